This is an optimization exercise on Yosys and OpenROAD, whose aim is small area, a short achievable clock period and few clock cycles, not a production implementation. RTL that was checked went through simulation tests only; none was proved equivalent to the original. Runs are listed by start time; runs that overlapped did not see each other's results, and the first one shown may already differ from the original design. Some runs may be left out. An edit can pass the tests and still lose a function that they never use. For runs 2 and 3, only the layout was checked, not whether the RTL still works.

==> config.mk <==
export PLATFORM = sky130hd
export DESIGN_NAME = start_length_end_deframer_unit
export DESIGN_NICKNAME = start_length_end_deframer_unit
export VERILOG_FILES = /design/flow/design.v
export SDC_FILE = /design/flow/constraint.sdc
export NUM_CORES = 4
export LEC_CHECK = 0
export CAP_MARGIN = 20
export CORE_MARGIN = 2
export CORE_UTILIZATION = 40
export SLEW_MARGIN = 20
==> constraint.sdc <==
create_clock -name core_clock -period 5.5 [get_ports {clk}]
set_input_delay 1.1000 -clock core_clock [delete_from_list [all_inputs] [get_ports {clk}]]
set_output_delay 1.1000 -clock core_clock [all_outputs]
set_load 0.01 [all_outputs]
==> design.v <==
package sled_pkg;
  localparam int BUF_BYTES = 64;
  localparam int PTR_W     = $clog2(BUF_BYTES);
  localparam int CNT_W     = $clog2(BUF_BYTES + 1);
  localparam int WRAP_W    = $clog2(BUF_BYTES + 1) + 1;
  localparam int SUM_W     = ((CNT_W > 8) ? CNT_W : 8) + 2;
  localparam int Q_DEPTH   = 2;
  localparam int QCNT_W    = $clog2(Q_DEPTH + 1);
  localparam int QIDX_W    = $clog2(Q_DEPTH);
  localparam logic [7:0] START_MARK = 8'h50;
  localparam logic [7:0] END_MARK   = 8'h45;
  localparam logic [1:0] FRAME_OVH  = 2'd2;
  typedef enum logic [1:0] {
    KIND_PAYLOAD  = 2'd0,
    KIND_EMPTY    = 2'd1,
    KIND_OVERFLOW = 2'd2
  } kind_t;
  typedef struct packed {
    logic       valid;
    logic [7:0] data;
  } sled_q_t;
endpackage
module sled_ram #(
  parameter int WIDTH = 8,
  parameter int DEPTH = 64
) (
  input  logic                     clk,
  input  logic                     we,
  input  logic [$clog2(DEPTH)-1:0] waddr,
  input  logic [WIDTH-1:0]         wdata,
  input  logic [$clog2(DEPTH)-1:0] raddr,
  output logic [WIDTH-1:0]         rdata
);
  logic [WIDTH-1:0] mem [DEPTH];
  always_ff @(posedge clk) begin
    if (we) begin
      mem[waddr] <= wdata;
    end
    rdata <= mem[raddr];
  end
endmodule
import sled_pkg::*;
module sled_front (
  input  logic       clk,
  input  logic       rst_n,
  input  logic       in_tvalid,
  output logic       in_tready,
  input  logic [7:0] in_tdata,
  output logic       q_valid,
  output logic [7:0] q_data,
  input  logic       q_pop
);
  logic [7:0]        slot_r [Q_DEPTH];
  logic [QCNT_W-1:0] cnt_r;
  logic              push;
  logic [QCNT_W-1:0] wpos;
  assign in_tready   = (cnt_r < QCNT_W'(Q_DEPTH));
  assign push        = in_tvalid && in_tready;
  assign wpos        = q_pop ? cnt_r - QCNT_W'(1) : cnt_r;
  assign q_valid = (cnt_r != '0);
  assign q_data  = slot_r[0];
  always_ff @(posedge clk) begin
    if (!rst_n) begin
      cnt_r <= '0;
    end else begin
      cnt_r <= cnt_r + QCNT_W'(push) - QCNT_W'(q_pop);
    end
    if (q_pop) begin
      for (int k = 0; k < Q_DEPTH - 1; k++) begin
        slot_r[k] <= slot_r[k+1];
      end
    end
    if (push) begin
      slot_r[wpos[QIDX_W-1:0]] <= in_tdata;
    end
  end
endmodule
import sled_pkg::*;
module sled_back (
  input  logic       clk,
  input  logic       rst_n,
  input  logic       q_valid,
  input  logic [7:0] q_data,
  output logic       q_pop,
  output logic       out_tvalid,
  input  logic       out_tready,
  output logic [7:0] out_tdata,
  output logic       out_tlast,
  output logic [1:0] out_tuser
);
  function automatic logic [PTR_W-1:0] wrap_add(input logic [PTR_W-1:0] base,
                                                input logic [CNT_W-1:0] off);
    logic [CNT_W:0] sum;
    sum = {{(CNT_W + 1 - PTR_W){1'b0}}, base} + {1'b0, off};
    if (sum >= WRAP_W'(BUF_BYTES)) begin
      sum = sum - WRAP_W'(BUF_BYTES);
    end
    wrap_add = sum[PTR_W-1:0];
  endfunction
  typedef enum logic [3:0] {
    S_IDLE, S_SCAN, S_P, S_L, S_E, S_D, S_EMPTY, S_OVF, S_DROP
  } state_t;
  state_t           state_r;
  logic [PTR_W-1:0] head_r;
  logic [CNT_W-1:0] cnt_r;
  logic [CNT_W-1:0] i_r;
  logic [7:0]       len_r;
  logic [7:0]       j_r;
  logic [SUM_W-1:0] end_r;
  logic             drop_r;
  logic             ovalid_r;
  logic [7:0]       obyte_r;
  logic             olast_r;
  logic [1:0]       okind_r;
  logic             full;
  logic             out_free;
  logic             emit;
  logic             we;
  logic [PTR_W-1:0] waddr;
  logic [PTR_W-1:0] raddr;
  logic [7:0]       rdata;
  logic [SUM_W-1:0] end_nxt;
  logic [CNT_W-1:0] pay_off;
  logic             pay_last;
  assign full     = (cnt_r == CNT_W'(BUF_BYTES));
  assign out_free = !ovalid_r || out_tready;
  assign emit     = out_free &&
                    (state_r == S_D || state_r == S_EMPTY || state_r == S_OVF);
  assign q_pop    = (state_r == S_IDLE) && q_valid;
  assign we       = q_pop;
  assign waddr    = full ? head_r : wrap_add(head_r, cnt_r);
  assign end_nxt  = SUM_W'(i_r) + SUM_W'(rdata) + SUM_W'(FRAME_OVH);
  assign pay_off  = i_r + CNT_W'(FRAME_OVH) + CNT_W'(j_r);
  assign pay_last = ({1'b0, j_r} + 9'd1) == {1'b0, len_r};
  assign out_tvalid = ovalid_r;
  assign out_tdata  = obyte_r;
  assign out_tlast  = olast_r;
  assign out_tuser  = okind_r;
  always_comb begin
    case (state_r)
      S_SCAN:  raddr = wrap_add(head_r, i_r);
      S_P:     raddr = wrap_add(head_r, i_r + CNT_W'(1));
      S_L:     raddr = wrap_add(head_r, end_nxt[CNT_W-1:0]);
      S_E:     raddr = wrap_add(head_r, i_r + CNT_W'(FRAME_OVH));
      S_D:     raddr = wrap_add(head_r, out_free ? pay_off + CNT_W'(1) : pay_off);
      default: raddr = '0;
    endcase
  end
  sled_ram #(.WIDTH(8), .DEPTH(BUF_BYTES)) u_ram (
    .clk   (clk),
    .we    (we),
    .waddr (waddr),
    .wdata (q_data),
    .raddr (raddr),
    .rdata (rdata)
  );
  always_ff @(posedge clk) begin
    if (!rst_n) begin
      state_r  <= S_IDLE;
      head_r   <= '0;
      cnt_r    <= '0;
      drop_r   <= 1'b0;
      ovalid_r <= 1'b0;
    end else begin
      if (emit) begin
        ovalid_r <= 1'b1;
      end else if (out_tready) begin
        ovalid_r <= 1'b0;
      end
      case (state_r)
        S_IDLE: begin
          if (q_valid) begin
            if (full) begin
              head_r <= wrap_add(head_r, CNT_W'(1));
            end else begin
              cnt_r <= cnt_r + CNT_W'(1);
            end
            drop_r  <= full;
            i_r     <= '0;
            state_r <= S_SCAN;
          end
        end
        S_SCAN: begin
          if (i_r + CNT_W'(1) < cnt_r) begin
            state_r <= S_P;
          end else begin
            state_r <= drop_r ? S_OVF : S_IDLE;
          end
        end
        S_P: begin
          if (rdata == START_MARK) begin
            state_r <= S_L;
          end else begin
            i_r     <= i_r + CNT_W'(1);
            state_r <= S_SCAN;
          end
        end
        S_L: begin
          len_r <= rdata;
          end_r <= end_nxt;
          if (end_nxt < SUM_W'(cnt_r)) begin
            state_r <= S_E;
          end else begin
            i_r     <= i_r + CNT_W'(1);
            state_r <= S_SCAN;
          end
        end
        S_E: begin
          j_r <= '0;
          if (rdata == END_MARK) begin
            state_r <= (len_r == 8'd0) ? S_EMPTY : S_D;
          end else begin
            i_r     <= i_r + CNT_W'(1);
            state_r <= S_SCAN;
          end
        end
        S_D: begin
          if (out_free) begin
            obyte_r  <= rdata;
            olast_r  <= pay_last;
            okind_r  <= KIND_PAYLOAD;
            j_r      <= j_r + 8'd1;
            if (pay_last) begin
              state_r <= S_DROP;
            end
          end
        end
        S_EMPTY: begin
          if (out_free) begin
            obyte_r  <= 8'd0;
            olast_r  <= 1'b1;
            okind_r  <= KIND_EMPTY;
            state_r  <= S_DROP;
          end
        end
        S_OVF: begin
          if (out_free) begin
            obyte_r  <= 8'd0;
            olast_r  <= 1'b1;
            okind_r  <= KIND_OVERFLOW;
            state_r  <= S_IDLE;
          end
        end
        S_DROP: begin
          head_r  <= wrap_add(head_r, end_r[CNT_W-1:0] + CNT_W'(1));
          cnt_r   <= cnt_r - end_r[CNT_W-1:0] - CNT_W'(1);
          state_r <= S_IDLE;
        end
        default: state_r <= S_IDLE;
      endcase
    end
  end
endmodule
import sled_pkg::*;
module start_length_end_deframer_unit (
  input  logic       clk,
  input  logic       rst_n,
  input  logic       in_tvalid,
  output logic       in_tready,
  input  logic [7:0] in_tdata,    
  output logic       out_tvalid,
  input  logic       out_tready,
  output logic [7:0] out_tdata,   
  output logic       out_tlast,
  output logic [1:0] out_tuser    
);
  logic       q_valid;
  logic [7:0] q_data;
  logic    q_pop;
  sled_front u_front (
    .clk       (clk),
    .rst_n     (rst_n),
    .in_tvalid (in_tvalid),
    .in_tready (in_tready),
    .in_tdata  (in_tdata),
    .q_valid   (q_valid),
    .q_data    (q_data),
    .q_pop     (q_pop)
  );
  sled_back u_back (
    .clk        (clk),
    .rst_n      (rst_n),
    .q_valid    (q_valid),
    .q_data     (q_data),
    .q_pop      (q_pop),
    .out_tvalid (out_tvalid),
    .out_tready (out_tready),
    .out_tdata  (out_tdata),
    .out_tlast  (out_tlast),
    .out_tuser  (out_tuser)
  );
endmodule
==> run.sh <==
#!/bin/bash
# synth_recipe.tcl (not shown) runs the flow's synth.tcl, then flattens the netlist and writes it again
# the make line also repeats each setting of config.mk as NAME=value (left out here)
make -C /OpenROAD-flow-scripts/flow DESIGN_CONFIG=/design/flow/config.mk WORK_HOME=/design/flow/orfs CLKGATE_MAP_FILE= SYNTH_SCRIPT=/design/flow/synth_recipe.tcl finish
==> qor.txt, run 1 <==
Max Freq -> 192 MHz
Worst setup SP type -> register
Layout Skew -> 0.0289 ns
Mean Syn Cell Area -> 15.2 µm²
DRT Pass-1 Iters -> 7
drt first-iter violations -> 1,410
Skew-Pair Late Insertion Delay -> 0.64 ns
Synth-to-Final Area Change -> 13.3%
Synth Flop Type -> edfxtp_1
Mapped Cells -> 1,718
detailed placement HPWL -> 41,300 µm
Placed Instances -> 2,572
TritonCTS clock tree -> done
Final Cycle Share -> 94.5%
H-tree lvl count -> 2
clk slew on worst S/H paths -> 0.06 ns
slew margin rel. -> 21.8%
Tightest Pin Transition -> 1.16 ns
largest net degree at the start of global routing -> 65
row count -> 93
core area -> 0.0645 mm²
commonest non-fill, non-tap cell in the layout -> edfxtp_1
crit-path cells -> inv_1 > ha_1 > inv_1 > ha_1 > inv_1 > fa_1 > nor3_2 > xnor2_1 > a221o_1 > ha_1 > o21a_1 > a2111oi_2 > nor3_2 > a2111oi_2 > mux2i_1 > nand2_4 > buf_12 > mux2_2 > o22ai_1 > nor3_1
final wirelength -> 65,100 µm
Slew Viols, Final -> 0
commonest non-fill, non-tap cells in the layout -> edfxtp_1 (569), nand2_1 (159), nor2_1 (117), ha_1 (66), mux4_2 (64)
TritonCTS Sinks -> 598
Async SR Flop Fraction -> 0%
number of global-route vias before repair -> 15,100
Final Core Density -> 45.8%
CP required -> 6.00 ns
status -> no timing/DRC/antenna violations
register area share after synthesis -> 67.8%
Vias -> 15,200
Max Buffers Root-to-Sink -> 3
reg2reg start -> u_back.j_r[1]
YS warnings -> 3
maxcap violations -> 0
hold_sp -> u_front.slot_r[1][4]
post-route insts no fill -> 2,688
share of cells above drive strength 1 -> 14.5%
Crit path arrival time -> 5.70 ns
initial cell density of the core -> 40.4%
CP max stage cell -> fa_1
CP max stage delay -> 0.53 ns
Routed WL per cell -> 24.2 µm
IO Port Bufs -> 24
Hold Path Class -> register to register
GR Overflow Total -> 0
Post-synth EDFFs -> 569
Critical path origin -> u_back.j_r[1]
Crit Path Max Fanout -> 45
post-synthesis net count -> 1,802
# hold bufs at CTS -> 0
Hold Vio Cnt, Final -> 0
number of setup violations in the final report -> 0
Placer Congestion -> 0.899
Tmin final -> 5.20 ns
antenna violations before repair -> 0
Die ar. -> 0.0672 mm²
diode count -> 0
Clock Tree Root -> clkbuf_16
Die X -> 259 µm
CTS Buf Count -> 61
GRT Total Usage -> 19.5%
first-pass GRT wire length -> 98,200 µm
Yosys cell types -> 76
Filler Cells Inserted -> 5,614
post-layout net count -> 1,866
flops & latches, synth -> 598
Routed Antenna Nets -> 0
DIE HEIGHT -> 259 µm
Top Ports -> 25
vias per inst -> 5.65
Netlist Area Pre-Place -> 0.0261 mm²
DRC -> 0
critical path class -> register to register
CP endpoint kind -> register
worst max-delay path: cells and delay by family, from the launching register on:
family	cells	cell delay (ns)
XOR/XNOR	1	0.10
flip-flops	1	0.45
AND/OR/NAND/NOR	4	0.69
multiplexers	2	0.56
adder cells (fa/ha/maj)	4	1.31
AO/OA/AOI/OAI	5	1.47
buffers and inverters	4	0.46
path summary, 6_finish.rpt:
path / endpoint / slack [ns] / cells past startpoint
setup / recovery: u_back.u_ram.rdata[3] / 0.30 / 20
hold / removal: u_front.slot_r[0][4] / 0.55 / 1
setup reg to reg: u_back.u_ram.rdata[3] / 0.30 / 20
hold reg to reg: u_front.slot_r[0][4] / 0.55 / 1
Yosys cell counts (all sizes together), types with 23 or more instances:
cell type	instances	area [µm²]
nor2	119	457
edfxtp	569	17100
inv	46	173
dfxtp	29	581
xnor2	42	368
o221ai	36	322
a21oi	39	195
mux2	23	259
clkbuf	33	125
and2	24	150
buf	48	290
nor3	29	180
a31oi	30	188
o22ai	32	200
ha	66	826
nand3	53	265
mux4	64	1440
nand2	163	622
mux2i	49	490
cells by family (layout without fill, tap and decap cells):
logic type	Yosys count	after routing	share of synthesized area, %
AO/OA/AOI/OAI	276	276	7.81
buffers and inverters	127	242	2.26
XOR/XNOR	64	64	2.20
AND/OR/NAND/NOR	445	445	7.88
adder cells (fa/ha/maj)	72	72	3.63
multiplexers	136	136	8.41
flip-flops	598	598	67.8
layer usage:
layer,wire length [µm],vias to the layer above,share of wire (%),track usage [%]
met3,3560,134,5.5,2.87
li1,-,6826,-,-
met2,30000,502,46,30.3
met1,28900,7718,44,27.5
met4,2600,0,4.0,7.85
met5,0,-,0,0
final cells by class:
cell class	instances	area, µm²	share of cell area, %
Clock buffer	69	1580	5.34
Timing Repair Buffer	82	792	2.68
Sequential cell	598	17700	59.8
Inverter	46	173	0.585
Clock inverter	45	415	1.41
Multi-Input combinational cell	993	7830	26.5
Tap cell	855	1070	3.62
timing repair:
item,CTS,global route
setup buffers,0,2
resized for setup,0,4
endpoints found under the setup margin,0,7
registers in the layout (all words and copies together), names as in the netlist:
| signal | count |
|---|---|
| u_back.state_r | 4 |
| u_back.j_r | 8 |
| u_front.cnt_r | 2 |
| u_back.ovalid_r | 1 |
| u_back.cnt_r | 7 |
| u_back.drop_r | 1 |
| u_back.obyte_r | 8 |
| u_back.len_r | 8 |
| u_back.end_r | 7 |
| u_front.slot_r | 16 |
| u_back.olast_r | 1 |
| u_back.i_r | 7 |
| u_back.u_ram.mem | 512 |
| u_back.head_r | 6 |
| u_back.u_ram.rdata | 8 |
| u_back.okind_r | 2 |
stage by stage:
| step | TNS [ns] | area, µm² | hold WS, ns | worst slack (ns) |
|---|---|---|---|---|
| floorplan | 0 | 26100 | 0.431 | 0.999 |
| global placement | 0 | 27500 | 0.531 | 0.284 |
| detailed placement | 0 | 27500 | 0.538 | 0.175 |
| CTS | 0 | 29500 | 0.557 | 0.276 |
| global route | -0.0219 | 29500 | 0.567 | -0.0219 |
| finish | 0 | 29500 | 0.552 | 0.300 |
Testbench counts, summed over its fixed seeds: cycles 434,953.
Power of run 1 is not shown: the default activity estimate is doubtful for this run.
==> run 2, diff against run 1 <==
==> design.v (replaced) <==
package sled_pkg;
  localparam int BUF_BYTES = 64;    
  localparam int STORE     = 62;    
  localparam int CNT_W     = 7;     
  localparam int AGE_W     = 6;     
  localparam int NDESC     = 3;     
  localparam logic [7:0] START_MARK = 8'h50;
  localparam logic [7:0] END_MARK   = 8'h45;
  localparam logic [1:0] KIND_PAYLOAD  = 2'd0;
  localparam logic [1:0] KIND_EMPTY    = 2'd1;
  localparam logic [1:0] KIND_OVERFLOW = 2'd2;
endpackage
import sled_pkg::*;
module sled_ram #(
  parameter int DEPTH = STORE
) (
  input  logic               clk,
  input  logic               shift,
  input  logic [7:0]         wdata,
  output logic [DEPTH*8-1:0] bytes_o
);
  logic [DEPTH*8-1:0] sr;
  always_ff @(posedge clk) begin
    if (shift) begin
      sr <= {sr[(DEPTH-1)*8-1:0], wdata};
    end
  end
  assign bytes_o = sr;
endmodule
import sled_pkg::*;
module sled_front (
  input  logic       clk,
  input  logic       rst_n,
  input  logic       in_tvalid,
  output logic       in_tready,
  input  logic [7:0] in_tdata,
  output logic       q_valid,
  output logic [7:0] q_data,
  output logic       q_is_end,
  input  logic       q_ok
);
  logic       v_r;
  logic [7:0] d_r;
  logic       e_r;
  assign in_tready = !v_r || q_ok;
  assign q_valid   = v_r;
  assign q_data    = d_r;
  assign q_is_end  = e_r;
  always_ff @(posedge clk) begin
    if (!rst_n) begin
      v_r <= 1'b0;
    end else if (in_tready) begin
      v_r <= in_tvalid;
    end
    if (in_tready && in_tvalid) begin
      d_r <= in_tdata;
      e_r <= (in_tdata == END_MARK);
    end
  end
endmodule
import sled_pkg::*;
module sled_back (
  input  logic               clk,
  input  logic               rst_n,
  input  logic               q_valid,
  input  logic [7:0]         q_data,
  input  logic               q_is_end,
  output logic               q_ok,
  output logic               shift,
  input  logic [STORE*8-1:0] bytes_i,
  output logic               out_tvalid,
  input  logic               out_tready,
  output logic [7:0]         out_tdata,
  output logic               out_tlast,
  output logic [1:0]         out_tuser
);
  logic [CNT_W-1:0] cnt_r;
  logic             has_r;
  logic [AGE_W-1:0] best_r;
  logic             dv_r [NDESC];
  logic [1:0]       dk_r [NDESC];
  logic [AGE_W-1:0] dp_r [NDESC];
  logic [AGE_W-1:0] dn_r [NDESC];
  logic             ovalid_r;
  logic [7:0]       obyte_r;
  logic             olast_r;
  logic [1:0]       okind_r;
  logic [7:0] b [STORE];
  always_comb begin
    for (int k = 0; k < STORE; k++) b[k] = bytes_i[k*8 +: 8];
  end
  logic full, qfull, pstall, might, consume, complete, ovf, push;
  logic out_free, pop, retire;
  assign full = (cnt_r == CNT_W'(BUF_BYTES));
  always_comb begin
    qfull  = 1'b1;
    pstall = 1'b0;
    for (int k = 0; k < NDESC; k++) begin
      qfull  = qfull && dv_r[k];
      pstall = pstall || (dv_r[k] && dk_r[k] == KIND_PAYLOAD &&
                          dp_r[k] == AGE_W'(STORE - 1));
    end
  end
  assign might    = (q_is_end && has_r) || full;
  assign q_ok     = !pstall && !(qfull && might);
  assign consume  = q_valid && q_ok;
  assign shift    = consume;
  assign complete = consume && q_is_end && has_r;
  assign ovf      = consume && !complete && full;
  assign push     = complete || ovf;
  assign out_free = !ovalid_r || out_tready;
  assign pop      = out_free && dv_r[0];
  assign retire   = pop && (dk_r[0] != KIND_PAYLOAD || dn_r[0] == AGE_W'(1));
  logic [STORE-1:0] cand;
  logic             has_n;
  logic [AGE_W-1:0] best_n;
  always_comb begin
    cand[0] = (q_data == 8'd0) && (b[0] == START_MARK) && (cnt_r != '0);
    for (int q = 1; q < STORE; q++) begin
      cand[q] = (b[q-1] == 8'(q)) && (b[q] == START_MARK) && (cnt_r > CNT_W'(q));
    end
    has_n  = 1'b0;
    best_n = '0;
    for (int q = 0; q < STORE; q++) begin
      if (cand[q]) begin
        has_n  = 1'b1;
        best_n = AGE_W'(q);
      end
    end
  end
  logic             dv_n [NDESC];
  logic [1:0]       dk_n [NDESC];
  logic [AGE_W-1:0] dp_n [NDESC];
  logic [AGE_W-1:0] dn_n [NDESC];
  logic             placed;
  always_comb begin
    for (int k = 0; k < NDESC; k++) begin
      dv_n[k] = dv_r[k];
      dk_n[k] = dk_r[k];
      dp_n[k] = dp_r[k];
      dn_n[k] = dn_r[k];
    end
    if (pop && !retire) begin
      dp_n[0] = dp_r[0] - AGE_W'(1);
      dn_n[0] = dn_r[0] - AGE_W'(1);
    end
    if (retire) begin
      for (int k = 0; k < NDESC - 1; k++) begin
        dv_n[k] = dv_r[k+1];
        dk_n[k] = dk_r[k+1];
        dp_n[k] = dp_r[k+1];
        dn_n[k] = dn_r[k+1];
      end
      dv_n[NDESC-1] = 1'b0;
    end
    if (consume) begin
      for (int k = 0; k < NDESC; k++) dp_n[k] = dp_n[k] + AGE_W'(1);
    end
    placed = 1'b0;
    if (push) begin
      for (int k = 0; k < NDESC; k++) begin
        if (!dv_n[k] && !placed) begin
          placed  = 1'b1;
          dv_n[k] = 1'b1;
          dk_n[k] = complete ? ((best_r == '0) ? KIND_EMPTY : KIND_PAYLOAD)
                             : KIND_OVERFLOW;
          dp_n[k] = best_r;
          dn_n[k] = best_r;
        end
      end
    end
  end
  always_ff @(posedge clk) begin
    if (!rst_n) begin
      cnt_r    <= '0;
      has_r    <= 1'b0;
      ovalid_r <= 1'b0;
      for (int k = 0; k < NDESC; k++) dv_r[k] <= 1'b0;
    end else begin
      if (consume) begin
        if (complete) begin
          cnt_r <= '0;
        end else if (!full) begin
          cnt_r <= cnt_r + CNT_W'(1);
        end
        has_r <= has_n && !complete;
      end
      for (int k = 0; k < NDESC; k++) dv_r[k] <= dv_n[k];
      if (pop) begin
        ovalid_r <= 1'b1;
      end else if (out_tready) begin
        ovalid_r <= 1'b0;
      end
    end
    if (consume) best_r <= best_n;
    for (int k = 0; k < NDESC; k++) begin
      dk_r[k] <= dk_n[k];
      dp_r[k] <= dp_n[k];
      dn_r[k] <= dn_n[k];
    end
    if (pop) begin
      obyte_r <= (dk_r[0] == KIND_PAYLOAD) ? b[dp_r[0]] : 8'd0;
      olast_r <= (dk_r[0] != KIND_PAYLOAD) || (dn_r[0] == AGE_W'(1));
      okind_r <= dk_r[0];
    end
  end
  assign out_tvalid = ovalid_r;
  assign out_tdata  = obyte_r;
  assign out_tlast  = olast_r;
  assign out_tuser  = okind_r;
endmodule
import sled_pkg::*;
module start_length_end_deframer_unit (
  input  logic       clk,
  input  logic       rst_n,
  input  logic       in_tvalid,
  output logic       in_tready,
  input  logic [7:0] in_tdata,    
  output logic       out_tvalid,
  input  logic       out_tready,
  output logic [7:0] out_tdata,   
  output logic       out_tlast,
  output logic [1:0] out_tuser    
);
  logic               q_valid;
  logic [7:0]         q_data;
  logic               q_is_end;
  logic               q_ok;
  logic               shift;
  logic [STORE*8-1:0] bytes;
  sled_front u_front (
    .clk       (clk),
    .rst_n     (rst_n),
    .in_tvalid (in_tvalid),
    .in_tready (in_tready),
    .in_tdata  (in_tdata),
    .q_valid   (q_valid),
    .q_data    (q_data),
    .q_is_end  (q_is_end),
    .q_ok      (q_ok)
  );
  sled_ram u_ram (
    .clk     (clk),
    .shift   (shift),
    .wdata   (q_data),
    .bytes_o (bytes)
  );
  sled_back u_back (
    .clk        (clk),
    .rst_n      (rst_n),
    .q_valid    (q_valid),
    .q_data     (q_data),
    .q_is_end   (q_is_end),
    .q_ok       (q_ok),
    .shift      (shift),
    .bytes_i    (bytes),
    .out_tvalid (out_tvalid),
    .out_tready (out_tready),
    .out_tdata  (out_tdata),
    .out_tlast  (out_tlast),
    .out_tuser  (out_tuser)
  );
endmodule
==> run 2 against run 1 <==
Still clean on timing, DRC and antenna. Count of clock-buffer cells in the layout up 9. Worst setup slack better by 0.44 ns. Via count up 44%. Routed wire length up 120%. Die area down 0.47%. Global-route usage up 23 points. Register-to-register slack better by 0.44 ns. Fmax up 9.1%. Area after synthesis down 0.48%. Synthesized cell count up 16%. Sequential cell count down 21. Largest cell class unchanged.
==> qor.txt, run 2 <==
Worst setup SP type -> register
CP required -> 5.98 ns (-0.02 ns)
Mapped Cells -> 1,996 (+16%)
commonest non-fill, non-tap cell in the layout -> edfxtp_1
RSZ-0062 raised after global routing -> no
YS warnings -> 12 (+9)
slew margin rel. -> 17.0% (-4.9 points)
CP max stage delay -> 1.12 ns (+0.59 ns)
first-pass GRT wire length -> 186,000 µm (+90%)
GRT Total Usage -> 42.2% (+23 points)
DRC -> 0 (unchanged)
Hold Vio Cnt, Final -> 0 (unchanged)
Final Cycle Share -> 86.6% (-7.9 points)
IO Port Bufs -> 24 (unchanged)
H-tree lvl count -> 3 (+1)
post-synth top area share -> 61.4% (-4.2 points)
Setup TNS -> 0 ns (unchanged)
Tightest Pin Transition -> 1.21 ns (+0.0537 ns)
Crit Path Max Fanout -> 22 (-51%)
core area -> 0.0642 mm² (-0.36%)
final wirelength -> 142,000 µm (+120%)
# hold bufs at CTS -> 0 (unchanged)
register area share after synthesis -> 65.0% (-2.8 points)
post-CTS setup repair buffer count -> 0 (unchanged)
commonest non-fill, non-tap cells in the layout -> edfxtp_1 (530), a22oi_1 (218), nand2_1 (144), nor2_1 (140), buf_4 (88)
most numerous cell in the Yosys netlist -> edfxtp_1
Die ar. -> 0.0669 mm² (-0.47%)
Slew Viols, Final -> 0 (unchanged)
Netlist Area Pre-Place -> 0.0259 mm² (-0.48%)
DIE HEIGHT -> 259 µm (-0.24%)
Hold Path Class -> register to register
CP max stage cell -> a2111oi_0
critical path class -> register to register
clk slew on worst S/H paths -> 0.06 ns (about the same)
crit-path most repeated cell -> a2111oi_0
top cell type by total area after synthesis -> edfxtp_1
drt first-iter violations -> 4,237 (+200%)
initial cell density of the core -> 40.4% (-0.046 points)
Skew-Pair Late Insertion Delay -> 0.64 ns (about the same)
crit-path cells -> inv_1 > ha_1 > o21ba_2 > or4_1 > nand4b_1 > a2111oi_0 > o311ai_0 > a2111oi_0 > o31ai_1 > a21oi_1
number of setup violations in the final report -> 0 (unchanged)
row count -> 93 (unchanged)
number of global-route vias before repair -> 20,000 (+33%)
post-layout net count -> 2,148 (+15%)
share of cells above drive strength 1 -> 12.7% (-1.8 points)
Register Area -> 0.0169 mm² (-4.6%)
antenna violations before repair -> 14 (+14)
Mean Syn Cell Area -> 13.0 µm² (-14%)
Routed Antenna Nets -> 0 (unchanged)
Placer Congestion -> 1.11 (+24%)
Vias -> 21,800 (+44%)
post-synthesis net count -> 2,023 (+12%)
Top Ports -> 25 (unchanged)
Top Registers -> u_ram.sr x496, u_back.dn_r x18, u_back.dp_r x18
TritonCTS Sinks -> 577 (-3.5%)
DRT Pass-1 Iters -> 6 (-1)
Max Freq -> 210 MHz (+9.1%)
Filler Cells Inserted -> 5,733 (+2.1%)
vias per inst -> 7.19 (+27%)
maxcap violations -> 0 (unchanged)
Synth-to-Final Area Change -> 15.9%
Die X -> 259 µm (-0.24%)
Yosys cell types -> 102 (+34%)
Routed WL per cell -> 46.8 µm (+93%)
Largest Register -> u_ram.sr
Max Buffers Root-to-Sink -> 3 (unchanged)
flops & latches, synth -> 577 (-3.5%)
Layout Skew -> 0.0189 ns (-0.0100 ns)
post-CTS sizing -> 0 (unchanged)
CP endpoint kind -> register
TritonCTS clock tree -> done
most frequent cells after synthesis -> edfxtp_1 (530), a22oi_1 (218), nor2_1 (152)
Async SR Flop Fraction -> 0% (unchanged)
Area contributors post-synth -> edfxtp_1 (61%), a22oi_1 (6.3%), dfxtp_1 (3.6%)
detailed placement HPWL -> 112,000 µm (+170%)
Crit path arrival time -> 5.24 ns (-0.46 ns)
Synth Flop Type -> edfxtp_1
GR Overflow Total -> 0 (unchanged)
status -> no timing/DRC/antenna violations
Tmin final -> 4.76 ns (-0.435 ns)
Clock Tree Root -> clkbuf_16
Multi-input gate area -> 0.00880 mm² (+12%)
Post-synth EDFFs -> 530 (-6.9%)
largest net degree at the start of global routing -> 150 (+130%)
CTS Buf Count -> 66 (+8.2%)
Largest register FFs -> 496 (-3.1%)
## run 2: per-layer routing
layer  GRT usage [%]  part of all wire, %  wire (µm)
met1            55.6                   38      53400
met2            57.8                   40      57300
met3            14.3                   13      18900
met4            30.2                  8.8      12500
met5           0.712                0.085        121
## run 2: worst max-delay path: cells and delay by family (launching register included)
kind,cells,cell delay (ns)
adder cells (fa/ha/maj),1,0.41
buffers and inverters,1,0.20
flip-flops,1,0.86
AND/OR/NAND/NOR,2,0.33
AO/OA/AOI/OAI,6,2.79
## run 2: layout make-up
type	count	share of cell area [%]
timing repair buffer	116	3.22
clock inverter	41	1.58
tap	855	3.56
inverter	29	0.387
sequential	577	56.1
clock buffer	78	5.82
multi-input combinational	1331	29.3
antenna	9	0.0749
## run 2: metrics by stage
step	util, %	hold slack (ns)	instances	worst slack, ns	area, µm²
finish	46.8	0.461	3036	0.736	30100
global route	46.8	0.470	3029	0.651	30000
CTS	46.7	0.453	3026	1.02	30000
detailed placement	43.3	0.440	2907	1.07	27800
global placement	43.3	0.437	2907	1.03	27800
floorplan	-	0.423	1996	0.423	25900
## run 2: path summary, 6_finish.rpt
kind | startpoint | endpoint | slack, ns | depth (start not counted)
setup / recovery | u_back.cnt_r[1] | u_back.best_r[0] | 0.74 | 10
hold reg to reg | u_back.dk_r[0][1] | u_back.okind_r[1] | 0.46 | 0
setup reg to reg | u_back.cnt_r[1] | u_back.best_r[0] | 0.74 | 10
hold / removal | u_back.dk_r[0][1] | u_back.okind_r[1] | 0.46 | 0
## run 2: logic make-up after synthesis
logic type	synth area share [%]
simple gates	18.4
flops	65.0
compound gates	13.2
buf+inv	1.52
xor+xnor	0.608
fa+ha+maj	0.724
mux	0.516
Power of run 2 is not shown: the default activity estimate is doubtful for this run.
==> run 3, diff against run 2 <==
--- a/config.mk
+++ b/config.mk
@@ -8,4 +8,5 @@
 export CAP_MARGIN = 20
 export CORE_MARGIN = 2
 export CORE_UTILIZATION = 40
+export SETUP_SLACK_MARGIN = 3.0
 export SLEW_MARGIN = 20
==> run 3 against run 2 <==
Still clean. Critical path depth grew 1. Register-to-register slack better by 1.3 ns. Sequential cell count unchanged. First-iteration DRC count increased by 5.3%. Cell count rose by 8.5%. Fmax rose by 39%. Highest routed layer unchanged.
==> qor.txt, run 3 <==
Netlist Area Pre-Place -> 0.0259 mm² (unchanged)
row count -> 93 (unchanged)
drt first-iter violations -> 4,460 (+5.3%)
DIE HEIGHT -> 259 µm (unchanged)
Slew Viols, Final -> 0 (unchanged)
post-layout net count -> 2,406 (+12%)
Filler Cells Inserted -> 5,342 (-6.8%)
Critical path origin -> u_back.cnt_r[3]
Post-synth EDFFs -> 530 (unchanged)
GRT Total Usage -> 44.2% (+2.0 points)
Largest register FFs -> 496 (unchanged)
post-synth top area share -> 61.4% (unchanged)
CP max stage cell -> a2111oi_1
first-pass GRT wire length -> 196,000 µm (+5.4%)
Max Freq -> 292 MHz (+39%)
Routed Antenna Nets -> 0 (unchanged)
DRT Pass-1 Iters -> 9 (+3)
Placer Congestion -> 1.13 (+1.2%)
Worst setup SP type -> register
CTS Buf Count -> 61 (-7.6%)
core area -> 0.0642 mm² (unchanged)
maxcap violations -> 0 (unchanged)
Skew-Pair Late Insertion Delay -> 0.66 ns (+0.02 ns)
initial cell density of the core -> 40.4% (unchanged)
share of cells above drive strength 1 -> 32.0% (+19 points)
Crit path arrival time -> 3.93 ns (-1.31 ns)
YS warnings -> 12 (unchanged)
Routed WL per cell -> 47.3 µm (+0.98%)
Layout Skew -> 0.0175 ns (-0.00140 ns)
TritonCTS clock tree -> done
Clock Tree Root -> clkbuf_16
detailed placement HPWL -> 112,000 µm (+0.60%)
IO Port Bufs -> 24 (unchanged)
Max Buffers Root-to-Sink -> 3 (unchanged)
DRC -> 0 (unchanged)
Vias -> 24,100 (+10%)
Top Ports -> 25 (unchanged)
top cell type by total area after synthesis -> edfxtp_1
Die ar. -> 0.0669 mm² (unchanged)
slew margin rel. -> 34.6% (+18 points)
Hold Path Class -> register to register
antenna violations before repair -> 22 (+8)
flops & latches, synth -> 577 (unchanged)
register area share after synthesis -> 65.0% (unchanged)
RSZ-0062 raised after global routing -> yes
Top Registers -> u_ram.sr x496, u_back.dn_r x18, u_back.dp_r x18
commonest non-fill, non-tap cell in the layout -> edfxtp_1
largest net degree at the start of global routing -> 77 (-49%)
TritonCTS Sinks -> 577 (unchanged)
most frequent cells after synthesis -> edfxtp_1 (530), a22oi_1 (218), nor2_1 (152)
reg2reg start -> u_back.cnt_r[3]
H-tree lvl count -> 2 (-1)
Area contributors post-synth -> edfxtp_1 (61%), a22oi_1 (6.3%), dfxtp_1 (3.6%)
Tightest Pin Transition -> 0.980 ns (-0.233 ns)
Synth Flop Type -> edfxtp_1
number of setup violations in the final report -> 0 (unchanged)
Largest Register -> u_ram.sr
Die X -> 259 µm (unchanged)
Synth-to-Final Area Change -> 34.6%
Final Cycle Share -> 62.2% (-24 points)
Crit Path Max Fanout -> 4 (-82%)
number of global-route vias before repair -> 20,900 (+4.4%)
Async SR Flop Fraction -> 0% (unchanged)
Setup TNS -> 0 ns (unchanged)
vias per inst -> 7.30 (+1.5%)
Multi-input gate area -> 0.0105 mm² (+19%)
Yosys cell types -> 102 (unchanged)
post-synthesis net count -> 2,023 (unchanged)
Tmin final -> 3.42 ns (-1.34 ns)
Register Area -> 0.0169 mm² (+0.31%)
Hold Vio Cnt, Final -> 0 (unchanged)
clk slew on worst S/H paths -> 0.06 ns (about the same)
commonest non-fill, non-tap cells in the layout -> edfxtp_1 (530), buf_4 (216), a22oi_1 (184), nand2_1 (133), nor2_1 (119)
Mean Syn Cell Area -> 13.0 µm² (unchanged)
CP max stage delay -> 0.60 ns (-0.52 ns)
crit-path cells -> buf_12 > buf_4 > buf_6 > or4_4 > nand4_1 > a311oi_2 > a2111oi_1 > o311ai_2 > a2111oi_4 > o31ai_1 > a21oi_1
hold_sp -> u_front.d_r[2]
GR Overflow Total -> 0 (unchanged)
final wirelength -> 156,000 µm (+9.6%)
most numerous cell in the Yosys netlist -> edfxtp_1
CP endpoint kind -> register
status -> no timing/DRC/antenna violations
Mapped Cells -> 1,996 (unchanged)
critical path class -> register to register
CP required -> 6.01 ns (+0.03 ns)
[run 3: cell counts after synthesis]
No cell type changed its count.
[run 3: worst paths after layout]
path	end	slack, ns	depth (start not counted)
worst max-delay path	u_back.best_r[0]	2.08	11
worst min-delay path	u_ram.sr[2]	0.46	0
worst max register to register	u_back.best_r[0]	2.08	11
worst min register to register	u_ram.sr[2]	0.46	0
[run 3: stage by stage]
stage	utilization, %	std cells	setup WS (ns)	hold WS [ns]	area (µm²)
6_report	54.3	3294	2.08	0.457	34900
4_1_cts	49.9	3121	2.15	0.450	32100
3_3_place_gp	43.3	2895	1.05	0.435	27800
2_1_floorplan	-	1996	2.13	0.423	26200
3_5_place_dp	43.3	2895	1.05	0.435	27800
5_1_grt	54.3	3281	2.02	0.466	34900
[run 3: logic make-up after synthesis]
family,count (synthesis),share of synthesized area (%)
adders and majority gates,15,0.724
and+or+nand+nor,814,18.4
buffers and inverters,88,1.52
xor gates and xnor gates,18,0.608
AOI/OAI and AO/OA,471,13.2
DFF,577,65.0
muxes,13,0.516
[run 3: critical path, delay by kind of cell (launching register included)]
| family | cells | cell delay (ns) |
|---|---|---|
| AO/OA/AOI/OAI | 6 | 1.82 |
| buffers and inverters | 3 | 0.37 |
| AND/OR/NAND/NOR | 2 | 0.74 |
| flip-flops | 1 | 0.35 |
[run 3: what timing repair did]
item,in CTS,in global routing
gates cloned,9,51
resized for setup,302,235
hold buffers,0,0
setup buffers,107,109
endpoints found under the setup margin,593,562
pin swaps,59,70
[run 3: cell type report]
| cell class | count | share of cell area, % |
|---|---|---|
| timing repair inverter | 12 | 0.710 |
| clock buffer | 77 | 4.66 |
| clock inverter | 33 | 1.00 |
| multi-input combinational | 1335 | 30.0 |
| tap | 855 | 3.07 |
| inverter | 29 | 0.545 |
| antenna | 13 | 0.0932 |
| timing repair buffer | 363 | 11.5 |
| sequential | 577 | 48.5 |
[run 3: per-layer routing]
layer | wire length [µm] | track usage, % | vias up
met2 | 62000 | 61.6 | 2414
met4 | 14900 | 30.4 | 12
met3 | 21800 | 15.0 | 656
li1 | - | - | 9001
met5 | 123 | 0 | -
met1 | 56900 | 58.0 | 12000
Power of run 3 is not shown: the default activity estimate is doubtful for this run.
==> run 4, diff against run 3 <==
==> design.v (replaced) <==
package sled_pkg;
  localparam int BUF_BYTES = 64;    
  localparam int STORE     = 62;    
  localparam int CNT_W     = 7;     
  localparam int AGE_W     = 6;     
  localparam int NDESC     = 3;     
  localparam int GRP       = 16;    
  localparam int GRP_W     = $clog2(GRP);
  localparam int NGRP      = 64 / GRP;
  localparam logic [7:0] START_MARK = 8'h50;
  localparam logic [7:0] END_MARK   = 8'h45;
  localparam logic [1:0] KIND_PAYLOAD  = 2'd0;
  localparam logic [1:0] KIND_EMPTY    = 2'd1;
  localparam logic [1:0] KIND_OVERFLOW = 2'd2;
endpackage
import sled_pkg::*;
module sled_ram #(
  parameter int DEPTH = STORE
) (
  input  logic               clk,
  input  logic               shift,
  input  logic [7:0]         wdata,
  output logic [DEPTH*8-1:0] bytes_o
);
  logic [DEPTH*8-1:0] sr;
  always_ff @(posedge clk) begin
    if (shift) begin
      sr <= {sr[(DEPTH-1)*8-1:0], wdata};
    end
  end
  assign bytes_o = sr;
endmodule
import sled_pkg::*;
module sled_front (
  input  logic       clk,
  input  logic       rst_n,
  input  logic       in_tvalid,
  output logic       in_tready,
  input  logic [7:0] in_tdata,
  output logic       q_valid,
  output logic [7:0] q_data,
  output logic       q_is_end,
  input  logic       q_pop
);
  logic       v0_r, v1_r, rdy_r;
  logic [7:0] d0_r, d1_r;
  logic       e0_r, e1_r;
  logic       push;
  logic       in_end;
  assign in_tready = rdy_r;
  assign push      = in_tvalid && rdy_r;
  assign in_end    = (in_tdata == END_MARK);
  assign q_valid   = v0_r;
  assign q_data    = d0_r;
  assign q_is_end  = e0_r;
  logic v0_n, v1_n;
  always_comb begin
    v0_n = v0_r;
    v1_n = v1_r;
    if (q_pop) begin
      v0_n = v1_r;
      v1_n = 1'b0;
    end
    if (push) begin
      if (!v0_n) v0_n = 1'b1;
      else       v1_n = 1'b1;
    end
  end
  always_ff @(posedge clk) begin
    if (!rst_n) begin
      v0_r  <= 1'b0;
      v1_r  <= 1'b0;
      rdy_r <= 1'b0;
    end else begin
      v0_r  <= v0_n;
      v1_r  <= v1_n;
      rdy_r <= !v1_n;
    end
    if (q_pop || !v0_r) begin
      if (v1_r) begin
        d0_r <= d1_r;
        e0_r <= e1_r;
      end else begin
        d0_r <= in_tdata;
        e0_r <= in_end;
      end
    end
    if (push && v0_r && !(q_pop && !v1_r)) begin
      d1_r <= in_tdata;
      e1_r <= in_end;
    end
  end
endmodule
import sled_pkg::*;
module sled_back (
  input  logic               clk,
  input  logic               rst_n,
  input  logic               q_valid,
  input  logic [7:0]         q_data,
  input  logic               q_is_end,
  output logic               shift,
  input  logic [STORE*8-1:0] bytes_i,
  output logic               out_tvalid,
  input  logic               out_tready,
  output logic [7:0]         out_tdata,
  output logic               out_tlast,
  output logic [1:0]         out_tuser
);
  logic [CNT_W-1:0] cnt_r;
  logic             full_r;       
  logic             has_r;
  logic             gh_r [NGRP];
  logic [GRP_W-1:0] gi_r [NGRP];
  logic             dv_r [NDESC];
  logic [1:0]       dk_r [NDESC];
  logic [AGE_W-1:0] dp_r [NDESC];
  logic [AGE_W-1:0] dn_r [NDESC];
  logic             qfull_r;      
  logic             pstall_r;     
  logic             ovalid_r;
  logic [7:0]       obyte_r;
  logic             olast_r;
  logic [1:0]       okind_r;
  logic [7:0] b [STORE];
  always_comb begin
    for (int k = 0; k < STORE; k++) b[k] = bytes_i[k*8 +: 8];
  end
  logic consume, complete, ovf, push;
  logic out_free, pop, retire;
  assign consume  = q_valid && !pstall_r &&
                    !(qfull_r && ((q_is_end && has_r) || full_r));
  assign shift    = consume;
  assign complete = consume && q_is_end && has_r;
  assign ovf      = consume && !complete && full_r;
  assign push     = complete || ovf;
  assign out_free = !ovalid_r || out_tready;
  assign pop      = out_free && dv_r[0];
  assign retire   = pop && (dk_r[0] != KIND_PAYLOAD || dn_r[0] == AGE_W'(1));
  logic [STORE-1:0] cand;
  always_comb begin
    cand[0] = (q_data == 8'd0) && (b[0] == START_MARK) && (cnt_r != '0);
    for (int q = 1; q < STORE; q++) begin
      cand[q] = (b[q-1] == 8'(q)) && (b[q] == START_MARK) && (cnt_r > CNT_W'(q));
    end
  end
  logic             has_n;
  logic             gh_n [NGRP];
  logic [GRP_W-1:0] gi_n [NGRP];
  always_comb begin
    for (int g = 0; g < NGRP; g++) begin
      gh_n[g] = 1'b0;
      gi_n[g] = '0;
      for (int k = 0; k < GRP; k++) begin
        if (g * GRP + k < STORE && cand[g*GRP+k]) begin
          gh_n[g] = 1'b1;
          gi_n[g] = GRP_W'(k);
        end
      end
    end
    has_n = 1'b0;
    for (int g = 0; g < NGRP; g++) has_n = has_n || gh_n[g];
  end
  logic [AGE_W-1:0] best;
  always_comb begin
    best = '0;
    for (int g = 0; g < NGRP; g++) begin
      if (gh_r[g]) best = {(AGE_W-GRP_W)'(g), gi_r[g]};
    end
  end
  logic             dv_n [NDESC];
  logic [1:0]       dk_n [NDESC];
  logic [AGE_W-1:0] dp_n [NDESC];
  logic [AGE_W-1:0] dn_n [NDESC];
  logic [AGE_W-1:0] p_inc [NDESC];
  logic [AGE_W-1:0] p_dec;
  logic [AGE_W-1:0] n_dec;
  logic             placed;
  always_comb begin
    for (int k = 0; k < NDESC; k++) p_inc[k] = dp_r[k] + AGE_W'(1);
    p_dec = dp_r[0] - AGE_W'(1);
    n_dec = dn_r[0] - AGE_W'(1);
    dv_n[0] = dv_r[0];
    dk_n[0] = dk_r[0];
    dn_n[0] = pop ? n_dec : dn_r[0];
    case ({consume, pop})
      2'b10:   dp_n[0] = p_inc[0];
      2'b01:   dp_n[0] = p_dec;
      default: dp_n[0] = dp_r[0];
    endcase
    for (int k = 1; k < NDESC; k++) begin
      dv_n[k] = dv_r[k];
      dk_n[k] = dk_r[k];
      dn_n[k] = dn_r[k];
      dp_n[k] = consume ? p_inc[k] : dp_r[k];
    end
    if (retire) begin
      for (int k = 0; k < NDESC - 1; k++) begin
        dv_n[k] = dv_r[k+1];
        dk_n[k] = dk_r[k+1];
        dn_n[k] = dn_r[k+1];
        dp_n[k] = consume ? p_inc[k+1] : dp_r[k+1];
      end
      dv_n[NDESC-1] = 1'b0;
    end
    placed = 1'b0;
    if (push) begin
      for (int k = 0; k < NDESC; k++) begin
        if (!dv_n[k] && !placed) begin
          placed  = 1'b1;
          dv_n[k] = 1'b1;
          dk_n[k] = complete ? ((best == '0) ? KIND_EMPTY : KIND_PAYLOAD)
                             : KIND_OVERFLOW;
          dp_n[k] = best;
          dn_n[k] = best;
        end
      end
    end
  end
  logic qfull_n;
  logic pstall_n;
  always_comb begin
    qfull_n = 1'b1;
    for (int k = 0; k < NDESC; k++) qfull_n = qfull_n && dv_n[k];
    pstall_n = complete && (best >= AGE_W'(STORE - 2));
    for (int k = 0; k < NDESC; k++) begin
      pstall_n = pstall_n || (dv_r[k] && dk_r[k] == KIND_PAYLOAD &&
                              dp_r[k] >= AGE_W'(STORE - 2));
    end
  end
  logic [7:0] sel_lo, sel_hi;
  logic [7:0] rd_grp [8];
  logic [7:0] rd_byte;
  always_comb begin
    for (int k = 0; k < 8; k++) begin
      sel_lo[k] = (dp_r[0][2:0] == 3'(k));
      sel_hi[k] = (dp_r[0][5:3] == 3'(k));
    end
    for (int j = 0; j < 8; j++) begin
      rd_grp[j] = '0;
      for (int k = 0; k < 8; k++) begin
        if (8 * j + k < STORE) rd_grp[j] = rd_grp[j] | (b[8*j+k] & {8{sel_lo[k]}});
      end
    end
    rd_byte = '0;
    for (int j = 0; j < 8; j++) rd_byte = rd_byte | (rd_grp[j] & {8{sel_hi[j]}});
  end
  always_ff @(posedge clk) begin
    if (!rst_n) begin
      cnt_r    <= '0;
      full_r   <= 1'b0;
      has_r    <= 1'b0;
      qfull_r  <= 1'b0;
      pstall_r <= 1'b0;
      ovalid_r <= 1'b0;
      for (int k = 0; k < NDESC; k++) dv_r[k] <= 1'b0;
    end else begin
      if (consume) begin
        if (complete) begin
          cnt_r  <= '0;
          full_r <= 1'b0;
        end else if (!full_r) begin
          cnt_r  <= cnt_r + CNT_W'(1);
          full_r <= (cnt_r == CNT_W'(BUF_BYTES - 1));
        end
        has_r <= has_n && !complete;
      end
      for (int k = 0; k < NDESC; k++) dv_r[k] <= dv_n[k];
      qfull_r  <= qfull_n;
      pstall_r <= pstall_n;
      if (pop) begin
        ovalid_r <= 1'b1;
      end else if (out_tready) begin
        ovalid_r <= 1'b0;
      end
    end
    if (consume) begin
      for (int g = 0; g < NGRP; g++) begin
        gh_r[g] <= gh_n[g];
        gi_r[g] <= gi_n[g];
      end
    end
    for (int k = 0; k < NDESC; k++) begin
      dk_r[k] <= dk_n[k];
      dp_r[k] <= dp_n[k];
      dn_r[k] <= dn_n[k];
    end
    if (pop) begin
      obyte_r <= (dk_r[0] == KIND_PAYLOAD) ? rd_byte : 8'd0;
      olast_r <= (dk_r[0] != KIND_PAYLOAD) || (dn_r[0] == AGE_W'(1));
      okind_r <= dk_r[0];
    end
  end
  assign out_tvalid = ovalid_r;
  assign out_tdata  = obyte_r;
  assign out_tlast  = olast_r;
  assign out_tuser  = okind_r;
endmodule
import sled_pkg::*;
module start_length_end_deframer_unit (
  input  logic       clk,
  input  logic       rst_n,
  input  logic       in_tvalid,
  output logic       in_tready,
  input  logic [7:0] in_tdata,    
  output logic       out_tvalid,
  input  logic       out_tready,
  output logic [7:0] out_tdata,   
  output logic       out_tlast,
  output logic [1:0] out_tuser    
);
  logic               q_valid;
  logic [7:0]         q_data;
  logic               q_is_end;
  logic               shift;
  logic [STORE*8-1:0] bytes;
  sled_front u_front (
    .clk       (clk),
    .rst_n     (rst_n),
    .in_tvalid (in_tvalid),
    .in_tready (in_tready),
    .in_tdata  (in_tdata),
    .q_valid   (q_valid),
    .q_data    (q_data),
    .q_is_end  (q_is_end),
    .q_pop     (shift)
  );
  sled_ram u_ram (
    .clk     (clk),
    .shift   (shift),
    .wdata   (q_data),
    .bytes_o (bytes)
  );
  sled_back u_back (
    .clk        (clk),
    .rst_n      (rst_n),
    .q_valid    (q_valid),
    .q_data     (q_data),
    .q_is_end   (q_is_end),
    .shift      (shift),
    .bytes_i    (bytes),
    .out_tvalid (out_tvalid),
    .out_tready (out_tready),
    .out_tdata  (out_tdata),
    .out_tlast  (out_tlast),
    .out_tuser  (out_tuser)
  );
endmodule
==> run 4 against run 3 <==
Sequential cell count up 28. Die area up 2.4%. Synthesized cell count down 0.30%. Via count down 14%. Worst setup slack better by 0.77 ns. Utilization down 3.7 points. Critical path depth down 1. Cell count down 6.0%. Clock skew up 0.012 ns. Routed wire length down 42%. Critical endpoint is now u_back.has_r. Highest routed layer is now met4.
==> qor.txt, run 4 <==
Tightest Pin Transition -> 0.904 ns (-0.0763 ns)
Filler Cells Inserted -> 5,400 (+1.1%)
mux cell area share after synthesis -> 0.938% (+0.42 points)
most numerous cell in the Yosys netlist -> edfxtp_1
initial cell density of the core -> 40.4% (about the same)
register area share after synthesis -> 66.5% (+1.4 points)
most frequent cells after synthesis -> edfxtp_1 (553), a22oi_1 (220), nand2_1 (129)
Tmin final -> 2.65 ns (-0.773 ns)
Layout Skew -> 0.0294 ns (+0.0119 ns)
Hold Path Class -> register to register
DIE HEIGHT -> 262 µm (+1.2%)
Mapped Cells -> 1,990 (-0.30%)
Placer Congestion -> 0.927 (-18%)
post-synthesis net count -> 2,016 (-0.35%)
Hold Vio Cnt, Final -> 0 (unchanged)
core area -> 0.0657 mm² (+2.4%)
Synth-to-Final Area Change -> 25.4%
post-synthesis compound-gate area fraction -> 14.2% (+1.0 points)
Top Registers -> u_ram.sr x496, u_back.dn_r x18, u_back.dp_r x18
# hold bufs at CTS -> 0 (unchanged)
Routed Antenna Nets -> 0 (unchanged)
simple-gate share of the synthesized area -> 14.9% (-3.5 points)
Mean Syn Cell Area -> 13.3 µm² (+2.7%)
final wirelength -> 89,800 µm (-42%)
vias per inst -> 6.66 (-8.8%)
row count -> 94 (+1.1%)
RSZ-0062 raised after global routing -> yes
xor and xnor area share after synthesis -> 0.759% (+0.15 points)
IO Port Bufs -> 24 (unchanged)
H-tree lvl count -> 3 (+1)
CTS Buf Count -> 66 (+8.2%)
TritonCTS Sinks -> 605 (+4.9%)
Slew Viols, Final -> 0 (unchanged)
Clock Tree Root -> clkbuf_16
share of cells above drive strength 1 -> 23.6% (-8.4 points)
antenna violations before repair -> 0 (-100%)
clk slew on worst S/H paths -> 0.06 ns (about the same)
DRC -> 0 (unchanged)
Die X -> 262 µm (+1.2%)
commonest non-fill, non-tap cell in the layout -> edfxtp_1
Synth Flop Type -> edfxtp_1
Setup TNS -> 0 ns (unchanged)
Crit Path Max Fanout -> 15 (+11)
Top Ports -> 25 (unchanged)
flops & latches, synth -> 605 (+4.9%)
DRT Pass-1 Iters -> 6 (-3)
Crit path arrival time -> 3.14 ns (-0.79 ns)
maxcap violations -> 0 (unchanged)
Adder-Cell Fraction of Synth Area -> 0.688% (-0.036 points)
detailed placement HPWL -> 54,200 µm (-52%)
Routed WL per cell -> 29.0 µm (-39%)
main combinational cell family by area after synthesis -> simple AND/OR/NAND/NOR gates
CP required -> 5.99 ns (-0.02 ns)
Die ar. -> 0.0685 mm² (+2.4%)
post-layout net count -> 2,204 (-8.4%)
number of setup violations in the final report -> 0 (unchanged)
Netlist Area Pre-Place -> 0.0266 mm² (+2.4%)
Worst setup SP type -> register
TritonCTS clock tree -> done
Skew-Pair Late Insertion Delay -> 0.61 ns (-0.05 ns)
Final Cycle Share -> 48.2% (-14 points)
drt first-iter violations -> 3,134 (-30%)
largest net degree at the start of global routing -> 115 (+49%)
Async SR Flop Fraction -> 0% (unchanged)
first-pass GRT wire length -> 126,000 µm (-36%)
Max Freq -> 377 MHz (+29%)
Area contributors post-synth -> edfxtp_1 (63%), a22oi_1 (6.2%), dfxtp_1 (3.9%)
Largest register FFs -> 496 (unchanged)
Yosys cell types -> 93 (-8.8%)
number of global-route vias before repair -> 19,200 (-8.3%)
Largest Register -> u_ram.sr
slew margin rel. -> 39.2% (+4.5 points)
Post-synth EDFFs -> 553 (+4.3%)
status -> no timing/DRC/antenna violations
top cell type by total area after synthesis -> edfxtp_1
Max Buffers Root-to-Sink -> 3 (unchanged)
CP endpoint kind -> register
GRT Total Usage -> 24.6% (-20 points)
commonest non-fill, non-tap cells in the layout -> edfxtp_1 (553), a22oi_1 (206), nand2_1 (123), buf_4 (120), nand4_1 (92)
critical path class -> register to register
GR Overflow Total -> 0 (unchanged)
Vias -> 20,600 (-14%)
post-synth top area share -> 62.5% (+1.2 points)
YS warnings -> 20 (+8)
## run 4: cell type report
type,instances,area (µm²),area share (%)
antenna,1,2.50,0.00752
timing repair inverter,1,11.3,0.0338
clock inverter,38,360,1.08
tap,864,1080,3.25
multi-input combinational,1268,9650,29.0
clock buffer,82,1830,5.50
timing repair buffer,215,2530,7.60
inverter,21,136,0.410
sequential,605,17700,53.1
## run 4: per-layer routing
| layer | vias to the layer above | GRT usage (%) | wire length (µm) | share of wire (%) |
|---|---|---|---|---|
| met3 | 273 | 5.17 | 10600 | 12 |
| met2 | 1594 | 37.4 | 40300 | 45 |
| met5 | - | 0 | 0 | 0 |
| li1 | 8594 | - | - | - |
| met1 | 10200 | 34.3 | 34400 | 38 |
| met4 | 0 | 10.5 | 4500 | 5.0 |
## run 4: worst paths after layout
| path | startpoint | endpoint | slack (ns) | cells past startpoint |
|---|---|---|---|---|
| worst max-delay path | u_back.cnt_r[5] | u_back.has_r | 2.85 | 10 |
| worst min-delay path | u_front.d0_r[2] | u_ram.sr[2] | 0.45 | 0 |
| worst max register to register | u_back.cnt_r[5] | u_back.has_r | 2.85 | 10 |
| worst min register to register | u_front.d0_r[2] | u_ram.sr[2] | 0.45 | 0 |
## run 4: kinds of logic (layout without fill, tap and decap cells)
family	Yosys count	in the layout
AO/OA/AOI/OAI	532	532
AND/OR/NAND/NOR	672	678
flip-flops	605	605
XOR/XNOR	23	23
adder cells (fa/ha/maj)	14	14
other	0	1
buffers and inverters	123	357
multiplexers	21	21
## run 4: worst max-delay path, stage by stage (launching register included)
cell      delay [ns]
dfxtp_4         0.38
buf_12          0.16
nor3b_4         0.22
buf_4           0.14
and2_1          0.16
a211oi_1        0.11
o21ai_0         0.32
nand2_1         0.13
or4_4           0.56
nor4_4          0.26
o21ai_1         0.08
## run 4: stage by stage
step | area, µm² | worst slack [ns] | hold WS (ns) | utilization, % | instances
6_report | 33300 | 2.85 | 0.449 | 50.6 | 3095
5_1_grt | 33300 | 2.77 | 0.462 | 50.6 | 3094
4_1_cts | 31800 | 2.83 | 0.457 | 48.4 | 3026
3_5_place_dp | 28000 | 1.59 | 0.440 | 42.6 | 2811
3_3_place_gp | 28000 | 1.69 | 0.437 | 42.6 | 2811
2_1_floorplan | 26800 | 2.44 | 0.423 | - | 1990
## run 4: timing repair
item / 4_1_cts / 5_1_grt
setup buffers: 85 / 52
cloned: 10 / 16
gates resized for setup: 202 / 135
pin swaps: 40 / 82
setup endpoints to repair: 512 / 307
Testbench counts for the RTL of run 4, summed over its fixed seeds: cycles 13,043.
Power of run 4 is not shown: the default activity estimate is doubtful for this run.
==> run 5, diff against run 4 <==
--- a/config.mk
+++ b/config.mk
@@ -8,5 +8,5 @@
 export CAP_MARGIN = 20
 export CORE_MARGIN = 2
 export CORE_UTILIZATION = 40
-export SETUP_SLACK_MARGIN = 3.0
+export SETUP_SLACK_MARGIN = 3.5
 export SLEW_MARGIN = 20
==> run 5 against run 4 <==
Register-to-register slack got worse by 0.07 ns. Utilization increased by 3.7 points. Worst hold slack improved by 0.0096 ns. Cell count increased by 4.3%. Sequential share of layout area decreased by 3.6 points. Routed wire length increased by 7.4%.
==> qor.txt, run 5 <==
worst slack at placement -> 1.54 ns (-0.0562 ns)
post-layout net count -> 2,336 (+6.0%)
Area after DPL -> 0.0282 mm² (+0.64%)
row count -> 94 (unchanged)
Crit path arrival time -> 3.10 ns (-0.04 ns)
Worst setup SP type -> register
Clock Tree Root -> clkbuf_16
most frequent cells after synthesis -> edfxtp_1 (553), a22oi_1 (220), nand2_1 (129)
post-synthesis net count -> 2,016 (unchanged)
CP endpoint kind -> register
initial cell density of the core -> 40.4% (unchanged)
Final Cycle Share -> 49.4% (+1.3 points)
share of cells above drive strength 1 -> 33.4% (+9.8 points)
first-pass GRT wire length -> 137,000 µm (+8.8%)
hold_sp -> u_front.d0_r[6]
commonest non-fill, non-tap cell in the layout -> edfxtp_1
Placer Congestion -> 0.892 (-3.8%)
H-tree lvl count -> 3 (unchanged)
DRC -> 0 (unchanged)
final instance area -> 0.0357 mm² (+7.3%)
Top Ports -> 25 (unchanged)
drt first-iter violations -> 3,370 (+7.5%)
TritonCTS clock tree -> done
maxcap violations -> 0 (unchanged)
Hold Vio Cnt, Final -> 0 (unchanged)
DRT Pass-1 Iters -> 8 (+2)
commonest non-fill, non-tap cells in the layout -> edfxtp_1 (553), a22oi_1 (194), buf_4 (191), nand2_1 (113), nand4_1 (92)
clk slew on worst S/H paths -> 0.07 ns (about the same)
Yosys cell types -> 93 (unchanged)
DIE HEIGHT -> 262 µm (unchanged)
register area share after synthesis -> 66.5% (unchanged)
post-route insts no fill -> 3,227 (+4.3%)
top cell type by total area after synthesis -> edfxtp_1
GR Overflow Total -> 0 (unchanged)
most numerous cell in the Yosys netlist -> edfxtp_1
setup ws final -> 2.78 ns (-0.0702 ns)
Post-synth EDFFs -> 553 (unchanged)
Mean Syn Cell Area -> 13.3 µm² (unchanged)
CTS Buf Count -> 66 (unchanged)
Largest Register -> u_ram.sr
CP required -> 5.88 ns (-0.11 ns)
Mapped Cells -> 1,990 (unchanged)
Placed Instances -> 2,804 (-0.25%)
detailed placement HPWL -> 54,000 µm (-0.43%)
critical path class -> register to register
Die ar. -> 0.0685 mm² (unchanged)
Area contributors post-synth -> edfxtp_1 (63%), a22oi_1 (6.2%), dfxtp_1 (3.9%)
Layout Skew -> 0.0341 ns (+0.00464 ns)
hold path depth -> 0 (unchanged)
Tightest Pin Transition -> 0.744 ns (-0.160 ns)
Vias -> 21,500 (+4.3%)
YS warnings -> 20 (unchanged)
Synth Flop Type -> edfxtp_1
Routed Antenna Nets -> 0 (unchanged)
Max Buffers Root-to-Sink -> 3 (unchanged)
Tmin final -> 2.72 ns (+0.0702 ns)
Max Freq -> 368 MHz (-2.6%)
Netlist Area Pre-Place -> 0.0266 mm² (unchanged)
reg2reg start -> u_ram.sr[302]
status -> no timing/DRC/antenna violations
Hold Path Class -> register to register
Slew Viols, Final -> 0 (unchanged)
Setup TNS -> 0 ns (unchanged)
Critical path origin -> u_ram.sr[302]
Synth-to-Final Area Change -> 34.5%
number of global-route vias before repair -> 20,300 (+5.7%)
# hold bufs at CTS -> 0 (unchanged)
TritonCTS Sinks -> 605 (unchanged)
Filler Cells Inserted -> 5,072 (-6.1%)
slew margin rel. -> 49.1% (+9.9 points)
Reg2Reg Depth -> 8 (-2)
Largest register FFs -> 496 (unchanged)
core area -> 0.0657 mm² (unchanged)
RSZ-0062 raised after global routing -> yes
Crit Path Max Fanout -> 4 (-11)
Routed WL per cell -> 29.9 µm (+3.0%)
Async SR Flop Fraction -> 0% (unchanged)
final wirelength -> 96,500 µm (+7.4%)
Top Registers -> u_ram.sr x496, u_back.dn_r x18, u_back.dp_r x18
number of setup violations in the final report -> 0 (unchanged)
post-synth top area share -> 62.5% (unchanged)
Skew-Pair Late Insertion Delay -> 0.62 ns (about the same)
antenna violations before repair -> 2 (+2)
GRT Total Usage -> 27.2% (+2.6 points)
Die X -> 262 µm (unchanged)
IO Port Bufs -> 24 (unchanged)
vias per inst -> 6.67 (about the same)
flops & latches, synth -> 605 (unchanged)
largest net degree at the start of global routing -> 47 (-59%)
==> run 5: cell counts after synthesis <==
No cell type changed its count.
==> run 5: path summary, 6_finish.rpt <==
kind	to	slack (ns)
hold reg to reg	u_ram.sr[6]	0.46
hold / removal	u_ram.sr[6]	0.46
setup reg to reg	u_back.gi_r[2][0]	2.78
setup / recovery	u_back.gi_r[2][0]	2.78
==> run 5: worst max-delay path, stage by stage (launching register included) <==
cell and delay, ns:
edfxtp_1 0.43, or4b_2 0.74, nor3_4 0.23, a222oi_1 0.15
a221oi_2 0.25, a21oi_1 0.11, a211oi_1 0.20, o21ai_1 0.08
a221o_1 0.29
==> run 5: cell families after synthesis <==
group | share of synthesized area, %
buffers and inverters | 1.99
XOR/XNOR | 0.759
adder cells (fa/ha/maj) | 0.688
flip-flops | 66.5
multiplexers | 0.938
AO/OA/AOI/OAI | 14.2
AND/OR/NAND/NOR | 14.9
==> run 5: area by class of cell <==
type                            count  area (µm²)  share of cell area (%)
Multi-Input combinational cell   1268       10600                    29.6
Inverter                           21         145                   0.406
Clock buffer                       91        1810                    5.06
Sequential cell                   605       17700                    49.5
Clock inverter                     29         329                   0.921
Timing Repair inverter              4        46.3                   0.130
Timing Repair Buffer              344        4050                    11.3
Antenna cell                        1        2.50                 0.00701
Tap cell                          864        1080                    3.03
==> run 5: timing repair <==
action,CTS,global route
setup buffers,182,79
endpoints found under the setup margin,637,436
resized for setup,456,164
pin swaps,124,122
gates cloned,33,8
==> run 5: layer usage <==
metal	GRT usage, %	share of wire [%]
met1	36.9	37
met2	40.8	44
met3	6.53	12
met4	13.7	6.3
met5	0	0.052
==> run 5: metrics by stage <==
step | util (%) | hold slack [ns]
2_1_floorplan | - | 0.423
3_3_place_gp | 42.8 | 0.444
3_5_place_dp | 42.8 | 0.452
4_1_cts | 52.0 | 0.463
5_1_grt | 54.3 | 0.476
6_report | 54.3 | 0.459
Power of run 5 is not shown: the default activity estimate is doubtful for this run.
==> run 6, diff against run 5 <==
--- a/design.v
+++ b/design.v
@@ -40,54 +40,18 @@
   output logic       q_valid,
   output logic [7:0] q_data,
   output logic       q_is_end,
-  input  logic       q_pop
+  input  logic       room_n
 );
-  logic       v0_r, v1_r, rdy_r;
-  logic [7:0] d0_r, d1_r;
-  logic       e0_r, e1_r;
-  logic       push;
-  logic       in_end;
+  logic rdy_r;
   assign in_tready = rdy_r;
-  assign push      = in_tvalid && rdy_r;
-  assign in_end    = (in_tdata == END_MARK);
-  assign q_valid   = v0_r;
-  assign q_data    = d0_r;
-  assign q_is_end  = e0_r;
-  logic v0_n, v1_n;
-  always_comb begin
-    v0_n = v0_r;
-    v1_n = v1_r;
-    if (q_pop) begin
-      v0_n = v1_r;
-      v1_n = 1'b0;
-    end
-    if (push) begin
-      if (!v0_n) v0_n = 1'b1;
-      else       v1_n = 1'b1;
-    end
-  end
+  assign q_valid   = in_tvalid && rdy_r;
+  assign q_data    = in_tdata;
+  assign q_is_end  = (in_tdata == END_MARK);
   always_ff @(posedge clk) begin
     if (!rst_n) begin
-      v0_r  <= 1'b0;
-      v1_r  <= 1'b0;
       rdy_r <= 1'b0;
     end else begin
-      v0_r  <= v0_n;
-      v1_r  <= v1_n;
-      rdy_r <= !v1_n;
-    end
-    if (q_pop || !v0_r) begin
-      if (v1_r) begin
-        d0_r <= d1_r;
-        e0_r <= e1_r;
-      end else begin
-        d0_r <= in_tdata;
-        e0_r <= in_end;
-      end
-    end
-    if (push && v0_r && !(q_pop && !v1_r)) begin
-      d1_r <= in_tdata;
-      e1_r <= in_end;
+      rdy_r <= room_n;
     end
   end
 endmodule
@@ -99,6 +63,7 @@
   input  logic [7:0]         q_data,
   input  logic               q_is_end,
   output logic               shift,
+  output logic               room_n,
   input  logic [STORE*8-1:0] bytes_i,
   output logic               out_tvalid,
   input  logic               out_tready,
@@ -115,8 +80,6 @@
   logic [1:0]       dk_r [NDESC];
   logic [AGE_W-1:0] dp_r [NDESC];
   logic [AGE_W-1:0] dn_r [NDESC];
-  logic             qfull_r;      
-  logic             pstall_r;     
   logic             ovalid_r;
   logic [7:0]       obyte_r;
   logic             olast_r;
@@ -127,8 +90,7 @@
   end
   logic consume, complete, ovf, push;
   logic out_free, pop, retire;
-  assign consume  = q_valid && !pstall_r &&
-                    !(qfull_r && ((q_is_end && has_r) || full_r));
+  assign consume  = q_valid;
   assign shift    = consume;
   assign complete = consume && q_is_end && has_r;
   assign ovf      = consume && !complete && full_r;
@@ -227,6 +189,13 @@
                               dp_r[k] >= AGE_W'(STORE - 2));
     end
   end
+  logic has_nx, full_nx;
+  always_comb begin
+    has_nx  = consume ? (has_n && !complete) : has_r;
+    full_nx = consume ? (!complete && (full_r || cnt_r == CNT_W'(BUF_BYTES - 1)))
+                      : full_r;
+    room_n  = !pstall_n && !(qfull_n && (has_nx || full_nx));
+  end
   logic [7:0] sel_lo, sel_hi;
   logic [7:0] rd_grp [8];
   logic [7:0] rd_byte;
@@ -249,8 +218,6 @@
       cnt_r    <= '0;
       full_r   <= 1'b0;
       has_r    <= 1'b0;
-      qfull_r  <= 1'b0;
-      pstall_r <= 1'b0;
       ovalid_r <= 1'b0;
       for (int k = 0; k < NDESC; k++) dv_r[k] <= 1'b0;
     end else begin
@@ -265,8 +232,6 @@
         has_r <= has_n && !complete;
       end
       for (int k = 0; k < NDESC; k++) dv_r[k] <= dv_n[k];
-      qfull_r  <= qfull_n;
-      pstall_r <= pstall_n;
       if (pop) begin
         ovalid_r <= 1'b1;
       end else if (out_tready) begin
@@ -312,6 +277,7 @@
   logic [7:0]         q_data;
   logic               q_is_end;
   logic               shift;
+  logic               room_n;
   logic [STORE*8-1:0] bytes;
   sled_front u_front (
     .clk       (clk),
@@ -322,7 +288,7 @@
     .q_valid   (q_valid),
     .q_data    (q_data),
     .q_is_end  (q_is_end),
-    .q_pop     (shift)
+    .room_n    (room_n)
   );
   sled_ram u_ram (
     .clk     (clk),
@@ -337,6 +303,7 @@
     .q_data     (q_data),
     .q_is_end   (q_is_end),
     .shift      (shift),
+    .room_n     (room_n),
     .bytes_i    (bytes),
     .out_tvalid (out_tvalid),
     .out_tready (out_tready),
--- a/config.mk
+++ b/config.mk
@@ -5,8 +5,11 @@
 export SDC_FILE = /design/flow/constraint.sdc
 export NUM_CORES = 4
 export LEC_CHECK = 0
+export ABC_AREA = 1
 export CAP_MARGIN = 20
 export CORE_MARGIN = 2
 export CORE_UTILIZATION = 40
-export SETUP_SLACK_MARGIN = 3.5
+export CTS_CLUSTER_DIAMETER = 80
+export CTS_CLUSTER_SIZE = 30
+export SETUP_SLACK_MARGIN = 3.0
 export SLEW_MARGIN = 20
==> run 6 against run 5 <==
Synthesized cell count grew 66%. Sequential share of layout area grew 1.6 points. Register-to-register slack gained 0.13 ns. Fmax up 5.1%. Design area shrank 6.6%. Worst setup slack improved by 0.13 ns. Die area increased by 12%. Critical endpoint is now u_back.obyte_r[2]. Largest cell class unchanged. Highest routed layer unchanged.
==> qor.txt, run 6 <==
status -> no timing/DRC/antenna violations
drt first-iter violations -> 3,567 (+5.8%)
share of cells above drive strength 1 -> 9.84% (-24 points)
Crit path arrival time -> 3.00 ns (-0.10 ns)
maxcap violations -> 0 (unchanged)
Area contributors post-synth -> edfxtp_1 (54%), nand2_1 (9.3%), nor2_1 (5.9%)
Async SR Flop Fraction -> 0% (unchanged)
IO Port Bufs -> 24 (unchanged)
final wirelength -> 103,000 µm (+7.3%)
slew margin rel. -> 27.5% (-22 points)
Yosys cell types -> 61 (-34%)
clk slew on worst S/H paths -> 0.12 ns (+0.05 ns)
diode count -> 0 (-1)
Tmin final -> 2.59 ns (-0.133 ns)
Final Cycle Share -> 47.0% (-2.4 points)
flops & latches, synth -> 583 (-3.6%)
YS warnings -> 20 (unchanged)
Largest register FFs -> 496 (unchanged)
post-synthesis net count -> 3,319 (+65%)
RSZ-0062 raised after global routing -> yes
CTS Buf Count -> 31 (-53%)
Placer Congestion -> 0.984 (+10%)
main combinational cell family by area after synthesis -> simple AND/OR/NAND/NOR gates
Die ar. -> 0.0765 mm² (+12%)
antenna violations before repair -> 4 (+2)
setup ws final -> 2.91 ns (+0.133 ns)
commonest non-fill, non-tap cells in the layout -> nand2_1 (716), edfxtp_1 (535), nor2_1 (452), inv_1 (416), nand3_1 (204)
Max Buffers Root-to-Sink -> 3 (unchanged)
Die X -> 277 µm (+5.7%)
Max Freq -> 387 MHz (+5.1%)
Mean Syn Cell Area -> 9.02 µm² (-32%)
TritonCTS clock tree -> done
Top Registers -> u_ram.sr x496, u_back.dn_r x18, u_back.dp_r x18
DRT Pass-1 Iters -> 6 (-2)
row count -> 99 (+5.3%)
Routed WL per cell -> 23.9 µm (-20%)
first-pass GRT wire length -> 152,000 µm (+11%)
Vias -> 25,300 (+17%)
DRC -> 0 (unchanged)
H-tree lvl count -> 1 (-2)
Crit Path Max Fanout -> 38 (+34)
simple-gate share of the synthesized area -> 26.2% (+11 points)
register area share after synthesis -> 57.3% (-9.2 points)
Layout Skew -> 0.0345 ns (+0.000471 ns)
GRT Total Usage -> 26.1% (-1.0 points)
Synth-to-Final Area Change -> 12.3%
post-synthesis compound-gate area fraction -> 8.48% (-5.7 points)
GR Overflow Total -> 0 (unchanged)
Placed Instances -> 4,240 (+51%)
most numerous cell in the Yosys netlist -> nand2_1
commonest non-fill, non-tap cell in the layout -> nand2_1
Register Area -> 0.0171 mm² (-3.5%)
Skew-Pair Late Insertion Delay -> 0.68 ns (+0.06 ns)
detailed placement HPWL -> 74,400 µm (+38%)
mux cell area share after synthesis -> 0.101% (-0.84 points)
Clock Tree Root -> clkbuf_16
vias per inst -> 5.83 (-13%)
Mapped Cells -> 3,294 (+66%)
CP required -> 5.92 ns (+0.04 ns)
Slew Viols, Final -> 0 (unchanged)
xor and xnor area share after synthesis -> 0.413% (-0.35 points)
post-synth top area share -> 54.1% (-8.5 points)
most frequent cells after synthesis -> nand2_1 (736), edfxtp_1 (535), nor2_1 (469)
Largest Register -> u_ram.sr
Post-synth EDFFs -> 535 (-3.3%)
Adder-Cell Fraction of Synth Area -> 0.573% (-0.12 points)
number of global-route vias before repair -> 23,600 (+17%)
TritonCTS Sinks -> 583 (-3.6%)
Routed Antenna Nets -> 0 (unchanged)
DIE HEIGHT -> 277 µm (+5.7%)
post-layout net count -> 3,374 (+44%)
Top Ports -> 25 (unchanged)
core area -> 0.0732 mm² (+11%)
Synth Flop Type -> edfxtp_1
largest net degree at the start of global routing -> 189 (+300%)
Hold Path Class -> register to register
Netlist Area Pre-Place -> 0.0297 mm² (+12%)
post-route insts no fill -> 4,332 (+34%)
CP endpoint kind -> register
Hold Vio Cnt, Final -> 0 (unchanged)
critical path class -> register to register
Multi-input gate area -> 0.0113 mm² (+7.3%)
number of setup violations in the final report -> 0 (unchanged)
worst slack at placement -> 1.63 ns (+0.0956 ns)
initial cell density of the core -> 40.6% (+0.21 points)
Filler Cells Inserted -> 7,059 (+39%)
Tightest Pin Transition -> 1.09 ns (+0.344 ns)
top cell type by total area after synthesis -> edfxtp_1
Worst setup SP type -> register
## run 6: changes by cell type after synthesis, moves of 42 or more
cell / before / now
nor3_1: 43 / 92
clkbuf_1: 76 / 34
nor2_1: 102 / 469
a22oi_1: 220 / 11
inv_1: 20 / 428
nand2_1: 129 / 736
o22ai_1: 4 / 73
nand3_1: 41 / 214
## run 6: critical path, cell delays in order (launching register included)
cell      delay, ns
dfxtp_4        0.43
inv_2          0.10
nand3_2        0.14
buf_12         0.31
o22ai_1        0.12
o31ai_1        0.46
nand2_1        0.30
a211oi_1       0.36
a21oi_1        0.10
## run 6: area by class of cell
type,count,area share [%]
sequential,583,51.1
inverter,456,5.34
tap,959,3.60
timing repair inverter,2,0.0375
clock inverter,23,0.926
multi-input combinational,2188,34.0
clock buffer,34,2.39
timing repair buffer,87,2.59
## run 6: repair_timing
item | CTS | global route
pin swaps | 11 | 16
endpoints found under the setup margin | 274 | 53
cloned | 1 | 2
resized for setup | 166 | 84
hold buffers | 0 | 0
setup buffers | 6 | 26
## run 6: worst paths after layout
| path | depth (start not counted) | start | end | slack [ns] |
|---|---|---|---|---|
| max reg2reg | 8 | u_back.dp_r[0][2] | u_back.obyte_r[2] | 2.91 |
| min reg2reg | 0 | u_ram.sr[26] | u_ram.sr[34] | 0.43 |
| min | 0 | u_ram.sr[26] | u_ram.sr[34] | 0.43 |
| max | 8 | u_back.dp_r[0][2] | u_back.obyte_r[2] | 2.91 |
## run 6: per-layer routing
| metal | up-vias | GRT usage (%) | wire [µm] | part of all wire [%] |
|---|---|---|---|---|
| li1 | 11500 | - | - | - |
| met1 | 12100 | 37.9 | 43900 | 42 |
| met4 | 4 | 9.51 | 4310 | 4.2 |
| met5 | - | 0 | 26 | 0.025 |
| met2 | 1433 | 39.3 | 44500 | 43 |
| met3 | 252 | 4.50 | 10700 | 10 |
## run 6: logic make-up (layout without fill, tap and decap cells)
family	after synthesis	count (layout)
AO/OA/AOI/OAI	394	394
XOR/XNOR	14	14
adder cells (fa/ha/maj)	13	13
buffers and inverters	524	602
flip-flops	583	583
multiplexers	3	3
AND/OR/NAND/NOR	1763	1764
## run 6: through the flow
step | util, % | cell area [µm²] | TNS [ns] | hold WS (ns)
6_report | 45.6 | 33400 | 0 | 0.435
5_1_grt | 45.6 | 33400 | 0 | 0.457
4_1_cts | 44.8 | 32800 | 0 | 0.436
3_5_place_dp | 42.5 | 31100 | 0 | 0.433
3_3_place_gp | 42.5 | 31100 | 0 | 0.428
2_1_floorplan | - | 29800 | -2192.11 | 0.426
Testbench counts for the RTL of run 6, summed over its fixed seeds: cycles 13,035.
Power of run 6 is not shown: the default activity estimate is doubtful for this run.
==> run 7, diff against run 6 <==
--- a/config.mk
+++ b/config.mk
@@ -11,5 +11,5 @@
 export CORE_UTILIZATION = 40
 export CTS_CLUSTER_DIAMETER = 80
 export CTS_CLUSTER_SIZE = 30
-export SETUP_SLACK_MARGIN = 3.0
+export SETUP_SLACK_MARGIN = 2.7
 export SLEW_MARGIN = 20
==> run 7 against run 6 <==
Synthesized cell count did not move. Area after synthesis did not move. Critical path depth fell by 7. Still clean. Count of clock-buffer cells in the layout did not move. Sequential cell count did not move. Design area fell by 2.1%.
==> qor.txt, run 7 <==
status -> no timing/DRC/antenna violations
post-synthesis net count -> 3,319 (unchanged)
RSZ-0062 raised after global routing -> yes
Area after DPL -> 0.0311 mm² (unchanged)
Post-synth EDFFs -> 535 (unchanged)
Mapped Cells -> 3,294 (unchanged)
critical path class -> register to primary output
commonest non-fill, non-tap cells in the layout -> nand2_1 (725), edfxtp_1 (535), nor2_1 (463), inv_1 (420), nand3_1 (207)
Crit path arrival time -> 1.70 ns (-1.30 ns)
commonest non-fill, non-tap cell in the layout -> nand2_1
Netlist Area Pre-Place -> 0.0297 mm² (unchanged)
# hold bufs at CTS -> 0 (unchanged)
CP max stage delay -> 0.59 ns (+0.13 ns)
antenna violations before repair -> 4 (unchanged)
post-route insts no fill -> 4,306 (-0.60%)
Top Registers -> u_ram.sr x496, u_back.dn_r x18, u_back.dp_r x18
GR Util met3 -> 4.32% (-0.18 points)
core area -> 0.0732 mm² (unchanged)
Async SR Flop Fraction -> 0% (unchanged)
hold_sp -> u_ram.sr[26]
R2R Path End -> u_back.obyte_r[2]
row count -> 99 (unchanged)
M2 GR Usage -> 39.3% (+0.058 points)
register area share after synthesis -> 57.3% (unchanged)
final wirelength -> 103,000 µm (-0.94%)
share of cells above drive strength 1 -> 7.35% (-2.5 points)
Largest Register -> u_ram.sr
final instance area -> 0.0327 mm² (-2.1%)
Hold Vio Cnt, Final -> 0 (unchanged)
Setup TNS -> 0 ns (unchanged)
Final Cycle Share -> 51.0% (+4.0 points)
reg2reg start -> u_back.dp_r[0][2]
most numerous cell in the Yosys netlist -> nand2_1
drt first-iter violations -> 3,479 (-2.5%)
YS warnings -> 20 (unchanged)
CP required -> 4.40 ns (-1.52 ns)
most frequent cells after synthesis -> nand2_1 (736), edfxtp_1 (535), nor2_1 (469)
top cell type by total area after synthesis -> edfxtp_1
Die X -> 277 µm (unchanged)
Max Freq -> 357 MHz (-7.8%)
slew margin rel. -> 27.0% (-0.42 points)
hold path depth -> 0 (unchanged)
detailed placement HPWL -> 74,400 µm (unchanged)
DRT Pass-1 Iters -> 6 (unchanged)
Top Ports -> 25 (unchanged)
Hold Path Class -> register to register
TritonCTS clock tree -> done
Die ar. -> 0.0765 mm² (unchanged)
vias per inst -> 5.78 (-0.79%)
H-tree lvl count -> 1 (unchanged)
GRT Total Usage -> 26.0% (-0.14 points)
hold worst-path end -> u_ram.sr[34]
Crit Path Max Fanout -> 1 (-97%)
Skew-Pair Late Insertion Delay -> 0.68 ns (about the same)
busiest grt layer -> met2
M1 GR Usage -> 37.8% (about the same)
Layout Skew -> 0.0360 ns (+0.00151 ns)
post-layout net count -> 3,347 (-0.80%)
crit-path leading delay family -> buffers and inverters
Slew Viols, Final -> 0 (unchanged)
Largest register FFs -> 496 (unchanged)
IO Port Bufs -> 24 (unchanged)
TritonCTS Sinks -> 583 (unchanged)
Mean Syn Cell Area -> 9.02 µm² (unchanged)
GR Overflow Total -> 0 (unchanged)
Yosys cell types -> 61 (unchanged)
Reg2Reg Depth -> 8 (unchanged)
Max Buffers Root-to-Sink -> 3 (unchanged)
number of setup violations in the final report -> 0 (unchanged)
DIE HEIGHT -> 277 µm (unchanged)
clk slew on worst S/H paths -> 0.12 ns (about the same)
number of global-route vias before repair -> 23,400 (-0.91%)
Tmin final -> 2.80 ns (+0.218 ns)
Clock Tree Root -> clkbuf_16
CP endpoint kind -> primary output
maxcap violations -> 0 (unchanged)
Placer Congestion -> 0.984 (unchanged)
Area contributors post-synth -> edfxtp_1 (54%), nand2_1 (9.3%), nor2_1 (5.9%)
crit-path cells -> clkdlybuf4s50_1
Routed Antenna Nets -> 0 (unchanged)
CP max stage cell -> clkdlybuf4s50_1
Routed WL per cell -> 23.8 µm (-0.35%)
Tightest Pin Transition -> 1.09 ns (+0.00625 ns)
post-synth top area share -> 54.1% (unchanged)
CTS Buf Count -> 31 (unchanged)
reg-to-reg slack, setup -> 2.72 ns (-0.19 ns)
Placed Instances -> 4,240 (unchanged)
Synth-to-Final Area Change -> 9.94%
Worst setup SP type -> register
flops & latches, synth -> 583 (unchanged)
initial cell density of the core -> 40.6% (unchanged)
largest net degree at the start of global routing -> 189 (unchanged)
Synth Flop Type -> edfxtp_1
Vias -> 24,900 (-1.4%)
first-pass GRT wire length -> 151,000 µm (-0.59%)
DRC -> 0 (unchanged)
Worst Path Buf+Inv -> 1 (-1)
## run 7: cell counts after synthesis
Identical to the previous run, type by type.
## run 7: logic make-up (layout without fill, tap and decap cells)
logic type	Yosys count	after routing	share of synthesized area, %
AND/OR/NAND/NOR	1763	1763	26.2
flip-flops	583	583	57.3
buffers and inverters	524	576	6.93
AO/OA/AOI/OAI	394	394	8.48
XOR/XNOR	14	14	0.413
adder cells (fa/ha/maj)	13	13	0.573
multiplexers	3	3	0.101
other	0	1	0
## run 7: worst max-delay path by stage
stage	startpoint	cells past startpoint	slack, ns	endpoint
after floorplan	in_tvalid	8	-4.16	u_back.dp_r[1][1]
after global placement	in_tvalid	11	1.65	u_back.dp_r[0][4]
after detailed placement	in_tvalid	11	1.63	u_back.dp_r[0][4]
after CTS	out_tready	15	2.63	u_back.dp_r[0][4]
after global routing	out_tready	17	2.59	u_back.dp_r[0][5]
final	u_back.obyte_r[4]	1	2.70	out_tdata[4]
## run 7: cell type report
cell class | count | area [µm²]
fill | 7127 | 40500
sequential | 583 | 17000
multi-input combinational | 2187 | 11000
inverter | 456 | 1750
tap | 959 | 1200
clock buffer | 34 | 797
timing repair buffer | 62 | 594
clock inverter | 23 | 309
timing repair inverter | 1 | 7.51
antenna | 1 | 2.50
## run 7: repair_timing
item,in CTS,in global routing
setup buffers,0,7
gates resized for setup,51,57
pin swaps,0,2
setup endpoints to repair,56,44
cloned,0,1
## run 7: through the flow
stage          worst slack, ns  hold WS (ns)  util, %
2_1_floorplan            -4.16         0.426        -
3_3_place_gp              1.65         0.428     42.5
5_1_grt                   2.59         0.457     44.6
6_report                  2.70         0.430     44.6
3_5_place_dp              1.63         0.433     42.5
4_1_cts                   2.63         0.436     44.3
## run 7: per-layer routing
layer	wire, µm	vias up	share of wire, %
li1	-	11400	-
met1	43900	11900	43
met2	44400	1354	43
met3	10300	221	10
met4	3860	4	3.8
met5	15	-	0.015
Power of run 7 is not shown: the default activity estimate is doubtful for this run.
==> run 8, diff against run 7 <==
--- a/design.v
+++ b/design.v
@@ -71,8 +71,9 @@
   output logic               out_tlast,
   output logic [1:0]         out_tuser
 );
-  logic [CNT_W-1:0] cnt_r;
-  logic             full_r;       
+  logic [7:0]       hgt_r;
+  logic [6:0]       lgt_r;
+  logic             full_r;
   logic             has_r;
   logic             gh_r [NGRP];
   logic [GRP_W-1:0] gi_r [NGRP];
@@ -93,16 +94,22 @@
   assign consume  = q_valid;
   assign shift    = consume;
   assign complete = consume && q_is_end && has_r;
+  assign full_r   = hgt_r[7];
   assign ovf      = consume && !complete && full_r;
   assign push     = complete || ovf;
   assign out_free = !ovalid_r || out_tready;
   assign pop      = out_free && dv_r[0];
   assign retire   = pop && (dk_r[0] != KIND_PAYLOAD || dn_r[0] == AGE_W'(1));
+  logic [STORE-1:0] in_buf;
   logic [STORE-1:0] cand;
   always_comb begin
-    cand[0] = (q_data == 8'd0) && (b[0] == START_MARK) && (cnt_r != '0);
+    for (int q = 0; q < STORE; q++) begin
+      in_buf[q] = ((q / 8 == 0) || hgt_r[(q / 8 + 7) % 8]) &&
+                  (hgt_r[q / 8] || ((q % 8 < 7) && lgt_r[(q % 8) % 7]));
+    end
+    cand[0] = (q_data == 8'd0) && (b[0] == START_MARK) && in_buf[0];
     for (int q = 1; q < STORE; q++) begin
-      cand[q] = (b[q-1] == 8'(q)) && (b[q] == START_MARK) && (cnt_r > CNT_W'(q));
+      cand[q] = (b[q-1] == 8'(q)) && (b[q] == START_MARK) && in_buf[q];
     end
   end
   logic             has_n;
@@ -192,7 +199,7 @@
   logic has_nx, full_nx;
   always_comb begin
     has_nx  = consume ? (has_n && !complete) : has_r;
-    full_nx = consume ? (!complete && (full_r || cnt_r == CNT_W'(BUF_BYTES - 1)))
+    full_nx = consume ? (!complete && (full_r || (hgt_r[6] && lgt_r[6])))
                       : full_r;
     room_n  = !pstall_n && !(qfull_n && (has_nx || full_nx));
   end
@@ -215,19 +222,23 @@
   end
   always_ff @(posedge clk) begin
     if (!rst_n) begin
-      cnt_r    <= '0;
-      full_r   <= 1'b0;
+      hgt_r    <= '0;
+      lgt_r    <= '0;
       has_r    <= 1'b0;
       ovalid_r <= 1'b0;
       for (int k = 0; k < NDESC; k++) dv_r[k] <= 1'b0;
     end else begin
       if (consume) begin
         if (complete) begin
-          cnt_r  <= '0;
-          full_r <= 1'b0;
+          hgt_r <= '0;
+          lgt_r <= '0;
         end else if (!full_r) begin
-          cnt_r  <= cnt_r + CNT_W'(1);
-          full_r <= (cnt_r == CNT_W'(BUF_BYTES - 1));
+          if (lgt_r[6]) begin
+            lgt_r <= '0;
+            hgt_r <= {hgt_r[6:0], 1'b1};
+          end else begin
+            lgt_r <= {lgt_r[5:0], 1'b1};
+          end
         end
         has_r <= has_n && !complete;
       end
--- a/config.mk
+++ b/config.mk
@@ -8,8 +8,8 @@
 export ABC_AREA = 1
 export CAP_MARGIN = 20
 export CORE_MARGIN = 2
-export CORE_UTILIZATION = 40
-export CTS_CLUSTER_DIAMETER = 80
-export CTS_CLUSTER_SIZE = 30
-export SETUP_SLACK_MARGIN = 2.7
+export CORE_UTILIZATION = 55
+export CTS_CLUSTER_DIAMETER = 60
+export CTS_CLUSTER_SIZE = 25
+export SETUP_SLACK_MARGIN = 3.0
 export SLEW_MARGIN = 20
==> run 8 against run 7 <==
Still clean on timing, DRC and antenna. Critical path depth rose by 11. Fmax rose by 12%. Worst hold slack improved by 0.023 ns. Die area fell by 32%. First-iteration DRC count fell by 7.8%. Area after synthesis fell by 7.6%. Sequential share of layout area rose by 3.2 points. Utilization rose by 19 points. Global-route usage rose by 7.5 points. Register-to-register slack improved by 0.28 ns. Routed wire length fell by 14%. Critical endpoint is now u_back.obyte_r[4]. Highest routed layer unchanged.
==> qor.txt, run 8 <==
Die X -> 227 µm (-18%)
Skew-Pair Late Insertion Delay -> 0.63 ns (-0.05 ns)
CTS Buf Count -> 43 (+39%)
DIE HEIGHT -> 227 µm (-18%)
number of global-route vias before repair -> 20,200 (-14%)
Filler Cells Inserted -> 4,046 (-43%)
clk slew on worst S/H paths -> 0.09 ns (-0.03 ns)
Top Ports -> 25 (unchanged)
core area -> 0.0492 mm² (-33%)
busiest grt layer -> met1
antenna violations before repair -> 1 (-3)
commonest non-fill, non-tap cells in the layout -> nand2_1 (694), edfxtp_1 (535), nor2_1 (348), inv_1 (346), nand3_1 (125)
number of setup violations in the final report -> 0 (unchanged)
Clock Tree Root -> clkbuf_16
Largest Register -> u_ram.sr
Hold Vio Cnt, Final -> 0 (unchanged)
R2R Path End -> u_back.obyte_r[4]
IO Port Bufs -> 24 (unchanged)
Crit path arrival time -> 2.92 ns (+1.22 ns)
Synth Flop Type -> edfxtp_1
Hold Path Class -> register to register
critical path class -> register to register
TritonCTS clock tree -> done
Vias -> 22,000 (-12%)
M2 GR Usage -> 49.3% (+10 points)
largest net degree at the start of global routing -> 190 (+0.53%)
H-tree lvl count -> 2 (+1)
hold worst-path end -> u_ram.sr[171]
Top Registers -> u_ram.sr x496, u_back.dn_r x18, u_back.dp_r x18
final wirelength -> 88,400 µm (-14%)
YS warnings -> 20 (unchanged)
CP required -> 5.92 ns (+1.52 ns)
DRC -> 0 (unchanged)
drt first-iter violations -> 3,207 (-7.8%)
most numerous cell in the Yosys netlist -> nand2_1
Layout Skew -> 0.0580 ns (+0.0219 ns)
Routed WL per cell -> 24.5 µm (+2.9%)
reg-to-reg slack, setup -> 3.00 ns (+0.28 ns)
Mapped Cells -> 2,814 (-15%)
Largest register FFs -> 496 (unchanged)
GR Overflow Total -> 0 (unchanged)
Async SR Flop Fraction -> 0% (unchanged)
post-synth top area share -> 58.5% (+4.4 points)
# hold bufs at CTS -> 0 (unchanged)
CP endpoint kind -> register
row count -> 81 (-18%)
Final Core Density -> 63.1% (+19 points)
Final Cycle Share -> 45.5% (-5.5 points)
commonest non-fill, non-tap cell in the layout -> nand2_1
Area contributors post-synth -> edfxtp_1 (58%), nand2_1 (9.6%), nor2_1 (4.9%)
Worst setup SP type -> register
detailed placement HPWL -> 59,000 µm (-21%)
first-pass GRT wire length -> 127,000 µm (-16%)
Setup TNS -> 0 ns (unchanged)
GRT Total Usage -> 33.5% (+7.5 points)
Slew Viols, Final -> 0 (unchanged)
Reg2Reg Depth -> 12 (+4)
diode count -> 0 (-1)
maxcap violations -> 0 (unchanged)
Max Freq -> 400 MHz (+12%)
reg2reg start -> u_back.dp_r[0][1]
RSZ-0062 raised after global routing -> yes
status -> no timing/DRC/antenna violations
GR Util met3 -> 5.15% (+0.83 points)
post-layout net count -> 2,934 (-12%)
Placer Congestion -> 0.978 (-0.55%)
hold_sp -> u_ram.sr[163]
hold path depth -> 0 (unchanged)
vias per inst -> 6.10 (+5.5%)
flops & latches, synth -> 590 (+1.2%)
Netlist Area Pre-Place -> 0.0275 mm² (-7.6%)
most frequent cells after synthesis -> nand2_1 (704), edfxtp_1 (535), nor2_1 (357)
register area share after synthesis -> 62.5% (+5.2 points)
Mean Syn Cell Area -> 9.76 µm² (+8.2%)
Routed Antenna Nets -> 0 (unchanged)
Yosys cell types -> 64 (+4.9%)
TritonCTS Sinks -> 590 (+1.2%)
Synth-to-Final Area Change -> 13.0%
Die ar. -> 0.0517 mm² (-32%)
Tightest Pin Transition -> 1.19 ns (+0.0973 ns)
top cell type by total area after synthesis -> edfxtp_1
slew margin rel. -> 20.6% (-6.5 points)
share of cells above drive strength 1 -> 9.94% (+2.6 points)
Max Buffers Root-to-Sink -> 3 (unchanged)
Crit Path Max Fanout -> 11 (+10)
Post-synth EDFFs -> 535 (unchanged)
DRT Pass-1 Iters -> 6 (unchanged)
initial cell density of the core -> 55.9% (+15 points)
Tmin final -> 2.50 ns (-0.304 ns)
post-synthesis net count -> 2,836 (-15%)
M1 GR Usage -> 49.7% (+12 points)
-- run 8: changes by cell type after synthesis, sizes merged, moves of 22 or more --
cell,change
nor2,-126
nand3,-87
inv,-76
nand4,-76
nand2,-45
nor4,-44
nor3,+38
o22ai,-36
clkbuf,-24
buf,+22
-- run 8: worst max-delay path, stage by stage (launching register included) --
cell and delay (ns):
dfxtp_4 0.41, nor2_4 0.26, nand2_2 0.13, inv_4 0.19, buf_4 0.26, nand2_1 0.07, o21ai_0 0.08, a21oi_1 0.09
o2111ai_1 0.10, o21ai_1 0.12, o21ai_1 0.22, nor2_1 0.14, a21oi_2 0.26
-- run 8: metal layers --
metal	up-vias	share of wire, %
li1	9840	-
met1	10600	42
met2	1402	43
met3	213	11
met4	2	4.3
met5	-	0.010
-- run 8: area by class of cell --
class | instances | area [µm²] | share of cell area (%)
Clock inverter | 33 | 395 | 1.27
Clock buffer | 47 | 1110 | 3.58
Multi-Input combinational cell | 1780 | 8790 | 28.3
Inverter | 378 | 1560 | 5.04
Tap cell | 664 | 831 | 2.68
Sequential cell | 590 | 17200 | 55.4
Timing Repair Buffer | 114 | 1100 | 3.54
Timing Repair inverter | 5 | 58.8 | 0.189
-- run 8: cell families (layout without fill, tap and decap cells) --
| kind of cell | after synthesis | in the layout | share of synthesized area (%) |
|---|---|---|---|
| buffers and inverters | 444 | 577 | 6.66 |
| and+or+nand+nor | 1406 | 1406 | 21.5 |
| muxes | 4 | 4 | 0.146 |
| AOI/OAI and AO/OA | 344 | 344 | 8.25 |
| adders and majority gates | 10 | 10 | 0.483 |
| xor gates and xnor gates | 16 | 16 | 0.510 |
| DFF | 590 | 590 | 62.5 |
-- run 8: worst max-delay path by stage --
stage                        endpoint  depth (start not counted)         startpoint  slack, ns
CTS                 u_back.obyte_r[4]                         12  u_back.dp_r[0][1]       2.87
global route        u_back.dp_r[0][5]                         17         out_tready       2.92
global placement    u_back.dn_r[2][2]                         11         out_tready       1.52
finish              u_back.obyte_r[4]                         12  u_back.dp_r[0][1]       3.00
floorplan           u_back.dn_r[1][2]                         12          in_tvalid       1.83
detailed placement  u_back.dn_r[2][5]                         11         out_tready       1.45
-- run 8: repair_timing --
action | 4_1_cts | 5_1_grt
cloned | 2 | 4
pin swaps | 15 | 21
endpoints found under the hold margin | 0 | 0
gates resized for setup | 83 | 84
setup buffers | 16 | 43
endpoints found under the setup margin | 442 | 58
-- run 8: metrics by stage --
| step | worst slack [ns] | instance area, µm² | instances | hold WS [ns] |
|---|---|---|---|---|
| 6_report | 3.00 | 31000 | 3611 | 0.453 |
| 5_1_grt | 2.92 | 31000 | 3611 | 0.458 |
| 4_1_cts | 2.87 | 30400 | 3564 | 0.451 |
| 3_5_place_dp | 1.45 | 28500 | 3466 | 0.432 |
| 3_3_place_gp | 1.52 | 28500 | 3466 | 0.427 |
| 2_1_floorplan | 1.83 | 27500 | 2814 | 0.426 |
Testbench counts for the RTL of run 8, summed over its fixed seeds: cycles 13,035.
Power of run 8 is not shown: the default activity estimate is doubtful for this run.
==> run 9, diff against run 8 <==
==> design.v (replaced) <==
package sled_pkg;
  localparam int BUF_BYTES = 64;    
  localparam int STORE     = 62;    
  localparam int AGE_W     = 6;     
  localparam int GRP       = 16;    
  localparam int GRP_W     = $clog2(GRP);
  localparam int NGRP      = 64 / GRP;
  localparam logic [7:0] START_MARK = 8'h50;
  localparam logic [7:0] END_MARK   = 8'h45;
  localparam logic [1:0] KIND_PAYLOAD  = 2'd0;
  localparam logic [1:0] KIND_EMPTY    = 2'd1;
  localparam logic [1:0] KIND_OVERFLOW = 2'd2;
endpackage
import sled_pkg::*;
module sled_ram #(
  parameter int DEPTH = STORE
) (
  input  logic               clk,
  input  logic [DEPTH-1:0]   en,
  input  logic [7:0]         wdata,
  output logic [DEPTH*8-1:0] bytes_o
);
  logic [7:0] sr [DEPTH];
  always_ff @(posedge clk) begin
    if (en[0]) sr[0] <= wdata;
    for (int k = 1; k < DEPTH; k++) begin
      if (en[k]) sr[k] <= sr[k-1];
    end
  end
  always_comb begin
    for (int k = 0; k < DEPTH; k++) bytes_o[k*8 +: 8] = sr[k];
  end
endmodule
import sled_pkg::*;
module sled_front (
  input  logic       clk,
  input  logic       rst_n,
  input  logic       in_tvalid,
  output logic       in_tready,
  input  logic [7:0] in_tdata,
  output logic       q_valid,
  output logic [7:0] q_data,
  output logic       q_is_end,
  input  logic       room_n
);
  logic rdy_r;
  assign in_tready = rdy_r;
  assign q_valid   = in_tvalid && rdy_r;
  assign q_data    = in_tdata;
  assign q_is_end  = (in_tdata == END_MARK);
  always_ff @(posedge clk) begin
    if (!rst_n) begin
      rdy_r <= 1'b0;
    end else begin
      rdy_r <= room_n;
    end
  end
endmodule
import sled_pkg::*;
module sled_back (
  input  logic               clk,
  input  logic               rst_n,
  input  logic               q_valid,
  input  logic [7:0]         q_data,
  input  logic               q_is_end,
  output logic [STORE-1:0]   en,
  output logic               room_n,
  input  logic [STORE*8-1:0] bytes_i,
  output logic               out_tvalid,
  input  logic               out_tready,
  output logic [7:0]         out_tdata,
  output logic               out_tlast,
  output logic [1:0]         out_tuser
);
  logic [7:0]       hgt_r;
  logic [6:0]       lgt_r;
  logic             full_r;
  logic             has_r;
  logic             gh_r [NGRP];
  logic [GRP_W-1:0] gi_r [NGRP];
  logic [STORE-1:0] tag_r;        
  logic             prev_t_r;     
  logic             prev_z_r;     
  logic             s0v_r, s1v_r;
  logic [7:0]       s0d_r, s1d_r;
  logic             s0l_r, s1l_r;
  logic [1:0]       s0k_r, s1k_r;
  logic [7:0] b [STORE];
  always_comb begin
    for (int k = 0; k < STORE; k++) b[k] = bytes_i[k*8 +: 8];
  end
  logic consume, complete, ovf;
  assign consume  = q_valid;
  assign complete = consume && q_is_end && has_r;
  assign full_r   = hgt_r[7];
  assign ovf      = consume && !complete && full_r;
  logic [STORE-1:0] in_buf;
  logic [STORE-1:0] cand;
  always_comb begin
    for (int q = 0; q < STORE; q++) begin
      in_buf[q] = ((q / 8 == 0) || hgt_r[(q / 8 + 7) % 8]) &&
                  (hgt_r[q / 8] || ((q % 8 < 7) && lgt_r[(q % 8) % 7]));
    end
    cand[0] = (q_data == 8'd0) && (b[0] == START_MARK) && in_buf[0];
    for (int q = 1; q < STORE; q++) begin
      cand[q] = (b[q-1] == 8'(q)) && (b[q] == START_MARK) && in_buf[q];
    end
  end
  logic             has_n;
  logic             gh_n [NGRP];
  logic [GRP_W-1:0] gi_n [NGRP];
  always_comb begin
    for (int g = 0; g < NGRP; g++) begin
      gh_n[g] = 1'b0;
      gi_n[g] = '0;
      for (int k = 0; k < GRP; k++) begin
        if (g * GRP + k < STORE && cand[g*GRP+k]) begin
          gh_n[g] = 1'b1;
          gi_n[g] = GRP_W'(k);
        end
      end
    end
    has_n = 1'b0;
    for (int g = 0; g < NGRP; g++) has_n = has_n || gh_n[g];
  end
  logic [AGE_W-1:0] best;
  always_comb begin
    best = '0;
    for (int g = 0; g < NGRP; g++) begin
      if (gh_r[g]) best = {(AGE_W-GRP_W)'(g), gi_r[g]};
    end
  end
  logic s_full, tap, adv;
  assign s_full = s0v_r && s1v_r;
  assign tap    = tag_r[STORE-1];
  assign adv    = !(tap && s_full);
  always_comb begin
    for (int k = 0; k < STORE; k++) en[k] = consume || (adv && !in_buf[k]);
  end
  logic       tap_empty;
  logic       res_v, res_l;
  logic [7:0] res_d;
  logic [1:0] res_k;
  assign tap_empty = !prev_t_r && prev_z_r;   
  always_comb begin
    res_v = (tap && adv) || ovf;
    if (ovf) begin
      res_d = 8'd0;
      res_l = 1'b1;
      res_k = KIND_OVERFLOW;
    end else if (tap_empty) begin
      res_d = 8'd0;
      res_l = 1'b1;
      res_k = KIND_EMPTY;
    end else begin
      res_d = b[STORE-1];
      res_l = !tag_r[STORE-2];
      res_k = KIND_PAYLOAD;
    end
  end
  logic pop;
  logic s0v_n, s1v_n;
  assign pop = s0v_r && out_tready;
  always_comb begin
    s0v_n = s0v_r;
    s1v_n = s1v_r;
    if (pop) begin
      s0v_n = s1v_r;
      s1v_n = 1'b0;
    end
    if (res_v) begin
      if (!s0v_n) s0v_n = 1'b1;
      else        s1v_n = 1'b1;
    end
    room_n = !(s0v_n && s1v_n);
  end
  always_ff @(posedge clk) begin
    if (!rst_n) begin
      hgt_r    <= '0;
      lgt_r    <= '0;
      has_r    <= 1'b0;
      tag_r    <= '0;
      s0v_r    <= 1'b0;
      s1v_r    <= 1'b0;
    end else begin
      if (consume) begin
        if (complete) begin
          hgt_r <= '0;
          lgt_r <= '0;
        end else if (!full_r) begin
          if (lgt_r[6]) begin
            lgt_r <= '0;
            hgt_r <= {hgt_r[6:0], 1'b1};
          end else begin
            lgt_r <= {lgt_r[5:0], 1'b1};
          end
        end
        has_r <= has_n && !complete;
      end
      if (en[0]) tag_r[0] <= complete && (best == '0);
      for (int k = 1; k < STORE; k++) begin
        if (en[k]) tag_r[k] <= (complete && (best >= AGE_W'(k))) || tag_r[k-1];
      end
      s0v_r <= s0v_n;
      s1v_r <= s1v_n;
    end
    if (consume) begin
      for (int g = 0; g < NGRP; g++) begin
        gh_r[g] <= gh_n[g];
        gi_r[g] <= gi_n[g];
      end
    end
    if (en[STORE-1]) begin
      prev_t_r <= tag_r[STORE-1];
      prev_z_r <= (b[STORE-1] == 8'd0);
    end
    if (pop || !s0v_r) begin
      if (s1v_r) begin
        s0d_r <= s1d_r;
        s0l_r <= s1l_r;
        s0k_r <= s1k_r;
      end else begin
        s0d_r <= res_d;
        s0l_r <= res_l;
        s0k_r <= res_k;
      end
    end
    if (res_v && s0v_r && !(pop && !s1v_r)) begin
      s1d_r <= res_d;
      s1l_r <= res_l;
      s1k_r <= res_k;
    end
  end
  assign out_tvalid = s0v_r;
  assign out_tdata  = s0d_r;
  assign out_tlast  = s0l_r;
  assign out_tuser  = s0k_r;
endmodule
import sled_pkg::*;
module start_length_end_deframer_unit (
  input  logic       clk,
  input  logic       rst_n,
  input  logic       in_tvalid,
  output logic       in_tready,
  input  logic [7:0] in_tdata,    
  output logic       out_tvalid,
  input  logic       out_tready,
  output logic [7:0] out_tdata,   
  output logic       out_tlast,
  output logic [1:0] out_tuser    
);
  logic               q_valid;
  logic [7:0]         q_data;
  logic               q_is_end;
  logic               room_n;
  logic [STORE-1:0]   en;
  logic [STORE*8-1:0] bytes;
  sled_front u_front (
    .clk       (clk),
    .rst_n     (rst_n),
    .in_tvalid (in_tvalid),
    .in_tready (in_tready),
    .in_tdata  (in_tdata),
    .q_valid   (q_valid),
    .q_data    (q_data),
    .q_is_end  (q_is_end),
    .room_n    (room_n)
  );
  sled_ram u_ram (
    .clk     (clk),
    .en      (en),
    .wdata   (q_data),
    .bytes_o (bytes)
  );
  sled_back u_back (
    .clk        (clk),
    .rst_n      (rst_n),
    .q_valid    (q_valid),
    .q_data     (q_data),
    .q_is_end   (q_is_end),
    .en         (en),
    .room_n     (room_n),
    .bytes_i    (bytes),
    .out_tvalid (out_tvalid),
    .out_tready (out_tready),
    .out_tdata  (out_tdata),
    .out_tlast  (out_tlast),
    .out_tuser  (out_tuser)
  );
endmodule
==> run 9 against run 8 <==
Still clean. Area after synthesis shrank 9.2%. Synthesized cell count shrank 23%. Sequential share of layout area grew 8.8 points. Fmax grew 1.4%. Utilization shrank 1.4 points. Die area shrank 9.1%. Via count shrank 27%. Design area shrank 10%. Non-clock buffer count shrank 38. Routed wire length shrank 37%. Clock skew shrank 0.042 ns.
==> qor.txt, run 9 <==
status -> no timing/DRC/antenna violations
Max Buffers Root-to-Sink -> 3 (unchanged)
GRT Total Usage -> 23.8% (-9.7 points)
GR Util met3 -> 3.19% (-2.0 points)
post-synth top area share -> 65.1% (+6.6 points)
CTS Buf Count -> 42 (-2.3%)
maxcap violations -> 0 (unchanged)
DIE HEIGHT -> 217 µm (-4.7%)
commonest non-fill, non-tap cells in the layout -> edfxtp_1 (540), nand2_1 (326), nor2_1 (273), inv_1 (240), o21ai_0 (122)
most frequent cells after synthesis -> edfxtp_1 (540), nand2_1 (331), nor2_1 (279)
most numerous cell in the Yosys netlist -> edfxtp_1
core area -> 0.0451 mm² (-8.3%)
Setup TNS -> 0 ns (unchanged)
DRT Pass-1 Iters -> 5 (-1)
Crit Path Max Fanout -> 33 (+22)
CP endpoint kind -> register
Worst setup SP type -> input pin
clk slew on worst S/H paths -> 0.09 ns (about the same)
Layout Skew -> 0.0159 ns (-0.0420 ns)
Tightest Pin Transition -> 0.683 ns (-0.509 ns)
Placer Congestion -> 0.918 (-6.2%)
Async SR Flop Fraction -> 0% (unchanged)
flops & latches, synth -> 621 (+5.3%)
CP required -> 5.80 ns (-0.12 ns)
top cell type by total area after synthesis -> edfxtp_1
Filler Cells Inserted -> 3,623 (-10%)
Largest register FFs -> 496 (unchanged)
TritonCTS clock tree -> done
Adder-Cell Fraction of Synth Area -> 0% (-0.48 points)
Routed WL per cell -> 19.2 µm (-21%)
YS warnings -> 11 (-45%)
Post-synth EDFFs -> 540 (+0.93%)
slew margin rel. -> 54.5% (+34 points)
Tmin final -> 2.47 ns (-0.0340 ns)
Hold Vio Cnt, Final -> 0 (unchanged)
post-synthesis net count -> 2,168 (-24%)
Vias -> 16,100 (-27%)
Skew-Pair Late Insertion Delay -> 0.60 ns (-0.03 ns)
Multi-input gate area -> 0.00605 mm² (-31%)
Die X -> 217 µm (-4.7%)
TritonCTS Sinks -> 621 (+5.3%)
Hold Path Class -> register to register
first-pass GRT wire length -> 86,500 µm (-32%)
Top Registers -> u_ram.sr x496, u_back.tag_r x62, u_back.gi_r x16
Mapped Cells -> 2,156 (-23%)
Max Freq -> 405 MHz (+1.4%)
largest net degree at the start of global routing -> 61 (-68%)
diode count -> 0 (unchanged)
# hold bufs at CTS -> 0 (unchanged)
Largest Register -> u_ram.sr
register area share after synthesis -> 71.6% (+9.1 points)
DRC -> 0 (unchanged)
vias per inst -> 5.59 (-8.4%)
Slew Viols, Final -> 0 (unchanged)
GR Overflow Total -> 0 (unchanged)
Crit path arrival time -> 2.77 ns (-0.15 ns)
row count -> 78 (-3.7%)
M2 GR Usage -> 37.3% (-12 points)
number of global-route vias before repair -> 15,600 (-23%)
antenna violations before repair -> 0 (-1)
drt first-iter violations -> 1,428 (-55%)
Routed Antenna Nets -> 0 (unchanged)
number of setup violations in the final report -> 0 (unchanged)
Yosys cell types -> 51 (-20%)
main combinational cell family by area after synthesis -> simple AND/OR/NAND/NOR gates
M1 GR Usage -> 34.8% (-15 points)
xor and xnor area share after synthesis -> 0% (-0.51 points)
Synth-to-Final Area Change -> 11.7%
RSZ-0062 raised after global routing -> yes
post-synthesis compound-gate area fraction -> 6.64% (-1.6 points)
mux cell area share after synthesis -> 0% (-0.15 points)
H-tree lvl count -> 2 (unchanged)
share of cells above drive strength 1 -> 10.3% (+0.38 points)
simple-gate share of the synthesized area -> 17.2% (-4.2 points)
initial cell density of the core -> 55.3% (-0.59 points)
Final Cycle Share -> 44.9% (-0.62 points)
critical path class -> input pin to register
Register Area -> 0.0178 mm² (+3.9%)
detailed placement HPWL -> 39,200 µm (-33%)
Mean Syn Cell Area -> 11.6 µm² (+18%)
Top Ports -> 25 (unchanged)
final wirelength -> 55,400 µm (-37%)
Die ar. -> 0.0470 mm² (-9.1%)
IO Port Bufs -> 24 (unchanged)
Clock Tree Root -> clkbuf_16
Synth Flop Type -> edfxtp_1
busiest grt layer -> met2
Netlist Area Pre-Place -> 0.0249 mm² (-9.2%)
post-layout net count -> 2,255 (-23%)
commonest non-fill, non-tap cell in the layout -> edfxtp_1
Area contributors post-synth -> edfxtp_1 (65%), dfxtp_1 (6.5%), nand2_1 (5.0%)
run 9: final cells by class:
type                       instances  area share [%]
clock inverter                    28            1.37
multi-input combinational       1240            21.7
clock buffer                      49            4.14
timing repair inverter             1          0.0270
timing repair buffer              76            2.31
sequential                       621            64.1
tap                              600            2.70
inverter                         261            3.60
run 9: routing by layer:
metal,vias to the layer above,part of all wire [%],routed length [µm]
met3,102,5.7,3160
met4,0,2.7,1490
met2,453,46,25400
li1,7732,-,-
met1,7785,46,25300
met5,-,0,0
run 9: logic make-up after synthesis:
| logic type | Yosys count |
|---|---|
| AOI/OAI and AO/OA | 294 |
| buffers and inverters | 296 |
| DFF | 621 |
| and+or+nand+nor | 945 |
run 9: final timing paths:
path | to | cells after the start | slack [ns] | start
hold / removal | u_ram.sr[23][7] | 0 | 0.44 | u_ram.sr[22][7]
hold reg to reg | u_ram.sr[23][7] | 0 | 0.44 | u_ram.sr[22][7]
setup reg to reg | u_back.has_r | 12 | 3.08 | u_back.lgt_r[3]
setup / recovery | u_back.s1d_r[5] | 7 | 3.03 | in_tvalid
run 9: stage by stage:
| stage | util (%) | hold WS [ns] | std cells | instance area, µm² | setup WS [ns] |
|---|---|---|---|---|---|
| after floorplan | - | 0.417 | 2156 | 24900 | 2.92 |
| after global placement | 57.8 | 0.425 | 2784 | 26100 | 1.98 |
| after detailed placement | 57.8 | 0.427 | 2784 | 26100 | 1.92 |
| after CTS | 61.5 | 0.441 | 2874 | 27700 | 3.00 |
| after global routing | 61.7 | 0.444 | 2876 | 27800 | 2.95 |
| final | 61.7 | 0.441 | 2876 | 27800 | 3.03 |
run 9: what timing repair did:
item,CTS,global route
cloned,1,2
resized for setup,30,34
setup buffers,12,0
endpoints found under the setup margin,365,66
pin swaps,3,3
run 9: worst max-delay path, cell delays in order:
cell and delay (ns):
clkdlybuf4s50_1 0.51, nand2_4 0.11, buf_4 0.27, nor2_2 0.23
nand2_2 0.12, o21ai_2 0.14, and2_2 0.27
Testbench counts for the RTL of run 9, summed over its fixed seeds: cycles 12,679.
Power of run 9 is not shown: the default activity estimate is doubtful for this run.
==> run 10, diff against run 9 <==
--- a/config.mk
+++ b/config.mk
@@ -9,7 +9,7 @@
 export CAP_MARGIN = 20
 export CORE_MARGIN = 2
 export CORE_UTILIZATION = 55
-export CTS_CLUSTER_DIAMETER = 60
-export CTS_CLUSTER_SIZE = 25
-export SETUP_SLACK_MARGIN = 3.0
+export CTS_CLUSTER_DIAMETER = 70
+export CTS_CLUSTER_SIZE = 28
+export SETUP_SLACK_MARGIN = 3.2
 export SLEW_MARGIN = 20
==> run 10 against run 9 <==
Largest cell class unchanged. Worst hold slack got worse by 0.0036 ns. Highest routed layer unchanged. Clock skew grew 0.0034 ns. Count of clock-buffer cells in the layout decreased by 10. Synthesized cell count did not move. Design area grew 0.20%. Sequential share of layout area fell by 0.050 points. Die area stayed put. Non-clock buffer count increased by 15. Area after synthesis stayed put. Routed wire length grew 1.2%. Cell count unchanged. Register-to-register slack better by 0.06 ns.
==> qor.txt, run 10 <==
Mean Syn Cell Area -> 11.6 µm² (unchanged)
Synth-to-Final Area Change -> 11.9%
hold worst-path end -> u_ram.sr[51][3]
clk slew on worst S/H paths -> 0.09 ns (about the same)
Crit path arrival time -> 2.81 ns (+0.04 ns)
top cell type by total area after synthesis -> edfxtp_1
hold_ws -> 0.438 ns (-0.00356 ns)
reg-to-reg slack, setup -> 3.14 ns (+0.06 ns)
Top Ports -> 25 (unchanged)
Slew Viols, Final -> 0 (unchanged)
Yosys cell types -> 51 (unchanged)
hold_sp -> u_ram.sr[50][3]
H-tree lvl count -> 2 (unchanged)
number of global-route vias before repair -> 15,700 (+0.58%)
TritonCTS clock tree -> done
crit-path cells -> nor2_4 > nand2_2 > inv_4 > a22oi_4 > nand3_4 > nor2_4 > nand2_1 > o21ai_0 > a21oi_1
Die X -> 217 µm (unchanged)
register area share after synthesis -> 71.6% (unchanged)
post-layout net count -> 2,263 (+0.35%)
drt first-iter violations -> 1,471 (+3.0%)
Largest register FFs -> 496 (unchanged)
Routed Antenna Nets -> 0 (unchanged)
Async SR Flop Fraction -> 0% (unchanged)
Vias -> 16,100 (+0.24%)
crit-path leading delay family -> simple AND/OR/NAND/NOR gates
vias per inst -> 5.60 (+0.24%)
Worst Path Buf+Inv -> 1 (-1)
IO Port Bufs -> 24 (unchanged)
Max Freq -> 423 MHz (+4.4%)
Netlist Area Pre-Place -> 0.0249 mm² (unchanged)
reg2reg start -> u_back.gh_r[3]
post-synth top area share -> 65.1% (unchanged)
TritonCTS Sinks -> 621 (unchanged)
Skew-Pair Late Insertion Delay -> 0.58 ns (-0.02 ns)
initial cell density of the core -> 55.3% (unchanged)
detailed placement HPWL -> 39,100 µm (-0.42%)
DRC -> 0 (unchanged)
core area -> 0.0451 mm² (unchanged)
CP required -> 5.95 ns (+0.15 ns)
RSZ-0062 raised after global routing -> yes
Layout Skew -> 0.0193 ns (+0.00335 ns)
Post-synth EDFFs -> 540 (unchanged)
maxcap violations -> 0 (unchanged)
Die ar. -> 0.0470 mm² (unchanged)
Area after DPL -> 0.0260 mm² (-0.17%)
hold path depth -> 0 (unchanged)
share of cells above drive strength 1 -> 13.7% (+3.4 points)
Tightest Pin Transition -> 0.825 ns (+0.142 ns)
status -> no timing/DRC/antenna violations
number of setup violations in the final report -> 0 (unchanged)
cell depth of the worst setup path -> 9 (+2)
final instance area -> 0.0279 mm² (+0.20%)
Filler Cells Inserted -> 3,635 (+0.33%)
Top Registers -> u_ram.sr x496, u_back.tag_r x62, u_back.gi_r x16
antenna violations before repair -> 0 (unchanged)
Critical path origin -> u_back.gh_r[3]
largest net degree at the start of global routing -> 61 (unchanged)
DIE HEIGHT -> 217 µm (unchanged)
Largest Register -> u_ram.sr
Max Buffers Root-to-Sink -> 3 (unchanged)
# hold bufs at CTS -> 0 (unchanged)
Synth Flop Type -> edfxtp_1
post-synthesis net count -> 2,168 (unchanged)
flops & latches, synth -> 621 (unchanged)
DRT Pass-1 Iters -> 5 (unchanged)
final wirelength -> 56,000 µm (+1.2%)
Crit Path Max Fanout -> 9 (-73%)
Hold Vio Cnt, Final -> 0 (unchanged)
Worst setup SP type -> register
Reg2Reg Depth -> 9 (-3)
Area contributors post-synth -> edfxtp_1 (65%), dfxtp_1 (6.5%), nand2_1 (5.0%)
GRT Total Usage -> 24.1% (+0.34 points)
crit-path most repeated cell -> nor2_4
Hold Path Class -> register to register
YS warnings -> 11 (unchanged)
commonest non-fill, non-tap cells in the layout -> edfxtp_1 (540), nand2_1 (313), nor2_1 (271), inv_1 (222), o21ai_0 (106)
critical path class -> register to register
slew margin rel. -> 44.6% (-9.8 points)
Setup TNS -> 0 ns (unchanged)
Final Cycle Share -> 43.0% (-1.9 points)
CTS Buf Count -> 35 (-17%)
Clock Tree Root -> clkbuf_16
most frequent cells after synthesis -> edfxtp_1 (540), nand2_1 (331), nor2_1 (279)
Mapped Cells -> 2,156 (unchanged)
CP endpoint kind -> register
commonest non-fill, non-tap cell in the layout -> edfxtp_1
R2R Path End -> u_back.tag_r[1]
first-pass GRT wire length -> 87,500 µm (+1.2%)
row count -> 78 (unchanged)
CP max stage cell -> edfxtp_1
Routed WL per cell -> 19.5 µm (+1.2%)
diode count -> 0 (unchanged)
CP max stage delay -> 0.55 ns (+0.04 ns)
Tmin final -> 2.36 ns (-0.104 ns)
most numerous cell in the Yosys netlist -> edfxtp_1
Placer Congestion -> 0.901 (-1.9%)
GR Overflow Total -> 0 (unchanged)
## run 10: changes by cell type in the layout (fill, tap and decap cells not counted), moves of 8 or more
| cell | previous run | this run |
|---|---|---|
| buf_2 | 0 | 12 |
| clkbuf_16 | 45 | 37 |
| clkdlybuf4s50_1 | 10 | 1 |
| clkinvlp_4 | 5 | 14 |
| dfxtp_1 | 73 | 64 |
| dlygate4sd2_1 | 13 | 4 |
| inv_1 | 240 | 222 |
| inv_2 | 10 | 19 |
| nand2_1 | 326 | 313 |
| nand2_2 | 11 | 23 |
| o21ai_0 | 122 | 106 |
| o21ai_1 | 18 | 28 |
## run 10: metal layers
metal | GRT usage, % | share of wire (%)
met1 | 34.9 | 45
met2 | 38.0 | 46
met3 | 2.96 | 5.6
met4 | 8.52 | 3.3
met5 | 0 | 0
## run 10: stage by stage
step / setup WS (ns) / util [%] / cells
6_report: 3.14 / 61.9 / 2876
5_1_grt: 3.07 / 61.9 / 2876
4_1_cts: 3.14 / 61.1 / 2856
3_5_place_dp: 1.92 / 57.7 / 2773
3_3_place_gp: 1.91 / 57.7 / 2773
2_1_floorplan: 3.12 / - / 2156
## run 10: final cells by class
cell class | count | area (µm²) | share of cell area [%]
Inverter | 261 | 1050 | 3.75
Timing Repair inverter | 1 | 8.76 | 0.0314
Tap cell | 600 | 751 | 2.69
Multi-Input combinational cell | 1240 | 6210 | 22.3
Timing Repair Buffer | 91 | 825 | 2.96
Clock inverter | 23 | 248 | 0.888
Sequential cell | 621 | 17900 | 64.1
Clock buffer | 39 | 933 | 3.35
## run 10: kinds of logic (layout without fill, tap and decap cells)
logic type	count (synthesis)	in the layout	share of synthesized area (%)
AO/OA/AOI/OAI	294	294	6.64
buffers and inverters	296	415	4.59
flip-flops	621	621	71.6
AND/OR/NAND/NOR	945	946	17.2
## run 10: how the worst max path moves through the flow
stage / endpoint / slack, ns
6_report: u_back.tag_r[1] / 3.14
5_1_grt: u_back.tag_r[1] / 3.07
4_1_cts: u_back.tag_r[9] / 3.14
3_5_place_dp: u_back.s1d_r[3] / 1.92
3_3_place_gp: u_back.s1d_r[2] / 1.91
2_1_floorplan: u_back.s0l_r / 3.12
## run 10: worst register-to-register path, cell delays in order (launching register included)
cell and delay [ns]:
edfxtp_1 0.55, nor2_4 0.12, nand2_2 0.11, inv_4 0.08, a22oi_4 0.18, nand3_4 0.19, nor2_4 0.27, nand2_1 0.17
o21ai_0 0.43, a21oi_1 0.13
## run 10: repair_timing
item,in CTS,in global routing
setup endpoints to repair,631,237
gates cloned,3,0
resized for setup,121,60
setup buffers,18,20
pin swaps,13,10
Power of run 10 is not shown: the default activity estimate is doubtful for this run.
==> run 11, diff against run 10 <==
--- a/design.v
+++ b/design.v
@@ -144,7 +144,7 @@
   assign tap_empty = !prev_t_r && prev_z_r;   
   always_comb begin
     res_v = (tap && adv) || ovf;
-    if (ovf) begin
+    if (full_r) begin
       res_d = 8'd0;
       res_l = 1'b1;
       res_k = KIND_OVERFLOW;
@@ -225,7 +225,7 @@
         s0k_r <= res_k;
       end
     end
-    if (res_v && s0v_r && !(pop && !s1v_r)) begin
+    if (pop || !s1v_r) begin
       s1d_r <= res_d;
       s1l_r <= res_l;
       s1k_r <= res_k;
--- a/config.mk
+++ b/config.mk
@@ -9,7 +9,7 @@
 export CAP_MARGIN = 20
 export CORE_MARGIN = 2
 export CORE_UTILIZATION = 55
-export CTS_CLUSTER_DIAMETER = 70
-export CTS_CLUSTER_SIZE = 28
-export SETUP_SLACK_MARGIN = 3.2
+export CTS_CLUSTER_DIAMETER = 60
+export CTS_CLUSTER_SIZE = 25
+export SETUP_SLACK_MARGIN = 3.4
 export SLEW_MARGIN = 20
==> run 11 against run 10 <==
Via count is 2.5% higher. Sequential share of layout area fell by 2.6 points. Routed wire length grew 4.3%. First-iteration DRC count decreased by 5.6%. Sequential cell count unchanged. Largest cell class unchanged.
==> qor.txt, run 11 <==
Largest Register -> u_ram.sr
CP endpoint kind -> register
clk slew on worst S/H paths -> 0.08 ns (about the same)
Async SR Flop Fraction -> 0% (unchanged)
TritonCTS clock tree -> done
share of cells above drive strength 1 -> 19.7% (+6.0 points)
CP required -> 6.02 ns (+0.07 ns)
Mean Syn Cell Area -> 11.5 µm² (-0.78%)
largest net degree at the start of global routing -> 63 (+3.3%)
Max Freq -> 430 MHz (+1.6%)
post-synth top area share -> 65.1% (+0.092 points)
crit-path cells -> buf_6 > or2_4 > nor3_4 > and3_4 > inv_8 > nor2_4 > nand2_4 > buf_12 > nor2_4 > nand2_1 > a31oi_1
Netlist Area Pre-Place -> 0.0249 mm² (-0.14%)
commonest non-fill, non-tap cell in the layout -> edfxtp_1
top cell type by total area after synthesis -> edfxtp_1
CP max stage delay -> 0.37 ns (-0.18 ns)
post-route insts no fill -> 2,908 (+1.1%)
Tightest Pin Transition -> 0.885 ns (+0.0597 ns)
core area -> 0.0444 mm² (-1.5%)
GRT Total Usage -> 24.8% (+0.72 points)
flops & latches, synth -> 621 (unchanged)
vias per inst -> 5.68 (+1.4%)
Area contributors post-synth -> edfxtp_1 (65%), dfxtp_1 (6.5%), nand2_1 (5.2%)
Top Ports -> 25 (unchanged)
Register Area -> 0.0179 mm² (+0.12%)
Worst setup SP type -> input pin
Hold Path Class -> register to register
Placed Instances -> 2,748 (-0.90%)
Crit path arrival time -> 2.85 ns (+0.04 ns)
crit-path leading delay family -> simple AND/OR/NAND/NOR gates
TritonCTS Sinks -> 621 (unchanged)
IO Port Bufs -> 24 (unchanged)
Filler Cells Inserted -> 3,296 (-9.3%)
antenna violations before repair -> 1 (+1)
Routed WL per cell -> 20.1 µm (+3.2%)
Clock Tree Root -> clkbuf_16
DRT Pass-1 Iters -> 5 (unchanged)
Routed Antenna Nets -> 0 (unchanged)
simple-gate share of the synthesized area -> 17.7% (+0.52 points)
row count -> 77 (-1.3%)
Tmin final -> 2.33 ns (-0.0367 ns)
most numerous cell in the Yosys netlist -> edfxtp_1
Slew Viols, Final -> 0 (unchanged)
Hold Vio Cnt, Final -> 0 (unchanged)
Yosys cell types -> 53 (+3.9%)
Setup TNS -> 0 ns (unchanged)
mux cell area share after synthesis -> 0% (unchanged)
DRC -> 0 (unchanged)
H-tree lvl count -> 2 (unchanged)
commonest non-fill, non-tap cells in the layout -> edfxtp_1 (540), nand2_1 (301), nor2_1 (285), inv_1 (203), nand3_1 (101)
slew margin rel. -> 41.0% (-3.7 points)
crit-path most repeated cell -> nor2_4
Largest register FFs -> 496 (unchanged)
YS warnings -> 11 (unchanged)
CP max stage cell -> and3_4
DIE HEIGHT -> 217 µm (about the same)
register area share after synthesis -> 71.7% (+0.10 points)
GR Overflow Total -> 0 (unchanged)
status -> no timing/DRC/antenna violations
Multi-input gate area -> 0.00698 mm² (+12%)
Die X -> 217 µm (about the same)
number of setup violations in the final report -> 0 (unchanged)
Crit Path Max Fanout -> 5 (-4)
Post-synth EDFFs -> 540 (unchanged)
post-synthesis compound-gate area fraction -> 6.27% (-0.37 points)
initial cell density of the core -> 56.0% (+0.76 points)
Vias -> 16,500 (+2.5%)
Layout Skew -> 0.0246 ns (+0.00528 ns)
Adder-Cell Fraction of Synth Area -> 0% (unchanged)
Placer Congestion -> 0.945 (+4.9%)
first-pass GRT wire length -> 89,300 µm (+2.1%)
Synth Flop Type -> edfxtp_1
Final Cycle Share -> 42.3% (-0.67 points)
number of global-route vias before repair -> 16,100 (+2.2%)
Mapped Cells -> 2,170 (+0.65%)
detailed placement HPWL -> 40,200 µm (+3.0%)
RSZ-0062 raised after global routing -> yes
Die ar. -> 0.0470 mm² (-0.14%)
maxcap violations -> 0 (unchanged)
Synth-to-Final Area Change -> 16.9%
post-synthesis net count -> 2,182 (+0.65%)
diode count -> 0 (unchanged)
Skew-Pair Late Insertion Delay -> 0.60 ns (+0.02 ns)
most frequent cells after synthesis -> edfxtp_1 (540), nand2_1 (343), nor2_1 (304)
drt first-iter violations -> 1,389 (-5.6%)
Worst Path Buf+Inv -> 3 (+2)
hold_ws -> 0.446 ns (+0.00819 ns)
Final Core Density -> 65.5% (+3.6 points)
CTS Buf Count -> 41 (+17%)
main combinational cell family by area after synthesis -> simple AND/OR/NAND/NOR gates
critical path class -> input pin to register
Max Buffers Root-to-Sink -> 3 (unchanged)
post-layout net count -> 2,295 (+1.4%)
xor and xnor area share after synthesis -> 0% (unchanged)
final wirelength -> 58,500 µm (+4.3%)
Top Registers -> u_ram.sr x496, u_back.tag_r x62, u_back.gi_r x16
-- run 11: cell types whose count changed after synthesis, sizes merged, moves of 6 or more --
cell / change
inv: -22
nor3b: -7
nand3: +16
a31oi: -11
nand4: -15
nand2: +6
o21ai: -23
nor3: +8
clkbuf: +11
nor2: +30
-- run 11: path summary, 6_finish.rpt --
path | slack, ns | endpoint | depth (start not counted) | start
max | 3.17 | u_back.tag_r[43] | 11 | in_tdata[4]
min | 0.45 | u_ram.sr[38][5] | 0 | u_ram.sr[37][5]
max reg2reg | 3.18 | u_back.tag_r[43] | 12 | u_back.gh_r[3]
min reg2reg | 0.45 | u_ram.sr[38][5] | 0 | u_ram.sr[37][5]
-- run 11: repair_timing --
action,in CTS,in global routing
setup buffers,44,39
gates resized for setup,265,139
hold buffers,0,0
gates cloned,1,0
pin swaps,41,45
endpoints found under the setup margin,619,189
-- run 11: routing by layer --
layer  global-route usage (%)  vias to the layer above  share of wire (%)
li1                         -                     7831                  -
met1                     34.8                     8085                 44
met2                     40.0                      496                 48
met3                     4.46                      102                6.0
met4                     7.49                        0                2.7
met5                        0                        -                  0
-- run 11: layout make-up --
type                    count  share of cell area [%]
flip-flops and latches    621                    61.5
multi-input cells        1268                    24.0
clock inverters            28                    1.30
repair inverters            1                  0.0301
inverters                 238                    3.29
repair buffers            112                    3.53
clock buffers              48                    3.80
well taps                 592                    2.55
-- run 11: cells by family after synthesis --
kind of cell    Yosys count
buf+inv                 281
simple gates            993
flops                   621
compound gates          275
-- run 11: through the flow --
step / setup WS [ns] / area, µm²
after CTS: 3.19 / 28300
after detailed placement: 1.51 / 25800
final: 3.17 / 29100
after global placement: 1.52 / 25800
after floorplan: 3.07 / 25000
after global routing: 3.11 / 29100
-- run 11: worst reg2reg max path, cell delays in order (launching register included) --
cell and delay [ns]:
edfxtp_1 0.55, nor2_4 0.23, nand2_4 0.12, nor2_4 0.14, nand2_1 0.16, nand3_4 0.18, inv_4 0.11, nor2_4 0.15
nand2_4 0.12, buf_12 0.15, nor2_4 0.14, nand2_1 0.08, a31oi_1 0.13
Testbench counts for the RTL of run 11, summed over its fixed seeds: cycles 12,679.
Power of run 11 is not shown: the default activity estimate is doubtful for this run.
==> run 12, diff against run 11 <==
--- a/config.mk
+++ b/config.mk
@@ -11,5 +11,5 @@
 export CORE_UTILIZATION = 55
 export CTS_CLUSTER_DIAMETER = 60
 export CTS_CLUSTER_SIZE = 25
-export SETUP_SLACK_MARGIN = 3.4
+export SETUP_SLACK_MARGIN = 3.6
 export SLEW_MARGIN = 20
==> run 12 against run 11 <==
Still clean on timing, DRC and antenna. Sequential share of layout area down 4.1 points. Global-route usage rose by 0.62 points. Cell count grew 3.1%. Clock skew grew 0.0070 ns. Highest routed layer unchanged.
==> qor.txt, run 12 <==
Placer Congestion -> 0.941 (-0.43%)
Slew Viols, Final -> 0 (unchanged)
slew margin rel. -> 36.1% (-4.8 points)
crit-path leading delay family -> simple AND/OR/NAND/NOR gates
diode count -> 0 (unchanged)
commonest non-fill, non-tap cells in the layout -> edfxtp_1 (540), nand2_1 (279), nor2_1 (263), inv_1 (177), buf_4 (118)
GRT Total Usage -> 25.4% (+0.62 points)
Final Cycle Share -> 41.0% (-1.3 points)
post-layout net count -> 2,386 (+4.0%)
Filler Cells Inserted -> 3,038 (-7.8%)
core area -> 0.0444 mm² (unchanged)
Top Registers -> u_ram.sr x496, u_back.tag_r x62, u_back.gi_r x16
# hold bufs at CTS -> 0 (unchanged)
Final Core Density -> 70.2% (+4.7 points)
largest net degree at the start of global routing -> 63 (unchanged)
TritonCTS clock tree -> done
post-route insts no fill -> 2,998 (+3.1%)
top cell type by total area after synthesis -> edfxtp_1
CP required -> 6.00 ns (-0.02 ns)
post-synthesis net count -> 2,182 (unchanged)
most frequent cells after synthesis -> edfxtp_1 (540), nand2_1 (343), nor2_1 (304)
flops & latches, synth -> 621 (unchanged)
Mapped Cells -> 2,170 (unchanged)
Hold Vio Cnt, Final -> 0 (unchanged)
antenna violations before repair -> 0 (-1)
CP max stage cell -> edfxtp_1
Mean Syn Cell Area -> 11.5 µm² (unchanged)
Worst setup SP type -> register
TritonCTS Sinks -> 621 (unchanged)
register area share after synthesis -> 71.7% (unchanged)
vias per inst -> 5.72 (+0.73%)
highest routing layer actually used -> met4
Netlist Area Pre-Place -> 0.0249 mm² (unchanged)
number of setup violations in the final report -> 0 (unchanged)
IO Port Bufs -> 24 (unchanged)
Post-synth EDFFs -> 540 (unchanged)
Yosys cell types -> 53 (unchanged)
status -> no timing/DRC/antenna violations
Clock Tree Root -> clkbuf_16
number of global-route vias before repair -> 16,400 (+1.9%)
Largest register FFs -> 496 (unchanged)
met2 WL post-DR -> 29,500 µm (+6.0%)
H-tree lvl count -> 2 (unchanged)
post-synth top area share -> 65.1% (unchanged)
Largest Register -> u_ram.sr
first-pass GRT wire length -> 91,600 µm (+2.5%)
CP max stage delay -> 0.54 ns (+0.17 ns)
initial cell density of the core -> 56.0% (unchanged)
Synth-to-Final Area Change -> 25.2%
row count -> 77 (unchanged)
Routed Antenna Nets -> 0 (unchanged)
CP endpoint kind -> register
share of cells above drive strength 1 -> 29.3% (+9.5 points)
Vias -> 17,200 (+3.9%)
Worst Path Buf+Inv -> 4 (+1)
DIE HEIGHT -> 217 µm (unchanged)
Tmin final -> 2.25 ns (-0.0715 ns)
critical path class -> register to register
Layout Skew -> 0.0316 ns (+0.00704 ns)
crit-path cells -> inv_2 > nand2_4 > inv_6 > nand2_2 > nand2_4 > a21oi_4 > nand2_4 > nor2_4 > inv_4 > nor2_4 > nor2_4 > buf_4 > nor3_4 > a21oi_2
detailed placement HPWL -> 39,800 µm (-1.1%)
drt first-iter violations -> 1,558 (+12%)
maxcap violations -> 0 (unchanged)
Routed WL per cell -> 20.9 µm (+3.9%)
Skew-Pair Late Insertion Delay -> 0.61 ns (about the same)
Hold Path Class -> register to register
WL met3 -> 4990 µm (+41%)
DRC -> 0 (unchanged)
Die X -> 217 µm (unchanged)
Async SR Flop Fraction -> 0% (unchanged)
commonest non-fill, non-tap cell in the layout -> edfxtp_1
final wirelength -> 62,600 µm (+7.1%)
YS warnings -> 11 (unchanged)
CTS Buf Count -> 40 (-2.4%)
Area contributors post-synth -> edfxtp_1 (65%), dfxtp_1 (6.5%), nand2_1 (5.2%)
Top Ports -> 25 (unchanged)
DRT Pass-1 Iters -> 5 (unchanged)
GR Overflow Total -> 0 (unchanged)
Die ar. -> 0.0470 mm² (unchanged)
Crit Path Max Fanout -> 5 (unchanged)
Max Freq -> 444 MHz (+3.2%)
Placed Instances -> 2,748 (unchanged)
most numerous cell in the Yosys netlist -> edfxtp_1
Synth Flop Type -> edfxtp_1
Setup TNS -> 0 ns (unchanged)
clk slew on worst S/H paths -> 0.10 ns (+0.02 ns)
Crit path arrival time -> 2.75 ns (-0.10 ns)
Tightest Pin Transition -> 0.957 ns (+0.0723 ns)
Post-Route M1 WL -> 25,700 µm (+0.67%)
RSZ-0062 raised after global routing -> yes
Max Buffers Root-to-Sink -> 3 (unchanged)
run 12: cell counts after synthesis:
No cell type changed its count.
run 12: through the flow:
step                      worst slack [ns]  instance area (µm²)  hold slack (ns)
after detailed placement              1.54                26400            0.424
after floorplan                       3.07                25800            0.417
after global placement                1.59                26400            0.423
final                                 3.25                31200            0.436
after CTS                             3.27                29800            0.433
after global routing                  3.18                31200            0.450
run 12: layout make-up:
cell class	instances	area, µm²	share of cell area, %
clock buffer	41	1030	3.29
clock inverter	33	409	1.31
inverter	238	1040	3.32
multi-input combinational	1269	8160	26.2
sequential	621	17900	57.4
tap	592	741	2.38
timing repair buffer	202	1880	6.04
timing repair inverter	2	18.8	0.0602
run 12: kinds of logic after synthesis:
| logic type | synth area share (%) |
|---|---|
| compound gates | 6.27 |
| buf+inv | 4.34 |
| flops | 71.7 |
| simple gates | 17.7 |
run 12: per-layer routing:
layer  global-route usage, %  vias to the layer above
met5                       0                        -
met4                    8.77                        0
met3                    4.22                      168
met2                    41.1                      663
met1                    35.3                     8304
li1                        -                     8015
run 12: final timing paths:
kind / start / end / slack (ns) / cells past startpoint
setup reg to reg: u_back.gh_r[3] / u_back.tag_r[3] / 3.25 / 14
setup / recovery: u_back.gh_r[3] / u_back.tag_r[3] / 3.25 / 14
hold / removal: u_ram.sr[2][3] / u_ram.sr[3][3] / 0.44 / 0
hold reg to reg: u_ram.sr[2][3] / u_ram.sr[3][3] / 0.44 / 0
run 12: what timing repair did:
item                       CTS  global route
setup endpoints to repair  632           323
cloned                       5             2
gates resized for setup    398           197
pin swaps                   82            88
setup buffers               89            80
Power of run 12 is not shown: the default activity estimate is doubtful for this run.
==> run 13, diff against run 12 <==
--- a/design.v
+++ b/design.v
@@ -144,7 +144,7 @@
   assign tap_empty = !prev_t_r && prev_z_r;   
   always_comb begin
     res_v = (tap && adv) || ovf;
-    if (full_r) begin
+    if (ovf) begin
       res_d = 8'd0;
       res_l = 1'b1;
       res_k = KIND_OVERFLOW;
@@ -225,7 +225,7 @@
         s0k_r <= res_k;
       end
     end
-    if (pop || !s1v_r) begin
+    if (res_v && s0v_r && !(pop && !s1v_r)) begin
       s1d_r <= res_d;
       s1l_r <= res_l;
       s1k_r <= res_k;
--- a/config.mk
+++ b/config.mk
@@ -9,7 +9,7 @@
 export CAP_MARGIN = 20
 export CORE_MARGIN = 2
 export CORE_UTILIZATION = 55
-export CTS_CLUSTER_DIAMETER = 60
-export CTS_CLUSTER_SIZE = 25
-export SETUP_SLACK_MARGIN = 3.6
+export CTS_CLUSTER_DIAMETER = 70
+export CTS_CLUSTER_SIZE = 28
+export SETUP_SLACK_MARGIN = 3.4
 export SLEW_MARGIN = 20
==> run 13 against run 12 <==
Still clean. Clock skew is 0.0038 ns lower. First-iteration DRC count is 3.9% lower. Synthesized cell count is 0.65% lower.
==> qor.txt, run 13 <==
clk slew on worst S/H paths -> 0.10 ns (about the same)
DRC -> 0 (unchanged)
Yosys cell types -> 51 (-3.8%)
Routed Antenna Nets -> 0 (unchanged)
Top Ports -> 25 (unchanged)
GR Overflow Total -> 0 (unchanged)
Final Cycle Share -> 40.7% (-0.27 points)
Netlist Area Pre-Place -> 0.0249 mm² (+0.14%)
commonest non-fill, non-tap cell in the layout -> edfxtp_1
Synth-to-Final Area Change -> 15.6%
Final Core Density -> 63.9% (-6.3 points)
row count -> 78 (+1.3%)
Setup TNS -> 0 ns (unchanged)
RSZ-0062 raised after global routing -> yes
Filler Cells Inserted -> 3,563 (+17%)
largest net degree at the start of global routing -> 61 (-3.2%)
status -> no timing/DRC/antenna violations
Async SR Flop Fraction -> 0% (unchanged)
flops & latches, synth -> 621 (unchanged)
drt first-iter violations -> 1,498 (-3.9%)
critical path class -> register to primary output
detailed placement HPWL -> 38,800 µm (-2.5%)
maxcap violations -> 0 (unchanged)
CP endpoint kind -> primary output
TritonCTS clock tree -> done
Tmin final -> 2.24 ns (-0.0151 ns)
CP max stage cell -> edfxtp_1
Worst Path Buf+Inv -> 1 (-3)
Skew-Pair Late Insertion Delay -> 0.59 ns (-0.02 ns)
antenna violations before repair -> 0 (unchanged)
Max Freq -> 447 MHz (+0.67%)
GRT Total Usage -> 24.3% (-1.1 points)
Layout Skew -> 0.0278 ns (-0.00379 ns)
YS warnings -> 11 (unchanged)
Tightest Pin Transition -> 0.666 ns (-0.291 ns)
core area -> 0.0451 mm² (+1.5%)
register area share after synthesis -> 71.6% (-0.10 points)
crit-path leading delay family -> flip-flops
Largest register FFs -> 496 (unchanged)
initial cell density of the core -> 55.3% (-0.76 points)
final wirelength -> 56,900 µm (-9.2%)
Largest Register -> u_ram.sr
DIE HEIGHT -> 217 µm (about the same)
IO Port Bufs -> 24 (unchanged)
post-synth top area share -> 65.1% (-0.092 points)
diode count -> 0 (unchanged)
Top Registers -> u_ram.sr x496, u_back.tag_r x62, u_back.gi_r x16
first-pass GRT wire length -> 88,200 µm (-3.7%)
hold_ws -> 0.435 ns (-0.00104 ns)
Vias -> 16,400 (-4.6%)
CP max stage delay -> 0.40 ns (-0.14 ns)
number of global-route vias before repair -> 15,800 (-3.7%)
CP required -> 4.40 ns (-1.60 ns)
top cell type by total area after synthesis -> edfxtp_1
slew margin rel. -> 55.6% (+19 points)
commonest non-fill, non-tap cells in the layout -> edfxtp_1 (540), nand2_1 (291), nor2_1 (259), inv_1 (221), nand3_1 (90)
Hold Path Class -> register to register
Crit Path Max Fanout -> 1 (-4)
Routed WL per cell -> 19.5 µm (-6.6%)
Crit path arrival time -> 1.14 ns (-1.61 ns)
H-tree lvl count -> 2 (unchanged)
crit-path cells -> buf_2
Placer Congestion -> 0.910 (-3.3%)
most numerous cell in the Yosys netlist -> edfxtp_1
Slew Viols, Final -> 0 (unchanged)
Die ar. -> 0.0470 mm² (+0.14%)
CTS Buf Count -> 36 (-10%)
Max Buffers Root-to-Sink -> 3 (unchanged)
Mapped Cells -> 2,156 (-0.65%)
Synth Flop Type -> edfxtp_1
Post-synth EDFFs -> 540 (unchanged)
Clock Tree Root -> clkbuf_16
share of cells above drive strength 1 -> 20.1% (-9.2 points)
most frequent cells after synthesis -> edfxtp_1 (540), nand2_1 (331), nor2_1 (279)
Die X -> 217 µm (about the same)
# hold bufs at CTS -> 0 (unchanged)
Hold Vio Cnt, Final -> 0 (unchanged)
Worst setup SP type -> register
Area contributors post-synth -> edfxtp_1 (65%), dfxtp_1 (6.5%), nand2_1 (5.0%)
Mean Syn Cell Area -> 11.6 µm² (+0.79%)
number of setup violations in the final report -> 0 (unchanged)
TritonCTS Sinks -> 621 (unchanged)
post-layout net count -> 2,302 (-3.5%)
DRT Pass-1 Iters -> 5 (unchanged)
post-synthesis net count -> 2,168 (-0.64%)
vias per inst -> 5.61 (-2.0%)
[run 13: cell count changes after synthesis, sizes merged, moves of 7 or more]
cell | before | now
o21ai | 120 | 143
nor2 | 319 | 289
inv | 234 | 256
nand3 | 115 | 99
a31oi | 18 | 29
nor3b | 4 | 11
nor3 | 87 | 79
nand4 | 43 | 58
clkbuf | 33 | 22
[run 13: cell type report]
class | instances | area (µm²) | share of cell area, %
multi-input combinational | 1241 | 6780 | 23.5
tap | 600 | 751 | 2.60
clock inverter | 26 | 325 | 1.13
sequential | 621 | 17900 | 62.1
timing repair inverter | 1 | 8.76 | 0.0304
inverter | 261 | 1060 | 3.69
clock buffer | 39 | 933 | 3.24
timing repair buffer | 128 | 1070 | 3.71
[run 13: cells by family after synthesis]
group / after synthesis / synth area share, %
AND/OR/NAND/NOR: 945 / 17.2
buffers and inverters: 296 / 4.59
AO/OA/AOI/OAI: 294 / 6.64
flip-flops: 621 / 71.6
[run 13: path summary, 6_finish.rpt]
kind	startpoint	to	slack, ns	cells after the start
max	u_back.s0k_r[0]	out_tuser[0]	3.26	1
min reg2reg	u_ram.sr[47][1]	u_ram.sr[48][1]	0.43	0
min	u_ram.sr[47][1]	u_ram.sr[48][1]	0.43	0
max reg2reg	u_back.gh_r[2]	u_back.tag_r[43]	3.32	14
[run 13: through the flow]
| stage | area, µm² | cells | setup WS [ns] |
|---|---|---|---|
| finish | 28800 | 2917 | 3.26 |
| global route | 28800 | 2917 | 3.21 |
| CTS | 28000 | 2865 | 3.21 |
| detailed placement | 26000 | 2751 | 1.78 |
| global placement | 26000 | 2751 | 1.84 |
| floorplan | 25100 | 2156 | 3.15 |
[run 13: per-layer routing]
layer  track usage, %  vias up  wire length [µm]
met4             8.93        0              1850
li1                 -     7824                 -
met3             3.09      111              3540
met2             37.6      522             25800
met5                0        -                 0
met1             35.8     7903             25700
[run 13: worst register-to-register path, stage by stage (launching register included)]
cell	delay, ns
edfxtp_1	0.53
buf_6	0.19
nand2_8	0.08
inv_6	0.05
nand2_2	0.05
nand2_2	0.06
a21oi_4	0.20
nand2_8	0.13
buf_4	0.17
a21oi_1	0.12
inv_1	0.08
nand2_2	0.11
o21ai_2	0.08
nor3b_2	0.17
nor2_1	0.05
[run 13: what timing repair did]
item,4_1_cts,5_1_grt
setup endpoints to repair,645,148
setup buffers,46,52
resized for setup,194,136
pin swaps,20,42
cloned,3,0
Testbench counts for the RTL of run 13, summed over its fixed seeds: cycles 12,679.
Power of run 13 is not shown: the default activity estimate is doubtful for this run.
==> run 14, diff against run 13 <==
--- a/config.mk
+++ b/config.mk
@@ -9,7 +9,7 @@
 export CAP_MARGIN = 20
 export CORE_MARGIN = 2
 export CORE_UTILIZATION = 55
-export CTS_CLUSTER_DIAMETER = 70
-export CTS_CLUSTER_SIZE = 28
-export SETUP_SLACK_MARGIN = 3.4
+export CTS_CLUSTER_DIAMETER = 60
+export CTS_CLUSTER_SIZE = 25
+export SETUP_SLACK_MARGIN = 3.2
 export SLEW_MARGIN = 20
==> run 14 against run 13 <==
Cell count is 0.72% lower. Synthesized cell count stayed put. Design area down 2.5%. Worst setup slack lost 0.072 ns. Die area did not move. Non-clock buffer count decreased by 29.
==> qor.txt, run 14 <==
worst slack at placement -> 1.92 ns (+0.135 ns)
Reg2Reg Depth -> 11 (-3)
GRT Total Usage -> 24.1% (-0.20 points)
DRT Pass-1 Iters -> 5 (unchanged)
Worst Path Buf+Inv -> 2 (+1)
vias per inst -> 5.58 (-0.54%)
CP max stage delay -> 0.55 ns (+0.15 ns)
Hold Path Class -> register to register
Setup TNS -> 0 ns (unchanged)
Routed WL per cell -> 19.3 µm (-1.0%)
R2R Path End -> u_back.tag_r[58]
diode count -> 0 (unchanged)
antenna violations before repair -> 0 (unchanged)
Tightest Pin Transition -> 0.786 ns (+0.120 ns)
Top Registers -> u_ram.sr x496, u_back.tag_r x62, u_back.gi_r x16
DIE HEIGHT -> 217 µm (unchanged)
main combinational cell family by area after synthesis -> simple AND/OR/NAND/NOR gates
# hold bufs at CTS -> 0 (unchanged)
register area share after synthesis -> 71.6% (unchanged)
Area contributors post-synth -> edfxtp_1 (65%), dfxtp_1 (6.5%), nand2_1 (5.0%)
Clock Tree Root -> clkbuf_16
reg-to-reg slack, setup -> 3.19 ns (-0.13 ns)
post-synth top area share -> 65.1% (unchanged)
Synth Flop Type -> edfxtp_1
Final Cycle Share -> 42.0% (+1.3 points)
number of global-route vias before repair -> 15,800 (+0.28%)
clk slew on worst S/H paths -> 0.09 ns (about the same)
first-pass GRT wire length -> 87,600 µm (-0.74%)
cell depth of the worst setup path -> 11 (+10)
number of setup violations in the final report -> 0 (unchanged)
status -> no timing/DRC/antenna violations
row count -> 78 (unchanged)
CTS Buf Count -> 41 (+14%)
detailed placement HPWL -> 39,100 µm (+0.78%)
H-tree lvl count -> 2 (unchanged)
Area after DPL -> 0.0260 mm² (about the same)
GR Overflow Total -> 0 (unchanged)
share of cells above drive strength 1 -> 14.4% (-5.7 points)
Yosys cell types -> 51 (unchanged)
DRC -> 0 (unchanged)
Adder-Cell Fraction of Synth Area -> 0% (unchanged)
crit-path cells -> nor2_4 > nand2_4 > nor2_4 > nand2_1 > nand3_4 > inv_2 > a211oi_1 > o21ai_1 > o21ai_0 > nand2_1 > inv_1
Routed Antenna Nets -> 0 (unchanged)
reg2reg start -> u_back.gh_r[3]
Largest Register -> u_ram.sr
commonest non-fill, non-tap cells in the layout -> edfxtp_1 (540), nand2_1 (311), nor2_1 (272), inv_1 (224), o21ai_0 (108)
IO Port Bufs -> 24 (unchanged)
critical path class -> register to register
Mean Syn Cell Area -> 11.6 µm² (unchanged)
Post-synth EDFFs -> 540 (unchanged)
mux cell area share after synthesis -> 0% (unchanged)
slew margin rel. -> 47.2% (-8.4 points)
initial cell density of the core -> 55.3% (unchanged)
post-layout net count -> 2,277 (-1.1%)
Vias -> 16,200 (-1.3%)
Synth-to-Final Area Change -> 12.7%
CP max stage cell -> edfxtp_1
Crit Path Max Fanout -> 9 (+8)
commonest non-fill, non-tap cell in the layout -> edfxtp_1
Top Ports -> 25 (unchanged)
Slew Viols, Final -> 0 (unchanged)
YS warnings -> 11 (unchanged)
most frequent cells after synthesis -> edfxtp_1 (540), nand2_1 (331), nor2_1 (279)
most numerous cell in the Yosys netlist -> edfxtp_1
Hold Vio Cnt, Final -> 0 (unchanged)
Max Freq -> 433 MHz (-3.1%)
Netlist Area Pre-Place -> 0.0249 mm² (unchanged)
Tmin final -> 2.31 ns (+0.0724 ns)
top cell type by total area after synthesis -> edfxtp_1
post-synthesis compound-gate area fraction -> 6.64% (unchanged)
drt first-iter violations -> 1,582 (+5.6%)
final wirelength -> 55,900 µm (-1.7%)
Layout Skew -> 0.0398 ns (+0.0120 ns)
maxcap violations -> 0 (unchanged)
CP endpoint kind -> register
Crit path arrival time -> 2.86 ns (+1.72 ns)
Largest register FFs -> 496 (unchanged)
setup ws final -> 3.19 ns (-0.0724 ns)
TritonCTS Sinks -> 621 (unchanged)
Worst setup SP type -> register
Critical path origin -> u_back.gh_r[3]
simple-gate share of the synthesized area -> 17.2% (unchanged)
Die X -> 217 µm (unchanged)
core area -> 0.0451 mm² (unchanged)
xor and xnor area share after synthesis -> 0% (unchanged)
Mapped Cells -> 2,156 (unchanged)
Skew-Pair Late Insertion Delay -> 0.61 ns (+0.02 ns)
crit-path leading delay family -> simple AND/OR/NAND/NOR gates
Critical Path Sink -> u_back.tag_r[58]
Placer Congestion -> 0.901 (-1.0%)
Async SR Flop Fraction -> 0% (unchanged)
RSZ-0062 raised after global routing -> yes
final instance area -> 0.0281 mm² (-2.5%)
TritonCTS clock tree -> done
Max Buffers Root-to-Sink -> 3 (unchanged)
Die ar. -> 0.0470 mm² (unchanged)
largest net degree at the start of global routing -> 69 (+13%)
CP required -> 6.05 ns (+1.65 ns)
flops & latches, synth -> 621 (unchanged)
post-synthesis net count -> 2,168 (unchanged)
==> run 14: cell counts after synthesis <==
No cell type changed its count.
==> run 14: routing by layer <==
metal  global-route usage (%)  up-vias  routed length, µm
met1                     35.0     7775              25100
li1                         -     7773                  -
met3                     2.98      108               3250
met4                     9.38        0               1890
met2                     37.7      498              25600
met5                        0        -                  0
==> run 14: area by class of cell <==
class / instances / area [µm²]
timing repair inverter: 1 / 8.76
timing repair buffer: 99 / 807
clock inverter: 29 / 320
sequential: 621 / 17900
inverter: 261 / 1040
clock buffer: 45 / 1100
fill: 3606 / 17000
tap: 600 / 751
multi-input combinational: 1240 / 6190
==> run 14: kinds of logic after synthesis <==
| group | Yosys count |
|---|---|
| AO/OA/AOI/OAI | 294 |
| buffers and inverters | 296 |
| flip-flops | 621 |
| AND/OR/NAND/NOR | 945 |
==> run 14: worst min path at each step <==
stage,endpoint,slack [ns],depth (start not counted),start
2_1_floorplan,u_ram.sr[11][7],0.42,0,u_ram.sr[10][7]
3_3_place_gp,u_ram.sr[38][3],0.42,0,u_ram.sr[37][3]
3_5_place_dp,u_ram.sr[14][7],0.42,0,u_ram.sr[13][7]
4_1_cts,u_ram.sr[48][3],0.44,0,u_ram.sr[47][3]
5_1_grt,u_ram.sr[57][5],0.45,0,u_ram.sr[56][5]
6_report,u_ram.sr[48][3],0.44,0,u_ram.sr[47][3]
==> run 14: per-stage QoR <==
step	utilization, %	std cells	hold WS [ns]
5_1_grt	62.3	2896	0.453
3_5_place_dp	57.7	2773	0.424
3_3_place_gp	57.7	2773	0.422
6_report	62.3	2896	0.437
4_1_cts	61.6	2872	0.437
2_1_floorplan	-	2156	0.417
==> run 14: repair_timing <==
action,CTS,global route
resized for setup,135,43
pin swaps,13,6
gates cloned,2,0
setup endpoints to repair,633,222
setup buffers,23,24
Power of run 14 is not shown: the default activity estimate is doubtful for this run.
==> run 15, diff against run 14 <==
--- a/config.mk
+++ b/config.mk
@@ -8,8 +8,8 @@
 export ABC_AREA = 1
 export CAP_MARGIN = 20
 export CORE_MARGIN = 2
-export CORE_UTILIZATION = 55
-export CTS_CLUSTER_DIAMETER = 60
-export CTS_CLUSTER_SIZE = 25
-export SETUP_SLACK_MARGIN = 3.2
+export CORE_UTILIZATION = 70
+export CTS_CLUSTER_DIAMETER = 70
+export CTS_CLUSTER_SIZE = 28
+export SETUP_SLACK_MARGIN = 3.4
 export SLEW_MARGIN = 20
==> run 15 against run 14 <==
Sequential share of layout area decreased by 0.38 points. Non-clock buffer count unchanged. Register-to-register slack improved by 0.03 ns. Cell count decreased by 5.1%. Fmax increased by 1.4%. Global-route usage increased by 6.6 points. Critical endpoint is now u_back.has_r. Highest routed layer unchanged. Sequential cell count unchanged.
==> qor.txt, run 15 <==
DRC -> 0 (unchanged)
critical path class -> register to register
diode count -> 0 (unchanged)
Skew-Pair Late Insertion Delay -> 0.56 ns (-0.05 ns)
CP max stage delay -> 0.39 ns (-0.16 ns)
DIE HEIGHT -> 193 µm (-11%)
Worst Path Buf+Inv -> 2 (unchanged)
Async SR Flop Fraction -> 0% (unchanged)
Die X -> 193 µm (-11%)
commonest non-fill, non-tap cell in the layout -> edfxtp_1
post-layout net count -> 2,273 (-0.18%)
first-pass GRT wire length -> 87,000 µm (-0.59%)
final wirelength -> 57,100 µm (+2.1%)
Mean Syn Cell Area -> 11.6 µm² (unchanged)
number of setup violations in the final report -> 0 (unchanged)
maxcap violations -> 0 (unchanged)
GRT Total Usage -> 30.7% (+6.6 points)
Routed WL per cell -> 20.8 µm (+7.6%)
number of global-route vias before repair -> 16,200 (+2.8%)
Clock Tree Root -> clkbuf_16
Yosys cell types -> 51 (unchanged)
Worst setup SP type -> register
Largest register FFs -> 496 (unchanged)
Netlist Area Pre-Place -> 0.0249 mm² (unchanged)
Crit path arrival time -> 2.70 ns (-0.16 ns)
R2R Path End -> u_back.has_r
Synth Flop Type -> edfxtp_1
Synth-to-Final Area Change -> 13.5%
Setup TNS -> 0 ns (unchanged)
GR Overflow Total -> 0 (unchanged)
Die ar. -> 0.0371 mm² (-21%)
vias per inst -> 6.16 (+10%)
most numerous cell in the Yosys netlist -> edfxtp_1
Slew Viols, Final -> 0 (unchanged)
H-tree lvl count -> 2 (unchanged)
Reg2Reg Depth -> 12 (+1)
post-route insts no fill -> 2,748 (-5.1%)
crit-path most repeated cell -> nand2_1
Hold Vio Cnt, Final -> 0 (unchanged)
Final Cycle Share -> 41.4% (-0.60 points)
initial cell density of the core -> 70.6% (+15 points)
Tightest Pin Transition -> 0.862 ns (+0.0763 ns)
most frequent cells after synthesis -> edfxtp_1 (540), nand2_1 (331), nor2_1 (279)
post-synth top area share -> 65.1% (unchanged)
status -> no timing/DRC/antenna violations
hold path depth -> 0 (unchanged)
crit-path leading delay family -> simple AND/OR/NAND/NOR gates
IO Port Bufs -> 24 (unchanged)
register area share after synthesis -> 71.6% (unchanged)
YS warnings -> 11 (unchanged)
DRT Pass-1 Iters -> 5 (unchanged)
Top Ports -> 25 (unchanged)
TritonCTS Sinks -> 621 (unchanged)
CP endpoint kind -> register
reg2reg start -> u_back.lgt_r[1]
detailed placement HPWL -> 38,000 µm (-2.6%)
largest net degree at the start of global routing -> 60 (-13%)
hold_ws -> 0.453 ns (+0.0160 ns)
slew margin rel. -> 42.1% (-5.1 points)
CP required -> 5.92 ns (-0.13 ns)
Max Buffers Root-to-Sink -> 3 (unchanged)
reg-to-reg slack, setup -> 3.22 ns (+0.03 ns)
hold_sp -> u_ram.sr[4][3]
RSZ-0062 raised after global routing -> yes
CP max stage cell -> dfxtp_2
top cell type by total area after synthesis -> edfxtp_1
hold worst-path end -> u_ram.sr[5][3]
commonest non-fill, non-tap cells in the layout -> edfxtp_1 (540), nand2_1 (292), nor2_1 (266), inv_1 (221), nand3_1 (87)
Post-synth EDFFs -> 540 (unchanged)
Layout Skew -> 0.0310 ns (-0.00879 ns)
antenna violations before repair -> 0 (unchanged)
core area -> 0.0353 mm² (-22%)
Final Core Density -> 80.1% (+18 points)
Hold Path Class -> register to register
TritonCTS clock tree -> done
drt first-iter violations -> 1,598 (+1.0%)
CTS Buf Count -> 34 (-17%)
Top Registers -> u_ram.sr x496, u_back.tag_r x62, u_back.gi_r x16
# hold bufs at CTS -> 0 (unchanged)
Area contributors post-synth -> edfxtp_1 (65%), dfxtp_1 (6.5%), nand2_1 (5.0%)
Max Freq -> 439 MHz (+1.4%)
row count -> 69 (-12%)
Vias -> 16,900 (+4.8%)
post-synthesis net count -> 2,168 (unchanged)
crit-path cells -> inv_1 > a21oi_1 > nand3_1 > nand2_1 > nor2_1 > nand2_1 > nor2_1 > nand2_1 > inv_1 > nand2_1 > nand2_1 > a21oi_1
Crit Path Max Fanout -> 6 (-3)
Largest Register -> u_ram.sr
clk slew on worst S/H paths -> 0.11 ns (+0.02 ns)
share of cells above drive strength 1 -> 18.1% (+3.7 points)
Placed Instances -> 2,611 (-5.8%)
flops & latches, synth -> 621 (unchanged)
Placer Congestion -> 0.952 (+5.8%)
Mapped Cells -> 2,156 (unchanged)
Tmin final -> 2.28 ns (-0.0329 ns)
Routed Antenna Nets -> 0 (unchanged)
## run 15: cell counts after synthesis
No cell type changed its count.
## run 15: through the flow
step	instance area [µm²]	worst slack (ns)
after floorplan	25100	3.15
after global placement	25800	1.73
after detailed placement	25800	1.70
after CTS	27600	3.28
after global routing	28300	3.12
final	28300	3.22
## run 15: cells by family after synthesis
logic type	count (synthesis)	synth area share, %
flip-flops	621	71.6
AND/OR/NAND/NOR	945	17.2
buffers and inverters	296	4.59
AO/OA/AOI/OAI	294	6.64
## run 15: final cells by class
type / instances / area (µm²)
Timing Repair Buffer: 99 / 858
Inverter: 261 / 1060
Multi-Input combinational cell: 1241 / 6690
Timing Repair inverter: 3 / 25.0
Tap cell: 461 / 577
Clock inverter: 21 / 251
Clock buffer: 41 / 941
Sequential cell: 621 / 17900
Fill cell: 2006 / 7020
## run 15: how the worst max path moves through the flow
stage               startpoint         endpoint  cells after the start  slack (ns)
4_1_cts        u_back.s0d_r[7]     out_tdata[7]                      1        3.28
3_5_place_dp         in_tvalid  u_back.s1d_r[3]                      9        1.70
6_report       u_back.lgt_r[1]     u_back.has_r                     12        3.22
5_1_grt        u_back.lgt_r[1]     u_back.has_r                     12        3.12
3_3_place_gp         in_tvalid  u_back.s1d_r[2]                      9        1.73
2_1_floorplan      in_tdata[1]     u_back.s0l_r                     10        3.15
## run 15: metal layers
layer / vias up / global-route usage, % / share of wire [%]
met5: - / 0 / 0
met4: 0 / 9.63 / 3.3
met3: 155 / 5.18 / 8.9
met2: 852 / 48.9 / 47
met1: 8151 / 43.9 / 40
li1: 7773 / - / -
## run 15: repair_timing
action	4_1_cts	5_1_grt
pin swaps	22	43
setup endpoints to repair	664	291
setup buffers	36	33
resized for setup	180	128
cloned	6	0
## run 15: worst reg2reg max path, stage by stage, from the launching register on
cell and delay, ns:
dfxtp_2 0.39, inv_1 0.40, a21oi_1 0.20, nand3_1 0.15, nand2_1 0.08, nor2_1 0.13, nand2_1 0.07, nor2_1 0.27
nand2_1 0.11, inv_1 0.07, nand2_1 0.07, nand2_1 0.12, a21oi_1 0.09
Power of run 15 is not shown: the default activity estimate is doubtful for this run.
==> run 16, diff against run 15 <==
--- a/config.mk
+++ b/config.mk
@@ -11,5 +11,5 @@
 export CORE_UTILIZATION = 70
 export CTS_CLUSTER_DIAMETER = 70
 export CTS_CLUSTER_SIZE = 28
-export SETUP_SLACK_MARGIN = 3.4
+export SETUP_SLACK_MARGIN = 3.6
 export SLEW_MARGIN = 20
==> run 16 against run 15 <==
Still clean on timing, DRC and antenna. Critical path depth fell by 2. Sequential cell count did not move. Critical endpoint is now u_back.tag_r[59]. Critical path type unchanged. Area after synthesis did not move. Largest cell class unchanged.
==> qor.txt, run 16 <==
Crit path arrival time -> 3.34 ns (+0.64 ns)
Tmin final -> 2.90 ns (+0.617 ns)
TritonCTS clock tree -> done
register area share after synthesis -> 71.6% (unchanged)
critical path class -> register to register
post-layout net count -> 2,418 (+6.4%)
antenna violations before repair -> 2 (+2)
Skew-Pair Late Insertion Delay -> 0.60 ns (+0.04 ns)
DRC -> 0 (unchanged)
Routed Antenna Nets -> 0 (unchanged)
Routed WL per cell -> 27.2 µm (+31%)
Largest Register -> u_ram.sr
DIE HEIGHT -> 193 µm (unchanged)
Vias -> 19,900 (+17%)
Synth-to-Final Area Change -> 26.5%
slew margin rel. -> 29.4% (-13 points)
Setup TNS -> 0 ns (unchanged)
DRT Pass-1 Iters -> 14 (+9)
most frequent cells after synthesis -> edfxtp_1 (540), nand2_1 (331), nor2_1 (279)
Die ar. -> 0.0371 mm² (unchanged)
Netlist Area Pre-Place -> 0.0249 mm² (unchanged)
flops & latches, synth -> 621 (unchanged)
Max Freq -> 345 MHz (-21%)
Area contributors post-synth -> edfxtp_1 (65%), dfxtp_1 (6.5%), nand2_1 (5.0%)
Max Buffers Root-to-Sink -> 3 (unchanged)
Yosys cell types -> 51 (unchanged)
first-pass GRT wire length -> 96,600 µm (+11%)
commonest non-fill, non-tap cells in the layout -> edfxtp_1 (540), nand2_1 (247), nor2_1 (226), inv_1 (201), buf_4 (155)
hold_sp -> u_ram.sr[5][7]
Clock Tree Root -> clkbuf_16
IO Port Bufs -> 24 (unchanged)
commonest non-fill, non-tap cell in the layout -> edfxtp_1
TritonCTS Sinks -> 621 (unchanged)
vias per inst -> 6.86 (+11%)
most numerous cell in the Yosys netlist -> edfxtp_1
Area after DPL -> 0.0261 mm² (+1.2%)
drt first-iter violations -> 3,144 (+97%)
Hold Vio Cnt, Final -> 0 (unchanged)
post-synth top area share -> 65.1% (unchanged)
Layout Skew -> 0.0282 ns (-0.00285 ns)
Top Ports -> 25 (unchanged)
Tightest Pin Transition -> 1.06 ns (+0.194 ns)
Mapped Cells -> 2,156 (unchanged)
CP max stage cell -> edfxtp_1
detailed placement HPWL -> 38,100 µm (+0.18%)
Critical path origin -> u_back.gh_r[3]
initial cell density of the core -> 70.6% (unchanged)
final wirelength -> 78,700 µm (+38%)
GRT Total Usage -> 34.9% (+4.2 points)
Async SR Flop Fraction -> 0% (unchanged)
number of setup violations in the final report -> 0 (unchanged)
final instance area -> 0.0315 mm² (+12%)
CP endpoint kind -> register
row count -> 69 (unchanged)
H-tree lvl count -> 2 (unchanged)
core area -> 0.0353 mm² (unchanged)
Filler Cells Inserted -> 1,284 (-36%)
Mean Syn Cell Area -> 11.6 µm² (unchanged)
largest net degree at the start of global routing -> 60 (unchanged)
status -> no timing/DRC/antenna violations
# hold bufs at CTS -> 0 (unchanged)
reg2reg start -> u_back.gh_r[3]
top cell type by total area after synthesis -> edfxtp_1
Hold Path Class -> register to register
Post-synth EDFFs -> 540 (unchanged)
Top Registers -> u_ram.sr x496, u_back.tag_r x62, u_back.gi_r x16
Final Cycle Share -> 52.7% (+11 points)
RSZ-0062 raised after global routing -> yes
Largest register FFs -> 496 (unchanged)
CP required -> 5.94 ns (+0.02 ns)
crit-path cells -> nor2_4 > nand2_4 > inv_4 > nand2_1 > nand4_4 > nand2_1 > inv_4 > buf_4 > o21ai_2 > a31oi_1
post-synthesis net count -> 2,168 (unchanged)
number of global-route vias before repair -> 17,800 (+9.4%)
Crit Path Max Fanout -> 5 (-1)
maxcap violations -> 0 (unchanged)
YS warnings -> 11 (unchanged)
GR Overflow Total -> 0 (unchanged)
clk slew on worst S/H paths -> 0.11 ns (about the same)
CTS Buf Count -> 34 (unchanged)
Die X -> 193 µm (unchanged)
Worst setup SP type -> register
CP max stage delay -> 0.59 ns (+0.20 ns)
Synth Flop Type -> edfxtp_1
Slew Viols, Final -> 0 (unchanged)
share of cells above drive strength 1 -> 31.7% (+14 points)
Placer Congestion -> 0.956 (+0.40%)
## run 16: cell counts after synthesis
No cell type changed its count.
## run 16: metal layers
layer  global-route usage [%]  wire length (µm)
met5                        0                13
met4                     18.6              6860
met3                     8.15             10500
met2                     55.4             35200
met1                     45.3             26100
## run 16: stage by stage
step / setup WS, ns / hold slack (ns) / cells / utilization, %
after floorplan: 3.17 / 0.417 / 2156 / -
after global placement: 1.70 / 0.423 / 2611 / 74.0
after detailed placement: 1.57 / 0.432 / 2611 / 74.0
after CTS: 3.25 / 0.442 / 2789 / 83.6
after global routing: 2.50 / 0.462 / 2892 / 89.3
final: 2.60 / 0.450 / 2893 / 89.3
## run 16: timing repair
item                                    4_1_cts  5_1_grt
endpoints found under the setup margin      665      397
setup buffers                               111      102
pin swaps                                    88      124
gates cloned                                  6        1
gates resized for setup                     440      270
## run 16: path summary, 6_finish.rpt
kind	to	slack [ns]	depth (start not counted)
worst max-delay path	u_back.tag_r[59]	2.60	10
worst min-delay path	u_ram.sr[6][7]	0.45	0
worst max register to register	u_back.tag_r[59]	2.60	10
worst min register to register	u_ram.sr[6][7]	0.45	0
## run 16: cell type report
cell class                 count  area (µm²)  area share (%)
multi-input combinational   1243        8390            26.6
tap                          461         577            1.83
antenna                        1        2.50         0.00793
timing repair inverter         1        20.0          0.0635
sequential                   621       17900            56.8
timing repair buffer         244        2370            7.53
clock inverter                22         277           0.877
inverter                     261        1110            3.52
clock buffer                  39         891            2.82
## run 16: worst max-delay path: cells and delay by family (launching register included)
| kind | cells | cell delay, ns |
|---|---|---|
| flops | 1 | 0.59 |
| simple gates | 5 | 1.13 |
| buf+inv | 3 | 0.42 |
| compound gates | 2 | 0.59 |
## run 16: cell families after synthesis
logic type,share of synthesized area (%)
AO/OA/AOI/OAI,6.64
AND/OR/NAND/NOR,17.2
flip-flops,71.6
buffers and inverters,4.59
Power of run 16 is not shown: the default activity estimate is doubtful for this run.
==> run 17, diff against run 16 <==
--- a/config.mk
+++ b/config.mk
@@ -8,8 +8,9 @@
 export ABC_AREA = 1
 export CAP_MARGIN = 20
 export CORE_MARGIN = 2
-export CORE_UTILIZATION = 70
+export CORE_UTILIZATION = 55
 export CTS_CLUSTER_DIAMETER = 70
 export CTS_CLUSTER_SIZE = 28
-export SETUP_SLACK_MARGIN = 3.6
+export SETUP_SLACK_MARGIN = 3.4
 export SLEW_MARGIN = 20
+export TNS_END_PERCENT = 10
==> run 17 against run 16 <==
Still clean. Worst hold slack got worse by 0.0032 ns. Routed wire length shrank 26%. Sequential cell count unchanged. First-iteration DRC count shrank 49%. Highest routed layer unchanged. Worst setup slack improved by 0.66 ns. Via count shrank 16%. Critical path type is now register to primary output. Clock skew about the same. Fmax is 30% higher. Register-to-register slack better by 0.72 ns.
==> qor.txt, run 17 <==
status -> no timing/DRC/antenna violations
Yosys cell types -> 51 (unchanged)
# hold bufs at CTS -> 0 (unchanged)
core area -> 0.0451 mm² (+28%)
post-synth top area share -> 65.1% (unchanged)
Routed WL per cell -> 19.8 µm (-27%)
Final Cycle Share -> 40.6% (-12 points)
reg-to-reg slack, setup -> 3.32 ns (+0.72 ns)
largest net degree at the start of global routing -> 60 (unchanged)
Max Freq -> 448 MHz (+30%)
CP required -> 4.40 ns (-1.54 ns)
commonest non-fill, non-tap cell in the layout -> edfxtp_1
GRT Total Usage -> 24.3% (-11 points)
Max Buffers Root-to-Sink -> 3 (unchanged)
Vias -> 16,600 (-16%)
YS warnings -> 11 (unchanged)
worst slack at placement -> 1.90 ns (+0.334 ns)
CP max stage delay -> 0.40 ns (-0.19 ns)
post-synthesis net count -> 2,168 (unchanged)
most frequent cells after synthesis -> edfxtp_1 (540), nand2_1 (331), nor2_1 (279)
Hold Path Class -> register to register
clk slew on worst S/H paths -> 0.10 ns (about the same)
Crit Path Max Fanout -> 1 (-4)
RSZ-0062 raised after global routing -> yes
drt first-iter violations -> 1,612 (-49%)
detailed placement HPWL -> 38,800 µm (+1.8%)
crit-path cells -> buf_2
Tmin final -> 2.23 ns (-0.665 ns)
Slew Viols, Final -> 0 (unchanged)
hold_sp -> u_ram.sr[15][3]
H-tree lvl count -> 2 (unchanged)
Register Area -> 0.0179 mm² (about the same)
maxcap violations -> 0 (unchanged)
IO Port Bufs -> 24 (unchanged)
Worst Path Buf+Inv -> 1 (-2)
R2R Path End -> u_back.has_r
Area contributors post-synth -> edfxtp_1 (65%), dfxtp_1 (6.5%), nand2_1 (5.0%)
post-layout net count -> 2,319 (-4.1%)
Layout Skew -> 0.0280 ns (-0.000170 ns)
vias per inst -> 5.66 (-18%)
Worst setup SP type -> register
Netlist Area Pre-Place -> 0.0249 mm² (unchanged)
antenna violations before repair -> 1 (-1)
Multi-input gate area -> 0.00663 mm² (-21%)
DRC -> 0 (unchanged)
DRT Pass-1 Iters -> 6 (-8)
GR Overflow Total -> 0 (unchanged)
initial cell density of the core -> 55.3% (-15 points)
Largest Register -> u_ram.sr
Reg2Reg Depth -> 12 (+2)
DIE HEIGHT -> 217 µm (+13%)
Die ar. -> 0.0470 mm² (+27%)
CP endpoint kind -> primary output
CP max stage cell -> edfxtp_1
crit-path leading delay family -> flip-flops
Async SR Flop Fraction -> 0% (unchanged)
Top Ports -> 25 (unchanged)
Die X -> 217 µm (+13%)
Top Registers -> u_ram.sr x496, u_back.tag_r x62, u_back.gi_r x16
top cell type by total area after synthesis -> edfxtp_1
final instance area -> 0.0288 mm² (-8.7%)
Synth-to-Final Area Change -> 15.5%
Area after DPL -> 0.0260 mm² (-0.33%)
Crit path arrival time -> 1.13 ns (-2.21 ns)
Largest register FFs -> 496 (unchanged)
number of global-route vias before repair -> 15,600 (-12%)
hold worst-path end -> u_ram.sr[16][3]
Hold Vio Cnt, Final -> 0 (unchanged)
number of setup violations in the final report -> 0 (unchanged)
Placer Congestion -> 0.891 (-6.8%)
Mean Syn Cell Area -> 11.6 µm² (unchanged)
first-pass GRT wire length -> 87,800 µm (-9.1%)
flops & latches, synth -> 621 (unchanged)
row count -> 78 (+13%)
share of cells above drive strength 1 -> 19.0% (-13 points)
register area share after synthesis -> 71.6% (unchanged)
hold path depth -> 0 (unchanged)
diode count -> 0 (-1)
Routed Antenna Nets -> 0 (unchanged)
setup ws final -> 3.27 ns (+0.665 ns)
TritonCTS Sinks -> 621 (unchanged)
Post-synth EDFFs -> 540 (unchanged)
critical path class -> register to primary output
Synth Flop Type -> edfxtp_1
slew margin rel. -> 45.8% (+16 points)
commonest non-fill, non-tap cells in the layout -> edfxtp_1 (540), nand2_1 (299), nor2_1 (256), inv_1 (219), buf_4 (102)
most numerous cell in the Yosys netlist -> edfxtp_1
Filler Cells Inserted -> 3,476 (+170%)
TritonCTS clock tree -> done
cell depth of the worst setup path -> 1 (-9)
CTS Buf Count -> 34 (unchanged)
final wirelength -> 58,000 µm (-26%)
Clock Tree Root -> clkbuf_16
Tightest Pin Transition -> 0.808 ns (-0.248 ns)
reg2reg start -> u_back.lgt_r[4]
Mapped Cells -> 2,156 (unchanged)
Setup TNS -> 0 ns (unchanged)
Skew-Pair Late Insertion Delay -> 0.59 ns (about the same)
## run 17: cell counts after synthesis
Identical to the previous run, type by type.
## run 17: cells by family after synthesis
kind of cell	Yosys count	synth area share [%]
buffers and inverters	296	4.59
and+or+nand+nor	945	17.2
DFF	621	71.6
AOI/OAI and AO/OA	294	6.64
## run 17: what timing repair did
item / 4_1_cts / 5_1_grt
pin swaps: 17 / 46
endpoints found under the setup margin: 665 / 309
setup buffers: 32 / 59
hold endpoints to repair: 0 / 0
gates resized for setup: 154 / 181
cloned: 4 / 1
## run 17: final cells by class
| class | count | share of cell area [%] |
|---|---|---|
| repair buffers | 148 | 4.48 |
| multi-input cells | 1240 | 23.0 |
| clock buffers | 39 | 3.09 |
| inverters | 261 | 3.65 |
| repair inverters | 1 | 0.0304 |
| clock inverters | 21 | 0.990 |
| well taps | 600 | 2.61 |
| flip-flops and latches | 621 | 62.1 |
## run 17: metal layers
| layer | wire length (µm) | share of wire [%] | global-route usage (%) | up-vias |
|---|---|---|---|---|
| met4 | 1870 | 3.2 | 6.62 | 2 |
| met3 | 3730 | 6.4 | 3.63 | 134 |
| met5 | 11 | 0.019 | 0 | - |
| met2 | 26500 | 46 | 38.4 | 532 |
| li1 | - | - | - | 7844 |
| met1 | 25900 | 45 | 35.6 | 8072 |
## run 17: stage by stage
step / util (%) / std cells / hold WS [ns]
4_1_cts: 61.6 / 2871 / 0.451
3_3_place_gp: 57.7 / 2775 / 0.421
5_1_grt: 63.9 / 2931 / 0.460
6_report: 63.9 / 2931 / 0.447
2_1_floorplan: - / 2156 / 0.417
3_5_place_dp: 57.7 / 2775 / 0.427
## run 17: worst max-delay path by stage
stage | start | end | slack, ns
final | u_back.s0d_r[5] | out_tdata[5] | 3.27
after global routing | u_back.s0d_r[7] | out_tdata[7] | 3.21
after floorplan | in_tdata[1] | u_back.s0l_r | 3.12
after detailed placement | in_tdata[3] | u_back.s1d_r[3] | 1.90
after global placement | in_tdata[1] | u_back.s1d_r[2] | 1.91
after CTS | u_back.s0d_r[7] | out_tdata[7] | 3.22
Power of run 17 is not shown: the default activity estimate is doubtful for this run.
==> run 18, diff against run 17 <==
--- a/config.mk
+++ b/config.mk
@@ -11,6 +11,5 @@
 export CORE_UTILIZATION = 55
 export CTS_CLUSTER_DIAMETER = 70
 export CTS_CLUSTER_SIZE = 28
-export SETUP_SLACK_MARGIN = 3.4
+export SETUP_SLACK_MARGIN = 3.5
 export SLEW_MARGIN = 20
-export TNS_END_PERCENT = 10
==> run 18 against run 17 <==
Still clean on timing, DRC and antenna. Design area up 3.4%. Critical path depth rose by 11. Global-route usage is 0.53 points higher. Worst hold slack worse by 0.010 ns. Area after synthesis unchanged. Count of clock-buffer cells in the layout fell by 1. Sequential cell count stayed put. Via count increased by 2.0%. Cell count increased by 0.65%. Fmax is 0.45% higher. Routed wire length is 3.2% higher. Critical endpoint is now u_back.tag_r[23]. Largest cell class unchanged. Highest routed layer is now met4.
==> qor.txt, run 18 <==
DRT Pass-1 Iters -> 5 (-1)
post-layout net count -> 2,336 (+0.73%)
Clock Tree Root -> clkbuf_16
most frequent cells after synthesis -> edfxtp_1 (540), nand2_1 (331), nor2_1 (279)
Netlist Area Pre-Place -> 0.0249 mm² (unchanged)
number of global-route vias before repair -> 15,900 (+2.4%)
Top Registers -> u_ram.sr x496, u_back.tag_r x62, u_back.gi_r x16
Max Freq -> 450 MHz (+0.45%)
Top Ports -> 25 (unchanged)
share of cells above drive strength 1 -> 24.2% (+5.2 points)
Skew-Pair Late Insertion Delay -> 0.59 ns (about the same)
slew margin rel. -> 55.7% (+9.9 points)
largest net degree at the start of global routing -> 61 (+1.7%)
clk slew on worst S/H paths -> 0.10 ns (about the same)
vias per inst -> 5.74 (+1.4%)
Placer Congestion -> 0.886 (-0.55%)
crit-path most repeated cell -> nor2_4
crit-path leading delay family -> simple AND/OR/NAND/NOR gates
Synth-to-Final Area Change -> 19.5%
commonest non-fill, non-tap cells in the layout -> edfxtp_1 (540), nand2_1 (282), nor2_1 (250), inv_1 (217), buf_4 (95)
row count -> 78 (unchanged)
antenna violations before repair -> 0 (-1)
maxcap violations -> 0 (unchanged)
CTS Buf Count -> 37 (+8.8%)
top cell type by total area after synthesis -> edfxtp_1
Placed Instances -> 2,750 (-0.90%)
Crit Path Max Fanout -> 6 (+5)
Final Core Density -> 66.1% (+2.2 points)
Hold Vio Cnt, Final -> 0 (unchanged)
TritonCTS clock tree -> done
Yosys cell types -> 51 (unchanged)
GR Overflow Total -> 0 (unchanged)
core area -> 0.0451 mm² (unchanged)
Mapped Cells -> 2,156 (unchanged)
IO Port Bufs -> 24 (unchanged)
Final Cycle Share -> 40.4% (-0.18 points)
YS warnings -> 11 (unchanged)
most numerous cell in the Yosys netlist -> edfxtp_1
critical path class -> register to register
DRC -> 0 (unchanged)
initial cell density of the core -> 55.3% (unchanged)
final wirelength -> 59,900 µm (+3.2%)
commonest non-fill, non-tap cell in the layout -> edfxtp_1
hold_ws -> 0.437 ns (-0.00997 ns)
Post-synth EDFFs -> 540 (unchanged)
detailed placement HPWL -> 39,400 µm (+1.5%)
CP max stage cell -> edfxtp_1
Hold Path Class -> register to register
Vias -> 16,900 (+2.0%)
flops & latches, synth -> 621 (unchanged)
drt first-iter violations -> 1,388 (-14%)
Largest Register -> u_ram.sr
CP required -> 6.00 ns (+1.60 ns)
RSZ-0062 raised after global routing -> yes
CP endpoint kind -> register
H-tree lvl count -> 2 (unchanged)
post-synthesis net count -> 2,168 (unchanged)
post-route insts no fill -> 2,950 (+0.65%)
Slew Viols, Final -> 0 (unchanged)
Worst setup SP type -> register
CP max stage delay -> 0.53 ns (+0.13 ns)
Tightest Pin Transition -> 0.661 ns (-0.147 ns)
post-synth top area share -> 65.1% (unchanged)
Mean Syn Cell Area -> 11.6 µm² (unchanged)
Die X -> 217 µm (unchanged)
# hold bufs at CTS -> 0 (unchanged)
Max Buffers Root-to-Sink -> 3 (unchanged)
Tmin final -> 2.22 ns (-0.0101 ns)
Worst Path Buf+Inv -> 3 (+2)
Largest register FFs -> 496 (unchanged)
register area share after synthesis -> 71.6% (unchanged)
number of setup violations in the final report -> 0 (unchanged)
Routed Antenna Nets -> 0 (unchanged)
status -> no timing/DRC/antenna violations
TritonCTS Sinks -> 621 (unchanged)
Die ar. -> 0.0470 mm² (unchanged)
DIE HEIGHT -> 217 µm (unchanged)
Area contributors post-synth -> edfxtp_1 (65%), dfxtp_1 (6.5%), nand2_1 (5.0%)
Routed WL per cell -> 20.3 µm (+2.6%)
Layout Skew -> 0.0222 ns (-0.00576 ns)
Setup TNS -> 0 ns (unchanged)
crit-path cells -> nor2_4 > nand2_4 > nor2_4 > nand2_4 > nand2_8 > buf_12 > inv_8 > nor2_4 > nand2_1 > inv_2 > nand3_2 > a221oi_2
first-pass GRT wire length -> 90,100 µm (+2.6%)
Async SR Flop Fraction -> 0% (unchanged)
Synth Flop Type -> edfxtp_1
GRT Total Usage -> 24.8% (+0.53 points)
diode count -> 0 (unchanged)
Crit path arrival time -> 2.72 ns (+1.59 ns)
-- run 18: cell counts after synthesis --
Identical to the previous run, type by type.
-- run 18: logic make-up (layout without fill, tap and decap cells) --
logic type / after synthesis / after routing / synth area share, %
AOI/OAI and AO/OA: 294 / 294 / 6.64
and+or+nand+nor: 945 / 947 / 17.2
DFF: 621 / 621 / 71.6
buffers and inverters: 296 / 488 / 4.59
-- run 18: final cells by class --
class                   instances  area (µm²)
well taps                     600         751
repair inverters                1        8.76
inverters                     261        1080
flip-flops and latches        621       17900
repair buffers                161        1520
clock buffers                  38         930
clock inverters                27         358
fillers                      3373       15300
multi-input cells            1241        7250
-- run 18: worst paths after layout --
kind | start | to | slack (ns) | cells past startpoint
setup / recovery | u_back.gh_r[3] | u_back.tag_r[23] | 3.28 | 12
hold / removal | u_ram.sr[7][3] | u_ram.sr[8][3] | 0.44 | 0
setup reg to reg | u_back.gh_r[3] | u_back.tag_r[23] | 3.28 | 12
hold reg to reg | u_ram.sr[7][3] | u_ram.sr[8][3] | 0.44 | 0
-- run 18: layer usage --
metal / part of all wire [%] / vias to the layer above / GRT usage (%)
li1: - / 7906 / -
met2: 47 / 589 / 39.3
met3: 6.1 / 123 / 3.76
met5: 0 / - / 0
met4: 3.1 / 0 / 7.12
met1: 44 / 8305 / 36.0
-- run 18: worst reg2reg max path: cells and delay by family, from the launching register on --
| kind | cells | cell delay (ns) |
|---|---|---|
| AO/OA/AOI/OAI | 1 | 0.23 |
| buffers and inverters | 3 | 0.24 |
| flip-flops | 1 | 0.53 |
| AND/OR/NAND/NOR | 8 | 1.14 |
-- run 18: what timing repair did --
item                                    4_1_cts  5_1_grt
resized for setup                           248      237
setup buffers                                69       62
endpoints found under the setup margin      665      135
gates cloned                                  4        0
pin swaps                                    38       92
-- run 18: stage by stage --
stage / worst slack [ns] / area [µm²]
after floorplan: 3.17 / 25100
after global placement: 1.83 / 26000
after detailed placement: 1.78 / 26000
after CTS: 3.24 / 28400
after global routing: 3.22 / 29800
final: 3.28 / 29800
Power of run 18 is not shown: the default activity estimate is doubtful for this run.
==> run 19, diff against run 18 <==
--- a/config.mk
+++ b/config.mk
@@ -11,5 +11,6 @@
 export CORE_UTILIZATION = 55
 export CTS_CLUSTER_DIAMETER = 70
 export CTS_CLUSTER_SIZE = 28
-export SETUP_SLACK_MARGIN = 3.5
+export SETUP_SLACK_MARGIN = 3.4
 export SLEW_MARGIN = 20
+export TNS_END_PERCENT = 40
==> run 19 against run 18 <==
Design area fell by 2.8%. Critical path depth decreased by 11. Via count shrank 2.2%. Area after synthesis stayed put. Count of clock-buffer cells in the layout decreased by 1. Still clean. Largest cell class unchanged.
==> qor.txt, run 19 <==
Post-synth EDFFs -> 540 (unchanged)
Mean Syn Cell Area -> 11.6 µm² (unchanged)
slew margin rel. -> 48.4% (-7.3 points)
Slew Viols, Final -> 0 (unchanged)
Worst setup SP type -> register
TritonCTS clock tree -> done
share of cells above drive strength 1 -> 20.1% (-4.1 points)
initial cell density of the core -> 55.3% (unchanged)
most numerous cell in the Yosys netlist -> edfxtp_1
Hold Vio Cnt, Final -> 0 (unchanged)
GR Overflow Total -> 0 (unchanged)
Die ar. -> 0.0470 mm² (unchanged)
Largest register FFs -> 496 (unchanged)
drt first-iter violations -> 1,499 (+8.0%)
DRT Pass-1 Iters -> 5 (unchanged)
Routed WL per cell -> 19.9 µm (-2.1%)
top cell type by total area after synthesis -> edfxtp_1
Synth Flop Type -> edfxtp_1
Tightest Pin Transition -> 0.769 ns (+0.108 ns)
Top Registers -> u_ram.sr x496, u_back.tag_r x62, u_back.gi_r x16
Routed Antenna Nets -> 0 (unchanged)
post-synth top area share -> 65.1% (unchanged)
diode count -> 0 (unchanged)
Yosys cell types -> 51 (unchanged)
GRT Total Usage -> 24.5% (-0.35 points)
cell depth of the worst setup path -> 1 (-11)
Filler Cells Inserted -> 3,477 (+3.1%)
R2R Path End -> u_back.tag_r[9]
Crit path arrival time -> 1.13 ns (-1.59 ns)
CP max stage delay -> 0.40 ns (-0.13 ns)
crit-path leading delay family -> flip-flops
Max Buffers Root-to-Sink -> 3 (unchanged)
first-pass GRT wire length -> 88,300 µm (-2.0%)
Layout Skew -> 0.0270 ns (+0.00480 ns)
TritonCTS Sinks -> 621 (unchanged)
Top Ports -> 25 (unchanged)
Worst Path Buf+Inv -> 1 (-2)
final wirelength -> 58,500 µm (-2.3%)
vias per inst -> 5.62 (-2.0%)
maxcap violations -> 0 (unchanged)
Final Cycle Share -> 40.5% (+0.091 points)
Netlist Area Pre-Place -> 0.0249 mm² (unchanged)
CP required -> 4.40 ns (-1.60 ns)
Mapped Cells -> 2,156 (unchanged)
Placer Congestion -> 0.883 (-0.42%)
DRC -> 0 (unchanged)
Critical Path Sink -> out_tuser[0]
Crit Path Max Fanout -> 1 (-5)
row count -> 78 (unchanged)
Tmin final -> 2.23 ns (+0.00502 ns)
YS warnings -> 11 (unchanged)
Setup TNS -> 0 ns (unchanged)
post-layout net count -> 2,331 (-0.21%)
RSZ-0062 raised after global routing -> yes
Clock Tree Root -> clkbuf_16
Skew-Pair Late Insertion Delay -> 0.59 ns (about the same)
Die X -> 217 µm (unchanged)
IO Port Bufs -> 24 (unchanged)
DIE HEIGHT -> 217 µm (unchanged)
CP max stage cell -> edfxtp_1
Post-Route M1 WL -> 25,800 µm (-1.8%)
commonest non-fill, non-tap cell in the layout -> edfxtp_1
most frequent cells after synthesis -> edfxtp_1 (540), nand2_1 (331), nor2_1 (279)
Max Freq -> 449 MHz (-0.23%)
Async SR Flop Fraction -> 0% (unchanged)
commonest non-fill, non-tap cells in the layout -> edfxtp_1 (540), nand2_1 (297), nor2_1 (259), inv_1 (218), buf_4 (108)
Reg2Reg Depth -> 12 (unchanged)
Largest Register -> u_ram.sr
reg2reg start -> u_back.gh_r[2]
antenna violations before repair -> 0 (unchanged)
detailed placement HPWL -> 39,400 µm (about the same)
highest routing layer actually used -> met4
met2 WL post-DR -> 26,700 µm (-4.7%)
crit-path cells -> buf_2
register area share after synthesis -> 71.6% (unchanged)
# hold bufs at CTS -> 0 (unchanged)
Critical path origin -> u_back.s0k_r[0]
hold_sp -> u_ram.sr[41][2]
reg-to-reg slack, setup -> 3.27 ns (about the same)
Vias -> 16,500 (-2.2%)
post-synthesis net count -> 2,168 (unchanged)
flops & latches, synth -> 621 (unchanged)
CTS Buf Count -> 34 (-8.1%)
Hold Path Class -> register to register
WL met3 -> 3690 µm (+0.24%)
number of global-route vias before repair -> 15,800 (-0.70%)
clk slew on worst S/H paths -> 0.10 ns (about the same)
H-tree lvl count -> 2 (unchanged)
critical path class -> register to primary output
largest net degree at the start of global routing -> 60 (-1.6%)
Synth-to-Final Area Change -> 16.2%
Area contributors post-synth -> edfxtp_1 (65%), dfxtp_1 (6.5%), nand2_1 (5.0%)
core area -> 0.0451 mm² (unchanged)
CP endpoint kind -> primary output
status -> no timing/DRC/antenna violations
number of setup violations in the final report -> 0 (unchanged)
-- run 19: cell counts after synthesis --
No cell type changed its count.
-- run 19: layout make-up --
class	instances	area [µm²]	share of cell area, %
flip-flops and latches	621	17900	61.8
multi-input cells	1241	6670	23.0
repair buffers	159	1370	4.73
inverters	261	1070	3.71
clock buffers	37	926	3.20
well taps	600	751	2.59
clock inverters	24	270	0.933
repair inverters	1	11.3	0.0389
-- run 19: worst min-delay path by stage --
stage                     cells past startpoint               to  slack (ns)
final                                         0  u_ram.sr[42][2]        0.44
after floorplan                               0  u_ram.sr[11][7]        0.42
after detailed placement                      0  u_ram.sr[38][0]        0.43
after global routing                          0  u_ram.sr[42][2]        0.44
after CTS                                     0  u_ram.sr[42][2]        0.44
after global placement                        0  u_ram.sr[38][0]        0.43
-- run 19: logic make-up (layout without fill, tap and decap cells) --
group	Yosys count	count (layout)	share of synthesized area, %
flip-flops	621	621	71.6
AND/OR/NAND/NOR	945	947	17.2
buffers and inverters	296	482	4.59
AO/OA/AOI/OAI	294	294	6.64
-- run 19: metal layers --
layer  track usage, %  vias up
li1                 -     7883
met1             35.1     7952
met2             38.5      581
met3             3.42      132
met4             9.13        0
met5                0        -
-- run 19: metrics by stage --
stage / hold slack [ns] / utilization [%] / cells / setup slack, ns / area [µm²]
final: 0.443 / 64.2 / 2944 / 3.27 / 29000
after detailed placement: 0.429 / 57.8 / 2766 / 1.59 / 26000
after global placement: 0.426 / 57.8 / 2766 / 1.64 / 26000
after CTS: 0.441 / 61.5 / 2871 / 3.22 / 27800
after floorplan: 0.417 / - / 2156 / 3.15 / 25100
after global routing: 0.445 / 64.2 / 2944 / 3.20 / 29000
-- run 19: timing repair --
| item | 4_1_cts | 5_1_grt |
|---|---|---|
| setup buffers | 41 | 73 |
| pin swaps | 15 | 54 |
| gates resized for setup | 138 | 196 |
| cloned | 3 | 0 |
| endpoints found under the setup margin | 665 | 182 |
Power of run 19 is not shown: the default activity estimate is doubtful for this run.
==> run 20, diff against run 19 <==
--- a/design.v
+++ b/design.v
@@ -144,7 +144,7 @@
   assign tap_empty = !prev_t_r && prev_z_r;   
   always_comb begin
     res_v = (tap && adv) || ovf;
-    if (ovf) begin
+    if (full_r) begin
       res_d = 8'd0;
       res_l = 1'b1;
       res_k = KIND_OVERFLOW;
@@ -225,7 +225,7 @@
         s0k_r <= res_k;
       end
     end
-    if (res_v && s0v_r && !(pop && !s1v_r)) begin
+    if (pop || !s1v_r) begin
       s1d_r <= res_d;
       s1l_r <= res_l;
       s1k_r <= res_k;
--- a/config.mk
+++ b/config.mk
@@ -13,4 +13,3 @@
 export CTS_CLUSTER_SIZE = 28
 export SETUP_SLACK_MARGIN = 3.4
 export SLEW_MARGIN = 20
-export TNS_END_PERCENT = 40
==> run 20 against run 19 <==
Clock skew increased by 0.0073 ns. Fmax decreased by 3.3%. Cell count decreased by 1.3%. Sequential cell count unchanged. Register-to-register slack got worse by 0.08 ns. Count of clock-buffer cells in the layout unchanged. Routed wire length increased by 0.17%. Worst hold slack improved by 0.0023 ns. First-iteration DRC count increased by 1.1%.
==> qor.txt, run 20 <==
status -> no timing/DRC/antenna violations
Filler Cells Inserted -> 3,332 (-4.2%)
Yosys cell types -> 53 (+3.9%)
detailed placement HPWL -> 40,200 µm (+2.0%)
first-pass GRT wire length -> 88,800 µm (+0.59%)
Adder-Cell Fraction of Synth Area -> 0% (unchanged)
WL met3 -> 3330 µm (-9.8%)
most frequent cells after synthesis -> edfxtp_1 (540), nand2_1 (343), nor2_1 (304)
row count -> 77 (-1.3%)
Crit Path Max Fanout -> 10 (+9)
Die ar. -> 0.0470 mm² (-0.14%)
simple-gate share of the synthesized area -> 17.7% (+0.52 points)
post-synthesis compound-gate area fraction -> 6.27% (-0.37 points)
largest net degree at the start of global routing -> 63 (+5.0%)
Multi-input gate area -> 0.00699 mm² (+4.9%)
Critical path origin -> u_back.gh_r[3]
Max Freq -> 434 MHz (-3.3%)
Netlist Area Pre-Place -> 0.0249 mm² (-0.14%)
number of setup violations in the final report -> 0 (unchanged)
Worst setup SP type -> register
Hold Path Class -> register to register
commonest non-fill, non-tap cell in the layout -> edfxtp_1
core area -> 0.0444 mm² (-1.5%)
Setup TNS -> 0 ns (unchanged)
CP required -> 6.00 ns (+1.60 ns)
met2 WL post-DR -> 27,600 µm (+3.5%)
CTS Buf Count -> 36 (+5.9%)
final wirelength -> 58,600 µm (+0.17%)
Largest register FFs -> 496 (unchanged)
YS warnings -> 11 (unchanged)
diode count -> 0 (unchanged)
final instance area -> 0.0289 mm² (-0.14%)
Post-synth EDFFs -> 540 (unchanged)
mux cell area share after synthesis -> 0% (unchanged)
main combinational cell family by area after synthesis -> simple AND/OR/NAND/NOR gates
Layout Skew -> 0.0344 ns (+0.00733 ns)
xor and xnor area share after synthesis -> 0% (unchanged)
Largest Register -> u_ram.sr
IO Port Bufs -> 24 (unchanged)
Synth Flop Type -> edfxtp_1
Die X -> 217 µm (about the same)
TritonCTS clock tree -> done
clk slew on worst S/H paths -> 0.10 ns (about the same)
maxcap violations -> 0 (unchanged)
Final Core Density -> 65.1% (+0.89 points)
most numerous cell in the Yosys netlist -> edfxtp_1
Tightest Pin Transition -> 0.947 ns (+0.178 ns)
Max Buffers Root-to-Sink -> 3 (unchanged)
setup ws final -> 3.20 ns (-0.0760 ns)
hold_sp -> u_ram.sr[34][2]
H-tree lvl count -> 2 (unchanged)
commonest non-fill, non-tap cells in the layout -> edfxtp_1 (540), nand2_1 (299), nor2_1 (282), inv_1 (197), nand3_1 (98)
critical path class -> register to register
post-layout net count -> 2,303 (-1.2%)
post-synth top area share -> 65.1% (+0.092 points)
Top Registers -> u_ram.sr x496, u_back.tag_r x62, u_back.gi_r x16
initial cell density of the core -> 56.0% (+0.76 points)
Post-Route M1 WL -> 25,700 µm (-0.55%)
Async SR Flop Fraction -> 0% (unchanged)
Slew Viols, Final -> 0 (unchanged)
TritonCTS Sinks -> 621 (unchanged)
reg2reg start -> u_back.gh_r[3]
Final Cycle Share -> 41.9% (+1.4 points)
DIE HEIGHT -> 217 µm (about the same)
Vias -> 16,600 (+0.042%)
worst slack at placement -> 1.51 ns (-0.0841 ns)
top cell type by total area after synthesis -> edfxtp_1
Area contributors post-synth -> edfxtp_1 (65%), dfxtp_1 (6.5%), nand2_1 (5.2%)
Crit path arrival time -> 2.80 ns (+1.67 ns)
Routed WL per cell -> 20.2 µm (+1.4%)
DRC -> 0 (unchanged)
CP endpoint kind -> register
drt first-iter violations -> 1,515 (+1.1%)
Top Ports -> 25 (unchanged)
Routed Antenna Nets -> 0 (unchanged)
slew margin rel. -> 36.8% (-12 points)
Register Area -> 0.0179 mm² (about the same)
Tmin final -> 2.30 ns (+0.0760 ns)
share of cells above drive strength 1 -> 20.3% (+0.21 points)
antenna violations before repair -> 0 (unchanged)
Mapped Cells -> 2,170 (+0.65%)
DRT Pass-1 Iters -> 5 (unchanged)
Hold Vio Cnt, Final -> 0 (unchanged)
Clock Tree Root -> clkbuf_16
flops & latches, synth -> 621 (unchanged)
number of global-route vias before repair -> 16,000 (+1.3%)
RSZ-0062 raised after global routing -> yes
highest routing layer actually used -> met4
GR Overflow Total -> 0 (unchanged)
Mean Syn Cell Area -> 11.5 µm² (-0.78%)
vias per inst -> 5.69 (+1.3%)
Synth-to-Final Area Change -> 16.2% (about the same)
Area after DPL -> 0.0258 mm² (-0.93%)
post-synthesis net count -> 2,182 (+0.65%)
Placer Congestion -> 0.945 (+7.0%)
Skew-Pair Late Insertion Delay -> 0.59 ns (about the same)
GRT Total Usage -> 24.6% (+0.15 points)
register area share after synthesis -> 71.7% (+0.10 points)
## run 20: cell types whose count changed after synthesis, moves of 7 or more
cell and delta:
a31oi_1 -12, clkbuf_1 +12, inv_1 -20, nand2_1 +12, nand3_1 +17, nand4_1 -13
nor2_1 +25, nor3_1 +9, o21ai_0 -17, o21ai_1 -7
## run 20: repair_timing
item / CTS / global route
hold buffers: 0 / 0
setup buffers: 39 / 56
pin swaps: 35 / 46
setup endpoints to repair: 619 / 237
gates cloned: 2 / 0
gates resized for setup: 248 / 172
## run 20: layout make-up
type	count	area share (%)
flip-flops and latches	621	61.9
multi-input cells	1268	24.2
repair buffers	125	3.93
inverters	238	3.34
clock buffers	37	3.20
well taps	592	2.56
clock inverters	25	0.908
repair inverters	1	0.0216
## run 20: per-stage QoR
stage	std cells	hold slack, ns
2_1_floorplan	2170	0.417
3_3_place_gp	2748	0.423
3_5_place_dp	2748	0.428
4_1_cts	2851	0.446
5_1_grt	2907	0.458
6_report	2907	0.445
## run 20: logic make-up (layout without fill, tap and decap cells)
group	after synthesis	after routing
AO/OA/AOI/OAI	275	275
buffers and inverters	281	426
AND/OR/NAND/NOR	993	993
flip-flops	621	621
## run 20: final timing paths
| kind | to | slack [ns] | cells past startpoint |
|---|---|---|---|
| worst max-delay path | u_back.tag_r[39] | 3.20 | 13 |
| worst min-delay path | u_ram.sr[35][2] | 0.45 | 0 |
| worst max register to register | u_back.tag_r[39] | 3.20 | 13 |
| worst min register to register | u_ram.sr[35][2] | 0.45 | 0 |
## run 20: critical path, cell delays in order (launching register included)
cell and delay [ns]:
edfxtp_1 0.54, buf_6 0.19, buf_12 0.14, nand2_4 0.09, nand2_2 0.07, nor2_4 0.13, o21ai_4 0.10, buf_4 0.15
buf_6 0.12, nor2_4 0.22, inv_1 0.11, nor2_4 0.14, nand2_1 0.08, a21oi_1 0.15
## run 20: metal layers
layer / vias to the layer above / GRT usage, %
li1: 7836 / -
met1: 8059 / 34.6
met2: 531 / 39.8
met3: 129 / 3.66
met4: 0 / 8.11
met5: - / 0
Testbench counts for the RTL of run 20, summed over its fixed seeds: cycles 12,679.
Power of run 20 is not shown: the default activity estimate is doubtful for this run.

-- what the ideal ports hide --
Ports are ideal in the flow. The routed layouts listed here were re-timed in OpenROAD. Step 1 (the two cells are an assumption about what drives the block):
set clk [get_ports {clk}]
set_driving_cell -lib_cell sky130_fd_sc_hd__clkbuf_16 $clk
set_driving_cell -lib_cell sky130_fd_sc_hd__buf_2 [delete_from_list [all_inputs] $clk]
Step 2, shift: input delay + t, output delay - t, t = (earliest + latest rising clock arrival at the registers) / 2. This alone moves slack from input paths to output paths. a / b / c = ideal / step 1 / step 2; a / b = the first two.
run | t (ns) | slack for setup (ns) | worst setup path after step 2 | worst slew at a driven data input, ns | pins driven straight from the clock port
run 1 | 0.689 | 0.300 / 0.300 / 0.170 | input to register | 0.04 | 1
run 2 | 0.700 | 0.736 / 0.736 / 0.736 | register to register | 0.04 | 1
run 3 | 0.727 | 2.078 / 2.011 / 2.078 | register to register | 0.04 | 1
run 4 | 0.671 | 2.851 / 2.851 / 2.288 | input to register | 0.05 | 1
run 5 | 0.674 | 2.781 / 2.781 / 2.172 | input to register | 0.05 | 1
run 6 | 0.722 | 2.914 / 2.914 / 2.425 | input to register | 0.03 | 1
run 7 | 0.723 | 2.695 / 2.632 / 2.069 | input to register | 0.03 | 1
run 8 | 0.657 | 2.999 / 2.999 / 2.416 | input to register | 0.05 | 1
run 9 | 0.644 | 3.033 / 3.064 / 2.422 | input to register | 0.03 | 1
run 10 | 0.629 | 3.137 / 3.137 / 2.683 | input to register | 0.03 | 1
run 11 | 0.649 | 3.174 / 3.175 / 2.552 | input to register | 0.04 | 1
run 12 | 0.658 | 3.245 / 3.245 / 2.617 | input to register | 0.04 | 1
run 13 | 0.639 | 3.261 / 3.203 / 2.753 | input to register | 0.04 | 1
run 14 | 0.642 | 3.188 / 3.188 / 2.715 | input to register | 0.03 | 1
run 15 | 0.605 | 3.221 / 3.221 / 2.783 | input to register | 0.05 | 1
run 16 | 0.646 | 2.604 / 2.604 / 2.177 | input to register | 0.06 | 1
run 17 | 0.629 | 3.269 / 3.217 / 2.792 | input to register | 0.07 | 1
run 18 | 0.637 | 3.279 / 3.228 / 2.769 | input to register | 0.05 | 1
run 19 | 0.627 | 3.274 / 3.218 / 2.765 | input to register | 0.05 | 1
run 20 | 0.631 | 3.198 / 3.166 / 2.628 | input to register | 0.04 | 1
After both steps setup and hold are still met in every run listed. For run 12, which loses most, drivers alone change the setup slack by 0.000 ns; drivers and shift together by -0.628 ns.
